Context: an optimization exercise on an open-source flow, tuned for small area. The choices shown serve that exercise and are no tape-out recipe. Where RTL was checked, it was by simulation tests only, not by an equivalence proof against the original. Runs are listed by start time; runs that overlapped did not see each other's results, and the first one shown may already differ from the original design. Some runs may be left out. An edit can pass the tests and still lose a function that they never use. No functional check of the RTL was part of runs 4, 7, 9 to 11 and 13. Power is estimated from default activity; no workload was simulated.

==> flow/design.v <==
`timescale 1ns/1ps
package spram_pkg;
    localparam int data_width = 32;
    localparam int byte_width = 8;                          
    localparam int num_lanes  = data_width / byte_width;
    localparam int mem_depth  = 64;
    localparam int addr_width = $clog2(mem_depth);
    localparam int max_read_latency = 4;
    typedef logic [addr_width-1:0] addr_t;
    typedef logic [data_width-1:0] data_t;
    typedef logic [num_lanes-1:0]  lane_mask_t;
    localparam data_t read_reset_value = '0;
    typedef enum logic [1:0] {
        wm_read_first,                                      
        wm_write_first,                                     
        wm_no_change                                        
    } write_mode_e;
endpackage
`timescale 1ns/1ps
module spram_port_ctrl #(
    parameter spram_pkg::write_mode_e write_mode = spram_pkg::wm_read_first
) (
    input  logic                  ena,
    input  spram_pkg::addr_t      addra,
    input  spram_pkg::lane_mask_t wea,
    output spram_pkg::lane_mask_t lane_wr,
    output logic                  rd_capture,
    output spram_pkg::lane_mask_t bypass_lanes,
    output spram_pkg::addr_t      addr
);
    logic any_wr;                                           
    assign any_wr = ena && (|wea);
    assign addr   = addra;                                  
    assign lane_wr = ena ? wea : '0;
    always_comb begin
        case (write_mode)
            spram_pkg::wm_write_first: begin
                rd_capture   = ena;
                bypass_lanes = lane_wr;                     
            end
            spram_pkg::wm_no_change: begin
                rd_capture   = ena && !any_wr;              
                bypass_lanes = '0;
            end
            default: begin
                rd_capture   = ena;
                bypass_lanes = '0;
            end
        endcase
    end
endmodule
`timescale 1ns/1ps
module spram_array (
    input  logic                  clka,
    input  logic                  rsta,
    input  spram_pkg::addr_t      addr,
    input  spram_pkg::data_t      din,
    input  spram_pkg::lane_mask_t lane_wr,
    input  logic                  rd_capture,
    input  spram_pkg::lane_mask_t bypass_lanes,
    output spram_pkg::data_t      rd_word
);
    logic [spram_pkg::data_width-1:0] mem [0:spram_pkg::mem_depth-1];
    spram_pkg::data_t mem_word;                                        
    spram_pkg::data_t rd_next;                                         
    assign mem_word = mem[addr];
    always_ff @(posedge clka) begin
        for (int i = 0; i < spram_pkg::num_lanes; i++) begin
            if (lane_wr[i]) begin
                mem[addr][i*spram_pkg::byte_width +: spram_pkg::byte_width] <= din[i*spram_pkg::byte_width +: spram_pkg::byte_width];
            end
        end
    end
    always_comb begin
        for (int i = 0; i < spram_pkg::num_lanes; i++) begin
            if (bypass_lanes[i]) begin
                rd_next[i*spram_pkg::byte_width +: spram_pkg::byte_width] = din[i*spram_pkg::byte_width +: spram_pkg::byte_width];
            end else begin
                rd_next[i*spram_pkg::byte_width +: spram_pkg::byte_width] = mem_word[i*spram_pkg::byte_width +: spram_pkg::byte_width];
            end
        end
    end
    always_ff @(posedge clka or posedge rsta) begin
        if (rsta) begin
            rd_word <= spram_pkg::read_reset_value;
        end else if (rd_capture) begin
            rd_word <= rd_next;
        end
    end
endmodule
`timescale 1ns/1ps
module spram_out_pipe #(
    parameter int read_latency = 2
) (
    input  logic             clka,
    input  logic             rsta,
    input  spram_pkg::data_t rd_word,
    input  logic             regcea,
    output spram_pkg::data_t douta
);
    if ((read_latency < 1) || (read_latency > spram_pkg::max_read_latency)) begin : g_bad_latency
        $error("spram_out_pipe: read_latency %0d outside 1..%0d",
               read_latency, spram_pkg::max_read_latency);
    end
    if (read_latency == 1) begin : g_direct
        assign douta = rd_word;
    end else begin : g_stages
        localparam int num_stages = read_latency - 1;
        localparam int last_stage = num_stages - 1;
        spram_pkg::data_t stage [0:num_stages-1];
        for (genvar k = 0; k < num_stages; k++) begin : g_stage
            spram_pkg::data_t stage_in;                                
            if (k == 0) begin : g_from_array
                assign stage_in = rd_word;
            end else begin : g_from_prev
                assign stage_in = stage[k-1];
            end
            if (k == last_stage) begin : g_final
                always_ff @(posedge clka or posedge rsta) begin
                    if (rsta) begin
                        stage[k] <= spram_pkg::read_reset_value;
                    end else if (regcea) begin
                        stage[k] <= stage_in;
                    end
                end
            end else begin : g_free
                always_ff @(posedge clka or posedge rsta) begin
                    if (rsta) begin
                        stage[k] <= spram_pkg::read_reset_value;
                    end else begin
                        stage[k] <= stage_in;           
                    end
                end
            end
        end
        assign douta = stage[last_stage];
    end
endmodule
`timescale 1ns/1ps
module spram_top #(
    parameter spram_pkg::write_mode_e write_mode   = spram_pkg::wm_read_first,
    parameter int                     read_latency = 2
) (
    input  logic                  clka,
    input  logic                  rsta,
    input  logic                  ena,
    input  spram_pkg::addr_t      addra,
    input  spram_pkg::data_t      dina,
    input  spram_pkg::lane_mask_t wea,
    input  logic                  regcea,
    output spram_pkg::data_t      douta
);
    spram_pkg::lane_mask_t lane_wr;
    logic       rd_capture;
    spram_pkg::lane_mask_t bypass_lanes;
    spram_pkg::addr_t      addr;
    spram_pkg::data_t      rd_word;                                    
    spram_port_ctrl #(
        .write_mode  (write_mode)
    ) spram_port_ctrl_inst (
        .ena         (ena),
        .addra       (addra),
        .wea         (wea),
        .lane_wr     (lane_wr),
        .rd_capture  (rd_capture),
        .bypass_lanes(bypass_lanes),
        .addr        (addr)
    );
    spram_array spram_array_inst (
        .clka        (clka),
        .rsta        (rsta),
        .addr        (addr),
        .din         (dina),
        .lane_wr     (lane_wr),
        .rd_capture  (rd_capture),
        .bypass_lanes(bypass_lanes),
        .rd_word     (rd_word)
    );
    spram_out_pipe #(
        .read_latency(read_latency)
    ) spram_out_pipe_inst (
        .clka        (clka),
        .rsta        (rsta),
        .rd_word     (rd_word),
        .regcea      (regcea),
        .douta       (douta)
    );
endmodule
==> flow/run.sh <==
#!/bin/bash
# synth_recipe.tcl (not shown) runs the flow's synth.tcl, then flattens the netlist and writes it again
# the make line also repeats each setting of config.mk as NAME=value (left out here)
make -C /OpenROAD-flow-scripts/flow DESIGN_CONFIG=/design/flow/config.mk WORK_HOME=/design/flow/orfs CLKGATE_MAP_FILE= SYNTH_SCRIPT=/design/flow/synth_recipe.tcl finish
==> flow/config.mk <==
export PLATFORM = sky130hd
export DESIGN_NAME = spram_top
export DESIGN_NICKNAME = spram_top
export VERILOG_FILES = /design/flow/design.v
export SDC_FILE = /design/flow/constraint.sdc
export NUM_CORES = 4
export LEC_CHECK = 0
export CAP_MARGIN = 20
export CORE_MARGIN = 2
export CORE_UTILIZATION = 40
export SLEW_MARGIN = 20
==> flow/constraint.sdc <==
create_clock -name core_clock -period 3.2 [get_ports {clka}]
set_input_delay 0.6400 -clock core_clock [delete_from_list [all_inputs] [get_ports {clka}]]
set_output_delay 0.6400 -clock core_clock [all_outputs]
set_load 0.01 [all_outputs]
==> results of run 1 <==
[power groups by stage]
stage / clock network (mW) / logic [mW] / registers, mW
final: 24.7 / 3.91 / 30.8
after global routing: 26.0 / 4.05 / 30.7
after CTS: 24.9 / 3.88 / 30.7
after detailed placement: 0 / 3.87 / 31.3
after global placement: 0 / 3.83 / 31.3
after floorplan: 0 / 1.66 / 31.3
[worst max path at each step]
stage,to,cells after the start,slack (ns)
after floorplan,spram_array_inst.mem[8][16]$_DFFE_PP_,7,0.44
after global placement,spram_array_inst.rd_word[19]$_DFFE_PP0P_,8,-0.21
after detailed placement,spram_array_inst.rd_word[19]$_DFFE_PP0P_,8,-0.20
after CTS,douta[28],1,0.55
after global routing,spram_array_inst.rd_word[19]$_DFFE_PP0P_,8,0.55
final,douta[28],1,0.58
[worst register-to-register path, cell delays in order, from the launching register on]
cell and delay [ns]:
edfxtp_1 0.35, mux2_1 0.29, a221oi_1 0.32, nor3_1 0.13
a2111oi_1 0.72, buf_4 0.23, o2111a_1 0.17, a41oi_1 0.12
[metal layers]
metal / share of wire (%) / wire (microns) / vias up / GRT usage (%)
met5: 0.018 / 46 / - / 0
met4: 3.7 / 9263 / 8 / 8.268
met3: 9.5 / 24140 / 490 / 4.507
met2: 47 / 118200 / 2727 / 37.32
met1: 40 / 102100 / 25090 / 33.23
li1: - / - / 19950 / -
[synthesized netlist by cell type (65+ instances only)]
master,number
mux4_2,133
nor2_1,360
mux2i_1,353
a21oi_1,152
o22ai_1,94
a22oi_1,166
clkbuf_1,111
a221oi_1,150
nand2_1,114
o21ai_0,112
buf_2,90
buf_4,65
mux2_2,158
edfxtp_1,2048
[logic make-up after synthesis]
| kind of cell | share of synthesized area [%] |
|---|---|
| muxes | 10.29 |
| AOI/OAI and AO/OA | 7.797 |
| buffers and inverters | 2.147 |
| and+or+nand+nor | 2.969 |
| DFF | 76.80 |
[through the flow]
stage	setup slack (ns)	total power, mW
floorplan	0.4410	32.93
global placement	-0.2052	35.15
detailed placement	-0.1960	35.20
CTS	0.5548	59.57
global route	0.5518	60.84
finish	0.5795	59.33
[sequential cells by signal, indices dropped and copies added, names as in the netlist]
name,count
spram_out_pipe_inst.g_stages.stage,32
spram_array_inst.rd_word,32
spram_array_inst.mem,2048
[cell type report]
| cell class | count | area share [%] |
|---|---|---|
| Tap cell | 2688 | 3.434 |
| Multi-Input combinational cell | 2139 | 17.81 |
| Clock buffer | 275 | 5.801 |
| Clock inverter | 120 | 1.256 |
| Timing Repair Buffer | 776 | 7.241 |
| Sequential cell | 2112 | 64.43 |
| Inverter | 5 | 0.03194 |
==> out/metrics.csv, run 1 <==
metric;value;unit
startpoint;spram_out_pipe_inst.g_stages.stage[0][28]$_DFFE_PP0P_;
reg2reg_depth;7;
rsz0062_at_grt;no;
cts_hold_buffers;0;
tightest_slew;0.9557;ns
min-delay-start;dina[30];
final_cells;8115;
combPwrFrac;6.6;%
ys_async_sr_fraction;3.030;%
p_sw_share;22.46;%
worst_setup_path_start_kind;register;
setup_viol;0;
timing.hold.ws;0.1173;ns
power.share.clock;41.6;%
powerDensity;605.8;nW/um^2
hold_viol_final;0;
register_area;63100;sq um
layout.nets;5290;
grt-ovfl-total;0;
syn_inst;4576;
fin_crit_sh;81.89;%
post-dp-hpwl;163.2;mm
rr_startpoint;spram_array_inst.mem[63][19]$_DFFE_PP_;
setup_tns;0;ns
layout-drive-gt1-share;25.63;%
power_frac_seq;51.8;%
final_common_cell;edfxtp_1;
synth_edf_count;2048;
initial_core_util;40.20;%
gp_congestion;0.8883;
max_freq;381.6;MHz
netSwitchingPower;13.33;mW
die_h;457.2;microns
syn_area;82170;sq um
mostFrequentLayoutCells;2048 x edfxtp_1, 602 x buf_4, 353 x mux2i_1;
cts_setup_buffers;0;
grt_pass1_vias;46800;
postPlaceCellArea;91020;sq um
ys_seq_area_share;76.80;%
r2r_slack;0.71;ns
rr_endpoint;spram_array_inst.rd_word[19]$_DFFE_PP0P_;
core-area;204400;sq um
cts_resized;0;
die_area;209100;sq um
internal_power;46.00;mW
hold_end;spram_array_inst.mem[26][30]$_DFFE_PP_;
numPortBuffers;77;
stdcell_area;97940;sq um
antenna_found_initial;8;
utilization;47.92;%
holdPathStages;1;
clkSinkCount;2112;
avgRoutedWirePerCell;31.26;microns
clk_pin_slew;0.06;ns
root_buffer;clkbuf_16;
multi_input_area;17440;sq um
drt_iter0_drc;6759;
syn-mean-instance-area;17.96;sq um
drt-total-wl;253.7;mm
hold_path_class;primary input to register;
die_w;457.2;microns
pin_count;78;
yosysWarnings;4;
rows;166;
synth_nets;4622;
maxCapViolCount;0;
grt_max_degree;65;
numCtsBuffers;210;
status;finished clean;
fin_worst_skew;0.03460;ns
cp_slowest_cell;clkdlybuf4s50_1;
irDropWorstVdd;0.0006093;V
critPathTopFamily;buffers and inverters;
path_buf_inv;1;
end_kind;output port;
ys_types;70;
maxSlewViolCount;0;
finalCriticalPeriod;2.621;ns
htree_levels;4;
ys.flop_type;edfxtp_1;
critical-path-max-stage-delay;0.60;ns
dp_cells;7720;
crit_fanout;2;
drtAntennaViolNets;0;
drc;0;
ys_seq_elements;2112;
num_antenna_cells;0;
drt_pass1_iterations;6;
worstPathRequired;2.56;ns
clockBufferDepth;3;
synthToLayoutAreaGrowth;19.19;%
yosysTopAreaCell;edfxtp_1;
vias;48270;
insertion_delay;0.86;ns
arrival;1.98;ns
netlist.area_leader.share;74.85;%
p_leak;32.86;nW
grt_pass1_wl;356.0;mm
cts_tree;done;
yosys-top-cells-area;edfxtp_1 75%, mux2i_1 4.3%, mux4_2 3.6%, mux2_2 2.2%, dfrtp_1 1.9%;
vias_per_cell;5.948;
grt_use_total;23.78;%
relSlewSlack;36.29;%
critPathKind;register to output port;
crit_chain;clkdlybuf4s50_1;
nFillCells;17090;
==> run 2, diff against run 1 <==
==> flow/design.v (replaced) <==
`timescale 1ns/1ps
package spram_pkg;
    localparam int data_width = 32;
    localparam int byte_width = 8;                          
    localparam int num_lanes  = data_width / byte_width;
    localparam int mem_depth  = 64;
    localparam int addr_width = $clog2(mem_depth);
    localparam int max_read_latency = 4;
    typedef logic [addr_width-1:0] addr_t;
    typedef logic [data_width-1:0] data_t;
    typedef logic [num_lanes-1:0]  lane_mask_t;
    localparam data_t read_reset_value = '0;
    typedef enum logic [1:0] {
        wm_read_first,                                      
        wm_write_first,                                     
        wm_no_change                                        
    } write_mode_e;
endpackage
`timescale 1ns/1ps
module spram_port_ctrl (
    input  logic                                        ena,
    input  spram_pkg::addr_t                            addra,
    input  spram_pkg::lane_mask_t                       wea,
    output logic [spram_pkg::mem_depth-1:0]             word_sel,     
    output logic [spram_pkg::mem_depth*spram_pkg::num_lanes-1:0] lane_we  
);
    always_comb begin
        for (int w = 0; w < spram_pkg::mem_depth; w++) begin
            word_sel[w] = (addra == spram_pkg::addr_t'(w));
            for (int i = 0; i < spram_pkg::num_lanes; i++) begin
                lane_we[w*spram_pkg::num_lanes+i] = ena && wea[i] && word_sel[w];
            end
        end
    end
endmodule
`timescale 1ns/1ps
module spram_array (
    input  logic                                        clka,
    input  logic                                        rsta,
    input  logic                                        ena,
    input  logic [spram_pkg::mem_depth-1:0]             word_sel,
    input  logic [spram_pkg::mem_depth*spram_pkg::num_lanes-1:0] lane_we,
    input  spram_pkg::data_t                            din,
    output spram_pkg::data_t                            rd_word
);
    localparam int BW = spram_pkg::byte_width;
    spram_pkg::data_t mem [0:spram_pkg::mem_depth-1];
    spram_pkg::data_t rd_next;                               
    always_ff @(posedge clka) begin
        for (int w = 0; w < spram_pkg::mem_depth; w++) begin
            for (int i = 0; i < spram_pkg::num_lanes; i++) begin
                if (lane_we[w*spram_pkg::num_lanes+i]) begin
                    mem[w][i*BW +: BW] <= din[i*BW +: BW];
                end
            end
        end
    end
    always_comb begin
        rd_next = '0;
        for (int w = 0; w < spram_pkg::mem_depth; w++) begin
            rd_next = rd_next | (mem[w] & {spram_pkg::data_width{word_sel[w]}});
        end
    end
    always_ff @(posedge clka or posedge rsta) begin
        if (rsta) begin
            rd_word <= spram_pkg::read_reset_value;
        end else if (ena) begin
            rd_word <= rd_next;
        end
    end
endmodule
`timescale 1ns/1ps
module spram_out_pipe (
    input  logic             clka,
    input  logic             rsta,
    input  spram_pkg::data_t rd_word,
    input  logic             regcea,
    output spram_pkg::data_t douta
);
    always_ff @(posedge clka or posedge rsta) begin
        if (rsta) begin
            douta <= spram_pkg::read_reset_value;
        end else if (regcea) begin
            douta <= rd_word;
        end
    end
endmodule
`timescale 1ns/1ps
module spram_top (
    input  logic                  clka,
    input  logic                  rsta,
    input  logic                  ena,
    input  spram_pkg::addr_t      addra,
    input  spram_pkg::data_t      dina,
    input  spram_pkg::lane_mask_t wea,
    input  logic                  regcea,
    output spram_pkg::data_t      douta
);
    logic [spram_pkg::mem_depth-1:0]                      word_sel;
    logic [spram_pkg::mem_depth*spram_pkg::num_lanes-1:0] lane_we;
    spram_pkg::data_t                                     rd_word;    
    spram_port_ctrl spram_port_ctrl_inst (
        .ena      (ena),
        .addra    (addra),
        .wea      (wea),
        .word_sel (word_sel),
        .lane_we  (lane_we)
    );
    spram_array spram_array_inst (
        .clka     (clka),
        .rsta     (rsta),
        .ena      (ena),
        .word_sel (word_sel),
        .lane_we  (lane_we),
        .din      (dina),
        .rd_word  (rd_word)
    );
    spram_out_pipe spram_out_pipe_inst (
        .clka     (clka),
        .rsta     (rsta),
        .rd_word  (rd_word),
        .regcea   (regcea),
        .douta    (douta)
    );
endmodule
==> run 2 against run 1 <==
Against the previous run:
- still clean on timing, DRC and antenna
- worst setup slack lost 0.40 ns
- utilization up 3.3 points
- maximum frequency down 13%
- global-route usage grew 12 points
- power shrank 2.7%
- synthesized area down 5.1%
- critical path depth rose by 10
- sequential share of layout area fell by 1.0 points
- clock power decreased by 2%
- sequential power hardly changed
==> out/metrics.csv, run 2 <==
metric;value;unit
dp_cells;7864;
ys_seq_area_share;80.92;%
synth.most_common_cell;edfxtp_1;
irDropWorstVdd;0.0005870;V
rows;162;
hold_path_class;primary input to register;
synthToLayoutAreaGrowth;27.61;%
numCtsBuffers;204;
synth_nets;4448;
insertion_delay;0.89;ns
syn-mean-instance-area;17.71;sq um
tightest_slew;1.319;ns
postPlaceCellArea;92810;sq um
setup_ws;0.1826;ns
yosys-top-cells-area;edfxtp_1 79%, a22oi_1 6.6%, dfrtp_1 2.1%, nor2_1 1.5%, nand4_1 1.3%;
die_w;445.5;microns
drtAntennaViolNets;0;
drt_pass1_iterations;6;
pre_cts_ws;-0.7149;ns
die_area;198500;sq um
gp_congestion;1.054;
root_buffer;clkbuf_16;
pin_count;78;
register_area;63100;sq um
grt_pass1_wl;466.8;mm
cts_resized;0;
p_leak;33.31;nW
netlist.area_leader.share;78.87;%
yosysWarnings;4;
min-delay-start;dina[19];
final_cells;8262;
syn_area;77980;sq um
cts_hold_buffers;0;
synth_edf_count;2048;
post-dp-hpwl;248.5;mm
setup_viol;0;
powerDensity;580.1;nW/um^2
grt_pass1_vias;50880;
fin_worst_skew;0.03465;ns
worst_setup_path_start_kind;primary input;
fin_crit_sh;94.29;%
clkSinkCount;2112;
critPathKind;primary input to register;
grt_max_degree;65;
antenna_found_initial;28;
htree_levels;4;
ys_types;66;
cts_setup_buffers;0;
largest_register_ff_count;2048;
rr_startpoint;spram_array_inst.mem[41][27]$_DFFE_PP_;
drc;0;
maxSlewViolCount;0;
status;finished clean;
startpoint;addra[0];
regMostFlops;spram_array_inst.mem;
nFillCells;15750;
stdcell_area;99510;sq um
syn_inst;4402;
avgRoutedWirePerCell;43.29;microns
relSlewSlack;11.73;%
ys_seq_elements;2112;
initial_core_util;40.12;%
end_kind;register;
largest_registers;spram_array_inst.mem (2048), spram_array_inst.rd_word (32), spram_out_pipe_inst.douta (32);
final_common_cell;edfxtp_1;
drt-total-wl;357.6;mm
layout-drive-gt1-share;28.32;%
vias_per_cell;6.638;
clk_pin_slew;0.06;ns
timing.hold.ws;0.06934;ns
worstPathRequired;3.97;ns
ys_async_sr_fraction;3.030;%
multi_input_area;14070;sq um
drt_iter0_drc;12100;
grt_use_total;35.55;%
clockBufferDepth;3;
core-area;194400;sq um
synth_common_cells;2048 x edfxtp_1, 689 x a22oi_1, 304 x nor2_1, 158 x nand4_1, 134 x buf_2;
numPortBuffers;77;
ys.flop_type;edfxtp_1;
maxCapViolCount;0;
mostFrequentLayoutCells;2048 x edfxtp_1, 835 x buf_4, 689 x a22oi_1;
yosysTopAreaCell;edfxtp_1;
grt-ovfl-total;0;
r2r_slack;0.52;ns
cts_tree;done;
die_h;445.5;microns
layout.nets;5574;
finalCriticalPeriod;3.017;ns
arrival;3.78;ns
crit_fanout;8;
hold_viol_final;0;
max_freq;331.4;MHz
rsz0062_at_grt;no;
vias;54840;
-- run 2: cell count changes after synthesis, sizes merged, moves of 40 or more --
cell    change
a22o       +78
a221oi     -76
and3       +75
nor2       -47
nand4     +156
mux2i     -317
mux4      -132
a22oi     +523
mux2      -130
nor3       +40
o22ai      -93
o21ai     -113
a21oi     -114
-- run 2: area by class of cell --
type,count,share of cell area (%)
inverters,3,0.01383
flip-flops and latches,2112,63.41
clock buffers,243,5.389
clock inverters,141,1.304
diodes,14,0.03521
repair buffers,1191,12.52
well taps,2542,3.196
multi-input cells,2016,14.14
-- run 2: path summary, 6_finish.rpt --
kind / cells after the start / end
setup reg to reg: 6 / spram_array_inst.rd_word[27]$_DFFE_PP0P_
min in group asynchronous: 2 / spram_out_pipe_inst.douta[20]$_DFFE_PP0P_
setup / recovery: 11 / spram_array_inst.rd_word[25]$_DFFE_PP0P_
max in group asynchronous: 3 / spram_array_inst.rd_word[23]$_DFFE_PP0P_
hold reg to reg: 1 / spram_out_pipe_inst.douta[18]$_DFFE_PP0P_
hold / removal: 1 / spram_array_inst.mem[36][19]$_DFFE_PP_
-- run 2: power by group --
part,switching (mW),leakage (nW),total (mW),internal [mW]
logic,1.79,10.9,2.73,0.932
clock network,10.8,3.27,24.2,13.5
registers,0.182,19.1,30.8,30.6
total,12.8,33.3,57.7,45.0
-- run 2: cell families after synthesis --
logic type	after synthesis	share of synthesized area (%)
flops	2112	80.92
compound gates	1012	10.13
simple gates	926	6.197
buf+inv	274	1.667
mux	78	1.083
-- run 2: worst max-delay path, cell delays in order --
cell and delay (ns):
buf_2 0.23, buf_4 0.23, and4b_1 0.35, buf_4 0.23
and3_1 0.17, a2111oi_0 0.97, buf_4 0.23, and3_1 0.14
nand4_1 0.12, buf_4 0.19, o32a_1 0.28
-- run 2: per-stage QoR --
step           util (%)  setup TNS [ns]  power [mW]
2_1_floorplan         -               0       32.02
3_3_place_gp      47.74          -53.14       33.94
3_5_place_dp      47.74          -31.54       33.98
4_1_cts           51.17               0       57.61
5_1_grt           51.18               0       58.80
6_report          51.19               0       57.73
-- run 2: metal layers --
layer | wire length [microns] | global-route usage (%) | vias up
met5 | 164 | 0 | -
met4 | 27700 | 22.79 | 28
met3 | 51790 | 10.06 | 1152
met2 | 152600 | 51.43 | 5262
met1 | 125300 | 47.14 | 27810
li1 | - | - | 20600
==> run 3, diff against run 2 <==
==> flow/config.mk (replaced) <==
export PLATFORM = sky130hd
export DESIGN_NAME = spram_top
export DESIGN_NICKNAME = spram_top
export VERILOG_FILES = /design/flow/design.v
export SDC_FILE = /design/flow/constraint.sdc
export NUM_CORES = 4
export LEC_CHECK = 0
export CAP_MARGIN = 0
export CORE_MARGIN = 2
export CORE_UTILIZATION = 60
export SLEW_MARGIN = 0
==> run 3 against run 2 <==
Against the previous run:
- the layout now fails its checks (max-capacitance violations, max-slew violations, negative setup slack)
- largest power group unchanged
- synthesized area is the same
- die area shrank 33%
- via count grew 1.3%
- register-to-register slack lost 0.09 ns
==> out/metrics.csv, run 3 <==
metric;value;unit
status;failed layout checks;
violations;max-capacitance violations, max-slew violations, negative setup slack;
drc;0;
finalCriticalPeriod;3.319;ns
path_buf_inv;5;
critical-path-max-stage-delay;1.02;ns
final_common_cell;edfxtp_1;
core-area;129300;sq um
rr_startpoint;spram_array_inst.mem[31][29]$_DFFE_PP_;
timing.hold.ws;0.1116;ns
ys_seq_area_share;80.92;%
ys.flop_type;edfxtp_1;
crit_fanout;15;
rows;132;
reg2reg_depth;6;
critPathKind;primary input to register;
critPathTopFamily;compound AO/OA/AOI/OAI gates;
combPwrFrac;4.6;%
hold_viol_final;0;
cp_slowest_cell;a2111oi_1;
synth_edf_count;2048;
r2r_slack;0.43;ns
fin_crit_sh;103.7;%
wl_met3;60.95;mm
final_cells;7444;
power.share.clock;42.1;%
yosys-top-cells-area;edfxtp_1 79%, a22oi_1 6.6%, dfrtp_1 2.1%, nor2_1 1.5%, nand4_1 1.3%;
holdPathStages;1;
grt_use_total;51.35;%
worstPathRequired;3.91;ns
setup_tns;-0.1188;ns
syn_area;77980;sq um
clk_pin_slew;0.06;ns
maxSlewViolCount;8;
mostFrequentLayoutCells;2048 x edfxtp_1, 814 x buf_4, 689 x a22oi_1;
irDropWorstVdd;0.0005627;V
setup_viol;1;
largest_register_ff_count;2048;
hold_end;spram_array_inst.mem[9][6]$_DFFE_PP_;
numPortBuffers;77;
largest_registers;spram_array_inst.mem (2048), spram_array_inst.rd_word (32), spram_out_pipe_inst.douta (32);
rsz0062_at_grt;no;
crit_chain;buf_2 -> buf_4 -> buf_4 -> nor2b_4 -> buf_4 -> and3_1 -> a2111oi_1 -> buf_4 -> and3_1 -> nand4_1 -> o32a_1;
root_buffer;clkbuf_16;
drt_iter0_drc;12770;
syn_inst;4402;
die_h;364.5;microns
layout-drive-gt1-share;27.83;%
path_common_cell;buf_4;
wl_met1;110.5;mm
relSlewSlack;-0.8011;%
worst_setup_path_start_kind;primary input;
cts_hold_buffers;0;
layout.nets;5551;
ys_async_sr_fraction;3.030;%
internal_power;45.24;mW
max_freq;301.3;MHz
yosysWarnings;4;
maxCapViolCount;1;
cts_tree;done;
p_leak;33.22;nW
yosysTopAreaCell;edfxtp_1;
hold_path_class;primary input to register;
avgRoutedWirePerCell;45.75;microns
synth.most_common_cell;edfxtp_1;
grt-ovfl-total;0;
antenna_found_initial;31;
top_layer;met5;
pre_cts_ws;-1.034;ns
initial_core_util;60.30;%
powerDensity;586.7;nW/um^2
netlist.area_leader.share;78.87;%
htree_levels;4;
worst-path-stages;11;
wl_met2;140.5;mm
insertion_delay;0.87;ns
clockBufferDepth;3;
regMostFlops;spram_array_inst.mem;
p_sw_share;21.65;%
netSwitchingPower;12.50;mW
synth_nets;4448;
die_w;364.5;microns
drt-total-wl;340.5;mm
die_area;132900;sq um
vias_per_cell;7.461;
min-delay-start;dina[6];
end_kind;register;
syn-mean-instance-area;17.71;sq um
rr_endpoint;spram_array_inst.rd_word[29]$_DFFE_PP0P_;
drtAntennaViolNets;0;
grt_max_degree;65;
p_total;57.74;mW
dp_cells;7043;
power_frac_seq;53.3;%
tightest_slew;1.508;ns
numCtsBuffers;202;
synth_common_cells;2048 x edfxtp_1, 689 x a22oi_1, 304 x nor2_1, 158 x nand4_1, 134 x buf_2;
setup_ws;-0.1188;ns
vias;55540;
ys_types;66;
drt_pass1_iterations;6;
clkSinkCount;2112;
grt_pass1_wl;444.5;mm
grt_pass1_vias;51330;
cts_setup_buffers;0;
ys_seq_elements;2112;
post-dp-hpwl;233.9;mm
pin_count;78;
synthToLayoutAreaGrowth;26.21;%
arrival;4.03;ns
gp_congestion;1.142;
fin_worst_skew;0.05359;ns
==> run 3: per-layer routing <==
metal  track usage (%)  vias to the layer above
li1                  -                    20510
met1             67.62                    27300
met2             71.07                     6322
met3             20.43                     1388
met4             33.78                       26
met5                 0                        -
==> run 3: cells by family (layout without fill, tap and decap cells) <==
kind of cell    Yosys count  count (layout)  synth area share (%)
other cells               0              18                     0
compound gates         1012            1012                 10.13
flops                  2112            2112                 80.92
simple gates            926             926                 6.197
buf+inv                 274            1556                 1.667
mux                      78              78                 1.083
==> run 3: area by class of cell <==
type	instances	area, sq um
clock inverter	110	1235
clock buffer	273	5502
fill	7576	30900
multi-input combinational	2016	14060
sequential	2112	63100
inverter	3	13.76
timing repair buffer	1170	12280
tap	1742	2180
antenna	18	45.04
==> run 3: per-stage QoR <==
stage	instance area, sq um	util (%)
floorplan	77980	-
global placement	91630	70.86
detailed placement	91630	70.86
CTS	98370	76.07
global route	98370	76.07
finish	98420	76.10
==> run 3: how the worst max path moves through the flow <==
stage | start | end
3_5_place_dp | addra[5] | spram_array_inst.rd_word[17]$_DFFE_PP0P_
4_1_cts | addra[5] | spram_array_inst.rd_word[17]$_DFFE_PP0P_
5_1_grt | addra[2] | spram_array_inst.rd_word[29]$_DFFE_PP0P_
3_3_place_gp | addra[5] | spram_array_inst.rd_word[17]$_DFFE_PP0P_
6_report | addra[5] | spram_array_inst.rd_word[17]$_DFFE_PP0P_
2_1_floorplan | addra[5] | spram_array_inst.mem[10][0]$_DFFE_PP_
==> run 3: what timing repair did <==
| item | CTS | global route |
|---|---|---|
| endpoints found under the hold margin | 0 | 0 |
| endpoints found under the setup margin | 1 | 0 |
| resized for setup | 1 | 0 |
==> run 3: power by group through the flow <==
| stage | registers (mW) | clock network, mW | logic, mW |
|---|---|---|---|
| after floorplan | 31.3 | 0 | 0.728 |
| after global placement | 31.3 | 0 | 2.50 |
| after CTS | 30.7 | 24.1 | 2.55 |
| after global routing | 30.8 | 25.2 | 2.68 |
| after detailed placement | 31.3 | 0 | 2.54 |
| final | 30.8 | 24.3 | 2.68 |
==> run 4, diff against run 3 <==
==> flow/design.v (replaced) <==
`timescale 1ns/1ps
package spram_pkg;
    localparam int data_width = 32;
    localparam int byte_width = 8;                          
    localparam int num_lanes  = data_width / byte_width;
    localparam int mem_depth  = 64;
    localparam int addr_width = $clog2(mem_depth);
    localparam int max_read_latency = 4;
    typedef logic [addr_width-1:0] addr_t;
    typedef logic [data_width-1:0] data_t;
    typedef logic [num_lanes-1:0]  lane_mask_t;
    localparam data_t read_reset_value = '0;
    typedef enum logic [1:0] {
        wm_read_first,                                      
        wm_write_first,                                     
        wm_no_change                                        
    } write_mode_e;
endpackage
`timescale 1ns/1ps
module spram_port_ctrl (
    input  logic                  clka,
    input  logic                  rsta,
    input  logic                  ena,
    input  spram_pkg::addr_t      addra,
    input  spram_pkg::data_t      dina,
    input  spram_pkg::lane_mask_t wea,
    output spram_pkg::addr_t      rd_addr,     
    output logic                  rd_valid,    
    output spram_pkg::addr_t      wb_addr,     
    output spram_pkg::data_t      wb_data,
    output spram_pkg::lane_mask_t wb_lanes
);
    always_ff @(posedge clka) begin
        if (ena && !rsta) begin
            rd_addr <= addra;
        end
    end
    always_ff @(posedge clka or posedge rsta) begin
        if (rsta) begin
            rd_valid <= 1'b0;
        end else if (ena) begin
            rd_valid <= 1'b1;
        end
    end
    always_ff @(posedge clka) begin
        if (ena) begin
            wb_addr  <= addra;
            wb_data  <= dina;
            wb_lanes <= wea;
        end
    end
endmodule
`timescale 1ns/1ps
module spram_array (
    input  logic                  clka,
    input  logic                  ena,
    input  spram_pkg::addr_t      rd_addr,
    input  logic                  rd_valid,
    input  spram_pkg::addr_t      wb_addr,
    input  spram_pkg::data_t      wb_data,
    input  spram_pkg::lane_mask_t wb_lanes,
    output spram_pkg::data_t      rd_word
);
    localparam int BW = spram_pkg::byte_width;
    spram_pkg::data_t mem [0:spram_pkg::mem_depth-1];
    always_ff @(posedge clka) begin
        for (int w = 0; w < spram_pkg::mem_depth; w++) begin
            for (int i = 0; i < spram_pkg::num_lanes; i++) begin
                if (ena && wb_lanes[i] && (wb_addr == spram_pkg::addr_t'(w))) begin
                    mem[w][i*BW +: BW] <= wb_data[i*BW +: BW];
                end
            end
        end
    end
    always_comb begin
        rd_word = '0;
        for (int w = 0; w < spram_pkg::mem_depth; w++) begin
            rd_word = rd_word | (mem[w] & {spram_pkg::data_width{rd_valid && (rd_addr == spram_pkg::addr_t'(w))}});
        end
    end
endmodule
`timescale 1ns/1ps
module spram_out_pipe (
    input  logic             clka,
    input  logic             rsta,
    input  spram_pkg::data_t rd_word,
    input  logic             regcea,
    output spram_pkg::data_t douta
);
    always_ff @(posedge clka or posedge rsta) begin
        if (rsta) begin
            douta <= spram_pkg::read_reset_value;
        end else if (regcea) begin
            douta <= rd_word;
        end
    end
endmodule
`timescale 1ns/1ps
module spram_top (
    input  logic                  clka,
    input  logic                  rsta,
    input  logic                  ena,
    input  spram_pkg::addr_t      addra,
    input  spram_pkg::data_t      dina,
    input  spram_pkg::lane_mask_t wea,
    input  logic                  regcea,
    output spram_pkg::data_t      douta
);
    spram_pkg::addr_t      rd_addr;
    logic                  rd_valid;
    spram_pkg::addr_t      wb_addr;
    spram_pkg::data_t      wb_data;
    spram_pkg::lane_mask_t wb_lanes;
    spram_pkg::data_t      rd_word;        
    spram_port_ctrl spram_port_ctrl_inst (
        .clka     (clka),
        .rsta     (rsta),
        .ena      (ena),
        .addra    (addra),
        .dina     (dina),
        .wea      (wea),
        .rd_addr  (rd_addr),
        .rd_valid (rd_valid),
        .wb_addr  (wb_addr),
        .wb_data  (wb_data),
        .wb_lanes (wb_lanes)
    );
    spram_array spram_array_inst (
        .clka     (clka),
        .ena      (ena),
        .rd_addr  (rd_addr),
        .rd_valid (rd_valid),
        .wb_addr  (wb_addr),
        .wb_data  (wb_data),
        .wb_lanes (wb_lanes),
        .rd_word  (rd_word)
    );
    spram_out_pipe spram_out_pipe_inst (
        .clka     (clka),
        .rsta     (rsta),
        .rd_word  (rd_word),
        .regcea   (regcea),
        .douta    (douta)
    );
endmodule
==> flow/config.mk (replaced) <==
export PLATFORM = sky130hd
export DESIGN_NAME = spram_top
export DESIGN_NICKNAME = spram_top
export VERILOG_FILES = /design/flow/design.v
export SDC_FILE = /design/flow/constraint.sdc
export NUM_CORES = 4
export LEC_CHECK = 0
export CAP_MARGIN = 20
export CORE_MARGIN = 2
export CORE_UTILIZATION = 40
export SLEW_MARGIN = 20
==> run 4 against run 3 <==
Against the previous run:
- the layout fails its checks (negative setup slack)
- power is 3.1% higher
- worst setup slack improved by 0.11 ns
- non-clock buffer count fell by 341
- register-to-register slack got worse by 0.44 ns
- hold slack better by 0.19 ns
- utilization fell by 27 points
- synthesized cell count up 4.6%
- die area grew 53%
- via count fell by 0.84%
- global-route usage is 16 points lower
- clock power is essentially flat
- largest cell class unchanged
- highest routed layer unchanged
==> out/metrics.csv, run 4 <==
metric;value;unit
root_buffer;clkbuf_16;
maxCapViolCount;0;
ys_types;81;
holdPathStages;1;
clockBufferDepth;3;
setup_ws;-0.01043;ns
die_area;202900;sq um
netSwitchingPower;13.82;mW
synth_common_cells;2096 x edfxtp_1, 566 x a22oi_1, 375 x nor2_1, 153 x nand2_1, 129 x clkbuf_1;
cts_tree;done;
max_freq;311.5;MHz
final_common_cell;edfxtp_1;
worst_setup_path_start_kind;register;
drc;0;
internal_power;45.72;mW
initial_core_util;40.33;%
violations;negative setup slack;
synth.most_common_cell;edfxtp_1;
ys.flop_type;edfxtp_1;
largest_registers;spram_array_inst.mem (2048), spram_out_pipe_inst.douta (32), spram_port_ctrl_inst.wb_data (32);
setup_viol;3;
syn_inst;4604;
arrival;4.00;ns
end_kind;register;
avgRoutedWirePerCell;45.13;microns
ys_seq_area_share;80.00;%
regMostFlops;spram_array_inst.mem;
drt_iter0_drc;11800;
combPwrFrac;6.4;%
die_h;450.4;microns
p_leak;31.24;nW
gp_congestion;1.074;
r2r_slack;-0.01;ns
syn-mean-instance-area;17.31;sq um
ys_seq_elements;2129;
grt_use_total;35.58;%
insertion_delay;0.91;ns
power.share.clock;41.2;%
relSlewSlack;13.14;%
finalCriticalPeriod;3.210;ns
pin_count;78;
post-dp-hpwl;246.0;mm
grt_pass1_wl;476.8;mm
mostFrequentLayoutCells;2096 x edfxtp_1, 665 x buf_4, 566 x a22oi_1;
p_total;59.53;mW
numCtsBuffers;214;
status;failed layout checks;
ys_async_sr_fraction;1.550;%
fin_worst_skew;0.04657;ns
drt-total-wl;369.6;mm
rsz0062_at_grt;no;
htree_levels;4;
drt_pass1_iterations;8;
grt_max_degree;65;
grt_pass1_vias;50600;
yosysWarnings;4;
die_w;450.4;microns
yosysTopAreaCell;edfxtp_1;
vias;55070;
antenna_found_initial;29;
hold_viol_final;0;
yosys-top-cells-area;edfxtp_1 79%, a22oi_1 5.3%, nor2_1 1.8%, a22o_1 1.2%, dfrtp_1 1.0%;
powerDensity;619.2;nW/um^2
synth_edf_count;2096;
hold_path_class;primary input to register;
layout-drive-gt1-share;21.49;%
synthToLayoutAreaGrowth;20.62;%
p_sw_share;23.21;%
numPortBuffers;77;
fin_crit_sh;100.3;%
core-area;197600;sq um
crit_fanout;25;
synth_nets;4650;
layout.nets;5397;
clkSinkCount;2129;
syn_area;79710;sq um
largest_register_ff_count;2048;
grt-ovfl-total;0;
rows;163;
power_frac_seq;52.4;%
utilization;48.65;%
drtAntennaViolNets;0;
tightest_slew;1.301;ns
maxSlewViolCount;0;
netlist.area_leader.share;78.97;%
worstPathRequired;3.99;ns
vias_per_cell;6.726;
critPathKind;register to register;
clk_pin_slew;0.06;ns
nFillCells;16600;
irDropWorstVdd;0.0006211;V
reg2reg_depth;8;
==> run 4: worst paths after layout <==
path | start | to
max | spram_port_ctrl_inst.rd_addr[1]$_DFFE_PP_ | spram_out_pipe_inst.douta[5]$_DFFE_PP0P_
min | wea[3] | spram_port_ctrl_inst.wb_lanes[3]$_DFFE_PP_
max reg2reg | spram_port_ctrl_inst.rd_addr[1]$_DFFE_PP_ | spram_out_pipe_inst.douta[5]$_DFFE_PP0P_
min reg2reg | spram_port_ctrl_inst.wb_data[25]$_DFFE_PP_ | spram_array_inst.mem[18][25]$_DFFE_PP_
max in group asynchronous | rsta | spram_out_pipe_inst.douta[20]$_DFFE_PP0P_
min in group asynchronous | rsta | spram_out_pipe_inst.douta[24]$_DFFE_PP0P_
==> run 4: timing repair <==
item                       CTS  global route
setup buffers                3             4
setup endpoints to repair    2             9
hold buffers                 0             0
gates resized for setup      1             3
gates cloned                 0             0
pin swaps                    1             1
==> run 4: layer usage <==
metal	wire length, microns	share of wire [%]	track usage (%)
met5	108	0.029	0
met4	29510	8.0	23.31
met3	54330	15	11.73
met2	157000	42	51.46
met1	128600	35	45.77
==> run 4: cell type report <==
cell class | count | area [sq um] | share of cell area, %
diodes | 14 | 35.03 | 0.03644
clock buffers | 310 | 5949 | 6.188
clock inverters | 89 | 797.0 | 0.8290
inverters | 4 | 15.01 | 0.01562
multi-input cells | 2173 | 14750 | 15.34
flip-flops and latches | 2129 | 63770 | 66.33
well taps | 2640 | 3303 | 3.436
repair buffers | 829 | 7525 | 7.827
==> run 4: logic make-up after synthesis <==
group / synth area share (%)
multiplexers: 1.487
AND/OR/NAND/NOR: 5.808
buffers and inverters: 1.851
flip-flops: 80.00
AO/OA/AOI/OAI: 10.85
==> run 4: power by group through the flow <==
stage	Clock, mW	Sequential (mW)	Combinational, mW
after floorplan	0	32.0	1.11
after global placement	0	31.8	3.62
after detailed placement	0	31.8	3.64
after CTS	24.5	31.2	3.65
after global routing	25.6	31.2	3.82
final	24.5	31.2	3.84
==> run 4: worst max-delay path, stage by stage (launching register included) <==
cell,delay (ns)
edfxtp_1,0.50
buf_12,0.25
or4bb_1,0.46
nor2_2,0.87
buf_4,0.32
a22oi_1,0.14
nand4_1,0.24
nor4_1,0.10
a31oi_1,0.19
==> run 4: stage by stage <==
stage | std cells | instance area (sq um) | setup WS, ns | setup TNS, ns | hold WS (ns)
6_report | 8188 | 96140 | -0.01043 | -0.02036 | 0.3019
4_1_cts | 8170 | 96030 | 0.01804 | 0 | 0.2649
3_5_place_dp | 7768 | 89250 | -0.06505 | -0.06644 | 0.4951
3_3_place_gp | 7768 | 89240 | -0.3008 | -0.8799 | 0.4913
2_1_floorplan | 4604 | 79710 | 0.8753 | 0 | 0.5479
5_1_grt | 8174 | 96100 | 0.0003326 | 0 | 0.2906
==> run 5, diff against run 4 <==
==> flow/design.v (replaced) <==
`timescale 1ns/1ps
package spram_pkg;
    localparam int data_width = 32;
    localparam int byte_width = 8;                          
    localparam int num_lanes  = data_width / byte_width;
    localparam int mem_depth  = 64;
    localparam int addr_width = $clog2(mem_depth);
    localparam int max_read_latency = 4;
    typedef logic [addr_width-1:0] addr_t;
    typedef logic [data_width-1:0] data_t;
    typedef logic [num_lanes-1:0]  lane_mask_t;
    localparam data_t read_reset_value = '0;
    typedef enum logic [1:0] {
        wm_read_first,                                      
        wm_write_first,                                     
        wm_no_change                                        
    } write_mode_e;
endpackage
`timescale 1ns/1ps
module spram_we_grp (
    input  logic ena,
    input  logic lane,
    input  logic hi,
    output logic grp_n
);
    assign grp_n = !(ena && lane && hi);
endmodule
module spram_we_gate (
    input  logic lo_n,
    input  logic grp_n,
    output logic we
);
    assign we = !(lo_n || grp_n);
endmodule
module spram_port_ctrl (
    input  logic                                                 ena,
    input  spram_pkg::lane_mask_t                                wb_lanes,
    input  logic [7:0]                                           wb_hi,
    input  logic [7:0]                                           wb_lo_n,
    output logic [spram_pkg::mem_depth*spram_pkg::num_lanes-1:0] lane_we    
);
    logic [8*spram_pkg::num_lanes-1:0] grp_n;
    for (genvar j = 0; j < 8; j++) begin : g_hi
        for (genvar l = 0; l < spram_pkg::num_lanes; l++) begin : g_lane
            spram_we_grp u_grp (
                .ena   (ena),
                .lane  (wb_lanes[l]),
                .hi    (wb_hi[j]),
                .grp_n (grp_n[j*spram_pkg::num_lanes+l])
            );
            for (genvar i = 0; i < 8; i++) begin : g_lo
                spram_we_gate u_gate (
                    .lo_n  (wb_lo_n[i]),
                    .grp_n (grp_n[j*spram_pkg::num_lanes+l]),
                    .we    (lane_we[(j*8+i)*spram_pkg::num_lanes+l])
                );
            end
        end
    end
endmodule
`timescale 1ns/1ps
module spram_rd_sel (
    input  logic hi,
    input  logic lo,
    output logic sel_n
);
    assign sel_n = !(hi && lo);
endmodule
module spram_rd_pair (
    input  logic q0_n,
    input  logic sel0_n,
    input  logic q1_n,
    input  logic sel1_n,
    output logic hit
);
    assign hit = !((q0_n || sel0_n) && (q1_n || sel1_n));
endmodule
module spram_rd_nor4 (
    input  logic [3:0] hit,
    output logic       miss
);
    assign miss = !(|hit);
endmodule
module spram_rd_nand4 (
    input  logic [3:0] miss,
    output logic       hit
);
    assign hit = !(&miss);
endmodule
module spram_array (
    input  logic [spram_pkg::mem_depth*spram_pkg::data_width-1:0] mem_n,    
    input  logic [7:0]                                            rd_hi,
    input  logic [7:0]                                            rd_lo,
    output logic [2*spram_pkg::data_width-1:0]                    rd_half   
);
    localparam int DW = spram_pkg::data_width;
    logic [spram_pkg::mem_depth-1:0] sel_n;
    for (genvar w = 0; w < spram_pkg::mem_depth; w++) begin : g_sel
        spram_rd_sel u_sel (
            .hi    (rd_hi[w/8]),
            .lo    (rd_lo[w%8]),
            .sel_n (sel_n[w])
        );
    end
    for (genvar b = 0; b < DW; b++) begin : g_bit
        logic [31:0] hit;
        logic [7:0]  miss;
        for (genvar k = 0; k < 32; k++) begin : g_pair
            spram_rd_pair u_pair (
                .q0_n   (mem_n[(2*k)*DW+b]),
                .sel0_n (sel_n[2*k]),
                .q1_n   (mem_n[(2*k+1)*DW+b]),
                .sel1_n (sel_n[2*k+1]),
                .hit    (hit[k])
            );
        end
        for (genvar g = 0; g < 8; g++) begin : g_nor
            spram_rd_nor4 u_nor (
                .hit  (hit[4*g +: 4]),
                .miss (miss[g])
            );
        end
        for (genvar h = 0; h < 2; h++) begin : g_nand
            spram_rd_nand4 u_nand (
                .miss (miss[4*h +: 4]),
                .hit  (rd_half[h*DW+b])
            );
        end
    end
endmodule
`timescale 1ns/1ps
module spram_out_pipe (
    input  logic hit0,
    input  logic hit1,
    input  logic regcea,
    input  logic q,
    output logic d
);
    assign d = regcea ? (hit0 || hit1) : q;
endmodule
`timescale 1ns/1ps
module spram_top (
    input  logic                  clka,
    input  logic                  rsta,
    input  logic                  ena,
    input  spram_pkg::addr_t      addra,
    input  spram_pkg::data_t      dina,
    input  spram_pkg::lane_mask_t wea,
    input  logic                  regcea,
    output spram_pkg::data_t      douta
);
    localparam int DW = spram_pkg::data_width;
    localparam int BW = spram_pkg::byte_width;
    localparam int NL = spram_pkg::num_lanes;
    localparam int ND = spram_pkg::mem_depth;
    logic [DW-1:0] mem_n [0:ND-1];
    logic [7:0] rd_lo;
    logic [7:0] rd_hi;
    logic [7:0]            wb_lo_n;
    logic [7:0]            wb_hi;
    logic [DW-1:0]         wb_data_n;
    spram_pkg::lane_mask_t wb_lanes;
    logic [7:0] dec_lo;
    logic [7:0] dec_hi;
    always_comb begin
        for (int i = 0; i < 8; i++) begin
            dec_lo[i] = (addra[2:0] == 3'(i));
            dec_hi[i] = (addra[5:3] == 3'(i));
        end
    end
    always_ff @(posedge clka or posedge rsta) begin
        if (rsta) begin
            rd_lo <= '0;
        end else if (ena) begin
            rd_lo <= dec_lo;
        end
    end
    always_ff @(posedge clka) begin
        if (ena) begin
            rd_hi     <= dec_hi;
            wb_lo_n   <= ~dec_lo;
            wb_hi     <= dec_hi;
            wb_data_n <= ~dina;
            wb_lanes  <= wea;
        end
    end
    logic [ND*NL-1:0] lane_we;
    spram_port_ctrl spram_port_ctrl_inst (
        .ena      (ena),
        .wb_lanes (wb_lanes),
        .wb_hi    (wb_hi),
        .wb_lo_n  (wb_lo_n),
        .lane_we  (lane_we)
    );
    always_ff @(posedge clka) begin
        for (int w = 0; w < ND; w++) begin
            for (int i = 0; i < NL; i++) begin
                if (lane_we[w*NL+i]) begin
                    mem_n[w][i*BW +: BW] <= wb_data_n[i*BW +: BW];
                end
            end
        end
    end
    logic [ND*DW-1:0] mem_flat;
    logic [2*DW-1:0]  rd_half;
    always_comb begin
        for (int w = 0; w < ND; w++) begin
            mem_flat[w*DW +: DW] = mem_n[w];
        end
    end
    spram_array spram_array_inst (
        .mem_n   (mem_flat),
        .rd_hi   (rd_hi),
        .rd_lo   (rd_lo),
        .rd_half (rd_half)
    );
    logic [DW-1:0] dout_next;
    for (genvar b = 0; b < DW; b++) begin : g_out
        spram_out_pipe u_out (
            .hit0   (rd_half[b]),
            .hit1   (rd_half[DW+b]),
            .regcea (regcea),
            .q      (douta[b]),
            .d      (dout_next[b])
        );
    end
    always_ff @(posedge clka or posedge rsta) begin
        if (rsta) begin
            douta <= spram_pkg::read_reset_value;
        end else begin
            douta <= dout_next;
        end
    end
endmodule
--- a/flow/config.mk
+++ b/flow/config.mk
@@ -8,4 +8,8 @@
 export CAP_MARGIN = 20
 export CORE_MARGIN = 2
 export CORE_UTILIZATION = 40
+export CTS_BUF_LIST = sky130_fd_sc_hd__clkbuf_8
+export CTS_CLUSTER_DIAMETER = 60
+export CTS_CLUSTER_SIZE = 18
 export SLEW_MARGIN = 20
+export SYNTH_HIERARCHICAL = 1
==> run 5 against run 4 <==
Against the previous run:
- the run now finishes clean
- count of clock-buffer cells in the layout is 149 lower
- register-to-register slack improved by 0.14 ns
- hold slack lost 0.25 ns
- first-iteration DRC count shrank 47%
- maximum frequency is 4.5% higher
- combinational power increased by 8.9%
- sequential cell count increased by 11
- sequential share of layout area grew 8.0 points
- worst setup slack improved by 0.14 ns
- via count decreased by 22%
- critical path type unchanged
==> out/metrics.csv, run 5 <==
metric;value;unit
status;finished clean;
final_common_cell;edfxtp_1;
relSlewSlack;25.24;%
netSwitchingPower;12.13;mW
synthToLayoutAreaGrowth;13.11;%
netlist.area_leader.share;82.74;%
max_freq;325.4;MHz
drt-total-wl;216.9;mm
avgRoutedWirePerCell;30.12;microns
power_frac_seq;63.5;%
worst_setup_path_start_kind;register;
maxCapViolCount;0;
cts_setup_buffers;0;
ys.flop_type;edfxtp_1;
synth_common_cells;2100 x edfxtp_1, 1024 x o22ai_1, 323 x nor2_1, 256 x nor4_2, 67 x nand2_1;
ys_seq_elements;2140;
die_w;440.5;microns
drtAntennaViolNets;0;
vias_per_cell;6.004;
maxSlewViolCount;0;
ys_async_sr_fraction;1.869;%
antenna_found_initial;18;
critical-path-max-stage-delay;0.60;ns
yosys.area_share.simple;7.005;%
ys_seq_area_share;84.05;%
cts_resized;0;
cp_slowest_cell;edfxtp_1;
regMostFlops;mem_n;
grt_use_total;22.00;%
clockBufferDepth;3;
synth_xor_area_share;0;%
syn_area;76210;sq um
utilization;45.42;%
grt.busiest_layer;met2;
critPathTopFamily;simple AND/OR/NAND/NOR gates;
synth_compound_area_share;8.639;%
grt-ovfl-total;0;
internal_power;37.87;mW
combPwrFrac;8.4;%
setup_tns;0;ns
layout.nets;4625;
initial_core_util;40.16;%
yosysWarnings;8;
rsz0062_at_grt;no;
synthAdderAreaFrac;0;%
syn_inst;4003;
cts_hold_buffers;1;
drt_iter0_drc;6247;
ys_types;23;
synthMuxAreaShare;0.07880;%
die_h;440.5;microns
grt_max_degree;65;
synth_nets;4049;
hold_path_class;primary input to asynchronous set/reset pin;
reg2reg_depth;7;
synth_edf_count;2100;
grt_pass1_vias;41190;
mostFrequentLayoutCells;2100 x edfxtp_1, 1024 x o22ai_1, 323 x nor2_1;
setup_viol;0;
core-area;189800;sq um
fin_crit_sh;96.04;%
met1_usage;30.79;%
p_sw_share;24.27;%
largest_registers;mem_n (2048), douta (32), wb_data_n (32);
end_kind;register;
die_area;194000;sq um
numCtsBuffers;151;
crit_fanout;24;
clk_pin_slew;0.12;ns
critPathKind;register to register;
fin_worst_skew;0.05930;ns
irDropWorstVdd;0.0003806;V
path_buf_inv;1;
clkSinkCount;2140;
synth_comb_area_leader;compound AO/OA/AOI/OAI gates;
hold_viol_final;0;
vias;43230;
grt_pass1_wl;303.7;mm
tightest_slew;1.121;ns
yosysTopAreaCell;edfxtp_1;
power.share.clock;28.1;%
rows;160;
layout-drive-gt1-share;17.59;%
pin_count;78;
numPortBuffers;77;
yosys-top-cells-area;edfxtp_1 83%, o22ai_1 8.4%, nor4_2 4.2%, nor2_1 1.6%, dfrtp_1 1.3%;
htree_levels;4;
drt_pass1_iterations;6;
p_leak;26.91;nW
synth.most_common_cell;edfxtp_1;
largest_register_ff_count;2048;
p_total;50.01;mW
syn-mean-instance-area;19.04;sq um
post-dp-hpwl;137.1;mm
worstPathRequired;4.03;ns
met2_usage;35.74;%
arrival;3.90;ns
finalCriticalPeriod;3.073;ns
crit_chain;nand2_1 -> buf_4 -> o22ai_1 -> nor4_2 -> nand4_1 -> nor2_1 -> a21oi_1;
use_met3;3.616;%
worst-path-stages;7;
root_buffer;clkbuf_8;
insertion_delay;0.96;ns
cts_tree;done;
powerDensity;580.1;nW/um^2
gp_congestion;0.8647;
drc;0;
## run 5: final timing paths
kind,from,end,slack (ns)
worst max-delay path,wb_hi[0]$_DFFE_PP_,douta[18]$_DFF_PP0_,0.13
max in group asynchronous,rsta,douta[27]$_DFF_PP0_,2.80
worst min register to register,douta[1]$_DFF_PP0_,douta[1]$_DFF_PP0_,0.64
worst max register to register,wb_hi[0]$_DFFE_PP_,douta[18]$_DFF_PP0_,0.13
worst min-delay path,rsta,douta[7]$_DFF_PP0_,0.05
min in group core_clock,ena,wb_hi[3]$_DFFE_PP_,0.21
## run 5: cell type report
type,count,area [sq um]
clock buffer,161,2216
multi-input combinational,1821,11980
antenna,11,27.53
fill,16190,103600
sequential,2140,64060
timing repair buffer,426,3940
tap,2511,3142
inverter,39,146.4
clock inverter,91,690.7
## run 5: per-module statistics from Yosys (local to each module, per instance), excerpt
module | times used | flip-flops and latches | cells
spram_we_grp | 32 | 0 | 1
spram_top | 1 | 2140 | 2211
spram_rd_nand4 | 64 | 0 | 1
spram_we_gate | 256 | 0 | 1
spram_out_pipe | 32 | 0 | 3
spram_rd_sel | 64 | 0 | 1
## run 5: power by group through the flow
stage | clock network [mW] | registers [mW] | logic, mW
finish | 14.1 | 31.8 | 4.18
global route | 15.2 | 31.8 | 4.36
CTS | 14.3 | 31.8 | 4.14
detailed placement | 0 | 32.4 | 4.13
global placement | 0 | 32.4 | 4.10
floorplan | 0 | 32.6 | 1.50
## run 5: worst min-delay path: cells and delay by family
family | cells | cell delay [ns]
buffers and inverters | 3 | 0.73
## run 5: logic make-up (layout without fill, tap and decap cells)
| family | count (synthesis) | count (layout) |
|---|---|---|
| multiplexers | 6 | 6 |
| AND/OR/NAND/NOR | 757 | 757 |
| flip-flops | 2140 | 2140 |
| AO/OA/AOI/OAI | 1058 | 1058 |
| buffers and inverters | 42 | 717 |
| other | 0 | 11 |
## run 5: through the flow
stage / cell area, sq um / worst slack (ns) / hold slack, ns / instances
2_1_floorplan: 76210 / 1.244 / 0.5570 / 4003
3_3_place_gp: 83260 / 0.2375 / 0.6339 / 6936
3_5_place_dp: 83260 / 0.2274 / 0.6357 / 6936
6_report: 86210 / 0.1267 / 0.05307 / 7200
5_1_grt: 86200 / 0.003111 / 0.04386 / 7196
4_1_cts: 86180 / 0.2156 / 0.006858 / 7189
## run 5: layer usage
| layer | wire length [microns] | up-vias |
|---|---|---|
| met5 | 0 | - |
| met4 | 5660 | 0 |
| li1 | - | 18250 |
| met1 | 87570 | 22510 |
| met3 | 19070 | 302 |
| met2 | 104600 | 2163 |
==> run 6, diff against run 5 <==
==> flow/flow/run.sh (new file) <==
#!/bin/bash
# Own layout flow: the standard flow, with the combinational gates of
# the synthesis netlist set to their smallest drive before floorplan.
set -euo pipefail
W=$(pwd)
bash standard.sh synth > "$W/flow_synth.log" 2>&1
bash standard.sh finish PRE_FLOORPLAN_TCL="$W/flow/downsize.tcl" > "$W/flow_finish.log" 2>&1
==> flow/flow/downsize.tcl (new file) <==
# Sourced by ORFS at the start of floorplan (PRE_FLOORPLAN_TCL): set every
# combinational gate that synthesis sized up back to its smallest drive.
# The flow's own repair later sizes up what timing needs.
set db [ord::get_db]
set block [ord::get_db_block]
set n 0
foreach inst [$block getInsts] {
  set name [[$inst getMaster] getName]
  if {[regexp {^(sky130_fd_sc_hd__(nor|nand|and|or|o|a)[0-9a-z]*)_([0-9]+)$} $name -> base kind drive]} {
    if {$drive > 1} {
      set small [$db findMaster ${base}_1]
      if {$small ne "NULL"} {
        $inst swapMaster $small
        incr n
      }
    }
  }
}
puts "downsize: $n gates set to drive 1"
==> flow/standard.sh (new file) <==
#!/bin/bash
# synth_recipe.tcl (not shown) runs the flow's synth.tcl, then flattens the netlist and writes it again
# the make line also repeats each setting of config.mk as NAME=value (left out here)
make -C /OpenROAD-flow-scripts/flow DESIGN_CONFIG=/design/flow/config.mk WORK_HOME=/design/flow/orfs CLKGATE_MAP_FILE= SYNTH_SCRIPT=/design/flow/synth_recipe.tcl "${@:-finish}"
--- a/flow/config.mk
+++ b/flow/config.mk
@@ -11,5 +11,7 @@
 export CTS_BUF_LIST = sky130_fd_sc_hd__clkbuf_8
 export CTS_CLUSTER_DIAMETER = 60
 export CTS_CLUSTER_SIZE = 18
+export GPL_TIMING_DRIVEN = 0
+export SETUP_SLACK_MARGIN = 0.1
 export SLEW_MARGIN = 20
 export SYNTH_HIERARCHICAL = 1
removed: flow/run.sh
==> run 6 against run 5 <==
Against the previous run:
- still clean on timing, DRC and antenna
- first-iteration DRC count is 16% lower
- utilization is 0.79 points higher
- sequential power hardly changed
- critical path type unchanged
- critical endpoint is now douta[1]$_DFF_PP0_
- largest cell class unchanged
- largest power group unchanged
- highest routed layer unchanged
==> out/metrics.csv, run 6 <==
metric;value;unit
post-dp-hpwl;139.4;mm
utilization;46.21;%
maxCapViolCount;0;
rr_startpoint;rd_lo[5]$_DFFE_PP0P_;
gp_congestion;0.8316;
hold_path_class;primary input to register;
relSlewSlack;22.93;%
nFillCells;15620;
drt_iter0_drc;5225;
finalCriticalPeriod;3.178;ns
vias_per_cell;6.041;
clockBufferDepth;3;
largest_registers;mem_n (2048), douta (32), wb_data_n (32);
syn_inst;4003;
avgRoutedWirePerCell;29.57;microns
critPathTopFamily;simple AND/OR/NAND/NOR gates;
fin_crit_sh;99.30;%
stdcell_area;85690;sq um
drt-total-wl;206.9;mm
worstPathRequired;4.00;ns
multi_input_area;11000;sq um
grt_use_total;21.25;%
synth_nets;4049;
worst-path-stages;6;
numCtsBuffers;143;
rsz0062_at_grt;no;
regMostFlops;mem_n;
clkSinkCount;2140;
end_kind;register;
dp_cells;6745;
setup_tns;0;ns
initial_core_util;40.23;%
critPathKind;register to register;
clk_pin_slew;0.11;ns
grt-ovfl-total;0;
antenna_found_initial;5;
numPortBuffers;75;
drtAntennaViolNets;0;
core-area;185400;sq um
met1_usage;27.77;%
register_area;64070;sq um
die_area;190000;sq um
powerDensity;571.0;nW/um^2
p_leak;26.85;nW
path_buf_inv;0;
layout-drive-gt1-share;10.64;%
reg2reg_depth;6;
worst_setup_path_start_kind;register;
tightest_slew;1.152;ns
insertion_delay;0.95;ns
grt_max_degree;65;
crit_fanout;17;
p_total;48.93;mW
final_common_cell;edfxtp_1;
pre_cts_ws;-0.4363;ns
mostFrequentLayoutCells;2100 x edfxtp_1, 1024 x o22ai_1, 323 x nor2_1;
internal_power;37.30;mW
maxSlewViolCount;0;
rr_endpoint;douta[1]$_DFF_PP0_;
htree_levels;4;
max_freq;314.7;MHz
grt.busiest_layer;met2;
die_h;435.9;microns
crit_chain;nand2_2 -> o22ai_1 -> nor4_1 -> nand4_1 -> nor2_1 -> a21oi_1;
combPwrFrac;8.7;%
pin_count;78;
hold_viol_final;0;
cts_tree;done;
power.share.clock;26.4;%
drt_pass1_iterations;6;
irDropWorstVdd;0.0004458;V
startpoint;rd_lo[5]$_DFFE_PP0P_;
vias;42270;
rows;158;
r2r_slack;0.02;ns
arrival;3.98;ns
root_buffer;clkbuf_8;
grt_pass1_wl;291.1;mm
setup.worst_path.end;douta[1]$_DFF_PP0_;
status;finished clean;
timing.hold.ws;0.08655;ns
cp_slowest_cell;nor4_1;
setup_viol;0;
final_cells;6998;
met2_usage;35.31;%
use_met3;3.054;%
largest_register_ff_count;2048;
setup_ws;0.02231;ns
power_frac_seq;64.9;%
critical-path-max-stage-delay;0.71;ns
die_w;435.9;microns
drc;0;
yosysWarnings;8;
postPlaceCellArea;82410;sq um
fin_worst_skew;0.04809;ns
layout.nets;4484;
grt_pass1_vias;40750;
netSwitchingPower;11.63;mW
p_sw_share;23.76;%
run 6: timing repair:
action,in CTS,in global routing
resized for setup,83,3
gates cloned,0,0
setup endpoints to repair,32,25
hold buffers,3,0
hold endpoints to repair,32,0
setup buffers,25,0
run 6: how the worst min path moves through the flow:
| stage | start | end | slack [ns] | cells after the start |
|---|---|---|---|---|
| floorplan | douta[0]$_DFF_PP0_ | douta[0]$_DFF_PP0_ | 0.56 | 2 |
| global placement | douta[2]$_DFF_PP0_ | douta[2]$_DFF_PP0_ | 0.52 | 2 |
| detailed placement | douta[2]$_DFF_PP0_ | douta[2]$_DFF_PP0_ | 0.53 | 2 |
| CTS | ena | wb_data_n[1]$_DFFE_PP_ | 0.02 | 1 |
| global route | ena | wb_data_n[1]$_DFFE_PP_ | 0.05 | 1 |
| finish | ena | wb_data_n[13]$_DFFE_PP_ | 0.09 | 1 |
run 6: power by group through the flow:
stage / Sequential, mW / Clock [mW] / Combinational (mW)
6_report: 31.8 / 12.9 / 4.27
2_1_floorplan: 32.6 / 0 / 1.27
3_3_place_gp: 33.2 / 0 / 2.65
3_5_place_dp: 32.4 / 0 / 4.05
5_1_grt: 31.8 / 14.1 / 4.41
4_1_cts: 31.8 / 13.1 / 4.23
run 6: metal layers:
metal	vias up	share of wire (%)
li1	17960	-
met1	21710	38
met2	2152	49
met3	451	7.8
met4	0	4.8
met5	-	0
run 6: area by class of cell:
class                      count  share of cell area (%)
buffer                         3                 0.02774
antenna                        8                 0.02336
timing repair buffer         290                   5.687
sequential                  2140                   74.76
tap                         2480                   3.621
inverter                      39                  0.1708
clock buffer                 150                   2.409
multi-input combinational   1821                   12.84
clock inverter                67                  0.4614
==> run 7, diff against run 6 <==
--- a/flow/design.v
+++ b/flow/design.v
@@ -18,12 +18,11 @@
 endpackage
 `timescale 1ns/1ps
 module spram_we_grp (
-    input  logic ena,
-    input  logic lane,
+    input  logic lane,       
     input  logic hi,
     output logic grp_n
 );
-    assign grp_n = !(ena && lane && hi);
+    assign grp_n = !(lane && hi);
 endmodule
 module spram_we_gate (
     input  logic lo_n,
@@ -33,24 +32,22 @@
     assign we = !(lo_n || grp_n);
 endmodule
 module spram_port_ctrl (
-    input  logic                                                 ena,
-    input  spram_pkg::lane_mask_t                                wb_lanes,
-    input  logic [7:0]                                           wb_hi,
-    input  logic [7:0]                                           wb_lo_n,
-    output logic [spram_pkg::mem_depth*spram_pkg::num_lanes-1:0] lane_we    
+    input  spram_pkg::lane_mask_t                                lane_en,    
+    input  logic [7:0]                                           dec_hi,
+    input  logic [7:0]                                           dec_lo_n,
+    output logic [spram_pkg::mem_depth*spram_pkg::num_lanes-1:0] lane_we     
 );
     logic [8*spram_pkg::num_lanes-1:0] grp_n;
     for (genvar j = 0; j < 8; j++) begin : g_hi
         for (genvar l = 0; l < spram_pkg::num_lanes; l++) begin : g_lane
             spram_we_grp u_grp (
-                .ena   (ena),
-                .lane  (wb_lanes[l]),
-                .hi    (wb_hi[j]),
+                .lane  (lane_en[l]),
+                .hi    (dec_hi[j]),
                 .grp_n (grp_n[j*spram_pkg::num_lanes+l])
             );
             for (genvar i = 0; i < 8; i++) begin : g_lo
                 spram_we_gate u_gate (
-                    .lo_n  (wb_lo_n[i]),
+                    .lo_n  (dec_lo_n[i]),
                     .grp_n (grp_n[j*spram_pkg::num_lanes+l]),
                     .we    (lane_we[(j*8+i)*spram_pkg::num_lanes+l])
                 );
@@ -130,13 +127,13 @@
 endmodule
 `timescale 1ns/1ps
 module spram_out_pipe (
-    input  logic hit0,
-    input  logic hit1,
-    input  logic regcea,
+    input  logic rd,
+    input  logic load,
+    input  logic hold,
     input  logic q,
     output logic d
 );
-    assign d = regcea ? (hit0 || hit1) : q;
+    assign d = (load && rd) || (hold && q);
 endmodule
 `timescale 1ns/1ps
 module spram_top (
@@ -154,12 +151,8 @@
     localparam int NL = spram_pkg::num_lanes;
     localparam int ND = spram_pkg::mem_depth;
     logic [DW-1:0] mem_n [0:ND-1];
-    logic [7:0] rd_lo;
-    logic [7:0] rd_hi;
-    logic [7:0]            wb_lo_n;
-    logic [7:0]            wb_hi;
-    logic [DW-1:0]         wb_data_n;
-    spram_pkg::lane_mask_t wb_lanes;
+    logic [DW-1:0] rd_word;      
+    logic          rd_valid;     
     logic [7:0] dec_lo;
     logic [7:0] dec_hi;
     always_comb begin
@@ -168,35 +161,18 @@
             dec_hi[i] = (addra[5:3] == 3'(i));
         end
     end
-    always_ff @(posedge clka or posedge rsta) begin
-        if (rsta) begin
-            rd_lo <= '0;
-        end else if (ena) begin
-            rd_lo <= dec_lo;
-        end
-    end
-    always_ff @(posedge clka) begin
-        if (ena) begin
-            rd_hi     <= dec_hi;
-            wb_lo_n   <= ~dec_lo;
-            wb_hi     <= dec_hi;
-            wb_data_n <= ~dina;
-            wb_lanes  <= wea;
-        end
-    end
     logic [ND*NL-1:0] lane_we;
     spram_port_ctrl spram_port_ctrl_inst (
-        .ena      (ena),
-        .wb_lanes (wb_lanes),
-        .wb_hi    (wb_hi),
-        .wb_lo_n  (wb_lo_n),
+        .lane_en  ({NL{ena}} & wea),
+        .dec_hi   (dec_hi),
+        .dec_lo_n (~dec_lo),
         .lane_we  (lane_we)
     );
     always_ff @(posedge clka) begin
         for (int w = 0; w < ND; w++) begin
             for (int i = 0; i < NL; i++) begin
                 if (lane_we[w*NL+i]) begin
-                    mem_n[w][i*BW +: BW] <= wb_data_n[i*BW +: BW];
+                    mem_n[w][i*BW +: BW] <= ~dina[i*BW +: BW];
                 end
             end
         end
@@ -210,18 +186,30 @@
     end
     spram_array spram_array_inst (
         .mem_n   (mem_flat),
-        .rd_hi   (rd_hi),
-        .rd_lo   (rd_lo),
+        .rd_hi   (dec_hi),
+        .rd_lo   (dec_lo),
         .rd_half (rd_half)
     );
+    always_ff @(posedge clka) begin
+        if (ena) begin
+            rd_word <= rd_half[DW-1:0] | rd_half[2*DW-1:DW];
+        end
+    end
+    always_ff @(posedge clka or posedge rsta) begin
+        if (rsta) begin
+            rd_valid <= 1'b0;
+        end else if (ena) begin
+            rd_valid <= 1'b1;
+        end
+    end
     logic [DW-1:0] dout_next;
     for (genvar b = 0; b < DW; b++) begin : g_out
         spram_out_pipe u_out (
-            .hit0   (rd_half[b]),
-            .hit1   (rd_half[DW+b]),
-            .regcea (regcea),
-            .q      (douta[b]),
-            .d      (dout_next[b])
+            .rd   (rd_word[b]),
+            .load (regcea && rd_valid),
+            .hold (!regcea),
+            .q    (douta[b]),
+            .d    (dout_next[b])
         );
     end
     always_ff @(posedge clka or posedge rsta) begin
==> flow/flow/run.sh (replaced) <==
#!/bin/bash
# Own layout flow: the standard flow, with the combinational gates of
# the synthesis netlist sized by fanout before floorplan and the ports
# buffered with the smallest buffer.
set -euo pipefail
W=$(pwd)
bash standard.sh synth > "$W/flow_synth.log" 2>&1
bash standard.sh finish PRE_FLOORPLAN_TCL="$W/flow/downsize.tcl" \
  BUFFER_PORTS_ARGS="-buffer_cell sky130_fd_sc_hd__buf_1" > "$W/flow_finish.log" 2>&1
==> flow/flow/downsize.tcl (replaced) <==
# Sourced by ORFS at the start of floorplan (PRE_FLOORPLAN_TCL): size every
# combinational gate by the fanout of its output, smallest drive for a
# fanout up to 5, drive 2 up to 16, drive 4 above. The flow's own repair
# later sizes up what timing needs.
set db [ord::get_db]
set block [ord::get_db_block]
set n 0
foreach inst [$block getInsts] {
  set name [[$inst getMaster] getName]
  if {![regexp {^(sky130_fd_sc_hd__(nor|nand|and|or|o|a)[0-9a-z]*)_([0-9]+)$} $name -> base kind drive]} {
    continue
  }
  set fanout 0
  foreach it [$inst getITerms] {
    if {[$it isOutputSignal]} {
      set net [$it getNet]
      if {$net ne "NULL"} {
        set fanout [expr {[llength [$net getITerms]] - 1 + [llength [$net getBTerms]]}]
      }
    }
  }
  set want 1
  if {$fanout > 16} {
    set want 4
  } elseif {$fanout > 5} {
    set want 2
  }
  set m "NULL"
  for {set d $want} {$d >= 1 && $m eq "NULL"} {incr d -1} {
    set m [$db findMaster ${base}_$d]
  }
  if {$m ne "NULL" && [$m getName] ne $name} {
    $inst swapMaster $m
    incr n
  }
}
puts "downsize: $n gates resized by fanout"
--- a/flow/config.mk
+++ b/flow/config.mk
@@ -11,7 +11,6 @@
 export CTS_BUF_LIST = sky130_fd_sc_hd__clkbuf_8
 export CTS_CLUSTER_DIAMETER = 60
 export CTS_CLUSTER_SIZE = 18
-export GPL_TIMING_DRIVEN = 0
-export SETUP_SLACK_MARGIN = 0.1
+export SETUP_SLACK_MARGIN = 0.3
 export SLEW_MARGIN = 20
 export SYNTH_HIERARCHICAL = 1
==> run 7 against run 6 <==
Against the previous run:
- utilization about the same
- hold slack better by 0.014 ns
- largest power group unchanged
- maximum frequency up 15%
- non-clock buffer count up 342
- sequential cell count down 27
- still clean
- critical path type is now primary input to register
==> out/metrics.csv, run 7 <==
metric;value;unit
status;finished clean;
met1_usage;28.22;%
netlist.area_leader.share;82.75;%
final_common_cell;edfxtp_1;
synth_common_cells;2080 x edfxtp_1, 1024 x o22ai_1, 256 x nor2_1, 256 x nor4_2, 96 x nand2_1;
largest_register_ff_count;2048;
grt-ovfl-total;0;
root_buffer;clkbuf_8;
ys_seq_area_share;83.84;%
register_area;63290;sq um
finalCriticalPeriod;2.775;ns
ys_types;21;
synth_edf_count;2080;
synth_nets;3986;
cts_tree;done;
yosys_area;75480;sq um
maxSlewViolCount;0;
yosysWarnings;8;
numCtsBuffers;140;
yosysTopAreaCell;edfxtp_1;
drtAntennaViolNets;0;
final_cells;7266;
avgRoutedWirePerCell;28.35;microns
grt_pass1_wl;295.1;mm
netSwitchingPower;9.744;mW
die_h;437.5;microns
syn_inst;3940;
p_sw_share;21.45;%
dp_cells;7066;
largest_registers;mem_n (2048), douta (32), rd_word (32);
antenna_found_initial;5;
grt_max_degree;65;
power_frac_seq;67.6;%
relSlewSlack;30.75;%
multi_input_area;11780;sq um
ys_seq_elements;2113;
hold_viol_final;0;
use_met3;2.665;%
irDropWorstVdd;0.0004491;V
yosys-top-cells-area;edfxtp_1 83%, o22ai_1 8.5%, nor4_2 4.2%, nor2_1 1.3%, dfrtp_1 1.1%;
critPathKind;primary input to register;
p_leak;27.73;nW
clkSinkCount;2113;
die_w;437.5;microns
insertion_delay;0.94;ns
vias_per_cell;5.865;
pre_cts_ws;-0.4140;ns
cp_slowest_cell;nor4_1;
grt.busiest_layer;met2;
internal_power;35.69;mW
gp_congestion;0.8790;
maxCapViolCount;0;
setup_ws;0.4254;ns
path_common_cell;buf_4;
fin_crit_sh;86.71;%
drt_pass1_iterations;5;
drt_iter0_drc;4814;
utilization;46.26;%
htree_levels;4;
tightest_slew;1.039;ns
synth.most_common_cell;edfxtp_1;
setup_tns;0;ns
nFillCells;15780;
setup_viol;0;
initial_core_util;40.16;%
hold_path_class;primary input to register;
crit_fanout;14;
vias;42610;
die_area;191400;sq um
numPortBuffers;77;
end_kind;register;
max_freq;360.4;MHz
layout.nets;4760;
clockBufferDepth;3;
rsz0062_at_grt;no;
layout-drive-gt1-share;23.99;%
mostFrequentLayoutCells;2080 x edfxtp_1, 1024 x o22ai_1, 445 x buf_4;
clk_pin_slew;0.11;ns
drc;0;
ys.flop_type;edfxtp_1;
grt_pass1_vias;41880;
crit_chain;buf_1 -> buf_4 -> and3b_2 -> nand2_4 -> buf_4 -> o22ai_1 -> nor4_1 -> nand4_1 -> or2_1;
cts_resized;0;
worst_setup_path_start_kind;primary input;
cts_setup_buffers;0;
drt-total-wl;206.0;mm
met2_usage;35.99;%
critical-path-max-stage-delay;0.73;ns
worstPathRequired;3.90;ns
rows;159;
grt_use_total;21.16;%
power.share.clock;28.0;%
regMostFlops;mem_n;
fin_worst_skew;0.03558;ns
ys_async_sr_fraction;1.562;%
core-area;187200;sq um
timing.hold.ws;0.1009;ns
post-dp-hpwl;138.9;mm
combPwrFrac;4.3;%
powerDensity;524.7;nW/um^2
arrival;3.48;ns
pin_count;78;
==> run 7: per-module statistics from Yosys, one instance, submodules excluded, a selection <==
module / flip-flops and latches / copies in the design / area [sq um]
spram_rd_pair: 0 / 1024 / 6.256
spram_rd_sel: 0 / 64 / 3.754
spram_out_pipe: 0 / 32 / 8.758
spram_top: 2113 / 1 / 63870
spram_rd_nand4: 0 / 64 / 6.256
spram_we_gate: 0 / 256 / 3.754
spram_rd_nor4: 0 / 256 / 12.51
spram_we_grp: 0 / 32 / 3.754
==> run 7: final cells by class <==
cell class,count,share of cell area (%)
Inverter,34,0.1618
Clock buffer,151,2.400
Antenna cell,2,0.005780
Tap cell,2495,3.605
Clock inverter,46,0.3453
Timing Repair Buffer,635,6.794
Sequential cell,2113,73.08
Multi-Input combinational cell,1790,13.60
==> run 7: path summary, 6_finish.rpt <==
path	from	to	slack (ns)	cells after the start
worst max register to register	mem_n[50][6]$_DFFE_PP_	rd_word[6]$_DFFE_PP_	1.12	4
min in group asynchronous	rsta	douta[24]$_DFF_PP0_	0.41	3
max in group asynchronous	rsta	douta[12]$_DFF_PP0_	2.14	3
worst min register to register	rd_valid$_DFFE_PP0P_	rd_valid$_DFFE_PP0P_	0.48	1
worst min-delay path	dina[23]	mem_n[51][23]$_DFFE_PP_	0.10	2
worst max-delay path	addra[4]	rd_word[6]$_DFFE_PP_	0.43	9
==> run 7: critical path: cells and delay by family <==
| kind | cells | cell delay, ns |
|---|---|---|
| AO/OA/AOI/OAI | 1 | 0.10 |
| AND/OR/NAND/NOR | 5 | 2.06 |
| buffers and inverters | 3 | 0.64 |
==> run 7: kinds of logic (layout without fill, tap and decap cells) <==
logic type             after synthesis  count (layout)  synth area share, %
and+or+nand+nor                    734             734                7.098
DFF                               2113            2113                83.84
buffers and inverters               37             866               0.1989
other                                0               2                    0
AOI/OAI and AO/OA                 1056            1056                8.859
==> run 7: what timing repair did <==
item / 4_1_cts / 5_1_grt
endpoints found under the setup margin: 0 / 0
hold buffers: 1 / 0
endpoints found under the hold margin: 33 / 0
==> run 7: power groups by stage <==
stage                     Sequential [mW]  Combinational [mW]  Clock (mW)
after floorplan                      31.3               0.740           0
after global placement               31.4                1.91           0
after detailed placement             31.4                1.95           0
after CTS                            30.7                1.95        12.9
after global routing                 30.7                2.05        13.9
final                                30.7                1.96        12.7
==> run 7: per-layer routing <==
| metal | share of wire [%] | vias up |
|---|---|---|
| met2 | 50 | 1620 |
| met3 | 6.1 | 309 |
| met4 | 3.2 | 0 |
| met5 | 0 | - |
| met1 | 41 | 22280 |
| li1 | - | 18400 |
==> run 7: stage by stage <==
step	area, sq um	total power, mW
floorplan	75180	32.04
global placement	84160	33.28
detailed placement	84190	33.31
CTS	86580	45.63
global route	86590	46.65
finish	86590	45.43
==> run 8, diff against run 7 <==
==> flow/design.v: back to that of run 5 <==
==> run 8 against run 7 <==
Against the previous run:
- power rose by 8.3%
- maximum frequency is 4.4% lower
- design area shrank 2.1%
- register-to-register slack lost 0.82 ns
- critical endpoint is now douta[23]$_DFF_PP0_
- clock power up 6%
- synthesized cell count is 1.6% higher
- first-iteration DRC count fell by 3.7%
- sequential cell count up 27
- largest power group unchanged
- count of clock-buffer cells in the layout is 3 lower
- combinational power grew 110%
- via count fell by 0.11%
- critical path depth shrank 2
==> out/metrics.csv, run 8 <==
metric;value;unit
status;finished clean;
drc;0;
ys_seq_area_share;84.05;%
rr_startpoint;rd_lo[6]$_DFFE_PP0P_;
core-area;188200;sq um
grt_max_degree;65;
drt-total-wl;206.9;mm
ys_seq_elements;2140;
netlist.area_leader.share;82.74;%
utilization;45.03;%
gp_congestion;0.8487;
ys_async_sr_fraction;1.869;%
relSlewSlack;35.48;%
yosysWarnings;8;
regMostFlops;mem_n;
max_freq;344.6;MHz
clockBufferDepth;3;
finalCriticalPeriod;2.902;ns
synth_common_cells;2100 x edfxtp_1, 1024 x o22ai_1, 323 x nor2_1, 256 x nor4_2, 67 x nand2_1;
timing.hold.ws;0.09132;ns
ys_types;23;
layout.nets;4571;
rsz0062_at_grt;yes;
root_buffer;clkbuf_8;
fin_crit_sh;90.69;%
avgRoutedWirePerCell;29.09;microns
drt_iter0_drc;4637;
worst_setup_path_start_kind;register;
final_common_cell;edfxtp_1;
die_area;193200;sq um
vias_per_cell;5.983;
die_w;439.6;microns
ys.flop_type;edfxtp_1;
largest_registers;mem_n (2048), douta (32), wb_data_n (32);
tightest_slew;0.9679;ns
layout-drive-gt1-share;17.73;%
p_leak;26.12;nW
fin_worst_skew;0.06397;ns
synth_edf_count;2100;
reg2reg_depth;7;
yosys-top-cells-area;edfxtp_1 83%, o22ai_1 8.4%, nor4_2 4.2%, nor2_1 1.6%, dfrtp_1 1.3%;
clk_pin_slew;0.11;ns
numPortBuffers;77;
maxSlewViolCount;0;
vias;42560;
grt_use_total;21.07;%
setup_ws;0.2979;ns
initial_core_util;40.32;%
rows;159;
setup_tns;0;ns
holdPathStages;3;
min-delay-start;addra[0];
synth_nets;4049;
drtAntennaViolNets;0;
synth.most_common_cell;edfxtp_1;
pin_count;78;
mostFrequentLayoutCells;2100 x edfxtp_1, 1024 x o22ai_1, 256 x nor2_2;
antenna_found_initial;6;
insertion_delay;0.97;ns
pre_cts_ws;0.2148;ns
nFillCells;16170;
numCtsBuffers;143;
clkSinkCount;2140;
critPathKind;register to register;
startpoint;rd_lo[6]$_DFFE_PP0P_;
grt_pass1_vias;41180;
grt-ovfl-total;0;
setup_viol;0;
yosysTopAreaCell;edfxtp_1;
end_kind;register;
grt_pass1_wl;294.8;mm
worstPathRequired;4.03;ns
die_h;439.6;microns
htree_levels;4;
postPlaceCellArea;81360;sq um
crit_fanout;32;
stdcell_area;84740;sq um
irDropWorstVdd;0.0004798;V
powerDensity;580.9;nW/um^2
cts_tree;done;
maxCapViolCount;0;
syn_inst;4003;
hold_path_class;primary input to register;
hold_viol_final;0;
yosys_area;76210;sq um
largest_register_ff_count;2048;
arrival;3.73;ns
drt_pass1_iterations;5;
post-dp-hpwl;130.7;mm
==> run 8: cell types whose count changed in the layout (fill, tap and decap cells not counted), sizes merged, moves of 7 or more <==
| cell | before | now |
|---|---|---|
| nor2 | 256 | 323 |
| edfxtp | 2080 | 2100 |
| a21oi | 0 | 32 |
| buf | 633 | 339 |
| a22o | 32 | 0 |
| dlygate4sd3 | 1 | 39 |
| nand2 | 96 | 67 |
| or2 | 33 | 0 |
| dfrtp | 33 | 40 |
| clkinv | 22 | 8 |
| nand3 | 1 | 33 |
| inv | 46 | 100 |
==> run 8: worst paths after layout <==
kind	endpoint	slack (ns)
setup / recovery	douta[23]$_DFF_PP0_	0.30
max in group asynchronous	rd_lo[4]$_DFFE_PP0P_	1.97
hold reg to reg	douta[20]$_DFF_PP0_	0.55
setup reg to reg	douta[23]$_DFF_PP0_	0.30
min in group asynchronous	douta[4]$_DFF_PP0_	0.31
hold / removal	rd_lo[5]$_DFFE_PP0P_	0.09
==> run 8: metal layers <==
metal  GRT usage [%]  vias to the layer above  routed length [microns]
li1                -                    18150                        -
met1           28.92                    22240                    84090
met2           34.66                     1882                   101200
met3           3.089                      294                    15630
met4           6.789                        0                     6040
met5               0                        -                        0
==> run 8: per-stage QoR <==
step / total power, mW / std cells
floorplan: 34.00 / 4003
global placement: 36.29 / 6832
detailed placement: 36.34 / 6832
CTS: 49.40 / 7106
global route: 50.59 / 7112
finish: 49.22 / 7114
==> run 8: cell type report <==
class	instances	area, sq um	share of cell area (%)
multi-input cells	1821	11920	14.07
clock inverters	85	598.1	0.7058
clock buffers	148	2037	2.404
repair buffers	380	2829	3.338
inverters	39	146.4	0.1728
well taps	2495	3122	3.684
diodes	6	15.01	0.01772
flip-flops and latches	2140	64070	75.61
==> run 8: cell families after synthesis <==
kind of cell           share of synthesized area [%]
AO/OA/AOI/OAI                                  8.639
buffers and inverters                         0.2233
flip-flops                                     84.05
multiplexers                                 0.07880
AND/OR/NAND/NOR                                7.005
==> run 8: report_power, final <==
group | leakage, nW | internal, mW | switching, mW
Clock | 1.50 | 4.88 | 8.51
Sequential | 19.5 | 31.4 | 0.216
Combinational | 5.10 | 1.05 | 3.13
Total | 26.1 | 37.4 | 11.9
==> run 8: per-module statistics from Yosys (local to each module, per instance), a selection <==
module / cell area, sq um / copies in the design / flip-flops and latches / cells
spram_out_pipe: 12.51 / 32 / 0 / 3
spram_rd_nand4: 6.256 / 64 / 0 / 1
spram_rd_nor4: 12.51 / 256 / 0 / 1
spram_rd_pair: 6.256 / 1024 / 0 / 1
spram_rd_sel: 3.754 / 64 / 0 / 1
spram_top: 64440 / 1 / 2140 / 2211
spram_we_gate: 3.754 / 256 / 0 / 1
spram_we_grp: 5.005 / 32 / 0 / 1
==> run 8: timing repair <==
item                                    4_1_cts  5_1_grt
hold buffers                                 39        0
setup buffers                                 2        2
pin swaps                                     0        4
endpoints found under the setup margin        6       23
endpoints found under the hold margin        50        0
resized for setup                            14       25
==> run 8: worst max-delay path, cell delays in order, from the launching register on <==
cell and delay, ns:
dfrtp_1 0.58, buf_4 0.29, nand2_4 0.38, o22ai_1 0.17
nor4_1 0.49, nand4_1 0.51, nor2_1 0.24, a21oi_1 0.09
==> run 9, diff against run 8 <==
--- a/flow/design.v
+++ b/flow/design.v
@@ -132,11 +132,12 @@
 module spram_out_pipe (
     input  logic hit0,
     input  logic hit1,
-    input  logic regcea,
+    input  logic load,
+    input  logic hold,
     input  logic q,
     output logic d
 );
-    assign d = regcea ? (hit0 || hit1) : q;
+    assign d = (load && (hit0 || hit1)) || (hold && q);
 endmodule
 `timescale 1ns/1ps
 module spram_top (
@@ -154,10 +155,9 @@
     localparam int NL = spram_pkg::num_lanes;
     localparam int ND = spram_pkg::mem_depth;
     logic [DW-1:0] mem_n [0:ND-1];
-    logic [7:0] rd_lo;
-    logic [7:0] rd_hi;
-    logic [7:0]            wb_lo_n;
-    logic [7:0]            wb_hi;
+    logic [7:0] req_lo;
+    logic [7:0] req_hi;
+    logic       rd_valid;      
     logic [DW-1:0]         wb_data_n;
     spram_pkg::lane_mask_t wb_lanes;
     logic [7:0] dec_lo;
@@ -170,16 +170,15 @@
     end
     always_ff @(posedge clka or posedge rsta) begin
         if (rsta) begin
-            rd_lo <= '0;
+            rd_valid <= 1'b0;
         end else if (ena) begin
-            rd_lo <= dec_lo;
+            rd_valid <= 1'b1;
         end
     end
     always_ff @(posedge clka) begin
         if (ena) begin
-            rd_hi     <= dec_hi;
-            wb_lo_n   <= ~dec_lo;
-            wb_hi     <= dec_hi;
+            req_lo    <= dec_lo;
+            req_hi    <= dec_hi;
             wb_data_n <= ~dina;
             wb_lanes  <= wea;
         end
@@ -188,8 +187,8 @@
     spram_port_ctrl spram_port_ctrl_inst (
         .ena      (ena),
         .wb_lanes (wb_lanes),
-        .wb_hi    (wb_hi),
-        .wb_lo_n  (wb_lo_n),
+        .wb_hi    (req_hi),
+        .wb_lo_n  (~req_lo),
         .lane_we  (lane_we)
     );
     always_ff @(posedge clka) begin
@@ -210,8 +209,8 @@
     end
     spram_array spram_array_inst (
         .mem_n   (mem_flat),
-        .rd_hi   (rd_hi),
-        .rd_lo   (rd_lo),
+        .rd_hi   (req_hi),
+        .rd_lo   (req_lo),
         .rd_half (rd_half)
     );
     logic [DW-1:0] dout_next;
@@ -219,7 +218,8 @@
         spram_out_pipe u_out (
             .hit0   (rd_half[b]),
             .hit1   (rd_half[DW+b]),
-            .regcea (regcea),
+            .load   (regcea && rd_valid),
+            .hold   (!regcea),
             .q      (douta[b]),
             .d      (dout_next[b])
         );
==> flow/flow/run.sh (replaced) <==
#!/bin/bash
# Own layout flow: the standard flow, with the combinational gates of
# the synthesis netlist sized by fanout before floorplan and the output
# ports buffered with the smallest buffer after global placement.
set -euo pipefail
W=$(pwd)
bash standard.sh synth > "$W/flow_synth.log" 2>&1
bash standard.sh finish PRE_FLOORPLAN_TCL="$W/flow/downsize.tcl" \
  POST_GLOBAL_PLACE_TCL="$W/flow/outbuf.tcl" > "$W/flow_finish.log" 2>&1
==> flow/flow/outbuf.tcl (new file) <==
# Sourced by ORFS at the end of global placement (POST_GLOBAL_PLACE_TCL):
# the buffer that drives each output port becomes the smallest buffer.
# Input ports keep the delay buffer that the standard flow gives them.
set db [ord::get_db]
set block [ord::get_db_block]
set small [$db findMaster sky130_fd_sc_hd__buf_1]
set n 0
foreach bt [$block getBTerms] {
  if {[$bt getIoType] ne "OUTPUT"} { continue }
  set net [$bt getNet]
  if {$net eq "NULL"} { continue }
  foreach it [$net getITerms] {
    if {![$it isOutputSignal]} { continue }
    set inst [$it getInst]
    if {[[$inst getMaster] getName] eq "sky130_fd_sc_hd__clkdlybuf4s50_1"} {
      $inst swapMaster $small
      incr n
    }
  }
}
puts "outbuf: $n output port buffers set to buf_1"
==> run 9 against run 8 <==
Against the previous run:
- still clean on timing, DRC and antenna
- sequential cell count down 7
- wire length up 2.4%
- critical path depth up 1
- clock power about the same
- die area down 0.34%
- via count up 1.2%
- register-to-register slack worse by 0.07 ns
- power up 0.68%
- utilization about the same
- first-iteration DRC count up 25%
- design area down 0.13%
- clock skew down 0.011 ns
- critical endpoint is now douta[15]$_DFF_PP0_
- largest power group unchanged
==> out/metrics.csv, run 9 <==
metric;value;unit
status;finished clean;
top_layer;met4;
ys_types;16;
insertion_delay;0.96;ns
wl_met2;99.43;mm
die_area;192600;sq um
rows;159;
maxCapViolCount;0;
pre_cts_ws;0.06237;ns
drt-total-wl;211.9;mm
ys_seq_elements;2133;
htree_levels;4;
die_w;438.8;microns
largest_register_ff_count;2048;
yosys_area;75960;sq um
p_leak;25.94;nW
core-area;187800;sq um
wl_met3;18.59;mm
root_buffer;clkbuf_8;
largest_registers;mem_n (2048), douta (32), wb_data_n (32);
netlist.area_leader.share;83.02;%
relSlewSlack;31.87;%
hold_viol_final;0;
rr_startpoint;req_lo[3]$_DFFE_PP_;
layout.nets;4545;
numPortBuffers;77;
wl_met1;87.16;mm
fin_crit_sh;92.86;%
vias;43090;
powerDensity;585.6;nW/um^2
regMostFlops;mem_n;
rsz0062_at_grt;yes;
synth.most_common_cell;edfxtp_1;
reg2reg_depth;8;
drt_pass1_iterations;17;
hold_path_class;primary input to register;
layout-drive-gt1-share;18.33;%
r2r_slack;0.23;ns
yosys-top-cells-area;edfxtp_1 83%, o22ai_1 8.4%, nor4_2 4.2%, nor2_1 1.3%, dfrtp_1 1.1%;
grt_pass1_wl;299.4;mm
final_common_cell;edfxtp_1;
ys.flop_type;edfxtp_1;
hold_end;req_lo[7]$_DFFE_PP_;
end_kind;register;
yosysWarnings;8;
max_freq;336.5;MHz
grt-ovfl-total;0;
drc;0;
yosysTopAreaCell;edfxtp_1;
drt_iter0_drc;5784;
crit_fanout;25;
avgRoutedWirePerCell;29.84;microns
setup_ws;0.2284;ns
critPathKind;register to register;
numCtsBuffers;144;
antenna_found_initial;10;
irDropWorstVdd;0.0003368;V
utilization;45.06;%
synth_edf_count;2100;
clk_pin_slew;0.11;ns
grt_max_degree;65;
ys_seq_area_share;84.11;%
maxSlewViolCount;0;
pin_count;78;
synth_common_cells;2100 x edfxtp_1, 1024 x o22ai_1, 256 x nor2_1, 256 x nor4_2, 128 x nand2_1;
fin_worst_skew;0.05304;ns
grt_pass1_vias;41320;
min-delay-start;ena;
rr_endpoint;douta[15]$_DFF_PP0_;
syn_inst;3985;
worstPathRequired;4.04;ns
holdPathStages;1;
worst_setup_path_start_kind;register;
tightest_slew;1.013;ns
cts_tree;done;
mostFrequentLayoutCells;2100 x edfxtp_1, 1024 x o22ai_1, 267 x buf_4;
grt_use_total;21.61;%
arrival;3.82;ns
setup_tns;0;ns
drtAntennaViolNets;0;
ys_async_sr_fraction;1.547;%
die_h;438.8;microns
vias_per_cell;6.068;
setup_viol;0;
clkSinkCount;2133;
initial_core_util;40.27;%
finalCriticalPeriod;2.972;ns
synth_nets;4031;
clockBufferDepth;3;
post-dp-hpwl;134.1;mm
## run 9: modules after synthesis (local to each module, per instance), excerpt
module          cells inside  times used  flip-flops and latches
spram_we_gate              1         256                       0
spram_rd_nand4             1          64                       0
spram_top               2193           1                    2133
spram_rd_sel               1          64                       0
spram_rd_nor4              1         256                       0
spram_rd_pair              1        1024                       0
spram_we_grp               1          32                       0
spram_out_pipe             3          32                       0
## run 9: worst max-delay path, stage by stage, from the launching register on
cell and delay (ns):
edfxtp_1 0.56, buf_4 0.28, nand2_4 0.30, buf_4 0.25, o22ai_1 0.11, nor4_1 0.67, nand4_1 0.38, o21ai_1 0.23
nand2_1 0.07
## run 9: timing repair
item / CTS / global route
setup buffers: 20 / 4
hold buffers: 0 / 0
endpoints found under the setup margin: 9 / 6
gates resized for setup: 9 / 3
hold endpoints to repair: 0 / 0
## run 9: worst max-delay path by stage
| stage | slack (ns) | from | to | depth (start not counted) |
|---|---|---|---|---|
| 6_report | 0.23 | req_lo[3]$_DFFE_PP_ | douta[15]$_DFF_PP0_ | 8 |
| 5_1_grt | 0.29 | req_lo[3]$_DFFE_PP_ | douta[15]$_DFF_PP0_ | 8 |
| 3_3_place_gp | 0.07 | req_lo[1]$_DFFE_PP_ | douta[2]$_DFF_PP0_ | 7 |
| 3_5_place_dp | 0.06 | req_lo[6]$_DFFE_PP_ | douta[28]$_DFF_PP0_ | 8 |
| 4_1_cts | 0.32 | req_lo[3]$_DFFE_PP_ | douta[15]$_DFF_PP0_ | 8 |
| 2_1_floorplan | 0.93 | req_lo[0]$_DFFE_PP_ | mem_n[0][0]$_DFFE_PP_ | 2 |
## run 9: area by class of cell
type,instances,area (sq um)
clock buffers,150,2064
well taps,2495,3122
repair buffers,368,3048
clock inverters,97,648.1
inverters,42,167.7
fillers,16030,103200
multi-input cells,1810,11670
flip-flops and latches,2133,63890
diodes,6,15.01
## run 9: power by group
group | switching [mW] | internal (mW)
clock | 8.63 | 4.96
combinational | 3.36 | 1.16
sequential | 0.140 | 31.3
## run 9: logic make-up after synthesis
group / synth area share, %
buffers and inverters: 0.2075
flip-flops: 84.11
AO/OA/AOI/OAI: 8.645
AND/OR/NAND/NOR: 7.040
## run 9: per-layer routing
layer	GRT usage, %	up-vias
li1	-	18080
met1	30.60	22470
met2	34.20	2211
met3	3.598	329
met4	6.912	0
met5	0	-
## run 9: through the flow
stage	instance area, sq um	power (mW)	hold slack, ns	instances
global route	84620	50.94	0.09886	7101
CTS	84560	49.71	0.06987	7091
detailed placement	81490	36.47	0.4564	6824
floorplan	75630	34.07	0.4336	3985
finish	84620	49.56	0.1639	7101
global placement	81690	36.45	0.4494	6824
==> run 10, diff against run 9 <==
--- a/flow/config.mk
+++ b/flow/config.mk
@@ -7,10 +7,11 @@
 export LEC_CHECK = 0
 export CAP_MARGIN = 20
 export CORE_MARGIN = 2
-export CORE_UTILIZATION = 40
+export CORE_UTILIZATION = 60
 export CTS_BUF_LIST = sky130_fd_sc_hd__clkbuf_8
 export CTS_CLUSTER_DIAMETER = 60
 export CTS_CLUSTER_SIZE = 18
+export PLACE_DENSITY = 0.72
 export SETUP_SLACK_MARGIN = 0.3
 export SLEW_MARGIN = 20
 export SYNTH_HIERARCHICAL = 1
==> run 10 against run 9 <==
Against the previous run:
- still clean on timing, DRC and antenna
- clock power down 4%
- non-clock buffer count is 26 lower
- design area shrank 1.5%
- combinational power about the same
- global-route usage increased by 10 points
- worst setup slack worse by 0.088 ns
==> out/metrics.csv, run 10 <==
metric;value;unit
status;finished clean;
drtAntennaViolNets;0;
worst_setup_path_start_kind;register;
mostFrequentLayoutCells;2100 x edfxtp_1, 1024 x o22ai_1, 256 x nor2_2;
final_cells;6220;
fin_worst_skew;0.06655;ns
clkSinkCount;2133;
critPathKind;register to register;
largest_registers;mem_n (2048), douta (32), wb_data_n (32);
hold_path_class;primary input to register;
die_h;359.0;microns
rows;130;
setup_tns;0;ns
ys.flop_type;edfxtp_1;
pre_cts_ws;0.1531;ns
ys_types;16;
yosys-top-cells-area;edfxtp_1 83%, o22ai_1 8.4%, nor4_2 4.2%, nor2_1 1.3%, dfrtp_1 1.1%;
tightest_slew;1.098;ns
pin_count;78;
dp_cells;5953;
die_area;128900;sq um
hold_viol_final;0;
clk_pin_slew;0.11;ns
fin_crit_sh;95.61;%
p_leak;25.73;nW
numPortBuffers;77;
clockBufferDepth;3;
netlist.area_leader.share;83.02;%
largest_register_ff_count;2048;
yosys_area;75960;sq um
setup_ws;0.1404;ns
numCtsBuffers;144;
cp_slowest_cell;edfxtp_1;
end_kind;register;
initial_core_util;60.31;%
layout.nets;4519;
utilization;66.47;%
layout-drive-gt1-share;17.81;%
htree_levels;4;
post-dp-hpwl;130.8;mm
cts_tree;done;
worstPathRequired;4.00;ns
drt-total-wl;207.0;mm
grt_use_total;31.92;%
antenna_found_initial;18;
drt_pass1_iterations;6;
netSwitchingPower;11.98;mW
irDropWorstVdd;0.0004621;V
power.share.clock;26.5;%
grt_pass1_wl;293.1;mm
arrival;3.86;ns
insertion_delay;0.92;ns
crit_chain;nand2_4 -> buf_4 -> o22ai_1 -> nor4_1 -> nand4_1 -> o21ai_1 -> nand2_1;
synth_nets;4031;
regMostFlops;mem_n;
power_frac_seq;64.3;%
drc;0;
maxSlewViolCount;0;
final_common_cell;edfxtp_1;
powerDensity;587.3;nW/um^2
vias;43910;
p_sw_share;24.46;%
cts_hold_buffers;0;
finalCriticalPeriod;3.060;ns
drt_iter0_drc;7125;
path_buf_inv;1;
ys_seq_area_share;84.11;%
rsz0062_at_grt;yes;
yosysTopAreaCell;edfxtp_1;
syn_inst;3985;
yosysWarnings;8;
ys_seq_elements;2133;
setup_viol;0;
ys_async_sr_fraction;1.547;%
combPwrFrac;9.3;%
grt_pass1_vias;41370;
internal_power;36.98;mW
synth.most_common_cell;edfxtp_1;
synth_common_cells;2100 x edfxtp_1, 1024 x o22ai_1, 256 x nor2_1, 256 x nor4_2, 128 x nand2_1;
maxCapViolCount;0;
core-area;125400;sq um
root_buffer;clkbuf_8;
grt-ovfl-total;0;
die_w;359.0;microns
relSlewSlack;26.80;%
critical-path-max-stage-delay;0.78;ns
crit_fanout;17;
max_freq;326.8;MHz
avgRoutedWirePerCell;33.28;microns
synth_edf_count;2100;
vias_per_cell;7.060;
critPathTopFamily;simple AND/OR/NAND/NOR gates;
grt_max_degree;65;
run 10: through the flow:
step	area [sq um]	total power, mW	hold slack (ns)
finish	83350	48.95	0.1511
global route	83350	50.22	0.1023
CTS	83150	48.91	0.08060
detailed placement	80370	36.43	0.4575
global placement	80570	36.37	0.4510
floorplan	75630	34.07	0.4336
run 10: layer usage:
layer	share of wire (%)	GRT usage, %	wire length, microns
met1	36	46.09	75410
met2	46	48.38	94480
met3	14	7.586	29250
met4	3.8	11.39	7802
met5	0.026	0	54
run 10: path summary, 6_finish.rpt:
path                                      start  depth (start not counted)                   end  slack, ns
setup / recovery            req_lo[5]$_DFFE_PP_                          7    douta[5]$_DFF_PP0_       0.14
hold / removal                              ena                          1   req_lo[4]$_DFFE_PP_       0.15
setup reg to reg            req_lo[5]$_DFFE_PP_                          7    douta[5]$_DFF_PP0_       0.14
hold reg to reg            rd_valid$_DFFE_PP0P_                          1  rd_valid$_DFFE_PP0P_       0.48
max in group asynchronous                  rsta                          3  rd_valid$_DFFE_PP0P_       2.26
min in group asynchronous                  rsta                          2   douta[27]$_DFF_PP0_       0.20
run 10: power by group through the flow:
stage / Clock (mW) / Sequential [mW] / Combinational, mW
after global placement: 0 / 32.1 / 4.25
final: 13.0 / 31.5 / 4.53
after CTS: 13.1 / 31.5 / 4.35
after global routing: 14.1 / 31.5 / 4.66
after detailed placement: 0 / 32.1 / 4.30
after floorplan: 0 / 32.4 / 1.67
run 10: logic make-up (layout without fill, tap and decap cells):
group | after synthesis | after routing | share of synthesized area, %
flops | 2133 | 2133 | 84.11
compound gates | 1056 | 1056 | 8.645
simple gates | 754 | 754 | 7.040
buf+inv | 42 | 623 | 0.2075
other cells | 0 | 4 | 0
run 10: what timing repair did:
item	in CTS	in global routing
gates resized for setup	12	6
endpoints found under the hold margin	0	0
setup buffers	6	18
cloned	0	0
setup endpoints to repair	5	9
run 10: Yosys stat by module, one instance, submodules excluded, excerpt:
module / cells / times used / flops+latches
spram_rd_nand4: 1 / 64 / 0
spram_rd_nor4: 1 / 256 / 0
spram_rd_pair: 1 / 1024 / 0
spram_we_grp: 1 / 32 / 0
spram_top: 2193 / 1 / 2133
spram_rd_sel: 1 / 64 / 0
spram_we_gate: 1 / 256 / 0
spram_out_pipe: 3 / 32 / 0
run 10: final cells by class:
class                   count  area, sq um
multi-input cells        1810        11730
inverters                  42        167.7
repair buffers            342         2912
fillers                  8105        42060
well taps                1650         2064
clock inverters            90        528.0
flip-flops and latches   2133        63890
diodes                      4        10.01
clock buffers             149         2051
==> run 11, diff against run 10 <==
--- a/flow/config.mk
+++ b/flow/config.mk
@@ -7,11 +7,10 @@
 export LEC_CHECK = 0
 export CAP_MARGIN = 20
 export CORE_MARGIN = 2
-export CORE_UTILIZATION = 60
+export CORE_UTILIZATION = 40
 export CTS_BUF_LIST = sky130_fd_sc_hd__clkbuf_8
 export CTS_CLUSTER_DIAMETER = 60
 export CTS_CLUSTER_SIZE = 18
-export PLACE_DENSITY = 0.72
-export SETUP_SLACK_MARGIN = 0.3
+export SETUP_SLACK_MARGIN = 0.2
 export SLEW_MARGIN = 20
 export SYNTH_HIERARCHICAL = 1
==> run 11 against run 10 <==
Against the previous run:
- first-iteration DRC count is 19% lower
- hold slack better by 0.014 ns
- sequential share of layout area is 1.1 points lower
- non-clock buffer count is 22 higher
- sequential power hardly changed
- via count is 1.9% lower
- largest cell class unchanged
- largest power group unchanged
- highest routed layer is now met4
==> out/metrics.csv, run 11 <==
metric;value;unit
end_kind;register;
largest_register_ff_count;2048;
critPathKind;register to register;
reg2reg_depth;8;
drc;0;
min-delay-start;ena;
irDropWorstVdd;0.0003365;V
die_h;438.8;microns
hold_end;req_lo[0]$_DFFE_PP_;
htree_levels;4;
mostFrequentLayoutCells;2100 x edfxtp_1, 1024 x o22ai_1, 263 x buf_4;
setup_viol;0;
largest_registers;mem_n (2048), douta (32), wb_data_n (32);
wl_met3;18.70;mm
r2r_slack;0.25;ns
synth.most_common_cell;edfxtp_1;
arrival;3.79;ns
numCtsBuffers;144;
relSlewSlack;33.60;%
clkSinkCount;2133;
grt_pass1_vias;41250;
fin_crit_sh;92.11;%
cts_hold_buffers;0;
drt_pass1_iterations;16;
netSwitchingPower;12.15;mW
power_frac_seq;63.4;%
finalCriticalPeriod;2.947;ns
vias_per_cell;6.067;
path_common_cell;buf_4;
insertion_delay;0.96;ns
numPortBuffers;77;
maxSlewViolCount;0;
cts_tree;done;
hold_path_class;primary input to register;
wl_met2;99.61;mm
post-dp-hpwl;134.1;mm
status;finished clean;
grt_use_total;21.60;%
internal_power;37.41;mW
die_area;192600;sq um
ys_async_sr_fraction;1.547;%
grt-ovfl-total;0;
yosysWarnings;8;
drt-total-wl;212.0;mm
ys.flop_type;edfxtp_1;
synth_common_cells;2100 x edfxtp_1, 1024 x o22ai_1, 256 x nor2_1, 256 x nor4_2, 128 x nand2_1;
wl_met1;87.25;mm
path_buf_inv;2;
critical-path-max-stage-delay;0.66;ns
rr_startpoint;req_lo[3]$_DFFE_PP_;
p_sw_share;24.51;%
drtAntennaViolNets;0;
crit_fanout;25;
netlist.area_leader.share;83.02;%
rr_endpoint;douta[15]$_DFF_PP0_;
top_layer;met4;
worst_setup_path_start_kind;register;
stdcell_area;84600;sq um
ys_types;16;
avgRoutedWirePerCell;29.87;microns
powerDensity;585.9;nW/um^2
hold_viol_final;0;
vias;43080;
postPlaceCellArea;81490;sq um
core-area;187800;sq um
ys_seq_area_share;84.11;%
yosys-top-cells-area;edfxtp_1 83%, o22ai_1 8.4%, nor4_2 4.2%, nor2_1 1.3%, dfrtp_1 1.1%;
rows;159;
regMostFlops;mem_n;
setup_tns;0;ns
maxCapViolCount;0;
yosys_area;75960;sq um
layout-drive-gt1-share;18.21;%
crit_chain;buf_4 -> nand2_4 -> buf_4 -> o22ai_1 -> nor4_1 -> nand4_1 -> o21ai_1 -> nand2_1;
synth_edf_count;2100;
max_freq;339.3;MHz
nFillCells;16040;
final_common_cell;edfxtp_1;
cp_slowest_cell;nor4_1;
clk_pin_slew;0.11;ns
pin_count;78;
ys_seq_elements;2133;
clockBufferDepth;3;
root_buffer;clkbuf_8;
grt_max_degree;65;
drt_iter0_drc;5769;
synth_nets;4031;
syn_inst;3985;
yosysTopAreaCell;edfxtp_1;
layout.nets;4541;
die_w;438.8;microns
critPathTopFamily;simple AND/OR/NAND/NOR gates;
p_leak;25.93;nW
fin_worst_skew;0.05504;ns
holdPathStages;1;
combPwrFrac;9.1;%
grt_pass1_wl;299.3;mm
worstPathRequired;4.04;ns
rsz0062_at_grt;no;
power.share.clock;27.4;%
initial_core_util;40.27;%
tightest_slew;0.9870;ns
antenna_found_initial;11;
run 11: cell type report:
class	count	area [sq um]	area share, %
antenna	9	22.52	0.02662
clock buffer	150	2064	2.440
clock inverter	97	648.1	0.7661
inverter	42	167.7	0.1982
multi-input combinational	1810	11660	13.78
sequential	2133	63890	75.52
tap	2495	3122	3.690
timing repair buffer	364	3027	3.578
run 11: worst max path at each step:
stage / slack (ns) / depth (start not counted) / end / from
2_1_floorplan: 0.93 / 2 / mem_n[0][0]$_DFFE_PP_ / req_lo[0]$_DFFE_PP_
6_report: 0.25 / 8 / douta[15]$_DFF_PP0_ / req_lo[3]$_DFFE_PP_
3_3_place_gp: 0.07 / 7 / douta[2]$_DFF_PP0_ / req_lo[1]$_DFFE_PP_
5_1_grt: 0.21 / 9 / douta[11]$_DFF_PP0_ / req_lo[3]$_DFFE_PP_
3_5_place_dp: 0.06 / 8 / douta[28]$_DFF_PP0_ / req_lo[6]$_DFFE_PP_
4_1_cts: 0.05 / 7 / douta[28]$_DFF_PP0_ / req_hi[4]$_DFFE_PP_
run 11: per-layer routing:
| metal | track usage, % | vias up |
|---|---|---|
| met3 | 3.651 | 306 |
| met4 | 6.895 | 0 |
| met1 | 30.60 | 22470 |
| met2 | 34.15 | 2207 |
| met5 | 0 | - |
| li1 | - | 18090 |
run 11: stage by stage:
step	total power [mW]	setup slack [ns]	hold WS [ns]	util, %	std cells
5_1_grt	50.94	0.2050	0.1009	45.04	7097
4_1_cts	49.68	0.05240	0.06987	44.95	7081
2_1_floorplan	34.07	0.9277	0.4336	-	3985
3_5_place_dp	36.47	0.06237	0.4564	43.39	6824
6_report	49.56	0.2526	0.1647	45.05	7100
3_3_place_gp	36.45	0.06551	0.4494	43.50	6824
run 11: worst reg2reg max path, delay by kind of cell, from the launching register on:
family / cells / cell delay, ns
compound gates: 2 / 0.33
simple gates: 4 / 1.41
flops: 1 / 0.55
buf+inv: 2 / 0.53
run 11: what timing repair did:
action                     4_1_cts  5_1_grt
setup buffers                   10       10
resized for setup                6        3
gates cloned                     0        0
setup endpoints to repair        5        8
run 11: logic make-up (layout without fill, tap and decap cells):
kind of cell           Yosys count  count (layout)  share of synthesized area, %
flip-flops                    2133            2133                         84.11
other                            0               9                             0
buffers and inverters           42             653                        0.2075
AND/OR/NAND/NOR                754             754                         7.040
AO/OA/AOI/OAI                 1056            1056                         8.645
run 11: Yosys stat by module, one instance, submodules excluded, excerpt:
module | cell area, sq um | copies in the design
spram_we_grp | 5.005 | 32
spram_rd_nor4 | 12.51 | 256
spram_top | 64190 | 1
spram_rd_nand4 | 6.256 | 64
spram_we_gate | 3.754 | 256
spram_out_pipe | 12.51 | 32
spram_rd_pair | 6.256 | 1024
spram_rd_sel | 3.754 | 64
run 11: power groups by stage:
stage,combinational (mW),sequential [mW],clock [mW]
final,4.52,31.4,13.6
after global routing,4.71,31.5,14.8
after CTS,4.41,31.5,13.8
after detailed placement,4.33,32.1,0
after global placement,4.31,32.1,0
after floorplan,1.67,32.4,0
==> run 12, diff against run 11 <==
--- a/flow/design.v
+++ b/flow/design.v
@@ -67,13 +67,13 @@
     assign sel_n = !(hi && lo);
 endmodule
 module spram_rd_pair (
-    input  logic q0_n,
+    input  logic q0,
     input  logic sel0_n,
-    input  logic q1_n,
+    input  logic q1,
     input  logic sel1_n,
     output logic hit
 );
-    assign hit = !((q0_n || sel0_n) && (q1_n || sel1_n));
+    assign hit = !((q0 || sel0_n) && (q1 || sel1_n));
 endmodule
 module spram_rd_nor4 (
     input  logic [3:0] hit,
@@ -88,7 +88,7 @@
     assign hit = !(&miss);
 endmodule
 module spram_array (
-    input  logic [spram_pkg::mem_depth*spram_pkg::data_width-1:0] mem_n,    
+    input  logic [spram_pkg::mem_depth*spram_pkg::data_width-1:0] mem,    
     input  logic [7:0]                                            rd_hi,
     input  logic [7:0]                                            rd_lo,
     output logic [2*spram_pkg::data_width-1:0]                    rd_half   
@@ -107,9 +107,9 @@
         logic [7:0]  miss;
         for (genvar k = 0; k < 32; k++) begin : g_pair
             spram_rd_pair u_pair (
-                .q0_n   (mem_n[(2*k)*DW+b]),
+                .q0     (mem[(2*k)*DW+b]),
                 .sel0_n (sel_n[2*k]),
-                .q1_n   (mem_n[(2*k+1)*DW+b]),
+                .q1     (mem[(2*k+1)*DW+b]),
                 .sel1_n (sel_n[2*k+1]),
                 .hit    (hit[k])
             );
@@ -137,7 +137,7 @@
     input  logic q,
     output logic d
 );
-    assign d = (load && (hit0 || hit1)) || (hold && q);
+    assign d = (load && !(hit0 || hit1)) || (hold && q);
 endmodule
 `timescale 1ns/1ps
 module spram_top (
@@ -154,11 +154,11 @@
     localparam int BW = spram_pkg::byte_width;
     localparam int NL = spram_pkg::num_lanes;
     localparam int ND = spram_pkg::mem_depth;
-    logic [DW-1:0] mem_n [0:ND-1];
+    logic [DW-1:0] mem [0:ND-1];
     logic [7:0] req_lo;
     logic [7:0] req_hi;
     logic       rd_valid;      
-    logic [DW-1:0]         wb_data_n;
+    logic [DW-1:0]         wb_data;
     spram_pkg::lane_mask_t wb_lanes;
     logic [7:0] dec_lo;
     logic [7:0] dec_hi;
@@ -179,7 +179,7 @@
         if (ena) begin
             req_lo    <= dec_lo;
             req_hi    <= dec_hi;
-            wb_data_n <= ~dina;
+            wb_data <= dina;
             wb_lanes  <= wea;
         end
     end
@@ -195,7 +195,7 @@
         for (int w = 0; w < ND; w++) begin
             for (int i = 0; i < NL; i++) begin
                 if (lane_we[w*NL+i]) begin
-                    mem_n[w][i*BW +: BW] <= wb_data_n[i*BW +: BW];
+                    mem[w][i*BW +: BW] <= wb_data[i*BW +: BW];
                 end
             end
         end
@@ -204,11 +204,11 @@
     logic [2*DW-1:0]  rd_half;
     always_comb begin
         for (int w = 0; w < ND; w++) begin
-            mem_flat[w*DW +: DW] = mem_n[w];
+            mem_flat[w*DW +: DW] = mem[w];
         end
     end
     spram_array spram_array_inst (
-        .mem_n   (mem_flat),
+        .mem     (mem_flat),
         .rd_hi   (req_hi),
         .rd_lo   (req_lo),
         .rd_half (rd_half)
--- a/flow/config.mk
+++ b/flow/config.mk
@@ -7,10 +7,11 @@
 export LEC_CHECK = 0
 export CAP_MARGIN = 20
 export CORE_MARGIN = 2
-export CORE_UTILIZATION = 40
+export CORE_UTILIZATION = 60
 export CTS_BUF_LIST = sky130_fd_sc_hd__clkbuf_8
 export CTS_CLUSTER_DIAMETER = 60
 export CTS_CLUSTER_SIZE = 18
-export SETUP_SLACK_MARGIN = 0.2
+export PLACE_DENSITY = 0.72
+export SETUP_SLACK_MARGIN = 0.3
 export SLEW_MARGIN = 20
 export SYNTH_HIERARCHICAL = 1
==> run 12 against run 11 <==
Against the previous run:
- non-clock buffer count shrank 33
- sequential power is essentially flat
- register-to-register slack gained 0.02 ns
- clock skew shrank 0.015 ns
- largest cell class unchanged
- die area shrank 33%
==> out/metrics.csv, run 12 <==
metric;value;unit
status;finished clean;
fin_crit_sh;91.48;%
synth_common_cells;2100 x edfxtp_1, 1024 x o22ai_1, 288 x nor2_1, 256 x nor4_2;
setup_ws;0.2725;ns
crit_fanout;32;
worst_setup_path_start_kind;register;
irDropWorstVdd;0.0004382;V
ys.flop_type;edfxtp_1;
critical-path-max-stage-delay;0.76;ns
fin_worst_skew;0.04041;ns
synth_compound_area_share;8.817;%
clockBufferDepth;3;
startpoint;req_hi[6]$_DFFE_PP_;
critPathTopFamily;simple AND/OR/NAND/NOR gates;
tightest_slew;0.9539;ns
layout.nets;4442;
rows;130;
max_freq;341.6;MHz
largest_registers;mem (2048), douta (32), wb_data (32);
grt-ovfl-total;0;
utilization;66.23;%
largest_register_ff_count;2048;
synthAdderAreaFrac;0;%
layout-drive-gt1-share;17.65;%
die_area;128700;sq um
insertion_delay;0.90;ns
finalCriticalPeriod;2.928;ns
drt-total-wl;202.6;mm
final_common_cell;edfxtp_1;
netlist.area_leader.share;83.15;%
stdcell_area;82950;sq um
antenna_found_initial;13;
synth_comb_area_leader;compound AO/OA/AOI/OAI gates;
numPortBuffers;77;
syn_inst;3921;
cp_slowest_cell;edfxtp_1;
arrival;3.77;ns
rr_startpoint;req_hi[6]$_DFFE_PP_;
die_w;358.8;microns
drc;0;
drt_pass1_iterations;6;
postPlaceCellArea;80070;sq um
core-area;125200;sq um
drtAntennaViolNets;0;
yosys.area_share.simple;6.893;%
rsz0062_at_grt;yes;
synth_edf_count;2100;
drt_iter0_drc;6543;
ys_seq_elements;2133;
ys_async_sr_fraction;1.547;%
end_kind;register;
grt_use_total;31.33;%
post-dp-hpwl;126.0;mm
mostFrequentLayoutCells;2100 x edfxtp_1, 1024 x o22ai_1, 256 x nor2_2;
root_buffer;clkbuf_8;
htree_levels;4;
yosysTopAreaCell;edfxtp_1;
vias_per_cell;7.056;
yosys-top-cells-area;edfxtp_1 83%, o22ai_1 8.4%, nor4_2 4.2%, nor2_1 1.4%, dfrtp_1 1.1%;
clkSinkCount;2133;
powerDensity;586.8;nW/um^2
worstPathRequired;4.04;ns
synthMuxAreaShare;0;%
yosys_area;75840;sq um
grt_max_degree;65;
setup_tns;0;ns
ys_seq_area_share;84.24;%
pre_cts_ws;0.2147;ns
hold_viol_final;0;
synth_nets;3967;
crit_chain;nand2_4 -> o22ai_1 -> nor4_1 -> nand4_1 -> buf_4 -> nor2_1 -> a22o_1;
clk_pin_slew;0.10;ns
path_buf_inv;1;
yosysWarnings;8;
pin_count;78;
grt_pass1_vias;40870;
initial_core_util;60.29;%
synth.most_common_cell;edfxtp_1;
regMostFlops;mem;
grt_pass1_wl;283.3;mm
maxSlewViolCount;0;
die_h;358.8;microns
numCtsBuffers;142;
maxCapViolCount;0;
synth_xor_area_share;0;%
ys_types;16;
relSlewSlack;36.41;%
p_leak;25.54;nW
vias;43280;
cts_hold_buffers;0;
avgRoutedWirePerCell;33.03;microns
hold_path_class;primary input to asynchronous set/reset pin;
timing.hold.ws;0.1159;ns
critPathKind;register to register;
setup_viol;0;
cts_tree;done;
run 12: cell count changes in the layout (fill, tap and decap cells not counted), sizes merged, moves of 3 or more:
cell      before  now
clkinv        22   19
o21ai         32    0
inv          102   59
nor2         256  288
a22o           0   32
clkinvlp       9    3
nand2        128   64
buf          320  287
clkbuf       150  146
run 12: worst register-to-register path, delay by kind of cell (launching register included):
kind / cells / cell delay, ns
AND/OR/NAND/NOR: 4 / 1.58
buffers and inverters: 1 / 0.18
flip-flops: 1 / 0.76
AO/OA/AOI/OAI: 2 / 0.35
run 12: per-module statistics from Yosys (local to each module, per instance), excerpt:
module          cells  area [sq um]  copies in the design  flip-flops and latches
spram_out_pipe      2         12.51                    32                       0
spram_top        2161         64070                     1                    2133
spram_rd_pair       1         6.256                  1024                       0
spram_rd_nand4      1         6.256                    64                       0
spram_we_grp        1         5.005                    32                       0
spram_we_gate       1         3.754                   256                       0
spram_rd_sel        1         3.754                    64                       0
spram_rd_nor4       1         12.51                   256                       0
run 12: logic make-up after synthesis:
logic type	after synthesis
AOI/OAI and AO/OA	1056
buffers and inverters	10
DFF	2133
and+or+nand+nor	722
run 12: repair_timing:
item,in CTS,in global routing
pin swaps,3,2
resized for setup,3,7
setup buffers,6,20
endpoints found under the setup margin,4,15
run 12: layout make-up:
cell class	count	area, sq um
Fill cell	8209	42300
Multi-Input combinational cell	1778	11650
Antenna cell	7	17.52
Tap cell	1650	2064
Clock buffer	146	2009
Sequential cell	2133	63890
Timing Repair Buffer	331	2716
Clock inverter	79	553.0
Inverter	10	47.55
run 12: metrics by stage:
step / std cells / power [mW]
global placement: 5876 / 36.00
floorplan: 3921 / 33.98
global route: 6133 / 49.85
CTS: 6107 / 48.64
finish: 6134 / 48.68
detailed placement: 5876 / 36.09
run 12: final timing paths:
kind	to	slack (ns)	cells after the start
min in group core_clock	wb_data[21]$_DFFE_PP_	0.29	1
hold / removal	douta[5]$_DFF_PP0_	0.12	3
setup / recovery	douta[26]$_DFF_PP0_	0.27	7
max in group asynchronous	douta[15]$_DFF_PP0_	2.76	3
setup reg to reg	douta[26]$_DFF_PP0_	0.27	7
hold reg to reg	rd_valid$_DFFE_PP0P_	0.49	1
run 12: where the power goes:
group | leakage [nW] | internal [mW] | switching [mW] | total, mW
clock network | 1.50 | 4.93 | 8.14 | 13.1
registers | 19.6 | 31.3 | 0.0899 | 31.4
logic | 4.47 | 1.06 | 3.19 | 4.25
total | 25.5 | 37.3 | 11.4 | 48.7
run 12: metal layers:
metal	vias to the layer above	wire length [microns]	GRT usage, %
met5	-	38	0
met4	8	9192	13.10
met3	458	22940	5.868
met2	2945	95340	48.66
met1	22020	75080	44.43
li1	17850	-	-
==> run 13, diff against run 12 <==
--- a/flow/design.v
+++ b/flow/design.v
@@ -18,12 +18,11 @@
 endpackage
 `timescale 1ns/1ps
 module spram_we_grp (
-    input  logic ena,
-    input  logic lane,
+    input  logic lane,       
     input  logic hi,
     output logic grp_n
 );
-    assign grp_n = !(ena && lane && hi);
+    assign grp_n = !(lane && hi);
 endmodule
 module spram_we_gate (
     input  logic lo_n,
@@ -33,24 +32,22 @@
     assign we = !(lo_n || grp_n);
 endmodule
 module spram_port_ctrl (
-    input  logic                                                 ena,
-    input  spram_pkg::lane_mask_t                                wb_lanes,
-    input  logic [7:0]                                           wb_hi,
-    input  logic [7:0]                                           wb_lo_n,
-    output logic [spram_pkg::mem_depth*spram_pkg::num_lanes-1:0] lane_we    
+    input  spram_pkg::lane_mask_t                                lane_en,    
+    input  logic [7:0]                                           dec_hi,
+    input  logic [7:0]                                           dec_lo_n,
+    output logic [spram_pkg::mem_depth*spram_pkg::num_lanes-1:0] lane_we     
 );
     logic [8*spram_pkg::num_lanes-1:0] grp_n;
     for (genvar j = 0; j < 8; j++) begin : g_hi
         for (genvar l = 0; l < spram_pkg::num_lanes; l++) begin : g_lane
             spram_we_grp u_grp (
-                .ena   (ena),
-                .lane  (wb_lanes[l]),
-                .hi    (wb_hi[j]),
+                .lane  (lane_en[l]),
+                .hi    (dec_hi[j]),
                 .grp_n (grp_n[j*spram_pkg::num_lanes+l])
             );
             for (genvar i = 0; i < 8; i++) begin : g_lo
                 spram_we_gate u_gate (
-                    .lo_n  (wb_lo_n[i]),
+                    .lo_n  (dec_lo_n[i]),
                     .grp_n (grp_n[j*spram_pkg::num_lanes+l]),
                     .we    (lane_we[(j*8+i)*spram_pkg::num_lanes+l])
                 );
@@ -130,14 +127,13 @@
 endmodule
 `timescale 1ns/1ps
 module spram_out_pipe (
-    input  logic hit0,
-    input  logic hit1,
+    input  logic rd,
     input  logic load,
     input  logic hold,
     input  logic q,
     output logic d
 );
-    assign d = (load && !(hit0 || hit1)) || (hold && q);
+    assign d = (load && rd) || (hold && q);
 endmodule
 `timescale 1ns/1ps
 module spram_top (
@@ -155,11 +151,8 @@
     localparam int NL = spram_pkg::num_lanes;
     localparam int ND = spram_pkg::mem_depth;
     logic [DW-1:0] mem [0:ND-1];
-    logic [7:0] req_lo;
-    logic [7:0] req_hi;
-    logic       rd_valid;      
-    logic [DW-1:0]         wb_data;
-    spram_pkg::lane_mask_t wb_lanes;
+    logic [DW-1:0] rd_word;      
+    logic          rd_valid;     
     logic [7:0] dec_lo;
     logic [7:0] dec_hi;
     always_comb begin
@@ -168,34 +161,18 @@
             dec_hi[i] = (addra[5:3] == 3'(i));
         end
     end
-    always_ff @(posedge clka or posedge rsta) begin
-        if (rsta) begin
-            rd_valid <= 1'b0;
-        end else if (ena) begin
-            rd_valid <= 1'b1;
-        end
-    end
-    always_ff @(posedge clka) begin
-        if (ena) begin
-            req_lo    <= dec_lo;
-            req_hi    <= dec_hi;
-            wb_data <= dina;
-            wb_lanes  <= wea;
-        end
-    end
     logic [ND*NL-1:0] lane_we;
     spram_port_ctrl spram_port_ctrl_inst (
-        .ena      (ena),
-        .wb_lanes (wb_lanes),
-        .wb_hi    (req_hi),
-        .wb_lo_n  (~req_lo),
+        .lane_en  ({NL{ena}} & wea),
+        .dec_hi   (dec_hi),
+        .dec_lo_n (~dec_lo),
         .lane_we  (lane_we)
     );
     always_ff @(posedge clka) begin
         for (int w = 0; w < ND; w++) begin
             for (int i = 0; i < NL; i++) begin
                 if (lane_we[w*NL+i]) begin
-                    mem[w][i*BW +: BW] <= wb_data[i*BW +: BW];
+                    mem[w][i*BW +: BW] <= dina[i*BW +: BW];
                 end
             end
         end
@@ -209,19 +186,30 @@
     end
     spram_array spram_array_inst (
         .mem     (mem_flat),
-        .rd_hi   (req_hi),
-        .rd_lo   (req_lo),
+        .rd_hi   (dec_hi),
+        .rd_lo   (dec_lo),
         .rd_half (rd_half)
     );
+    always_ff @(posedge clka) begin
+        if (ena) begin
+            rd_word <= ~(rd_half[DW-1:0] | rd_half[2*DW-1:DW]);
+        end
+    end
+    always_ff @(posedge clka or posedge rsta) begin
+        if (rsta) begin
+            rd_valid <= 1'b0;
+        end else if (ena) begin
+            rd_valid <= 1'b1;
+        end
+    end
     logic [DW-1:0] dout_next;
     for (genvar b = 0; b < DW; b++) begin : g_out
         spram_out_pipe u_out (
-            .hit0   (rd_half[b]),
-            .hit1   (rd_half[DW+b]),
-            .load   (regcea && rd_valid),
-            .hold   (!regcea),
-            .q      (douta[b]),
-            .d      (dout_next[b])
+            .rd   (rd_word[b]),
+            .load (regcea && rd_valid),
+            .hold (!regcea),
+            .q    (douta[b]),
+            .d    (dout_next[b])
         );
     end
     always_ff @(posedge clka or posedge rsta) begin
==> flow/flow/run.sh (replaced) <==
#!/bin/bash
# Own layout flow: the standard flow, with the combinational gates of
# the synthesis netlist sized by fanout before floorplan, and the ports
# buffered by ports.tcl: the address inputs with a fast buffer, the other
# inputs with the standard delay buffer and the outputs with the smallest.
set -euo pipefail
W=$(pwd)
bash standard.sh synth > "$W/flow_synth.log" 2>&1
bash standard.sh finish PRE_FLOORPLAN_TCL="$W/flow/downsize.tcl" DONT_BUFFER_PORTS=1 \
  PRE_GLOBAL_PLACE_TCL="$W/flow/ports.tcl" POST_GLOBAL_PLACE_TCL="$W/flow/portbuf_free.tcl" \
  > "$W/flow_finish.log" 2>&1
==> flow/flow/portbuf_free.tcl (new file) <==
# Sourced by ORFS at the end of global placement (POST_GLOBAL_PLACE_TCL):
# lets the later repair steps size the port buffers again.
set block [ord::get_db_block]
foreach bt [$block getBTerms] {
  set net [$bt getNet]
  if {$net eq "NULL"} { continue }
  foreach it [$net getITerms] {
    [$it getInst] setDoNotTouch 0
  }
}
==> flow/flow/ports.tcl (new file) <==
# Sourced by ORFS at the start of global placement (PRE_GLOBAL_PLACE_TCL),
# with DONT_BUFFER_PORTS=1: buffer every port here instead. Inputs get
# the delay buffer of the standard flow, except the address inputs, which
# start the read and get buf_2; outputs get the smallest buffer. The
# buffers are kept from remove_buffers; portbuf_free.tcl frees them after
# global placement.
set db [ord::get_db]
set block [ord::get_db_block]
buffer_ports -inputs -buffer_cell sky130_fd_sc_hd__clkdlybuf4s50_1
buffer_ports -outputs -buffer_cell sky130_fd_sc_hd__buf_1
set fast [$db findMaster sky130_fd_sc_hd__buf_2]
set n 0
foreach bt [$block getBTerms] {
  set net [$bt getNet]
  if {$net eq "NULL"} { continue }
  foreach it [$net getITerms] {
    set inst [$it getInst]
    if {![string match "sky130_fd_sc_hd__*buf*" [[$inst getMaster] getName]]} { continue }
    if {[string match "addra*" [$bt getName]]} {
      $inst swapMaster $fast
    }
    $inst setDoNotTouch 1
    incr n
  }
}
puts "ports: $n port buffers"
removed: flow/flow/outbuf.tcl
==> run 13 against run 12 <==
Against the previous run:
- power shrank 6.1%
- still clean on timing, DRC and antenna
- sequential power down 2%
- clock skew increased by 0.0063 ns
- non-clock buffer count is 95 higher
- wire length fell by 3.6%
- largest cell class unchanged
==> out/metrics.csv, run 13 <==
metric;value;unit
yosys_area;75280;sq um
synth.most_common_cell;edfxtp_1;
rr_endpoint;rd_word[30]$_DFFE_PP_;
drt-total-wl;195.3;mm
arrival;3.53;ns
initial_core_util;60.57;%
drt_iter0_drc;6759;
max_freq;357.7;MHz
cts_tree;done;
avgRoutedWirePerCell;31.49;microns
grt_pass1_vias;40940;
tightest_slew;1.037;ns
critical-path-max-stage-delay;0.65;ns
register_area;63290;sq um
p_leak;26.46;nW
ys_types;21;
yosys-top-cells-area;edfxtp_1 83%, o22ai_1 8.5%, nor4_2 4.3%, nor2_1 1.4%, dfrtp_1 1.1%;
crit_fanout;21;
ys.flop_type;edfxtp_1;
root_buffer;clkbuf_8;
die_w;357.5;microns
nFillCells;7851;
fin_crit_sh;87.36;%
postPlaceCellArea;80680;sq um
grt_pass1_wl;280.4;mm
hold_viol_final;0;
critPathKind;primary input to register;
crit_chain;buf_2 -> and3b_2 -> nand2_4 -> buf_4 -> o22ai_1 -> nor4_1 -> nand4_1 -> nor2_1;
cp_slowest_cell;nor4_1;
netSwitchingPower;9.658;mW
clk_pin_slew;0.11;ns
grt_max_degree;65;
worstPathRequired;3.94;ns
power_frac_seq;67.2;%
synthMuxAreaShare;0;%
p_sw_share;21.12;%
drtAntennaViolNets;0;
syn_inst;3908;
p_total;45.73;mW
htree_levels;4;
drc;0;
synth_xor_area_share;0;%
die_area;127800;sq um
rows;129;
final_cells;6201;
clockBufferDepth;3;
grt-ovfl-total;0;
synth_edf_count;2080;
largest_register_ff_count;2048;
mostFrequentLayoutCells;2080 x edfxtp_1, 1024 x o22ai_1, 310 x buf_4;
synth_comb_area_leader;compound AO/OA/AOI/OAI gates;
yosysTopAreaCell;edfxtp_1;
layout-drive-gt1-share;20.21;%
maxCapViolCount;0;
synth_compound_area_share;8.882;%
regMostFlops;mem;
powerDensity;548.6;nW/um^2
synth_nets;3954;
ys_seq_elements;2113;
rr_startpoint;mem[24][30]$_DFFE_PP_;
antenna_found_initial;5;
irDropWorstVdd;0.0004814;V
vias_per_cell;6.925;
insertion_delay;0.90;ns
final_common_cell;edfxtp_1;
status;finished clean;
clkSinkCount;2113;
synthAdderAreaFrac;0;%
vias;42940;
post-dp-hpwl;126.5;mm
utilization;67.34;%
numPortBuffers;77;
critPathTopFamily;simple AND/OR/NAND/NOR gates;
rsz0062_at_grt;no;
finalCriticalPeriod;2.796;ns
combPwrFrac;4.1;%
synth_common_cells;2080 x edfxtp_1, 1024 x o22ai_1, 288 x nor2_1, 256 x nor4_2, 96 x nand2_1;
hold_path_class;primary input to asynchronous set/reset pin;
yosys.area_share.simple;7.011;%
cts_setup_buffers;0;
yosysWarnings;8;
dp_cells;5968;
power.share.clock;28.8;%
core-area;123800;sq um
ys_async_sr_fraction;1.562;%
path_buf_inv;2;
r2r_slack;1.15;ns
fin_worst_skew;0.04668;ns
ys_seq_area_share;84.07;%
netlist.area_leader.share;82.97;%
setup_tns;0;ns
pin_count;78;
stdcell_area;83360;sq um
setup_viol;0;
die_h;357.5;microns
grt_use_total;30.71;%
worst_setup_path_start_kind;primary input;
multi_input_area;11720;sq um
end_kind;register;
reg2reg_depth;4;
layout.nets;4522;
drt_pass1_iterations;6;
largest_registers;mem (2048), douta (32), rd_word (32);
internal_power;36.07;mW
relSlewSlack;30.66;%
numCtsBuffers;143;
maxSlewViolCount;0;
==> run 13: what timing repair did <==
item                                    4_1_cts  5_1_grt
gates resized for setup                       0        3
endpoints found under the setup margin        0        3
hold buffers                                  0        0
==> run 13: how the worst max path moves through the flow <==
stage,startpoint,to,slack (ns),cells after the start
4_1_cts,addra[2],rd_word[30]$_DFFE_PP_,0.42,9
6_report,addra[5],rd_word[30]$_DFFE_PP_,0.40,8
3_3_place_gp,addra[2],rd_word[30]$_DFFE_PP_,-0.49,9
2_1_floorplan,addra[5],mem[15][0]$_DFFE_PP_,0.33,3
5_1_grt,addra[2],rd_word[24]$_DFFE_PP_,0.39,9
3_5_place_dp,addra[2],rd_word[30]$_DFFE_PP_,-0.57,9
==> run 13: metrics by stage <==
step | setup slack [ns] | hold slack (ns)
5_1_grt | 0.3922 | 0.1709
4_1_cts | 0.4167 | 0.1297
6_report | 0.4045 | 0.1284
2_1_floorplan | 0.3286 | 0.4315
3_3_place_gp | -0.4882 | 0.4475
3_5_place_dp | -0.5673 | 0.4667
==> run 13: worst register-to-register path, stage by stage, from the launching register on <==
cell and delay, ns:
edfxtp_1 0.34, o22ai_1 0.09, nor4_1 0.64, nand4_1 0.54, nor2_1 0.28
==> run 13: logic make-up (layout without fill, tap and decap cells) <==
family / Yosys count / in the layout
AO/OA/AOI/OAI: 1056 / 1056
AND/OR/NAND/NOR: 734 / 734
buffers and inverters: 5 / 658
other: 0 / 3
flip-flops: 2113 / 2113
==> run 13: power by group through the flow <==
stage               logic [mW]  registers (mW)  clock network [mW]
global route              1.94            30.7                14.2
detailed placement        1.82            31.3                   0
global placement          1.78            31.3                   0
CTS                       1.82            30.7                13.3
finish                    1.86            30.7                13.2
floorplan                0.532            31.3                   0
==> run 13: final cells by class <==
class / count / share of cell area, %
Multi-Input combinational cell: 1790 / 14.06
Antenna cell: 3 / 0.009005
Tap cell: 1637 / 2.457
Buffer: 3 / 0.02702
Sequential cell: 2113 / 75.92
Inverter: 2 / 0.009005
Timing Repair Buffer: 423 / 4.344
Clock inverter: 74 / 0.6049
Clock buffer: 156 / 2.576
==> run 13: per-layer routing <==
layer / GRT usage, % / up-vias / routed length, microns
met2: 47.49 / 2762 / 90970
met4: 9.429 / 4 / 6264
met5: 0 / - / 22
met1: 45.33 / 21850 / 75400
li1: - / 17980 / -
met3: 5.751 / 346 / 22620
==> run 13: modules after synthesis, one instance, submodules excluded, a selection <==
module	area (sq um)	cells
spram_out_pipe	8.758	1
spram_rd_nand4	6.256	1
spram_rd_nor4	12.51	1
spram_rd_sel	3.754	1
spram_we_gate	3.754	1
spram_we_grp	3.754	1
==> run 14, diff against run 13 <==
--- a/flow/design.v
+++ b/flow/design.v
@@ -18,11 +18,12 @@
 endpackage
 `timescale 1ns/1ps
 module spram_we_grp (
-    input  logic lane,       
+    input  logic ena,
+    input  logic lane,
     input  logic hi,
     output logic grp_n
 );
-    assign grp_n = !(lane && hi);
+    assign grp_n = !(ena && lane && hi);
 endmodule
 module spram_we_gate (
     input  logic lo_n,
@@ -32,22 +33,24 @@
     assign we = !(lo_n || grp_n);
 endmodule
 module spram_port_ctrl (
-    input  spram_pkg::lane_mask_t                                lane_en,    
-    input  logic [7:0]                                           dec_hi,
-    input  logic [7:0]                                           dec_lo_n,
-    output logic [spram_pkg::mem_depth*spram_pkg::num_lanes-1:0] lane_we     
+    input  logic                                                 ena,
+    input  spram_pkg::lane_mask_t                                wb_lanes,
+    input  logic [7:0]                                           wb_hi,
+    input  logic [7:0]                                           wb_lo_n,
+    output logic [spram_pkg::mem_depth*spram_pkg::num_lanes-1:0] lane_we    
 );
     logic [8*spram_pkg::num_lanes-1:0] grp_n;
     for (genvar j = 0; j < 8; j++) begin : g_hi
         for (genvar l = 0; l < spram_pkg::num_lanes; l++) begin : g_lane
             spram_we_grp u_grp (
-                .lane  (lane_en[l]),
-                .hi    (dec_hi[j]),
+                .ena   (ena),
+                .lane  (wb_lanes[l]),
+                .hi    (wb_hi[j]),
                 .grp_n (grp_n[j*spram_pkg::num_lanes+l])
             );
             for (genvar i = 0; i < 8; i++) begin : g_lo
                 spram_we_gate u_gate (
-                    .lo_n  (dec_lo_n[i]),
+                    .lo_n  (wb_lo_n[i]),
                     .grp_n (grp_n[j*spram_pkg::num_lanes+l]),
                     .we    (lane_we[(j*8+i)*spram_pkg::num_lanes+l])
                 );
@@ -91,13 +94,15 @@
     output logic [2*spram_pkg::data_width-1:0]                    rd_half   
 );
     localparam int DW = spram_pkg::data_width;
-    logic [spram_pkg::mem_depth-1:0] sel_n;
-    for (genvar w = 0; w < spram_pkg::mem_depth; w++) begin : g_sel
-        spram_rd_sel u_sel (
-            .hi    (rd_hi[w/8]),
-            .lo    (rd_lo[w%8]),
-            .sel_n (sel_n[w])
-        );
+    logic [spram_pkg::mem_depth-1:0] sel_n [0:1];
+    for (genvar c = 0; c < 2; c++) begin : g_copy
+        for (genvar w = 0; w < spram_pkg::mem_depth; w++) begin : g_sel
+            spram_rd_sel u_sel (
+                .hi    (rd_hi[w/8]),
+                .lo    (rd_lo[w%8]),
+                .sel_n (sel_n[c][w])
+            );
+        end
     end
     for (genvar b = 0; b < DW; b++) begin : g_bit
         logic [31:0] hit;
@@ -105,9 +110,9 @@
         for (genvar k = 0; k < 32; k++) begin : g_pair
             spram_rd_pair u_pair (
                 .q0     (mem[(2*k)*DW+b]),
-                .sel0_n (sel_n[2*k]),
+                .sel0_n (sel_n[b/(DW/2)][2*k]),
                 .q1     (mem[(2*k+1)*DW+b]),
-                .sel1_n (sel_n[2*k+1]),
+                .sel1_n (sel_n[b/(DW/2)][2*k+1]),
                 .hit    (hit[k])
             );
         end
@@ -127,13 +132,14 @@
 endmodule
 `timescale 1ns/1ps
 module spram_out_pipe (
-    input  logic rd,
+    input  logic hit0,
+    input  logic hit1,
     input  logic load,
     input  logic hold,
     input  logic q,
     output logic d
 );
-    assign d = (load && rd) || (hold && q);
+    assign d = (load && !(hit0 || hit1)) || (hold && q);
 endmodule
 `timescale 1ns/1ps
 module spram_top (
@@ -151,8 +157,11 @@
     localparam int NL = spram_pkg::num_lanes;
     localparam int ND = spram_pkg::mem_depth;
     logic [DW-1:0] mem [0:ND-1];
-    logic [DW-1:0] rd_word;      
-    logic          rd_valid;     
+    logic [7:0] req_lo;
+    logic [7:0] req_hi;
+    logic       rd_valid;      
+    logic [DW-1:0]         wb_data;
+    spram_pkg::lane_mask_t wb_lanes;
     logic [7:0] dec_lo;
     logic [7:0] dec_hi;
     always_comb begin
@@ -161,18 +170,34 @@
             dec_hi[i] = (addra[5:3] == 3'(i));
         end
     end
+    always_ff @(posedge clka or posedge rsta) begin
+        if (rsta) begin
+            rd_valid <= 1'b0;
+        end else if (ena) begin
+            rd_valid <= 1'b1;
+        end
+    end
+    always_ff @(posedge clka) begin
+        if (ena) begin
+            req_lo    <= dec_lo;
+            req_hi    <= dec_hi;
+            wb_data <= dina;
+            wb_lanes  <= wea;
+        end
+    end
     logic [ND*NL-1:0] lane_we;
     spram_port_ctrl spram_port_ctrl_inst (
-        .lane_en  ({NL{ena}} & wea),
-        .dec_hi   (dec_hi),
-        .dec_lo_n (~dec_lo),
+        .ena      (ena),
+        .wb_lanes (wb_lanes),
+        .wb_hi    (req_hi),
+        .wb_lo_n  (~req_lo),
         .lane_we  (lane_we)
     );
     always_ff @(posedge clka) begin
         for (int w = 0; w < ND; w++) begin
             for (int i = 0; i < NL; i++) begin
                 if (lane_we[w*NL+i]) begin
-                    mem[w][i*BW +: BW] <= dina[i*BW +: BW];
+                    mem[w][i*BW +: BW] <= wb_data[i*BW +: BW];
                 end
             end
         end
@@ -186,30 +211,19 @@
     end
     spram_array spram_array_inst (
         .mem     (mem_flat),
-        .rd_hi   (dec_hi),
-        .rd_lo   (dec_lo),
+        .rd_hi   (req_hi),
+        .rd_lo   (req_lo),
         .rd_half (rd_half)
     );
-    always_ff @(posedge clka) begin
-        if (ena) begin
-            rd_word <= ~(rd_half[DW-1:0] | rd_half[2*DW-1:DW]);
-        end
-    end
-    always_ff @(posedge clka or posedge rsta) begin
-        if (rsta) begin
-            rd_valid <= 1'b0;
-        end else if (ena) begin
-            rd_valid <= 1'b1;
-        end
-    end
     logic [DW-1:0] dout_next;
     for (genvar b = 0; b < DW; b++) begin : g_out
         spram_out_pipe u_out (
-            .rd   (rd_word[b]),
-            .load (regcea && rd_valid),
-            .hold (!regcea),
-            .q    (douta[b]),
-            .d    (dout_next[b])
+            .hit0   (rd_half[b]),
+            .hit1   (rd_half[DW+b]),
+            .load   (regcea && rd_valid),
+            .hold   (!regcea),
+            .q      (douta[b]),
+            .d      (dout_next[b])
         );
     end
     always_ff @(posedge clka or posedge rsta) begin
==> flow/flow/run.sh (replaced) <==
#!/bin/bash
# Own layout flow: the standard flow, with the combinational gates of
# the synthesis netlist sized by fanout before floorplan and the output
# ports buffered with the smallest buffer after global placement.
set -euo pipefail
W=$(pwd)
bash standard.sh synth > "$W/flow_synth.log" 2>&1
bash standard.sh finish PRE_FLOORPLAN_TCL="$W/flow/downsize.tcl" \
  POST_GLOBAL_PLACE_TCL="$W/flow/outbuf.tcl" > "$W/flow_finish.log" 2>&1
==> flow/flow/outbuf.tcl (new file) <==
# Sourced by ORFS at the end of global placement (POST_GLOBAL_PLACE_TCL):
# the buffer that drives each output port becomes the smallest buffer.
# Input ports keep the delay buffer that the standard flow gives them.
set db [ord::get_db]
set block [ord::get_db_block]
set small [$db findMaster sky130_fd_sc_hd__buf_1]
set n 0
foreach bt [$block getBTerms] {
  if {[$bt getIoType] ne "OUTPUT"} { continue }
  set net [$bt getNet]
  if {$net eq "NULL"} { continue }
  foreach it [$net getITerms] {
    if {![$it isOutputSignal]} { continue }
    set inst [$it getInst]
    if {[[$inst getMaster] getName] eq "sky130_fd_sc_hd__clkdlybuf4s50_1"} {
      $inst swapMaster $small
      incr n
    }
  }
}
puts "outbuf: $n output port buffers set to buf_1"
removed: flow/flow/portbuf_free.tcl
removed: flow/flow/ports.tcl
==> run 14 against run 13 <==
Against the previous run:
- wire length is 0.91% lower
- sequential power increased by 2%
- first-iteration DRC count down 4.2%
- die area increased by 0.80%
- register-to-register slack worse by 0.67 ns
- clock skew rose by 0.0014 ns
- maximum frequency increased by 3.0%
- combinational power is 130% higher
- highest routed layer is now met4
- design area down 1.1%
- synthesized cell count rose by 2.0%
- final cell count shrank 1.0%
- hold slack better by 0.14 ns
- critical path type is now register to register
==> out/metrics.csv, run 14 <==
metric;value;unit
die_h;358.9;microns
grt_pass1_vias;40800;
powerDensity;587.9;nW/um^2
critPathKind;register to register;
register_area;63890;sq um
setup_viol;0;
worst_setup_path_start_kind;register;
syn_inst;3985;
tightest_slew;0.9371;ns
largest_registers;mem (2048), douta (32), wb_data (32);
drtAntennaViolNets;0;
netlist.area_leader.share;82.89;%
fin_worst_skew;0.04813;ns
max_freq;368.3;MHz
core-area;125200;sq um
antenna_found_initial;4;
rr_startpoint;req_lo[5]$_DFFE_PP_;
post-dp-hpwl;121.7;mm
r2r_slack;0.48;ns
insertion_delay;0.92;ns
drt-total-wl;193.5;mm
numPortBuffers;77;
drt_pass1_iterations;5;
pin_count;78;
nFillCells;8244;
reg2reg_depth;7;
mostFrequentLayoutCells;2100 x edfxtp_1, 1024 x o22ai_1, 256 x nor2_2;
ys_types;16;
maxSlewViolCount;0;
clk_pin_slew;0.11;ns
ys_seq_area_share;83.97;%
status;finished clean;
timing.hold.ws;0.2679;ns
synth_common_cells;2100 x edfxtp_1, 1024 x o22ai_1, 288 x nor2_1, 256 x nor4_2, 128 x nand2_1;
relSlewSlack;36.95;%
layout-drive-gt1-share;17.83;%
drt_iter0_drc;6472;
initial_core_util;60.35;%
layout.nets;4452;
die_w;358.9;microns
maxCapViolCount;0;
yosysWarnings;10;
largest_register_ff_count;2048;
yosys_area;76080;sq um
cts_tree;done;
vias_per_cell;7.017;
clkSinkCount;2133;
hold_viol_final;0;
irDropWorstVdd;0.0005453;V
avgRoutedWirePerCell;31.53;microns
root_buffer;clkbuf_8;
clockBufferDepth;3;
crit_fanout;16;
ys.flop_type;edfxtp_1;
end_kind;register;
fin_crit_sh;84.85;%
synth_edf_count;2100;
grt_pass1_wl;278.3;mm
numCtsBuffers;142;
die_area;128800;sq um
grt-ovfl-total;0;
crit_chain;buf_12 -> nand2_2 -> o22ai_1 -> nor4_1 -> nand4_1 -> nor2_1 -> a22o_1;
hold_path_class;primary input to asynchronous set/reset pin;
finalCriticalPeriod;2.715;ns
p_leak;25.09;nW
arrival;3.57;ns
rsz0062_at_grt;no;
drc;0;
vias;43070;
critPathTopFamily;simple AND/OR/NAND/NOR gates;
multi_input_area;11680;sq um
yosys-top-cells-area;edfxtp_1 83%, o22ai_1 8.4%, nor4_2 4.2%, nor2_1 1.4%, dfrtp_1 1.1%;
cp_slowest_cell;nor4_1;
startpoint;req_lo[5]$_DFFE_PP_;
synth_nets;4031;
ys_async_sr_fraction;1.547;%
rows;130;
critical-path-max-stage-delay;0.59;ns
final_common_cell;edfxtp_1;
path_buf_inv;1;
ys_seq_elements;2133;
yosysTopAreaCell;edfxtp_1;
worstPathRequired;4.05;ns
regMostFlops;mem;
grt_max_degree;65;
setup_tns;0;ns
rr_endpoint;douta[15]$_DFF_PP0_;
synth.most_common_cell;edfxtp_1;
grt_use_total;29.90;%
htree_levels;4;
-- run 14: worst reg2reg max path: stages, from the launching register on --
cell,delay (ns)
edfxtp_1,0.55
buf_12,0.24
nand2_2,0.30
o22ai_1,0.20
nor4_1,0.59
nand4_1,0.44
nor2_1,0.21
a22o_1,0.14
-- run 14: layout make-up --
cell class	instances	share of cell area, %
diodes	1	0.003036
repair buffers	277	2.663
well taps	1650	2.505
clock buffers	156	2.605
multi-input cells	1842	14.17
clock inverters	69	0.4858
flip-flops and latches	2133	77.51
inverters	10	0.05769
-- run 14: per-layer routing --
metal	GRT usage [%]	up-vias	wire [microns]
li1	-	17910	-
met1	43.76	21880	73810
met2	44.94	2923	87870
met3	8.038	359	26230
met4	8.629	0	5599
met5	0	-	0
-- run 14: power by group --
part	internal, mW	total [mW]	switching (mW)
clock	4.71	12.9	8.18
sequential	31.3	31.3	0.0745
combinational	1.01	4.22	3.22
-- run 14: per-stage QoR --
| stage | setup WS [ns] | total power, mW | area [sq um] | utilization [%] | cells |
|---|---|---|---|---|---|
| after floorplan | 0.9031 | 33.98 | 75590 | - | 3985 |
| after global placement | 0.3066 | 36.00 | 80020 | 63.89 | 5908 |
| after detailed placement | 0.3107 | 36.07 | 79820 | 63.73 | 5908 |
| final | 0.4849 | 48.45 | 82420 | 65.81 | 6138 |
| after global routing | 0.4424 | 49.71 | 82420 | 65.81 | 6138 |
| after CTS | 0.4169 | 48.44 | 82390 | 65.78 | 6135 |
-- run 14: worst max-delay path by stage --
stage	cells after the start	slack, ns	end
floorplan	2	0.90	mem[0][0]$_DFFE_PP_
CTS	7	0.42	douta[3]$_DFF_PP0_
finish	7	0.48	douta[15]$_DFF_PP0_
global placement	7	0.31	douta[21]$_DFF_PP0_
detailed placement	6	0.31	douta[25]$_DFF_PP0_
global route	9	0.44	douta[22]$_DFF_PP0_
-- run 14: modules after synthesis (local to each module, per instance), a selection --
module / copies in the design / flops+latches
spram_top: 1 / 2133
spram_out_pipe: 32 / 0
spram_rd_nor4: 256 / 0
spram_rd_nand4: 64 / 0
spram_rd_pair: 1024 / 0
spram_we_grp: 32 / 0
spram_rd_sel: 128 / 0
spram_we_gate: 256 / 0
-- run 14: cells by family after synthesis --
family | after synthesis | synth area share [%]
simple gates | 786 | 7.187
compound gates | 1056 | 8.789
flops | 2133 | 83.97
buf+inv | 10 | 0.04934
-- run 14: timing repair --
| item | in CTS | in global routing |
|---|---|---|
| setup endpoints to repair | 2 | 3 |
| setup buffers | 2 | 2 |
| gates resized for setup | 1 | 1 |
| hold buffers | 0 | 0 |
==> run 15, diff against run 14 <==
--- a/flow/config.mk
+++ b/flow/config.mk
@@ -11,6 +11,7 @@
 export CTS_BUF_LIST = sky130_fd_sc_hd__clkbuf_8
 export CTS_CLUSTER_DIAMETER = 60
 export CTS_CLUSTER_SIZE = 18
+export GPL_TIMING_DRIVEN = 0
 export PLACE_DENSITY = 0.72
 export SETUP_SLACK_MARGIN = 0.3
 export SLEW_MARGIN = 20
==> run 15 against run 14 <==
Against the previous run:
- sequential share of layout area shrank 1.1 points
- first-iteration DRC count shrank 1.9%
- via count shrank 1.8%
- combinational power grew 2%
- utilization grew 0.91 points
- critical path depth grew 1
- final cell count shrank 1.3%
- largest power group unchanged
- register-to-register slack lost 0.23 ns
- synthesized cell count is the same
- global-route usage shrank 0.75 points
- count of clock-buffer cells in the layout shrank 10
==> out/metrics.csv, run 15 <==
metric;value;unit
cts_hold_buffers;0;
startpoint;req_lo[2]$_DFFE_PP_;
path_common_cell;buf_8;
die_w;358.9;microns
stdcell_area;83560;sq um
worstPathRequired;4.06;ns
layout.nets;4397;
tightest_slew;1.173;ns
relSlewSlack;21.79;%
grt_max_degree;49;
vias;42310;
synth_nets;4031;
rows;130;
insertion_delay;0.91;ns
clkSinkCount;2133;
rsz0062_at_grt;yes;
fin_worst_skew;0.04348;ns
cp_slowest_cell;nor4_2;
p_leak;25.13;nW
grt_pass1_wl;271.2;mm
maxCapViolCount;0;
die_area;128800;sq um
numPortBuffers;77;
yosysWarnings;10;
drc;0;
worst_setup_path_start_kind;register;
htree_levels;4;
clk_pin_slew;0.11;ns
critical-path-max-stage-delay;0.77;ns
postPlaceCellArea;80470;sq um
initial_core_util;60.35;%
end_kind;register;
largest_registers;mem (2048), douta (32), wb_data (32);
largest_register_ff_count;2048;
mostFrequentLayoutCells;2100 x edfxtp_1, 1024 x o22ai_1, 262 x nor2_2;
rr_startpoint;req_lo[2]$_DFFE_PP_;
pre_cts_ws;-0.1525;ns
drt_pass1_iterations;5;
finalCriticalPeriod;2.947;ns
drt-total-wl;190.1;mm
root_buffer;clkbuf_8;
powerDensity;574.1;nW/um^2
grt_pass1_vias;39780;
synth_common_cells;2100 x edfxtp_1, 1024 x o22ai_1, 288 x nor2_1, 256 x nor4_2, 128 x nand2_1;
pin_count;78;
synth_edf_count;2100;
synth.most_common_cell;edfxtp_1;
fin_crit_sh;92.10;%
crit_fanout;16;
ys_seq_area_share;83.97;%
ys_types;16;
final_common_cell;edfxtp_1;
vias_per_cell;6.986;
max_freq;339.3;MHz
syn_inst;3985;
yosys-top-cells-area;edfxtp_1 83%, o22ai_1 8.4%, nor4_2 4.2%, nor2_1 1.4%, dfrtp_1 1.1%;
ys_seq_elements;2133;
setup_viol;0;
setup_ws;0.2529;ns
ys.flop_type;edfxtp_1;
nFillCells;7998;
layout-drive-gt1-share;18.90;%
grt_use_total;29.15;%
drt_iter0_drc;6352;
crit_chain;buf_8 -> buf_8 -> nand2_2 -> o22ai_1 -> nor4_2 -> nand4_1 -> nor2_1 -> a22o_1;
antenna_found_initial;2;
drtAntennaViolNets;0;
irDropWorstVdd;0.0003801;V
avgRoutedWirePerCell;31.38;microns
grt-ovfl-total;0;
numCtsBuffers;138;
r2r_slack;0.25;ns
die_h;358.9;microns
hold_viol_final;0;
arrival;3.80;ns
yosys_area;76080;sq um
post-dp-hpwl;129.2;mm
clockBufferDepth;3;
ys_async_sr_fraction;1.547;%
cts_tree;done;
netlist.area_leader.share;82.89;%
maxSlewViolCount;0;
critPathKind;register to register;
hold_path_class;primary input to asynchronous set/reset pin;
status;finished clean;
regMostFlops;mem;
core-area;125200;sq um
yosysTopAreaCell;edfxtp_1;
[run 15: layer usage]
metal	global-route usage, %	vias up	share of wire [%]
met2	42.42	2710	44
met5	0	-	0
li1	-	17790	-
met4	8.836	0	3.2
met1	44.97	21490	40
met3	6.303	331	12
[run 15: power breakdown]
group	switching, mW	leakage (nW)	internal, mW
clock network	7.91	1.24	4.28
registers	0.230	19.6	31.3
logic	3.13	4.33	1.17
[run 15: worst paths after layout]
check | end | cells after the start
hold / removal | douta[5]$_DFF_PP0_ | 2
hold reg to reg | rd_valid$_DFFE_PP0P_ | 1
setup reg to reg | douta[6]$_DFF_PP0_ | 8
max in group asynchronous | douta[23]$_DFF_PP0_ | 2
min in group core_clock | wb_data[26]$_DFFE_PP_ | 1
setup / recovery | douta[6]$_DFF_PP0_ | 8
[run 15: kinds of logic after synthesis]
group | count (synthesis) | synth area share (%)
flops | 2133 | 83.97
compound gates | 1056 | 8.789
simple gates | 786 | 7.187
buf+inv | 10 | 0.04934
[run 15: modules after synthesis, one instance, submodules excluded, a selection]
module	cell area, sq um	times used	flops+latches
spram_out_pipe	12.51	32	0
spram_rd_nand4	6.256	64	0
spram_rd_nor4	12.51	256	0
spram_rd_pair	6.256	1024	0
spram_rd_sel	3.754	128	0
spram_top	64070	1	2133
spram_we_gate	3.754	256	0
spram_we_grp	5.005	32	0
[run 15: cell type report]
type / instances / area, sq um / share of cell area, %
Antenna cell: 6 / 15.01 / 0.01797
Clock buffer: 146 / 2009 / 2.405
Clock inverter: 44 / 236.5 / 0.2830
Inverter: 10 / 60.06 / 0.07187
Multi-Input combinational cell: 1842 / 12350 / 14.78
Sequential cell: 2133 / 63890 / 76.45
Tap cell: 1650 / 2064 / 2.471
Timing Repair Buffer: 226 / 2938 / 3.516
[run 15: timing repair]
item | CTS | global route
setup buffers | 5 | 7
pin swaps | 3 | 6
setup endpoints to repair | 31 | 24
gates resized for setup | 78 | 31
[run 15: stage by stage]
| step | std cells | power [mW] | hold WS (ns) | setup TNS [ns] | utilization (%) |
|---|---|---|---|---|---|
| finish | 6057 | 47.97 | 0.1773 | 0 | 66.72 |
| global route | 6056 | 49.24 | 0.1747 | 0 | 66.72 |
| CTS | 6044 | 47.97 | 0.1339 | 0 | 66.50 |
| detailed placement | 5849 | 36.16 | 0.4544 | -0.7034 | 64.25 |
| global placement | 5712 | 35.70 | 0.4481 | -8823.60 | 62.62 |
| floorplan | 3985 | 33.98 | 0.4336 | 0 | - |
[run 15: critical path, delay by kind of cell, from the launching register on]
kind                   cells  cell delay, ns
flip-flops                 1            0.57
AO/OA/AOI/OAI              2            0.33
buffers and inverters      2            0.39
AND/OR/NAND/NOR            4            1.58
==> run 16, diff against run 15 <==
==> flow/flow/run.sh (replaced) <==
#!/bin/bash
# Own layout flow: the standard flow, with the combinational gates of
# the synthesis netlist sized by fanout before floorplan, the output ports
# buffered with the smallest buffer after global placement, and a clock
# tree without dummy loads.
set -euo pipefail
W=$(pwd)
CTS="-sink_clustering_enable -repair_clock_nets -sink_clustering_size 18"
CTS="$CTS -sink_clustering_max_diameter 60 -buf_list sky130_fd_sc_hd__clkbuf_8 -dont_use_dummy_load"
bash standard.sh synth > "$W/flow_synth.log" 2>&1
bash standard.sh finish PRE_FLOORPLAN_TCL="$W/flow/downsize.tcl" \
  POST_GLOBAL_PLACE_TCL="$W/flow/outbuf.tcl" CTS_ARGS="$CTS" > "$W/flow_finish.log" 2>&1
--- a/flow/config.mk
+++ b/flow/config.mk
@@ -11,7 +11,6 @@
 export CTS_BUF_LIST = sky130_fd_sc_hd__clkbuf_8
 export CTS_CLUSTER_DIAMETER = 60
 export CTS_CLUSTER_SIZE = 18
-export GPL_TIMING_DRIVEN = 0
 export PLACE_DENSITY = 0.72
 export SETUP_SLACK_MARGIN = 0.3
 export SLEW_MARGIN = 20
==> run 16 against run 15 <==
Against the previous run:
- largest power group unchanged
- maximum frequency increased by 8.0%
- via count up 1.7%
- sequential share of layout area rose by 1.6 points
==> out/metrics.csv, run 16 <==
metric;value;unit
p_leak;24.64;nW
htree_levels;4;
grt-ovfl-total;0;
final_common_cell;edfxtp_1;
vias;43030;
drc;0;
register_area;63890;sq um
yosysTopAreaCell;edfxtp_1;
yosysWarnings;10;
hold_viol_final;0;
critPathKind;register to register;
worst_setup_path_start_kind;register;
status;finished clean;
setup_tns;0;ns
synth_edf_count;2100;
pre_cts_ws;0.3107;ns
layout-drive-gt1-share;17.51;%
irDropWorstVdd;0.0005463;V
mostFrequentLayoutCells;2100 x edfxtp_1, 1024 x o22ai_1, 256 x nor2_2;
yosys-top-cells-area;edfxtp_1 83%, o22ai_1 8.4%, nor4_2 4.2%, nor2_1 1.4%, dfrtp_1 1.1%;
nFillCells;8289;
cts_tree;done;
critical-path-max-stage-delay;0.57;ns
rsz0062_at_grt;no;
clockBufferDepth;3;
drtAntennaViolNets;0;
insertion_delay;0.93;ns
max_freq;366.6;MHz
maxSlewViolCount;0;
grt_max_degree;65;
root_buffer;clkbuf_8;
pin_count;78;
finalCriticalPeriod;2.728;ns
ys_types;16;
largest_register_ff_count;2048;
die_h;358.9;microns
post-dp-hpwl;121.7;mm
hold_path_class;primary input to register;
fin_worst_skew;0.09569;ns
drt-total-wl;193.4;mm
layout.nets;4452;
relSlewSlack;38.77;%
synth.most_common_cell;edfxtp_1;
ys_async_sr_fraction;1.547;%
vias_per_cell;7.103;
ys_seq_elements;2133;
initial_core_util;60.35;%
syn_inst;3985;
rows;130;
avgRoutedWirePerCell;31.93;microns
core-area;125200;sq um
synth_nets;4031;
largest_registers;mem (2048), douta (32), wb_data (32);
drt_iter0_drc;6288;
fin_crit_sh;85.24;%
setup_ws;0.4722;ns
tightest_slew;0.9100;ns
powerDensity;577.7;nW/um^2
arrival;3.58;ns
clk_pin_slew;0.10;ns
die_w;358.9;microns
antenna_found_initial;3;
grt_pass1_vias;40710;
drt_pass1_iterations;5;
clkSinkCount;2133;
critPathTopFamily;simple AND/OR/NAND/NOR gates;
setup_viol;0;
regMostFlops;mem;
grt_pass1_wl;278.3;mm
multi_input_area;11680;sq um
end_kind;register;
synth_common_cells;2100 x edfxtp_1, 1024 x o22ai_1, 288 x nor2_1, 256 x nor4_2, 128 x nand2_1;
yosys_area;76080;sq um
ys_seq_area_share;83.97;%
crit_chain;buf_12 -> nand2_2 -> o22ai_1 -> nor4_1 -> nand4_1 -> nor2_1 -> a22o_1;
die_area;128800;sq um
maxCapViolCount;0;
crit_fanout;16;
cp_slowest_cell;nor4_1;
numCtsBuffers;142;
path_buf_inv;1;
numPortBuffers;77;
netlist.area_leader.share;82.89;%
ys.flop_type;edfxtp_1;
grt_use_total;29.89;%
worstPathRequired;4.05;ns
run 16: changes by cell type in the layout (fill, tap and decap cells not counted), sizes merged:
cell	delta
buf	+51
inv	-37
clkinvlp	-6
clkbuf	-4
diode	-3
bufinv	-1
run 16: cells by family after synthesis:
logic type | share of synthesized area (%)
flip-flops | 83.97
AND/OR/NAND/NOR | 7.187
AO/OA/AOI/OAI | 8.789
buffers and inverters | 0.04934
run 16: what timing repair did:
action,4_1_cts,5_1_grt
pin swaps,0,0
hold buffers,0,0
setup endpoints to repair,2,3
setup buffers,2,2
gates resized for setup,1,1
run 16: metal layers:
layer | GRT usage, % | part of all wire, % | up-vias
li1 | - | - | 17840
met1 | 43.87 | 38 | 21930
met2 | 45.00 | 46 | 2907
met3 | 7.695 | 14 | 351
met4 | 8.720 | 2.8 | 0
met5 | 0 | 0 | -
run 16: worst paths after layout:
kind,startpoint,endpoint,slack (ns),cells past startpoint
min in group asynchronous,rsta,douta[6]$_DFF_PP0_,0.29,3
max reg2reg,req_lo[5]$_DFFE_PP_,douta[8]$_DFF_PP0_,0.47,7
max in group asynchronous,rsta,douta[27]$_DFF_PP0_,2.64,3
min reg2reg,rd_valid$_DFFE_PP0P_,rd_valid$_DFFE_PP0P_,0.49,1
max,req_lo[5]$_DFFE_PP_,douta[8]$_DFF_PP0_,0.47,7
min,dina[17],wb_data[17]$_DFFE_PP_,0.26,1
run 16: cell type report:
| class | instances | share of cell area (%) |
|---|---|---|
| Sequential cell | 2133 | 78.07 |
| Clock buffer | 142 | 2.388 |
| Multi-Input combinational cell | 1842 | 14.27 |
| Tap cell | 1650 | 2.523 |
| Timing Repair Buffer | 277 | 2.682 |
| Antenna cell | 3 | 0.009174 |
| Inverter | 10 | 0.05810 |
run 16: per-stage QoR:
stage | area, sq um | instances | hold slack [ns] | power [mW] | utilization [%]
global placement | 80020 | 5908 | 0.4475 | 36.00 | 63.89
floorplan | 75590 | 3985 | 0.4336 | 33.98 | -
global route | 81830 | 6055 | 0.2246 | 48.51 | 65.33
finish | 81830 | 6057 | 0.2574 | 47.28 | 65.34
CTS | 81790 | 6052 | 0.1908 | 47.27 | 65.31
detailed placement | 79820 | 5908 | 0.4548 | 36.07 | 63.73
run 16: where the power goes:
part / switching [mW] / total, mW / internal (mW)
clock: 7.71 / 11.7 / 4.00
combinational: 3.21 / 4.22 / 1.01
sequential: 0.0747 / 31.3 / 31.3
run 16: Yosys stat by module (local to each module, per instance), excerpt:
module          flip-flops and latches  copies in the design  area, sq um  cells
spram_top                         2133                     1        64070   2161
spram_rd_nor4                        0                   256        12.51      1
spram_rd_sel                         0                   128        3.754      1
spram_we_gate                        0                   256        3.754      1
spram_rd_pair                        0                  1024        6.256      1
spram_we_grp                         0                    32        5.005      1
spram_out_pipe                       0                    32        12.51      2
spram_rd_nand4                       0                    64        6.256      1
run 16: worst reg2reg max path, delay by kind of cell (launching register included):
kind            cells  cell delay, ns
buf+inv             1            0.24
compound gates      2            0.34
simple gates        4            1.55
flops               1            0.55
==> run 17, diff against run 16 <==
--- a/flow/design.v
+++ b/flow/design.v
@@ -75,17 +75,17 @@
 );
     assign hit = !((q0 || sel0_n) && (q1 || sel1_n));
 endmodule
+module spram_rd_or4 (
+    input  logic [3:0] hit,
+    output logic       hit8
+);
+    assign hit8 = |hit;
+endmodule
 module spram_rd_nor4 (
-    input  logic [3:0] hit,
+    input  logic [3:0] hit8,
     output logic       miss
 );
-    assign miss = !(|hit);
-endmodule
-module spram_rd_nand4 (
-    input  logic [3:0] miss,
-    output logic       hit
-);
-    assign hit = !(&miss);
+    assign miss = !(|hit8);
 endmodule
 module spram_array (
     input  logic [spram_pkg::mem_depth*spram_pkg::data_width-1:0] mem,    
@@ -106,7 +106,7 @@
     end
     for (genvar b = 0; b < DW; b++) begin : g_bit
         logic [31:0] hit;
-        logic [7:0]  miss;
+        logic [7:0]  hit8;
         for (genvar k = 0; k < 32; k++) begin : g_pair
             spram_rd_pair u_pair (
                 .q0     (mem[(2*k)*DW+b]),
@@ -116,30 +116,30 @@
                 .hit    (hit[k])
             );
         end
-        for (genvar g = 0; g < 8; g++) begin : g_nor
+        for (genvar g = 0; g < 8; g++) begin : g_or
+            spram_rd_or4 u_or (
+                .hit  (hit[4*g +: 4]),
+                .hit8 (hit8[g])
+            );
+        end
+        for (genvar h = 0; h < 2; h++) begin : g_nor
             spram_rd_nor4 u_nor (
-                .hit  (hit[4*g +: 4]),
-                .miss (miss[g])
-            );
-        end
-        for (genvar h = 0; h < 2; h++) begin : g_nand
-            spram_rd_nand4 u_nand (
-                .miss (miss[4*h +: 4]),
-                .hit  (rd_half[h*DW+b])
+                .hit8 (hit8[4*h +: 4]),
+                .miss (rd_half[h*DW+b])
             );
         end
     end
 endmodule
 `timescale 1ns/1ps
 module spram_out_pipe (
-    input  logic hit0,
-    input  logic hit1,
+    input  logic miss0,
+    input  logic miss1,
     input  logic load,
     input  logic hold,
     input  logic q,
     output logic d
 );
-    assign d = (load && !(hit0 || hit1)) || (hold && q);
+    assign d = (load && miss0 && miss1) || (hold && q);
 endmodule
 `timescale 1ns/1ps
 module spram_top (
@@ -218,8 +218,8 @@
     logic [DW-1:0] dout_next;
     for (genvar b = 0; b < DW; b++) begin : g_out
         spram_out_pipe u_out (
-            .hit0   (rd_half[b]),
-            .hit1   (rd_half[DW+b]),
+            .miss0  (rd_half[b]),
+            .miss1  (rd_half[DW+b]),
             .load   (regcea && rd_valid),
             .hold   (!regcea),
             .q      (douta[b]),
--- a/flow/flow/run.sh
+++ b/flow/flow/run.sh
@@ -5,7 +5,7 @@
 # tree without dummy loads.
 set -euo pipefail
 W=$(pwd)
-CTS="-sink_clustering_enable -repair_clock_nets -sink_clustering_size 18"
+CTS="-sink_clustering_enable -repair_clock_nets -sink_clustering_size 21"
 CTS="$CTS -sink_clustering_max_diameter 60 -buf_list sky130_fd_sc_hd__clkbuf_8 -dont_use_dummy_load"
 bash standard.sh synth > "$W/flow_synth.log" 2>&1
 bash standard.sh finish PRE_FLOORPLAN_TCL="$W/flow/downsize.tcl" \
--- a/flow/config.mk
+++ b/flow/config.mk
@@ -10,7 +10,7 @@
 export CORE_UTILIZATION = 60
 export CTS_BUF_LIST = sky130_fd_sc_hd__clkbuf_8
 export CTS_CLUSTER_DIAMETER = 60
-export CTS_CLUSTER_SIZE = 18
+export CTS_CLUSTER_SIZE = 21
 export PLACE_DENSITY = 0.72
 export SETUP_SLACK_MARGIN = 0.3
 export SLEW_MARGIN = 20
==> run 17 against run 16 <==
Against the previous run:
- still clean on timing, DRC and antenna
- global-route usage is 0.78 points higher
- maximum frequency is 4.5% lower
- final cell count is 2.2% lower
- sequential power hardly changed
- design area is 0.32% lower
- clock skew is 0.027 ns lower
- via count is 0.14% lower
- die area is 0.32% higher
- first-iteration DRC count is 7.0% higher
- synthesized cell count is 0.80% lower
- clock power hardly changed
==> out/metrics.csv, run 17 <==
metric;value;unit
status;finished clean;
die_area;129200;sq um
root_buffer;clkbuf_8;
critPathKind;register to register;
die_w;359.5;microns
synth_edf_count;2100;
pin_count;78;
drt_iter0_drc;6729;
largest_register_ff_count;2048;
yosys_area;75120;sq um
core-area;125600;sq um
synth_common_cells;2100 x edfxtp_1, 1024 x o22ai_1, 256 x nor2_1, 256 x or4_1, 128 x nand2_1;
grt_max_degree;65;
stdcell_area;81570;sq um
post-dp-hpwl;124.7;mm
drtAntennaViolNets;0;
r2r_slack;0.34;ns
pre_cts_ws;-0.08317;ns
synth.most_common_cell;edfxtp_1;
tightest_slew;0.9864;ns
grt_pass1_wl;282.3;mm
drc;0;
antenna_found_initial;7;
synth_nets;3999;
hold_path_class;primary input to register;
numPortBuffers;77;
grt-ovfl-total;0;
clockBufferDepth;3;
ys_async_sr_fraction;1.547;%
layout.nets;4317;
drt-total-wl;200.5;mm
fin_crit_sh;89.30;%
ys_seq_area_share;85.05;%
worst_setup_path_start_kind;register;
vias;42970;
relSlewSlack;34.24;%
setup_tns;0;ns
avgRoutedWirePerCell;33.86;microns
yosysTopAreaCell;edfxtp_1;
hold_viol_final;0;
irDropWorstVdd;0.0003615;V
setup_viol;0;
syn_inst;3953;
initial_core_util;60.39;%
yosysWarnings;10;
yosys-top-cells-area;edfxtp_1 84%, o22ai_1 8.5%, or4_1 2.6%, nor2_1 1.3%, dfrtp_1 1.1%;
ys_seq_elements;2133;
clk_pin_slew;0.12;ns
rr_startpoint;req_hi[0]$_DFFE_PP_;
end_kind;register;
final_common_cell;edfxtp_1;
drt_pass1_iterations;6;
largest_registers;mem (2048), douta (32), wb_data (32);
powerDensity;575.8;nW/um^2
htree_levels;4;
finalCriticalPeriod;2.858;ns
fin_worst_skew;0.06861;ns
ys.flop_type;edfxtp_1;
hold_end;wb_lanes[2]$_DFFE_PP_;
dp_cells;5782;
final_cells;5923;
holdPathStages;1;
max_freq;349.9;MHz
rr_endpoint;douta[13]$_DFF_PP0_;
maxCapViolCount;0;
min-delay-start;ena;
crit_fanout;16;
arrival;3.68;ns
nFillCells;8337;
ys_types;16;
setup_ws;0.3422;ns
layout-drive-gt1-share;16.26;%
regMostFlops;mem;
register_area;63890;sq um
p_total;46.97;mW
timing.hold.ws;0.1024;ns
die_h;359.5;microns
numCtsBuffers;133;
netlist.area_leader.share;83.95;%
p_leak;24.58;nW
grt_use_total;30.66;%
maxSlewViolCount;0;
multi_input_area;12190;sq um
utilization;64.96;%
mostFrequentLayoutCells;2100 x edfxtp_1, 1024 x o22ai_1, 256 x or4_1, 256 x nor2_2, 133 x clkbuf_8;
insertion_delay;0.89;ns
grt_pass1_vias;39900;
worstPathRequired;4.02;ns
postPlaceCellArea;79420;sq um
rows;130;
rsz0062_at_grt;no;
cts_tree;done;
clkSinkCount;2133;
vias_per_cell;7.254;
reg2reg_depth;7;
-- run 17: cell type report --
cell class | instances | area share, %
repair buffers | 183 | 1.891
clock buffers | 133 | 2.244
well taps | 1650 | 2.531
diodes | 4 | 0.01227
inverters | 10 | 0.05829
flip-flops and latches | 2133 | 78.32
multi-input cells | 1810 | 14.95
-- run 17: metal layers --
metal	GRT usage, %	share of wire [%]	vias up
met5	0	0.019	-
met4	10.58	3.7	6
met3	7.467	14	394
met2	46.00	45	2962
met1	44.77	37	22010
li1	-	-	17600
-- run 17: worst max-delay path by stage --
stage,from,to,depth (start not counted)
after floorplan,req_lo[0]$_DFFE_PP_,mem[0][0]$_DFFE_PP_,2
final,req_hi[0]$_DFFE_PP_,douta[13]$_DFF_PP0_,7
after global placement,req_lo[2]$_DFFE_PP_,douta[23]$_DFF_PP0_,6
after CTS,req_lo[2]$_DFFE_PP_,douta[23]$_DFF_PP0_,6
after global routing,req_hi[2]$_DFFE_PP_,douta[10]$_DFF_PP0_,7
after detailed placement,req_lo[2]$_DFFE_PP_,douta[23]$_DFF_PP0_,6
-- run 17: power by group --
| part | total, mW | switching, mW | leakage [nW] | internal [mW] |
|---|---|---|---|---|
| sequential | 31.3 | 0.0725 | 19.6 | 31.3 |
| clock | 11.4 | 7.65 | 0.956 | 3.76 |
| combinational | 4.20 | 3.30 | 4.06 | 0.906 |
| total | 47.0 | 11.0 | 24.6 | 35.9 |
-- run 17: kinds of logic after synthesis --
logic type	Yosys count	share of synthesized area [%]
simple gates	754	5.946
flops	2133	85.05
compound gates	1056	8.955
buf+inv	10	0.04998
-- run 17: Yosys stat by module (local to each module, per instance), a selection --
module	flip-flops and latches	copies in the design
spram_we_gate	0	256
spram_rd_sel	0	128
spram_rd_nor4	0	64
spram_rd_pair	0	1024
spram_we_grp	0	32
spram_out_pipe	0	32
-- run 17: critical path: stages (launching register included) --
cell	delay [ns]
edfxtp_1	0.40
buf_4	0.25
buf_4	0.25
nand2_2	0.33
o22ai_1	0.18
or4_1	0.58
nor4_2	0.55
a32o_1	0.24
-- run 17: repair_timing --
item                                    CTS  global route
endpoints found under the setup margin   21            24
gates resized for setup                  24            17
endpoints found under the hold margin     0             0
setup buffers                             0             4
hold buffers                              0             0
==> run 18, diff against run 17 <==
--- a/flow/flow/run.sh
+++ b/flow/flow/run.sh
@@ -5,7 +5,7 @@
 # tree without dummy loads.
 set -euo pipefail
 W=$(pwd)
-CTS="-sink_clustering_enable -repair_clock_nets -sink_clustering_size 21"
+CTS="-sink_clustering_enable -repair_clock_nets -sink_clustering_size 18"
 CTS="$CTS -sink_clustering_max_diameter 60 -buf_list sky130_fd_sc_hd__clkbuf_8 -dont_use_dummy_load"
 bash standard.sh synth > "$W/flow_synth.log" 2>&1
 bash standard.sh finish PRE_FLOORPLAN_TCL="$W/flow/downsize.tcl" \
--- a/flow/config.mk
+++ b/flow/config.mk
@@ -10,7 +10,7 @@
 export CORE_UTILIZATION = 60
 export CTS_BUF_LIST = sky130_fd_sc_hd__clkbuf_8
 export CTS_CLUSTER_DIAMETER = 60
-export CTS_CLUSTER_SIZE = 21
+export CTS_CLUSTER_SIZE = 18
 export PLACE_DENSITY = 0.72
 export SETUP_SLACK_MARGIN = 0.3
 export SLEW_MARGIN = 20
==> run 18 against run 17 <==
Against the previous run:
- maximum frequency down 1.8%
- clock power about the same
- worst setup slack worse by 0.054 ns
- largest cell class unchanged
- register-to-register slack worse by 0.05 ns
- global-route usage grew 0.099 points
- combinational power barely moved
- sequential share of layout area about the same
- non-clock buffer count shrank 1
- synthesized cell count unchanged
==> out/metrics.csv, run 18 <==
metric;value;unit
status;finished clean;
critPathTopFamily;simple AND/OR/NAND/NOR gates;
internal_power;36.12;mW
postPlaceCellArea;79420;sq um
regMostFlops;mem;
worstPathRequired;4.04;ns
largest_register_ff_count;2048;
largest_registers;mem (2048), douta (32), wb_data (32);
maxCapViolCount;0;
grt-ovfl-total;0;
synth_nets;3999;
initial_core_util;60.39;%
grt_max_degree;65;
drc;0;
vias;42950;
reg2reg_depth;6;
drt_pass1_iterations;5;
ys.flop_type;edfxtp_1;
p_sw_share;23.53;%
startpoint;req_hi[1]$_DFFE_PP_;
register_area;63890;sq um
r2r_slack;0.29;ns
avgRoutedWirePerCell;33.87;microns
crit_fanout;20;
crit_chain;buf_12 -> nand2_2 -> o22ai_1 -> or4_1 -> nor4_2 -> a32o_1;
setup_ws;0.2885;ns
grt_pass1_vias;40020;
pre_cts_ws;-0.08317;ns
netSwitchingPower;11.12;mW
yosys-top-cells-area;edfxtp_1 84%, o22ai_1 8.5%, or4_1 2.6%, nor2_1 1.3%, dfrtp_1 1.1%;
die_h;359.5;microns
critPathKind;register to register;
powerDensity;579.0;nW/um^2
rr_startpoint;req_hi[1]$_DFFE_PP_;
utilization;64.98;%
clockBufferDepth;3;
hold_end;wb_lanes[2]$_DFFE_PP_;
cp_slowest_cell;or4_1;
fin_worst_skew;0.05948;ns
core-area;125600;sq um
maxSlewViolCount;0;
vias_per_cell;7.248;
arrival;3.75;ns
yosys_area;75120;sq um
die_area;129200;sq um
synth_common_cells;2100 x edfxtp_1, 1024 x o22ai_1, 256 x nor2_1, 256 x or4_1, 128 x nand2_1;
numCtsBuffers;140;
dp_cells;5782;
stdcell_area;81590;sq um
mostFrequentLayoutCells;2100 x edfxtp_1, 1024 x o22ai_1, 256 x or4_1, 256 x nor2_2, 140 x clkbuf_8;
hold_path_class;primary input to register;
pin_count;78;
ys_types;16;
layout-drive-gt1-share;16.33;%
worst_setup_path_start_kind;register;
post-dp-hpwl;124.7;mm
drt_iter0_drc;6760;
antenna_found_initial;5;
hold_viol_final;0;
yosysWarnings;10;
root_buffer;clkbuf_8;
holdPathStages;1;
max_freq;343.5;MHz
grt_use_total;30.76;%
p_total;47.24;mW
final_common_cell;edfxtp_1;
insertion_delay;0.89;ns
tightest_slew;0.9788;ns
numPortBuffers;77;
path_buf_inv;1;
drt-total-wl;200.7;mm
rsz0062_at_grt;no;
setup_tns;0;ns
rr_endpoint;douta[15]$_DFF_PP0_;
synth_edf_count;2100;
drtAntennaViolNets;0;
setup_viol;0;
final_cells;5926;
combPwrFrac;8.8;%
power.share.clock;24.8;%
htree_levels;4;
ys_seq_elements;2133;
cts_tree;done;
syn_inst;3953;
synth.most_common_cell;edfxtp_1;
netlist.area_leader.share;83.95;%
nFillCells;8368;
rows;130;
p_leak;24.61;nW
finalCriticalPeriod;2.912;ns
end_kind;register;
irDropWorstVdd;0.0004205;V
fin_crit_sh;90.98;%
clkSinkCount;2133;
multi_input_area;12130;sq um
timing.hold.ws;0.1047;ns
grt_pass1_wl;283.1;mm
die_w;359.5;microns
min-delay-start;ena;
ys_async_sr_fraction;1.547;%
power_frac_seq;66.4;%
yosysTopAreaCell;edfxtp_1;
layout.nets;4323;
critical-path-max-stage-delay;0.65;ns
clk_pin_slew;0.10;ns
relSlewSlack;34.75;%
ys_seq_area_share;85.05;%
[run 18: cell families (layout without fill, tap and decap cells)]
kind of cell           Yosys count  count (layout)  synth area share [%]
AND/OR/NAND/NOR                754             754                 5.946
AO/OA/AOI/OAI                 1056            1056                 8.955
flip-flops                    2133            2133                 85.05
other                            0               1                     0
buffers and inverters           10             332               0.04998
[run 18: power groups by stage]
stage / combinational [mW] / clock [mW] / sequential, mW
2_1_floorplan: 1.61 / 0 / 32.4
3_3_place_gp: 3.93 / 0 / 32.0
3_5_place_dp: 4.00 / 0 / 32.0
4_1_cts: 4.03 / 11.8 / 31.3
5_1_grt: 4.28 / 12.8 / 31.4
6_report: 4.18 / 11.7 / 31.3
[run 18: how the worst max path moves through the flow]
stage	to	slack, ns	cells past startpoint
6_report	douta[15]$_DFF_PP0_	0.29	6
5_1_grt	douta[5]$_DFF_PP0_	0.32	7
4_1_cts	douta[23]$_DFF_PP0_	0.18	6
3_5_place_dp	douta[23]$_DFF_PP0_	-0.08	6
3_3_place_gp	douta[23]$_DFF_PP0_	-0.08	6
2_1_floorplan	mem[0][0]$_DFFE_PP_	0.90	2
[run 18: area by class of cell]
type                    count  share of cell area [%]
flip-flops and latches   2133                   78.30
multi-input cells        1810                   14.87
well taps                1650                   2.530
clock buffers             140                   2.362
repair buffers            182                   1.882
inverters                  10                 0.05827
diodes                      1                0.003067
[run 18: Yosys stat by module (local to each module, per instance), a selection]
module / cells inside / area, sq um / flops+latches / times used
spram_top: 2161 / 64070 / 2133 / 1
spram_rd_nor4: 1 / 12.51 / 0 / 64
spram_out_pipe: 1 / 10.01 / 0 / 32
spram_rd_or4: 1 / 7.507 / 0 / 256
spram_rd_pair: 1 / 6.256 / 0 / 1024
spram_we_grp: 1 / 5.005 / 0 / 32
spram_rd_sel: 1 / 3.754 / 0 / 128
spram_we_gate: 1 / 3.754 / 0 / 256
[run 18: routing by layer]
| metal | up-vias | part of all wire (%) | track usage, % |
|---|---|---|---|
| met2 | 3024 | 45 | 45.83 |
| met3 | 406 | 13 | 7.223 |
| li1 | 17600 | - | - |
| met5 | - | 0.012 | 0 |
| met1 | 21920 | 37 | 45.15 |
| met4 | 4 | 3.9 | 11.22 |
[run 18: what timing repair did]
item                                    in CTS  in global routing
setup buffers                                0                  3
endpoints found under the setup margin      21                 27
gates resized for setup                     23                 10
hold endpoints to repair                     0                  0
hold buffers                                 0                  0
==> run 19, diff against run 18 <==
--- a/flow/flow/downsize.tcl
+++ b/flow/flow/downsize.tcl
@@ -1,6 +1,6 @@
 # Sourced by ORFS at the start of floorplan (PRE_FLOORPLAN_TCL): size every
 # combinational gate by the fanout of its output, smallest drive for a
-# fanout up to 5, drive 2 up to 16, drive 4 above. The flow's own repair
+# fanout up to 8, drive 2 up to 16, drive 4 above. The flow's own repair
 # later sizes up what timing needs.
 set db [ord::get_db]
 set block [ord::get_db_block]
@@ -22,7 +22,7 @@
   set want 1
   if {$fanout > 16} {
     set want 4
-  } elseif {$fanout > 5} {
+  } elseif {$fanout > 8} {
     set want 2
   }
   set m "NULL"
==> run 19 against run 18 <==
Against the previous run:
- design area rose by 1.4%
- utilization up 1.8 points
- worst setup slack lost 0.057 ns
- first-iteration DRC count is 0.98% higher
- sequential cell count did not move
- sequential power barely moved
- sequential share of layout area fell by 1.1 points
- non-clock buffer count grew 274
- global-route usage grew 0.94 points
- critical path type unchanged
- clock skew grew 0.024 ns
- count of clock-buffer cells in the layout is 3 higher
- largest power group unchanged
==> out/metrics.csv, run 19 <==
metric;value;unit
status;finished clean;
fin_worst_skew;0.08382;ns
cts_hold_buffers;0;
drt_iter0_drc;6826;
layout-drive-gt1-share;14.76;%
p_leak;26.09;nW
largest_registers;mem (2048), douta (32), wb_data (32);
vias;43880;
die_area;127900;sq um
antenna_found_initial;5;
nFillCells;8118;
clk_pin_slew;0.12;ns
drtAntennaViolNets;0;
ys_async_sr_fraction;1.547;%
hold_viol_final;0;
initial_core_util;60.53;%
post-dp-hpwl;127.6;mm
grt_pass1_vias;41340;
avgRoutedWirePerCell;32.71;microns
hold_path_class;primary input to asynchronous set/reset pin;
pin_count;78;
cts_setup_buffers;0;
htree_levels;4;
irDropWorstVdd;0.0004472;V
vias_per_cell;7.086;
ys.flop_type;edfxtp_1;
final_common_cell;edfxtp_1;
critPathKind;register to register;
syn_area;75030;sq um
ys_types;16;
arrival;3.79;ns
die_h;357.6;microns
regMostFlops;mem;
drc;0;
grt_use_total;31.71;%
syn_inst;3953;
p_total;47.31;mW
max_freq;336.9;MHz
yosysTopAreaCell;edfxtp_1;
synth_nets;3999;
wl_met2;90.74;mm
mostFrequentLayoutCells;2100 x edfxtp_1, 1024 x o22ai_1, 366 x buf_4;
postPlaceCellArea;80670;sq um
yosysWarnings;10;
largest_register_ff_count;2048;
drt_pass1_iterations;6;
multi_input_area;11180;sq um
synth.most_common_cell;edfxtp_1;
cts_resized;4;
tightest_slew;1.046;ns
maxCapViolCount;0;
worstPathRequired;4.02;ns
synth_edf_count;2100;
clockBufferDepth;3;
grt-ovfl-total;0;
dp_cells;6046;
synth_common_cells;2100 x edfxtp_1, 1024 x o22ai_1, 256 x nor2_1, 256 x or4_1, 128 x nand2_1;
grt_pass1_wl;287.3;mm
cts_tree;done;
die_w;357.6;microns
timing.hold.ws;0.1920;ns
setup_ws;0.2313;ns
relSlewSlack;30.25;%
syn-mean-instance-area;18.98;sq um
critPathTopFamily;simple AND/OR/NAND/NOR gates;
maxSlewViolCount;0;
yosys-top-cells-area;edfxtp_1 84%, o22ai_1 8.5%, or4_1 2.6%, nor2_1 1.3%, dfrtp_1 1.1%;
fin_crit_sh;92.77;%
root_buffer;clkbuf_8;
numCtsBuffers;143;
insertion_delay;0.92;ns
drt-total-wl;202.5;mm
wl_met3;29.53;mm
powerDensity;571.9;nW/um^2
layout.nets;4600;
final_cells;6192;
top_layer;met5;
finalCriticalPeriod;2.969;ns
setup_tns;0;ns
yosys_area;75120;sq um
clkSinkCount;2133;
grt_max_degree;65;
core-area;124000;sq um
worst_setup_path_start_kind;register;
numPortBuffers;77;
register_area;63890;sq um
ys_seq_area_share;85.05;%
netlist.area_leader.share;83.95;%
rows;129;
crit_chain;buf_12 -> nand2_2 -> o22ai_1 -> or4_1 -> nor4_1 -> a32o_1;
end_kind;register;
utilization;66.73;%
setup_viol;0;
pre_cts_ws;0.2057;ns
stdcell_area;82720;sq um
synthToLayoutAreaGrowth;10.25;%
ys_seq_elements;2133;
path_buf_inv;1;
wl_met1;75.40;mm
crit_fanout;17;
critical-path-max-stage-delay;0.73;ns
rsz0062_at_grt;no;
cp_slowest_cell;nor4_1;
## run 19: modules after synthesis (local to each module, per instance), excerpt
module,copies in the design,area [sq um],flops+latches
spram_out_pipe,32,10.01,0
spram_rd_nor4,64,12.51,0
spram_rd_or4,256,7.507,0
spram_rd_pair,1024,6.256,0
spram_rd_sel,128,3.754,0
spram_top,1,64070,2133
spram_we_gate,256,3.754,0
spram_we_grp,32,5.005,0
## run 19: final cells by class
cell class	instances	share of cell area, %
Inverter	10	0.04538
Timing Repair Buffer	456	4.338
Clock buffer	143	2.379
Tap cell	1637	2.476
Multi-Input combinational cell	1810	13.52
Antenna cell	3	0.009076
Sequential cell	2133	77.23
## run 19: path summary, 6_finish.rpt
| path | from | to | slack (ns) | cells after the start |
|---|---|---|---|---|
| setup / recovery | req_lo[1]$_DFFE_PP_ | douta[16]$_DFF_PP0_ | 0.23 | 6 |
| hold / removal | rsta | douta[11]$_DFF_PP0_ | 0.19 | 2 |
| setup reg to reg | req_lo[1]$_DFFE_PP_ | douta[16]$_DFF_PP0_ | 0.23 | 6 |
| hold reg to reg | rd_valid$_DFFE_PP0P_ | rd_valid$_DFFE_PP0P_ | 0.48 | 1 |
| max in group asynchronous | rsta | douta[20]$_DFF_PP0_ | 2.39 | 3 |
| min in group core_clock | dina[5] | wb_data[5]$_DFFE_PP_ | 0.30 | 1 |
## run 19: report_power, final
part	switching [mW]	leakage (nW)	internal, mW	total (mW)
Combinational	3.13	5.50	1.01	4.14
Clock	7.75	1.03	4.03	11.8
Sequential	0.114	19.6	31.3	31.4
Total	11.0	26.1	36.3	47.3
## run 19: cell families (layout without fill, tap and decap cells)
| family | after synthesis | in the layout | share of synthesized area [%] |
|---|---|---|---|
| DFF | 2133 | 2133 | 85.05 |
| AOI/OAI and AO/OA | 1056 | 1056 | 8.955 |
| and+or+nand+nor | 754 | 754 | 5.946 |
| buffers and inverters | 10 | 609 | 0.04998 |
| other | 0 | 3 | 0 |
## run 19: worst reg2reg max path: stages (launching register included)
cell and delay [ns]:
edfxtp_1 0.44, buf_12 0.22, nand2_2 0.35, o22ai_1 0.23, or4_1 0.65, nor4_1 0.73, a32o_1 0.29
## run 19: routing by layer
layer / track usage (%) / vias to the layer above
li1: - / 18080
met1: 47.17 / 22110
met2: 47.10 / 3292
met3: 8.163 / 401
met4: 9.490 / 2
met5: 0 / -
==> run 20, diff against run 19 <==
--- a/flow/flow/downsize.tcl
+++ b/flow/flow/downsize.tcl
@@ -1,6 +1,6 @@
 # Sourced by ORFS at the start of floorplan (PRE_FLOORPLAN_TCL): size every
 # combinational gate by the fanout of its output, smallest drive for a
-# fanout up to 8, drive 2 up to 16, drive 4 above. The flow's own repair
+# fanout up to 5, drive 2 up to 16, drive 4 above. The flow's own repair
 # later sizes up what timing needs.
 set db [ord::get_db]
 set block [ord::get_db_block]
@@ -22,7 +22,7 @@
   set want 1
   if {$fanout > 16} {
     set want 4
-  } elseif {$fanout > 8} {
+  } elseif {$fanout > 5} {
     set want 2
   }
   set m "NULL"
--- a/flow/config.mk
+++ b/flow/config.mk
@@ -12,6 +12,6 @@
 export CTS_CLUSTER_DIAMETER = 60
 export CTS_CLUSTER_SIZE = 18
 export PLACE_DENSITY = 0.72
-export SETUP_SLACK_MARGIN = 0.3
+export SETUP_SLACK_MARGIN = 0.2
 export SLEW_MARGIN = 20
 export SYNTH_HIERARCHICAL = 1
==> run 20 against run 19 <==
Against the previous run:
- still clean on timing, DRC and antenna
- critical path depth unchanged
- count of clock-buffer cells in the layout down 3
- first-iteration DRC count down 1.4%
- synthesized cell count stayed put
- hold slack got worse by 0.089 ns
- sequential share of layout area grew 1.1 points
- maximum frequency down 0.43%
- non-clock buffer count fell by 277
- clock power is essentially flat
- global-route usage fell by 1.0 points
- largest power group unchanged
==> out/metrics.csv, run 20 <==
metric;value;unit
status;finished clean;
power.share.clock;24.8;%
fin_crit_sh;93.17;%
timing.hold.ws;0.1035;ns
final_cells;5923;
yosys_area;75120;sq um
hold_path_class;primary input to register;
p_sw_share;23.49;%
fin_worst_skew;0.06152;ns
htree_levels;4;
layout-drive-gt1-share;16.22;%
clkSinkCount;2133;
grt_max_degree;65;
layout.nets;4320;
wl_met2;91.15;mm
critPathKind;register to register;
insertion_delay;0.90;ns
vias;42790;
largest_register_ff_count;2048;
ys_seq_area_share;85.05;%
yosys-top-cells-area;edfxtp_1 84%, o22ai_1 8.5%, or4_1 2.6%, nor2_1 1.3%, dfrtp_1 1.1%;
synth_nets;3999;
largest_registers;mem (2048), douta (32), wb_data (32);
drt_iter0_drc;6732;
p_total;47.21;mW
maxCapViolCount;0;
rsz0062_at_grt;yes;
numPortBuffers;77;
finalCriticalPeriod;2.981;ns
combPwrFrac;8.8;%
wl_met3;27.12;mm
end_kind;register;
wl_met1;74.59;mm
grt_use_total;30.70;%
netSwitchingPower;11.09;mW
setup_viol;0;
initial_core_util;60.39;%
synth.most_common_cell;edfxtp_1;
ys.flop_type;edfxtp_1;
die_area;129200;sq um
arrival;3.82;ns
max_freq;335.4;MHz
drc;0;
nFillCells;8367;
drt_pass1_iterations;6;
hold_viol_final;0;
clockBufferDepth;3;
setup_tns;0;ns
cts_setup_buffers;0;
netlist.area_leader.share;83.95;%
post-dp-hpwl;124.7;mm
core-area;125600;sq um
regMostFlops;mem;
p_leak;24.60;nW
root_buffer;clkbuf_8;
grt-ovfl-total;0;
die_h;359.5;microns
relSlewSlack;33.88;%
maxSlewViolCount;0;
pin_count;78;
numCtsBuffers;140;
cts_hold_buffers;0;
internal_power;36.12;mW
worstPathRequired;4.04;ns
power_frac_seq;66.4;%
mostFrequentLayoutCells;2100 x edfxtp_1, 1024 x o22ai_1, 256 x or4_1, 256 x nor2_2, 140 x clkbuf_8;
syn_inst;3953;
grt_pass1_wl;282.5;mm
grt_pass1_vias;40040;
crit_fanout;16;
die_w;359.5;microns
irDropWorstVdd;0.0004223;V
critical-path-max-stage-delay;0.67;ns
tightest_slew;0.9918;ns
ys_async_sr_fraction;1.547;%
final_common_cell;edfxtp_1;
cp_slowest_cell;or4_1;
clk_pin_slew;0.11;ns
worst_setup_path_start_kind;register;
dp_cells;5782;
synth_common_cells;2100 x edfxtp_1, 1024 x o22ai_1, 256 x nor2_1, 256 x or4_1, 128 x nand2_1;
drtAntennaViolNets;0;
drt-total-wl;200.4;mm
rows;130;
yosysWarnings;10;
yosysTopAreaCell;edfxtp_1;
ys_types;16;
ys_seq_elements;2133;
vias_per_cell;7.224;
pre_cts_ws;-0.08317;ns
crit_chain;buf_4 -> nand2_2 -> o22ai_1 -> or4_1 -> nor4_2 -> a32o_1;
top_layer;met5;
antenna_found_initial;2;
setup_ws;0.2187;ns
synth_edf_count;2100;
powerDensity;578.8;nW/um^2
cts_tree;done;
avgRoutedWirePerCell;33.83;microns
[run 20: cell count changes in the layout (fill, tap and decap cells not counted), moves of 13 or more]
cell	previous run	this run
nor2_2	0	256
nor4_1	53	40
nand3_1	32	0
nor2_1	256	0
buf_4	366	88
nand3_2	0	32
[run 20: power groups by stage]
stage | logic (mW) | clock network, mW | registers (mW)
2_1_floorplan | 1.61 | 0 | 32.4
3_3_place_gp | 3.93 | 0 | 32.0
3_5_place_dp | 4.00 | 0 | 32.0
4_1_cts | 4.01 | 11.8 | 31.3
5_1_grt | 4.26 | 12.8 | 31.4
6_report | 4.16 | 11.7 | 31.3
[run 20: logic make-up after synthesis]
logic type,Yosys count,share of synthesized area (%)
AO/OA/AOI/OAI,1056,8.955
buffers and inverters,10,0.04998
flip-flops,2133,85.05
AND/OR/NAND/NOR,754,5.946
[run 20: worst max-delay path, delay by kind of cell, from the launching register on]
kind	cells	cell delay (ns)
AOI/OAI and AO/OA	2	0.40
and+or+nand+nor	3	1.58
buffers and inverters	1	0.32
DFF	1	0.59
[run 20: layout make-up]
| cell class | count | area [sq um] | area share, % |
|---|---|---|---|
| antenna | 1 | 2.502 | 0.003068 |
| clock buffer | 140 | 1927 | 2.363 |
| inverter | 10 | 47.55 | 0.05830 |
| multi-input combinational | 1810 | 12120 | 14.86 |
| sequential | 2133 | 63890 | 78.33 |
| tap | 1650 | 2064 | 2.531 |
| timing repair buffer | 179 | 1513 | 1.855 |
[run 20: worst paths after layout]
kind	from	to	slack [ns]	depth (start not counted)
max reg2reg	req_lo[2]$_DFFE_PP_	douta[9]$_DFF_PP0_	0.22	6
min in group asynchronous	rsta	douta[17]$_DFF_PP0_	0.28	2
max	req_lo[2]$_DFFE_PP_	douta[9]$_DFF_PP0_	0.22	6
min	ena	wb_lanes[2]$_DFFE_PP_	0.10	1
max in group asynchronous	rsta	douta[29]$_DFF_PP0_	2.18	3
min reg2reg	rd_valid$_DFFE_PP0P_	rd_valid$_DFFE_PP0P_	0.48	1
[run 20: metrics by stage]
stage | util (%) | instance area, sq um
after global routing | 64.95 | 81560
after global placement | 63.40 | 79620
after floorplan | - | 75830
after CTS | 64.83 | 81410
after detailed placement | 63.25 | 79420
final | 64.95 | 81560
[run 20: timing repair]
item | 4_1_cts | 5_1_grt
gates resized for setup | 10 | 22
pin swaps | 0 | 2
setup endpoints to repair | 10 | 20
[run 20: layer usage]
layer  GRT usage, %  up-vias
li1               -    17600
met1          44.67    21830
met2          45.96     2962
met3          7.591      396
met4          10.92        2
met5              0        -
[run 20: modules after synthesis, one instance, submodules excluded, excerpt]
module / times used / flops+latches / area (sq um)
spram_out_pipe: 32 / 0 / 10.01
spram_rd_nor4: 64 / 0 / 12.51
spram_rd_or4: 256 / 0 / 7.507
spram_rd_pair: 1024 / 0 / 6.256
spram_rd_sel: 128 / 0 / 3.754
spram_top: 1 / 2133 / 64070
spram_we_gate: 256 / 0 / 3.754
spram_we_grp: 32 / 0 / 5.005
==> run 21, diff against run 20 <==
--- a/flow/flow/run.sh
+++ b/flow/flow/run.sh
@@ -5,7 +5,7 @@
 # tree without dummy loads.
 set -euo pipefail
 W=$(pwd)
-CTS="-sink_clustering_enable -repair_clock_nets -sink_clustering_size 18"
+CTS="-sink_clustering_enable -repair_clock_nets -sink_clustering_size 16"
 CTS="$CTS -sink_clustering_max_diameter 60 -buf_list sky130_fd_sc_hd__clkbuf_8 -dont_use_dummy_load"
 bash standard.sh synth > "$W/flow_synth.log" 2>&1
 bash standard.sh finish PRE_FLOORPLAN_TCL="$W/flow/downsize.tcl" \
--- a/flow/config.mk
+++ b/flow/config.mk
@@ -7,11 +7,11 @@
 export LEC_CHECK = 0
 export CAP_MARGIN = 20
 export CORE_MARGIN = 2
-export CORE_UTILIZATION = 60
+export CORE_UTILIZATION = 70
 export CTS_BUF_LIST = sky130_fd_sc_hd__clkbuf_8
 export CTS_CLUSTER_DIAMETER = 60
-export CTS_CLUSTER_SIZE = 18
-export PLACE_DENSITY = 0.72
-export SETUP_SLACK_MARGIN = 0.2
+export CTS_CLUSTER_SIZE = 16
+export PLACE_DENSITY = 0.8
+export SETUP_SLACK_MARGIN = 0.3
 export SLEW_MARGIN = 20
 export SYNTH_HIERARCHICAL = 1
==> run 21 against run 20 <==
Against the previous run:
- final cell count decreased by 3.9%
- global-route usage increased by 4.2 points
- first-iteration DRC count increased by 15%
- hold slack improved by 0.20 ns
- via count increased by 1.8%
- register-to-register slack improved by 0.13 ns
- sequential share of layout area increased by 0.20 points
- wire length decreased by 3.4%
- worst setup slack improved by 0.13 ns
- clock skew increased by 0.0069 ns
- combinational power decreased by 3%
- power increased by 0.19%
- highest routed layer unchanged
==> out/metrics.csv, run 21 <==
metric;value;unit
status;finished clean;
die_area;111000;sq um
yosys-top-cells-area;edfxtp_1 84%, o22ai_1 8.5%, or4_1 2.6%, nor2_1 1.3%, dfrtp_1 1.1%;
irDropWorstVdd;0.0004929;V
setup_ws;0.3480;ns
end_kind;register;
yosysTopAreaCell;edfxtp_1;
mostFrequentLayoutCells;2100 x edfxtp_1, 1024 x o22ai_1, 256 x or4_1, 256 x nor2_2, 151 x clkbuf_8;
arrival;3.67;ns
synth_edf_count;2100;
clk_pin_slew;0.09;ns
register_area;63890;sq um
grt_pass1_wl;276.3;mm
pre_cts_ws;-0.02736;ns
pin_count;78;
wl_met2;89.22;mm
tightest_slew;0.9742;ns
vias_per_cell;7.649;
drtAntennaViolNets;0;
crit_fanout;16;
wl_met3;30.98;mm
netlist.area_leader.share;83.95;%
worstPathRequired;4.02;ns
drt_iter0_drc;7730;
yosys_area;75120;sq um
grt_pass1_vias;41100;
worst_setup_path_start_kind;register;
critPathKind;register to register;
ys_seq_elements;2133;
yosysWarnings;10;
core-area;107200;sq um
drt-total-wl;193.5;mm
htree_levels;4;
root_buffer;clkbuf_8;
synth_common_cells;2100 x edfxtp_1, 1024 x o22ai_1, 256 x nor2_1, 256 x or4_1, 128 x nand2_1;
largest_register_ff_count;2048;
numPortBuffers;77;
drc;0;
numCtsBuffers;151;
cts_hold_buffers;0;
grt_use_total;34.87;%
ys_async_sr_fraction;1.547;%
p_leak;24.69;nW
layout.nets;4335;
largest_registers;mem (2048), douta (32), wb_data (32);
die_h;333.1;microns
clkSinkCount;2133;
antenna_found_initial;4;
grt_max_degree;65;
rows;120;
fin_crit_sh;89.13;%
ys_types;16;
stdcell_area;81350;sq um
synth.most_common_cell;edfxtp_1;
top_layer;met5;
maxCapViolCount;0;
postPlaceCellArea;79110;sq um
post-dp-hpwl;121.6;mm
nFillCells;5763;
regMostFlops;mem;
ys_seq_area_share;85.05;%
drt_pass1_iterations;6;
clockBufferDepth;3;
finalCriticalPeriod;2.852;ns
wl_met1;66.53;mm
initial_core_util;70.74;%
setup_viol;0;
vias;43540;
die_w;333.1;microns
rsz0062_at_grt;no;
multi_input_area;12030;sq um
relSlewSlack;34.98;%
max_freq;350.6;MHz
ys.flop_type;edfxtp_1;
avgRoutedWirePerCell;34.00;microns
hold_viol_final;0;
fin_worst_skew;0.06846;ns
cts_tree;done;
hold_path_class;primary input to register;
insertion_delay;0.89;ns
layout-drive-gt1-share;16.24;%
utilization;75.88;%
grt-ovfl-total;0;
final_common_cell;edfxtp_1;
synth_nets;3999;
powerDensity;581.4;nW/um^2
maxSlewViolCount;0;
syn_inst;3953;
[run 21: area by class of cell]
cell class	instances	share of cell area, %
antenna	2	0.006152
clock buffer	151	2.555
timing repair buffer	183	1.907
sequential	2133	78.53
tap	1403	2.158
inverter	10	0.05845
multi-input combinational	1810	14.78
[run 21: kinds of logic (layout without fill, tap and decap cells)]
| group | after synthesis | in the layout | synth area share [%] |
|---|---|---|---|
| compound gates | 1056 | 1056 | 8.955 |
| buf+inv | 10 | 344 | 0.04998 |
| flops | 2133 | 2133 | 85.05 |
| other cells | 0 | 2 | 0 |
| simple gates | 754 | 754 | 5.946 |
[run 21: path summary, 6_finish.rpt]
| path | startpoint | to | slack [ns] | cells after the start |
|---|---|---|---|---|
| worst max register to register | req_lo[0]$_DFFE_PP_ | douta[4]$_DFF_PP0_ | 0.35 | 6 |
| max in group asynchronous | rsta | rd_valid$_DFFE_PP0P_ | 1.96 | 3 |
| worst min-delay path | dina[9] | wb_data[9]$_DFFE_PP_ | 0.31 | 1 |
| min in group asynchronous | rsta | douta[17]$_DFF_PP0_ | 0.41 | 2 |
| worst max-delay path | req_lo[0]$_DFFE_PP_ | douta[4]$_DFF_PP0_ | 0.35 | 6 |
| worst min register to register | rd_valid$_DFFE_PP0P_ | rd_valid$_DFFE_PP0P_ | 0.49 | 1 |
[run 21: worst max-delay path, cell delays in order (launching register included)]
cell and delay, ns:
edfxtp_1 0.42, buf_4 0.28, nand2_2 0.36, o22ai_1 0.15, or4_1 0.59, nor4_1 0.69
a32o_1 0.26
[run 21: Yosys stat by module (local to each module, per instance), excerpt]
module          copies in the design  flip-flops and latches
spram_top                          1                    2133
spram_out_pipe                    32                       0
spram_we_gate                    256                       0
spram_rd_nor4                     64                       0
spram_rd_sel                     128                       0
spram_rd_or4                     256                       0
spram_rd_pair                   1024                       0
spram_we_grp                      32                       0
[run 21: per-stage QoR]
stage / TNS (ns) / power [mW] / instances / hold WS, ns
finish: 0 / 47.30 / 5692 / 0.3085
global route: 0 / 48.34 / 5691 / 0.2725
CTS: 0 / 47.19 / 5688 / 0.2280
detailed placement: -0.03967 / 35.84 / 5537 / 0.4612
global placement: 0 / 35.72 / 5537 / 0.4479
floorplan: 0 / 33.96 / 3953 / 0.4336
[run 21: timing repair]
action | in CTS | in global routing
endpoints found under the setup margin | 11 | 11
setup buffers | 0 | 2
gates resized for setup | 13 | 4
[run 21: where the power goes]
| group | internal [mW] | switching, mW | leakage [nW] | total, mW |
|---|---|---|---|---|
| Clock | 4.24 | 7.67 | 1.09 | 11.9 |
| Sequential | 31.3 | 0.0699 | 19.6 | 31.3 |
| Combinational | 0.894 | 3.15 | 4.03 | 4.05 |
| Total | 36.4 | 10.9 | 24.7 | 47.3 |
[run 21: routing by layer]
metal | vias to the layer above | GRT usage (%)
li1 | 17590 | -
met1 | 21750 | 50.25
met2 | 3699 | 52.70
met3 | 498 | 10.28
met4 | 2 | 10.89
met5 | - | 0

[afterwards: timing with drivers on the ports]
Ports are ideal in the flow. The routed layouts listed here were re-timed in OpenROAD.
Step 1 (the two cells are an assumption about what drives the block):
set clk [get_ports {clka}]
set_driving_cell -lib_cell sky130_fd_sc_hd__clkbuf_16 $clk
set_driving_cell -lib_cell sky130_fd_sc_hd__buf_2 [delete_from_list [all_inputs] $clk]
Step 2 moves the port delays by t, midway between the first and last clock arrival at a register: inputs arrive t later, outputs are due t later. That takes back most of the time a late clock gives input paths.
Slacks: no drivers / after step 1 / after step 2; pairs: no drivers / after step 1.
run	t (ns)	setup slack, ns	clock arrival spread, ns	cell pins on the clock port's net
run 1	0.930	0.579 / 0.489 / -0.212	0.040 / 0.040	1
run 2	0.960	0.183 / 0.243 / -0.717	0.042 / 0.042	1
run 3	0.925	-0.119 / -0.065 / -0.991	0.057 / 0.057	1
run 4	0.966	-0.010 / -0.010 / -0.010	0.054 / 0.053	1
run 5	1.008	0.127 / 0.127 / 0.127	0.061 / 0.061	1
run 6	1.003	0.022 / 0.022 / 0.022	0.052 / 0.052	1
run 7	1.006	0.425 / 0.479 / -0.527	0.049 / 0.049	1
run 8	1.028	0.298 / 0.298 / 0.298	0.073 / 0.073	1
run 9	1.018	0.228 / 0.228 / 0.228	0.068 / 0.068	1
run 10	0.973	0.140 / 0.140 / 0.140	0.074 / 0.074	1
run 11	1.017	0.253 / 0.253 / 0.253	0.072 / 0.072	1
run 12	0.956	0.272 / 0.272 / 0.272	0.043 / 0.043	1
run 13	0.954	0.404 / 0.445 / -0.508	0.065 / 0.065	1
run 14	0.968	0.485 / 0.485 / 0.485	0.053 / 0.053	1
run 15	0.970	0.253 / 0.253 / 0.253	0.047 / 0.047	1
run 16	0.949	0.472 / 0.472 / 0.472	0.106 / 0.106	1
run 17	0.932	0.342 / 0.342 / 0.342	0.082 / 0.082	1
run 18	0.944	0.288 / 0.288 / 0.288	0.082 / 0.081	1
run 19	0.945	0.231 / 0.231 / 0.231	0.085 / 0.085	1
run 20	0.948	0.219 / 0.219 / 0.219	0.086 / 0.087	1
run 21	0.921	0.348 / 0.348 / 0.348	0.077 / 0.076	1
Met with ideal ports but missed after step 2: setup timing in run 1, run 2, run 7 and run 13. For run 7, which loses most, drivers alone change the setup slack by +0.054 ns; drivers and shift together by -0.952 ns.
